This is an optimization exercise on Yosys and OpenROAD, whose aim is small area, a short achievable clock period and few clock cycles per item, not a production implementation. RTL that was checked went through simulation tests only; none was proved equivalent to the original. The runs stand in the order in which they began. Some may have run side by side, so a run need not build on the results above it, and the first need not be the original design. Not every run is shown, and edits may drop behaviour that the tests do not exercise. No functional check of the RTL was part of runs 3 to 9, 11, 13 to 16, 23 and 24. Power is estimated from default activity; no workload was simulated.

==> flow/design.v <==
package cne_pkg;
    localparam int NUM_TAGS = 6;
    localparam int QUEUE_DEPTH = 4;
    localparam int MAX_BYTES = 9;
    localparam logic [2:0] REG_TAG_ZERO     = 3'd0;
    localparam logic [2:0] REG_TAG_ONE      = 3'd1;
    localparam logic [2:0] REG_TAG_INTEGER  = 3'd2;
    localparam logic [2:0] REG_TAG_HALF     = 3'd3;
    localparam logic [2:0] REG_TAG_SINGLE   = 3'd4;
    localparam logic [2:0] REG_TAG_DOUBLE   = 3'd5;
    typedef struct packed {
        logic [71:0] bytes;
        logic [3:0]  count;
    } t_run;
    typedef struct packed {
        logic [7:0] zero;
        logic [7:0] one;
        logic [7:0] integ;
        logic [7:0] half;
        logic [7:0] single;
        logic [7:0] dbl;
    } t_tags;
    function automatic logic [2:0] follow_count(input logic [31:0] mag);
        logic [27:0] s;
        s = mag[31:4];
        if (s == 28'd0) follow_count = 3'd0;
        else if (s[27:8] == 20'd0) follow_count = 3'd1;
        else if (s[27:16] == 12'd0) follow_count = 3'd2;
        else if (s[27:24] == 4'd0) follow_count = 3'd3;
        else follow_count = 3'd4;
    endfunction
endpackage
module cne_front (
    input  logic                i_clk,
    input  logic                i_rst_n,
    input  logic                i_valid,
    input  logic                i_func,
    input  logic signed [31:0]  i_int_value,
    input  logic [63:0]         i_real_bits,
    input  logic                i_is_double,
    input  cne_pkg::t_tags      i_tags,
    output logic                o_valid,
    output cne_pkg::t_run       o_run
);
    logic        r_v1;
    logic        r_func;
    logic [31:0] r_int;
    logic [63:0] r_bits;
    logic        r_dbl;
    logic [31:0] r_fbits;
    logic        r_exact;
    logic        r_iok;
    logic [31:0] r_iraw;
    logic        r_hok;
    logic [31:0] r_hraw;
    logic        r_zero;
    logic        r_one;
    logic [31:0] n_fbits;
    logic        n_exact;
    logic        n_iok, n_hok;
    logic [31:0] n_iraw, n_hraw;
    always_comb begin
        logic        sgn;
        logic [10:0] e;
        logic [51:0] m;
        logic [52:0] sig;
        logic signed [12:0] ex;
        logic [5:0]  s;
        logic [31:0] base;
        logic [63:0] q;
        logic [63:0] r;
        logic [63:0] half;
        logic [63:0] msk;
        logic signed [12:0] ue;
        logic [52:0] ival;
        logic [52:0] fmask;
        logic [5:0]  fsh;
        logic [31:0] mag;
        sgn = i_real_bits[63];
        e = i_real_bits[62:52];
        m = i_real_bits[51:0];
        n_fbits = 32'd0;
        n_exact = 1'b0;
        sig = (e == 11'd0) ? {1'b0, m} : {1'b1, m};
        ex = (e == 11'd0) ? -13'sd1022 : $signed({2'b00, e}) - 13'sd1023;
        s = 6'd0;
        base = 32'd0;
        q = 64'd0;
        r = 64'd0;
        half = 64'd0;
        msk = 64'd0;
        if (e == 11'h7ff) begin
            n_exact = (m == 52'd0);
            n_fbits = (m == 52'd0) ? {sgn, 31'h7f800000}
                                   : {sgn, 31'h7fc00000} | {9'd0, m[51:29]};
        end else if (sig == 53'd0) begin
            n_exact = 1'b1;
            n_fbits = {sgn, 31'd0};
        end else if (ex > 13'sd127) begin
            n_fbits = {sgn, 31'h7f800000};
        end else if (ex < -13'sd151) begin
            n_fbits = {sgn, 31'd0};
        end else begin
            if (ex >= -13'sd126) begin
                s = 6'd29;
                base = {6'd0, 8'(ex + 13'sd126), 18'd0} << 5;
            end else begin
                s = 6'(-ex - 13'sd97);
            end
            q = 64'(sig) >> s;
            msk = (64'd1 << s) - 64'd1;
            r = 64'(sig) & msk;
            half = 64'd1 << (s - 6'd1);
            if (r > half || (r == half && q[0])) q = q + 64'd1;
            n_exact = (r == 64'd0);
            n_fbits = {sgn, 31'd0} | (base + q[31:0]);
        end
        n_iok = 1'b0;
        n_hok = 1'b0;
        n_iraw = 32'd0;
        n_hraw = 32'd0;
        ue = $signed({2'b00, e}) - 13'sd1023;
        ival = 53'd0;
        fmask = 53'd0;
        fsh = 6'd0;
        mag = 32'd0;
        if (e != 11'h7ff && e != 11'd0 && ue <= 13'sd31) begin
            if (ue >= 13'sd0) begin
                fsh = 6'(13'sd52 - ue);
                fmask = (53'd1 << fsh) - 53'd1;
                if ((sig & fmask) == 53'd0) begin
                    ival = sig >> fsh;
                    mag = ival[31:0];
                    if (ue <= 13'sd30 || (sgn && m == 52'd0)) begin
                        n_iok = 1'b1;
                        n_iraw = sgn ? (32'd0 - mag) : mag;
                    end
                end
            end
            if (ue >= -13'sd1 && ue <= 13'sd30) begin
                fsh = 6'(13'sd51 - ue);
                fmask = (53'd1 << fsh) - 53'd1;
                if ((sig & fmask) == 53'd0) begin
                    ival = sig >> fsh;
                    mag = ival[31:0];
                    if (ue <= 13'sd29 || (sgn && m == 52'd0)) begin
                        n_hok = 1'b1;
                        n_hraw = sgn ? (32'd0 - mag) : mag;
                    end
                end
            end
        end
    end
    always_ff @(posedge i_clk) begin
        if (!i_rst_n) begin
            r_v1 <= 1'b0;
        end else begin
            r_v1 <= i_valid;
        end
        r_func  <= i_func;
        r_int   <= i_int_value;
        r_bits  <= i_real_bits;
        r_dbl   <= i_is_double;
        r_fbits <= n_fbits;
        r_exact <= n_exact;
        r_iok   <= n_iok;
        r_iraw  <= n_iraw;
        r_hok   <= n_hok;
        r_hraw  <= n_hraw;
        r_zero  <= (i_real_bits[62:0] == 63'd0);
        r_one   <= (i_real_bits == 64'h3ff0000000000000);
    end
    function automatic cne_pkg::t_run int_code(input logic [31:0] raw);
        logic [71:0] rb;
        logic [31:0] mag;
        logic [2:0]  cnt;
        mag = raw[31] ? (32'd0 - raw) : raw;
        cnt = cne_pkg::follow_count(mag);
        rb = {36'd0, mag[31:4], ~raw[31], cnt, mag[3:0]};
        rb = rb & ((72'd1 << (8 * (32'(cnt) + 1))) - 72'd1);
        int_code = {rb, 4'(cnt) + 4'd1};
    endfunction
    cne_pkg::t_run ic;
    cne_pkg::t_run hc;
    logic [3:0] rbytes;
    always_comb begin
        ic = int_code(r_iraw);
        hc = int_code(r_hraw);
        rbytes = (r_dbl && !r_exact) ? 4'd8 : 4'd4;
        if (!r_func) begin
            o_run = int_code(r_int);
        end else if (r_zero) begin
            o_run = {{64'd0, i_tags.zero}, 4'd1};
        end else if (r_one) begin
            o_run = {{64'd0, i_tags.one}, 4'd1};
        end else if (r_iok && ic.count < rbytes) begin
            o_run = {{ic.bytes[63:0], i_tags.integ}, ic.count + 4'd1};
        end else if (r_hok && hc.count < rbytes) begin
            o_run = {{hc.bytes[63:0], i_tags.half}, hc.count + 4'd1};
        end else if (rbytes == 4'd4) begin
            o_run = {{32'd0, r_fbits, i_tags.single}, 4'd5};
        end else begin
            o_run = {{r_bits, i_tags.dbl}, 4'd9};
        end
    end
    assign o_valid = r_v1;
endmodule
module cne_back #(
    parameter int DEPTH = cne_pkg::QUEUE_DEPTH
) (
    input  logic           i_clk,
    input  logic           i_rst_n,
    input  logic           i_valid,
    input  cne_pkg::t_run  i_run,
    output logic           o_full,
    output logic           o_strobe,
    output logic [7:0]     o_out_byte,
    output logic           o_last_byte
);
    localparam int AW = $clog2(DEPTH);
    logic [75:0]   r_mem [DEPTH];
    logic [AW-1:0] r_wp, r_rp;
    logic [AW:0]   r_cnt;
    logic [3:0]    r_idx;
    logic          pop;
    logic [AW:0]   n_cnt;
    cne_pkg::t_run cur;
    logic [71:0]   cur_bytes;
    logic [3:0]    cur_count;
    assign cur = r_mem[r_rp];
    assign cur_bytes = cur[75:4];
    assign cur_count = cur[3:0];
    assign pop = (r_cnt != '0) && (r_idx == cur_count - 4'd1);
    assign n_cnt = r_cnt + (AW+1)'(i_valid) - (AW+1)'(pop);
    assign o_full = (r_cnt >= (AW+1)'(DEPTH - 2));
    always_ff @(posedge i_clk) begin
        if (i_valid) r_mem[r_wp] <= i_run;
    end
    always_ff @(posedge i_clk) begin
        if (!i_rst_n) begin
            r_wp <= '0;
            r_rp <= '0;
            r_cnt <= '0;
            r_idx <= 4'd0;
        end else begin
            if (i_valid) r_wp <= (r_wp == AW'(DEPTH - 1)) ? '0 : r_wp + 1'b1;
            if (pop) begin
                r_rp <= (r_rp == AW'(DEPTH - 1)) ? '0 : r_rp + 1'b1;
                r_idx <= 4'd0;
            end else if (r_cnt != '0) begin
                r_idx <= r_idx + 4'd1;
            end
            r_cnt <= n_cnt;
        end
    end
    always_ff @(posedge i_clk) begin
        if (!i_rst_n) begin
            o_strobe <= 1'b0;
        end else begin
            o_strobe <= (r_cnt != '0);
        end
        o_out_byte  <= cur_bytes[8*r_idx +: 8];
        o_last_byte <= pop;
    end
endmodule
module compact_number_encoder #(
    parameter int QUEUE_DEPTH = cne_pkg::QUEUE_DEPTH
) (
    input  logic                i_clk,
    input  logic                i_rst_n,
    input  logic                start,
    output logic                busy,
    input  logic                i_func,
    input  logic signed [31:0]  i_int_value,
    input  logic [63:0]         i_real_bits,
    input  logic                i_is_double,
    output logic                o_strobe,
    output logic [7:0]          o_out_byte,
    output logic                o_last_byte,
    input  logic                psel,
    input  logic                penable,
    input  logic                pwrite,
    input  logic [4:0]          paddr,
    input  logic [31:0]         pwdata,
    output logic [31:0]         prdata,
    output logic                pready
);
    cne_pkg::t_tags r_tags;
    cne_pkg::t_run  run;
    logic           fr_valid;
    logic           full;
    assign pready = 1'b1;
    assign busy = full;
    always_ff @(posedge i_clk) begin
        if (!i_rst_n) begin
            r_tags <= {8'd0, 8'd1, 8'd2, 8'd3, 8'd4, 8'd5};
        end else if (psel && penable && pwrite && pready) begin
            unique case (paddr[4:2])
                cne_pkg::REG_TAG_ZERO:    r_tags.zero   <= pwdata[7:0];
                cne_pkg::REG_TAG_ONE:     r_tags.one    <= pwdata[7:0];
                cne_pkg::REG_TAG_INTEGER: r_tags.integ  <= pwdata[7:0];
                cne_pkg::REG_TAG_HALF:    r_tags.half   <= pwdata[7:0];
                cne_pkg::REG_TAG_SINGLE:  r_tags.single <= pwdata[7:0];
                cne_pkg::REG_TAG_DOUBLE:  r_tags.dbl    <= pwdata[7:0];
                default: ;
            endcase
        end
    end
    always_comb begin
        unique case (paddr[4:2])
            cne_pkg::REG_TAG_ZERO:    prdata = {24'd0, r_tags.zero};
            cne_pkg::REG_TAG_ONE:     prdata = {24'd0, r_tags.one};
            cne_pkg::REG_TAG_INTEGER: prdata = {24'd0, r_tags.integ};
            cne_pkg::REG_TAG_HALF:    prdata = {24'd0, r_tags.half};
            cne_pkg::REG_TAG_SINGLE:  prdata = {24'd0, r_tags.single};
            cne_pkg::REG_TAG_DOUBLE:  prdata = {24'd0, r_tags.dbl};
            default:                  prdata = 32'd0;
        endcase
    end
    cne_front u_front (
        .i_clk       (i_clk),
        .i_rst_n     (i_rst_n),
        .i_valid     (start && !busy),
        .i_func      (i_func),
        .i_int_value (i_int_value),
        .i_real_bits (i_real_bits),
        .i_is_double (i_is_double),
        .i_tags      (r_tags),
        .o_valid     (fr_valid),
        .o_run       (run)
    );
    cne_back #(.DEPTH(QUEUE_DEPTH)) u_back (
        .i_clk       (i_clk),
        .i_rst_n     (i_rst_n),
        .i_valid     (fr_valid),
        .i_run       (run),
        .o_full      (full),
        .o_strobe    (o_strobe),
        .o_out_byte  (o_out_byte),
        .o_last_byte (o_last_byte)
    );
endmodule
==> flow/run.sh <==
#!/bin/bash
# synth_recipe.tcl (not shown) runs the flow's synth.tcl, then flattens the netlist and writes it again
# the make line also repeats each setting of config.mk as NAME=value (left out here)
make -C /OpenROAD-flow-scripts/flow DESIGN_CONFIG=/design/flow/config.mk WORK_HOME=/design/flow/orfs CLKGATE_MAP_FILE= SYNTH_SCRIPT=/design/flow/synth_recipe.tcl finish
==> flow/config.mk <==
export PLATFORM = sky130hd
export DESIGN_NAME = compact_number_encoder
export DESIGN_NICKNAME = compact_number_encoder
export VERILOG_FILES = /design/flow/design.v
export SDC_FILE = /design/flow/constraint.sdc
export NUM_CORES = 4
export LEC_CHECK = 0
export CAP_MARGIN = 20
export CORE_MARGIN = 2
export CORE_UTILIZATION = 40
export SLEW_MARGIN = 20
==> flow/constraint.sdc <==
create_clock -name core_clock -period 9.0 [get_ports {i_clk}]
set_input_delay 1.8000 -clock core_clock [delete_from_list [all_inputs] [get_ports {i_clk}]]
set_output_delay 1.8000 -clock core_clock [all_outputs]
set_load 0.01 [all_outputs]
==> out/results.ini, run 1 <==
[worst_hold_path]
hold_path.class=register to register
worstHoldPathCells=2
hold_path_end=r_tags[32]$_SDFFE_PN1P_
min_from=r_tags[32]$_SDFFE_PN1P_

[setup_path]
cp.required_ns=9.47
cp_slowest_cell=or3_4
r2r_slack_ns=1.97
r2r_cells=19
cp_data_arrival_time_ns=9.21
cp_slowest_stage_delay_ns=0.44
cp-startpoint=i_real_bits[53]
crit_type=input port to register
crit_fanout=8
r2r-start=u_front.r_iraw[1]$_SDFF_PN0_
regToRegEndpoint=u_back.r_mem[1][4]$_DFFE_PP_
cp-start-kind=input port
endpoint_kind=register
cpMostUsedCell=buf_6

[global_routing]
antenna_found_initial=25
grt_pass1_vias=43026
overflow=0
grt_pass1_wl_um=304000
grt_usage=0.365
grt_max_degree=71

[die]
io_pins=185
start_util=0.403
die_width_um=338
die_y_um=338
die_area_sq_um=114000
rows=122
coreArea_sq_um=111000

[layout]
final_area_sq_um=53600
layout_common_cells=buf_4, nand2_1, nor2_1, edfxtp_1, o21ai_0
nets=5760
postLayoutCoreUtil=0.485
stdcell_count=7060
drive_above_1_share=0.208
layout_commonest_cell=buf_4
area_growth_pct=20.4

[power_and_ir_drop]
powerDensity_nw_per_um2=166
switchingPower_mw=3.25
p_seq_frac=0.340
combPwrFrac=0.389
max-vdd-ir-drop_v=0.000175
p_leak_nw=20.3
internal_power_mw=5.67
swShare=0.365
power_frac_clock=0.271

[logic_synthesis]
yosysWarnings=3
syn_inst=5092
synth_edf_count=304
synth_seq_cells=575
synth_flop_cell=edfxtp_1
ys_types=114
async_reset_ff_frac=0
synth-seq-area-share=0.327
postSynthAreaPerCell_sq_um=8.75
syn_area_sq_um=44600

[placed_design]
place.gp.congestion=1.05
placed_area_sq_um=51000
dp.final_hpwl_um=155000
portBuffers=133
post-place-cells=6895

[clock_network]
cts.clk_slew.worst_paths_ns=0.07
cts_buffers=58
clkLatencyLatePin_ns=0.63
cts_buffer_depth=3
cts_root_buffer=clkbuf_16
htreeDepth=2
cts_tree=built
clock_sinks=575

[route]
drc=0
vias=45401
avgViaCountPerCell=6.43
dr.first_iter.drc_count=6426
ant_nets=0
drt-total-wl_um=214000
first_pass_iters=10
wl_per_cell_um=30.3

[timing]
worst_slew_pin_slew_ns=1.15
fmax_ghz=0.114
min_period_ns=8.74
hold_viol=0
final_max_slew_viol_count=0
timing.slew.headroom=0.232
post-route-period-util=0.971
setup_viol=0
skew_ns=0.0206

[run]
cap_violations=0

[status]
status=no timing/DRC/antenna violations

## sequential cells by signal, summed over array words and instances, names as in the netlist, 2 cells and up, named ones only
name / count
u_front.r_iraw: 32
u_back.r_mem: 304
u_front.r_int: 32
u_back.r_cnt: 3
u_front.r_hraw: 32
u_front.r_bits: 64
u_front.r_fbits: 32
u_back.o_out_byte: 8
u_back.r_wp: 2
u_back.r_rp: 2
r_tags: 48
u_back.r_idx: 4
## synthesized netlist by cell type, drive strengths merged (69+ instances only)
master,number,area share
a211oi,84,0.015
a21oi,286,0.032
buf,151,0.018
clkbuf,298,0.025
dfxtp,271,0.12
edfxtp,304,0.20
ha,110,0.031
inv,80,0.0067
mux2,74,0.019
mux2i,235,0.053
mux4,161,0.081
nand2,605,0.051
nand3,140,0.016
nand4,69,0.0098
nor2,503,0.043
nor2b,73,0.010
nor3,123,0.014
o21ai,325,0.037
o22ai,89,0.012
xnor2,98,0.020
xor2,150,0.029
## stage by stage
step	setup TNS (ns)	worst slack, ns	hold slack (ns)	total power [mW]
after detailed placement	-6.58	-1.11	0.489	6.37
after global routing	-0.258	-0.135	0.546	9.23
after CTS	0	0.00410	0.507	8.80
final	0	0.259	0.506	8.92
after global placement	-5.78	-1.03	0.480	6.36
after floorplan	-2.54	-0.691	0.459	5.04
## kinds of logic (layout without fill, tap and decap cells)
kind of cell               Yosys count  after routing  share of synthesized area
buffers and inverters              533            972                     0.0504
and+or+nand+nor                   1838           1838                      0.194
other                                2             43                   0.000169
adders and majority gates          112            112                     0.0318
AOI/OAI and AO/OA                 1314           1314                      0.194
xor gates and xnor gates           248            248                     0.0493
DFF                                575            575                      0.327
muxes                              470            470                      0.153
## what timing repair did
item | in CTS | in global routing
hold buffers | 0 | 0
resized for setup | 32 | 77
pin swaps | 17 | 53
endpoints found under the setup margin | 5 | 7
setup buffers | 11 | 29
gates cloned | 0 | 0
## critical path: cells and delay by family
kind	cells	cell delay [ns]
AND/OR/NAND/NOR	14	2.76
adder cells (fa/ha/maj)	4	0.96
XOR/XNOR	3	0.50
buffers and inverters	6	0.93
AO/OA/AOI/OAI	14	2.25
## area by class of cell
class                   count  area, sq um
inverters                  84          329
flip-flops and latches    575        14600
multi-input cells        4010        28500
well taps                1488         1860
clock inverters            32          285
diodes                     15         37.5
clock buffers              78         1640
repair buffers            778         6430
fillers                 10617        56900
## worst max path at each step
| stage | slack, ns | endpoint |
|---|---|---|
| after global placement | -1.03 | u_front.r_fbits[31]$_DFF_P_ |
| after global routing | -0.14 | u_front.r_fbits[30]$_SDFF_PP1_ |
| after floorplan | -0.69 | u_front.r_fbits[31]$_DFF_P_ |
| after CTS | 0.004 | u_front.r_fbits[30]$_SDFF_PP1_ |
| final | 0.26 | u_front.r_fbits[30]$_SDFF_PP1_ |
| after detailed placement | -1.11 | u_front.r_fbits[30]$_SDFF_PP1_ |
## metal layers
layer | wire length (um) | global-route usage
met1 | 80500 | 0.450
met4 | 17100 | 0.243
met2 | 93400 | 0.561
met5 | 135 | 0.00511
met3 | 22700 | 0.0972
## power by group through the flow
stage	logic [mW]	registers (mW)	clock network, mW
5_1_grt	3.64	3.04	2.55
6_report	3.47	3.03	2.42
4_1_cts	3.32	3.03	2.46
2_1_floorplan	1.99	3.05	0
3_3_place_gp	3.28	3.08	0
3_5_place_dp	3.28	3.08	0
Testbench counts, summed over its fixed seeds: cycles 14,865, items 3,200.
==> run 2: changes to the inputs <==
==> flow/design.v (replaced) <==
package cne_pkg;
    localparam int NUM_TAGS = 6;
    localparam int MAX_BYTES = 9;
    localparam logic [2:0] REG_TAG_ZERO     = 3'd0;
    localparam logic [2:0] REG_TAG_ONE      = 3'd1;
    localparam logic [2:0] REG_TAG_INTEGER  = 3'd2;
    localparam logic [2:0] REG_TAG_HALF     = 3'd3;
    localparam logic [2:0] REG_TAG_SINGLE   = 3'd4;
    localparam logic [2:0] REG_TAG_DOUBLE   = 3'd5;
    typedef struct packed {
        logic [7:0] zero;
        logic [7:0] one;
        logic [7:0] integ;
        logic [7:0] half;
        logic [7:0] single;
        logic [7:0] dbl;
    } t_tags;
endpackage
module cne_front (
    input  logic                i_func,
    input  logic [31:0]         i_int_value,
    input  logic [63:0]         i_real_bits,
    input  logic                i_is_double,
    input  cne_pkg::t_tags      i_tags,
    output logic [7:0]          o_byte0,
    output logic [63:0]         o_pay,
    output logic [3:0]          o_rem,
    output logic                o_cy,
    output logic                o_inv
);
    logic        s;
    logic [10:0] e;
    logic [51:0] m;
    assign s = i_real_bits[63];
    assign e = i_real_bits[62:52];
    assign m = i_real_bits[51:0];
    logic        neg;
    logic [3:0]  lo4;
    logic        lt4, lt12, lt20, lt28;
    logic [2:0]  n0;
    assign neg = i_int_value[31];
    assign lo4 = (i_int_value[3:0] ^ {4{neg}}) + {3'd0, neg};
    assign lt4  = neg ? (&i_int_value[31:4]  & |i_int_value[3:0])  : ~|i_int_value[31:4];
    assign lt12 = neg ? (&i_int_value[31:12] & |i_int_value[11:0]) : ~|i_int_value[31:12];
    assign lt20 = neg ? (&i_int_value[31:20] & |i_int_value[19:0]) : ~|i_int_value[31:20];
    assign lt28 = neg ? (&i_int_value[31:28] & |i_int_value[27:0]) : ~|i_int_value[31:28];
    assign n0 = lt4 ? 3'd0 : lt12 ? 3'd1 : lt20 ? 3'd2 : lt28 ? 3'd3 : 3'd4;
    logic        int_mode;
    logic [5:0]  amt;
    logic [32:0] y;
    logic        st;
    assign int_mode = (e >= 11'd1022);
    assign amt = (int_mode ? 6'd30 : 6'd9) - e[5:0];
    always_comb begin
        logic [32:0] x;
        logic        t;
        x = {1'b1, m[51:20]};
        t = |m[19:0];
        if (amt[5]) begin t = t | (|x[31:0]); x = {32'd0, x[32]}; end
        if (amt[4]) begin t = t | (|x[15:0]); x = {16'd0, x[32:16]}; end
        if (amt[3]) begin t = t | (|x[7:0]);  x = {8'd0, x[32:8]}; end
        if (amt[2]) begin t = t | (|x[3:0]);  x = {4'd0, x[32:4]}; end
        if (amt[1]) begin t = t | (|x[1:0]);  x = {2'd0, x[32:2]}; end
        if (amt[0]) begin t = t | x[0];       x = {1'd0, x[32:1]}; end
        y = x;
        st = t;
    end
    logic        e_max, nrm, ovf, sub;
    logic [30:0] f_pre;
    logic        rup, exact;
    assign e_max = &e;
    assign nrm = (e >= 11'd897) && (e <= 11'd1150);
    assign ovf = (e >= 11'd1151) && !e_max;
    assign sub = (e >= 11'd872) && (e <= 11'd896);
    always_comb begin
        f_pre = 31'd0;
        rup = 1'b0;
        exact = 1'b0;
        if (e_max) begin
            f_pre = {8'hff, |m, m[50:29]};
            exact = ~|m;
        end else if (nrm) begin
            f_pre = {~e[7], e[6:0], m[51:29]};
            rup = m[28] & ((|m[27:0]) | m[29]);
            exact = ~|m[28:0];
        end else if (ovf) begin
            f_pre = {8'hff, 23'd0};
        end else if (sub) begin
            f_pre = {8'd0, y[23:1]};
            rup = y[0] & (st | y[1]);
            exact = ~y[0] & ~st;
        end
    end
    logic        w8, zero, one, int_f, half_f;
    logic [31:0] mag;
    logic [5:0]  p;
    logic [2:0]  nh;
    assign w8 = i_is_double & ~exact;
    assign zero = ~|i_real_bits[62:0];
    assign one = (i_real_bits == 64'h3ff0000000000000);
    assign int_f = (e >= 11'd1023) && (e <= 11'd1053) && !y[0] && !st
                   && ((e <= 11'd1042) || w8);
    assign half_f = (e >= 11'd1022) && (e <= 11'd1052) && y[0] && !st
                    && ((e <= 11'd1041) || w8);
    assign mag = y[0] ? y[31:0] : y[32:1];
    assign p = e[5:0] + 6'd1 + {5'd0, y[0]};
    assign nh = (p < 6'd4) ? 3'd0 : (p < 6'd12) ? 3'd1 : (p < 6'd20) ? 3'd2
              : (p < 6'd28) ? 3'd3 : 3'd4;
    always_comb begin
        o_pay = i_real_bits;
        o_cy = 1'b0;
        o_inv = 1'b0;
        if (!i_func) begin
            o_byte0 = {~neg, n0, lo4};
            o_pay[31:0] = {{4{neg}}, i_int_value[31:4]};
            o_rem = {1'b0, n0};
            o_cy = neg & ~|i_int_value[3:0];
            o_inv = neg;
        end else if (zero) begin
            o_byte0 = i_tags.zero;
            o_rem = 4'd0;
        end else if (one) begin
            o_byte0 = i_tags.one;
            o_rem = 4'd0;
        end else if (int_f || half_f) begin
            o_byte0 = y[0] ? i_tags.half : i_tags.integ;
            o_pay[39:0] = {4'd0, mag[31:4], ~s, nh, mag[3:0]};
            o_rem = {1'b0, nh} + 4'd1;
        end else if (!w8) begin
            o_byte0 = i_tags.single;
            o_pay[31:0] = {s, f_pre};
            o_rem = 4'd4;
            o_cy = rup;
        end else begin
            o_byte0 = i_tags.dbl;
            o_rem = 4'd8;
        end
    end
endmodule
module cne_back (
    input  logic           i_clk,
    input  logic           i_rst_n,
    input  logic           i_acc,
    input  logic [7:0]     i_byte0,
    input  logic [63:0]    i_pay,
    input  logic [3:0]     i_rem,
    input  logic           i_cy,
    input  logic           i_inv,
    output logic           o_busy,
    output logic           o_strobe,
    output logic [7:0]     o_out_byte,
    output logic           o_last_byte
);
    logic [63:0] r_sh;
    logic [3:0]  r_rem;
    logic        r_cy;
    logic        r_inv;
    logic [7:0]  x;
    assign o_busy = (r_rem != 4'd0);
    assign x = r_sh[7:0] ^ {8{r_inv}};
    always_ff @(posedge i_clk) begin
        if (!i_rst_n) begin
            r_rem <= 4'd0;
            o_strobe <= 1'b0;
        end else if (i_acc) begin
            r_rem <= i_rem;
            o_strobe <= 1'b1;
        end else begin
            if (r_rem != 4'd0) r_rem <= r_rem - 4'd1;
            o_strobe <= (r_rem != 4'd0);
        end
    end
    always_ff @(posedge i_clk) begin
        if (i_acc) begin
            o_out_byte <= i_byte0;
            o_last_byte <= (i_rem == 4'd0);
            r_sh <= i_pay;
            r_cy <= i_cy;
            r_inv <= i_inv;
        end else begin
            o_out_byte <= x + {7'd0, r_cy};
            o_last_byte <= (r_rem == 4'd1);
            r_sh <= {r_sh[63:56], r_sh[63:8]};
            r_cy <= r_cy & (&x);
        end
    end
endmodule
module compact_number_encoder (
    input  logic                i_clk,
    input  logic                i_rst_n,
    input  logic                start,
    output logic                busy,
    input  logic                i_func,
    input  logic signed [31:0]  i_int_value,
    input  logic [63:0]         i_real_bits,
    input  logic                i_is_double,
    output logic                o_strobe,
    output logic [7:0]          o_out_byte,
    output logic                o_last_byte,
    input  logic                psel,
    input  logic                penable,
    input  logic                pwrite,
    input  logic [4:0]          paddr,
    input  logic [31:0]         pwdata,
    output logic [31:0]         prdata,
    output logic                pready
);
    cne_pkg::t_tags r_tags;
    logic [7:0]     byte0;
    logic [63:0]    pay;
    logic [3:0]     rem;
    logic           cy, inv;
    assign pready = 1'b1;
    always_ff @(posedge i_clk) begin
        if (!i_rst_n) begin
            r_tags <= {8'd0, 8'd1, 8'd2, 8'd3, 8'd4, 8'd5};
        end else if (psel && penable && pwrite) begin
            case (paddr[4:2])
                cne_pkg::REG_TAG_ZERO:    r_tags.zero   <= pwdata[7:0];
                cne_pkg::REG_TAG_ONE:     r_tags.one    <= pwdata[7:0];
                cne_pkg::REG_TAG_INTEGER: r_tags.integ  <= pwdata[7:0];
                cne_pkg::REG_TAG_HALF:    r_tags.half   <= pwdata[7:0];
                cne_pkg::REG_TAG_SINGLE:  r_tags.single <= pwdata[7:0];
                cne_pkg::REG_TAG_DOUBLE:  r_tags.dbl    <= pwdata[7:0];
                default: ;
            endcase
        end
    end
    always_comb begin
        case (paddr[4:2])
            cne_pkg::REG_TAG_ZERO:    prdata = {24'd0, r_tags.zero};
            cne_pkg::REG_TAG_ONE:     prdata = {24'd0, r_tags.one};
            cne_pkg::REG_TAG_INTEGER: prdata = {24'd0, r_tags.integ};
            cne_pkg::REG_TAG_HALF:    prdata = {24'd0, r_tags.half};
            cne_pkg::REG_TAG_SINGLE:  prdata = {24'd0, r_tags.single};
            cne_pkg::REG_TAG_DOUBLE:  prdata = {24'd0, r_tags.dbl};
            default:                  prdata = 32'd0;
        endcase
    end
    cne_front u_front (
        .i_func      (i_func),
        .i_int_value (i_int_value),
        .i_real_bits (i_real_bits),
        .i_is_double (i_is_double),
        .i_tags      (r_tags),
        .o_byte0     (byte0),
        .o_pay       (pay),
        .o_rem       (rem),
        .o_cy        (cy),
        .o_inv       (inv)
    );
    cne_back u_back (
        .i_clk       (i_clk),
        .i_rst_n     (i_rst_n),
        .i_acc       (start && !busy),
        .i_byte0     (byte0),
        .i_pay       (pay),
        .i_rem       (rem),
        .i_cy        (cy),
        .i_inv       (inv),
        .o_busy      (busy),
        .o_strobe    (o_strobe),
        .o_out_byte  (o_out_byte),
        .o_last_byte (o_last_byte)
    );
endmodule
==> run 2 against run 1 <==
  * Fmax up 6.6%
  * Synthesized area down 77%
  * Global-route usage down 8.1 points
  * Critical path depth down 21
  * Still clean on timing, DRC and antenna
  * First-iteration DRC count down 78%
  * Final cell count down 75%
  * Combinational power down about 70%
  * Sequential cell count down 447
  * Setup slack better by 0.54 ns
  * Hold slack worse by 0.087 ns
  * Cell area down 77%
  * Clock skew down 0.011 ns
==> out/results.ini, run 2 <==
[logic_synthesis]
yosys.area.top_type=dfxtp_1
async_reset_ff_frac=0
synth_common_cells=nand2_1, mux2i_1, dfxtp_1
synth_flop_cell=dfxtp_1
yosysTopAreaCellShare=0.232
syn_area_sq_um=10300
synth-seq-area-share=0.258
syn_inst=1331
synthTopCellsByArea=dfxtp_1, mux2i_1, nand2_1, o21ai_0, a21oi_1
synth_seq_cells=128
ys_types=91
postSynthAreaPerCell_sq_um=7.73
yosysMostFrequentCell=nand2_1
yosysWarnings=3
synth_edf_count=9

[timing]
worst_slew_pin_slew_ns=1.12
setup_viol=0
rsz0062_at_grt=false
fmax_ghz=0.122
post-route-period-util=0.911
hold_viol=0
final_max_slew_viol_count=0
skew_ns=0.00986
hold_ws_ns=0.419
min_period_ns=8.20
timing.slew.headroom=0.243
tns_ns=0

[run]
cap_violations=0

[global_routing]
grt_max_degree=96
antenna_found_initial=0
overflow=0
grt_pass1_wl_um=58500
grt_usage=0.284
grt_pass1_vias=9812

[clock_network]
cts_setup_buffers=0
cts_tree=built
clkLatencyLatePin_ns=0.43
cts.clk_slew.worst_paths_ns=0.06
htreeDepth=4
cts_hold_buffers=0
cts_buffer_depth=2
clock_sinks=128
cts_buffers=17
cts_root_buffer=clkbuf_16
cts_resized=0

[route]
wl_per_cell_um=22.2
first_pass_iters=5
vias=10896
drc=0
drt-total-wl_um=39100
avgViaCountPerCell=6.18
ant_nets=0
dr.first_iter.drc_count=1441

[die]
die_y_um=164
die_width_um=164
coreArea_sq_um=25200
rows=58
start_util=0.408
io_pins=185
die_area_sq_um=27000

[layout]
top_register=u_back.r_sh
fill_cells=2467
layout_common_cells=nand2_1, mux2i_1, clkdlybuf4s50_1, dfxtp_1, o21ai_0
drive_above_1_share=0.0817
final_area_sq_um=12400
reg.largest.list=u_back.r_sh x64, r_tags x48, u_back.o_out_byte x8
diodes=0
multi_input_area_sq_um=7070
area_growth_pct=20.7
largest_reg_flops=64
nets=1573
postLayoutCoreUtil=0.493
seq_area_sq_um=2650
layout_commonest_cell=nand2_1

[setup_path]
cp_slowest_stage_delay_ns=0.64
cp-start-kind=input port
crit_type=input port to register
cp_data_arrival_time_ns=8.57
endpoint_kind=register
crit_fanout=15
crit_chain=clkdlybuf4s50_1, nand4_1, nor2_1, a21oi_1, inv_1, ha_1, fa_1, nand2b_1, or4_1, a21boi_1, o21bai_1, a211oi_2, o211ai_1, o41a_1, or4_4, o31a_1, nand2_1, o21ai_0, a221oi_1, a211o_1
cp_slowest_cell=a221oi_1
cp.required_ns=9.37

[placed_design]
dp.final_hpwl_um=29300
portBuffers=133
placed_area_sq_um=11800
place.gp.congestion=0.943

[power_and_ir_drop]
p_leak_nw=4.78
max-vdd-ir-drop_v=0.000132
finalPower_mw=2.56
powerDensity_nw_per_um2=206

[worst_hold_path]
hold_path.class=register to register

[status]
status=no timing/DRC/antenna violations

run 2: path summary, 6_finish.rpt:
| path | slack [ns] | to | startpoint | cells past startpoint |
|---|---|---|---|---|
| max | 0.80 | u_back.r_sh[24]$_DFF_P_ | i_real_bits[54] | 20 |
| min | 0.42 | u_back.r_sh[38]$_DFF_P_ | u_back.r_sh[46]$_DFF_P_ | 2 |
| max reg2reg | 6.44 | u_back.r_sh[23]$_DFF_P_ | u_back.r_rem[0]$_SDFFE_PN0P_ | 8 |
| min reg2reg | 0.42 | u_back.r_sh[38]$_DFF_P_ | u_back.r_sh[46]$_DFF_P_ | 2 |
run 2: cell type report:
| type | instances | area share |
|---|---|---|
| Timing Repair Buffer | 173 | 0.131 |
| Clock inverter | 12 | 0.00977 |
| Tap cell | 330 | 0.0332 |
| Inverter | 18 | 0.00544 |
| Sequential cell | 128 | 0.214 |
| Clock buffer | 19 | 0.0374 |
| Multi-Input combinational cell | 1082 | 0.569 |
run 2: power breakdown:
| group | switching, mW | internal [mW] | total, mW |
|---|---|---|---|
| clock | 0.290 | 0.408 | 0.698 |
| sequential | 0.0782 | 0.750 | 0.828 |
| combinational | 0.617 | 0.417 | 1.03 |
| total | 0.985 | 1.58 | 2.56 |
run 2: routing by layer:
metal / wire, um / track usage
met1: 17800 / 0.418
met2: 16700 / 0.428
met3: 3640 / 0.0429
met4: 900 / 0.0801
met5: 0 / 0
run 2: per-stage QoR:
step | instances | worst slack, ns
after floorplan | 1354 | 2.11
final | 1762 | 0.801
after global routing | 1762 | 0.484
after detailed placement | 1731 | 0.567
after global placement | 1731 | 0.630
after CTS | 1762 | 0.981
run 2: kinds of logic after synthesis:
group           after synthesis  synth area share
other cells                   2          0.000730
simple gates                490             0.236
mux                         172             0.172
fa+ha+maj                    12            0.0153
xor+xnor                     23            0.0196
flops                       128             0.258
buf+inv                     144            0.0652
compound gates              360             0.234
run 2: worst max-delay path, delay by kind of cell:
| family | cells | cell delay [ns] |
|---|---|---|
| AO/OA/AOI/OAI | 10 | 3.06 |
| AND/OR/NAND/NOR | 6 | 2.17 |
| adder cells (fa/ha/maj) | 2 | 0.77 |
| buffers and inverters | 2 | 0.75 |
Testbench counts for the RTL of run 2, summed over its fixed seeds: cycles 14,725, items 3,200.
==> run 3: changes to the inputs <==
--- a/flow/design.v
+++ b/flow/design.v
@@ -45,26 +45,24 @@
     assign lt20 = neg ? (&i_int_value[31:20] & |i_int_value[19:0]) : ~|i_int_value[31:20];
     assign lt28 = neg ? (&i_int_value[31:28] & |i_int_value[27:0]) : ~|i_int_value[31:28];
     assign n0 = lt4 ? 3'd0 : lt12 ? 3'd1 : lt20 ? 3'd2 : lt28 ? 3'd3 : 3'd4;
+    logic [51:0] mk_int, mk_half, mk_sub, mk_st;
+    logic [61:0] ones;
+    assign ones = '1;
+    assign mk_int  = e[10] ? 52'(ones[50:0] >> e[4:0]) : '1;
+    assign mk_half = e[10] ? 52'(ones[49:0] >> e[4:0]) : {~e[0], 51'h7ffffffffffff};
+    assign mk_sub  = e[5] ? 52'(ones[61:0] >> e[4:0]) : 52'h0003fffffff;
+    assign mk_st   = e[5] ? 52'(ones[60:0] >> e[4:0]) : 52'h0001fffffff;
+    logic fz_int, fz_half, fz_sub, st_sub;
+    assign fz_int  = ~|(m & mk_int);
+    assign fz_half = ~|(m & mk_half);
+    assign fz_sub  = ~|(m & mk_sub);
+    assign st_sub  = |(m & mk_st);
     logic        int_mode;
     logic [5:0]  amt;
     logic [32:0] y;
-    logic        st;
     assign int_mode = (e >= 11'd1022);
     assign amt = (int_mode ? 6'd30 : 6'd9) - e[5:0];
-    always_comb begin
-        logic [32:0] x;
-        logic        t;
-        x = {1'b1, m[51:20]};
-        t = |m[19:0];
-        if (amt[5]) begin t = t | (|x[31:0]); x = {32'd0, x[32]}; end
-        if (amt[4]) begin t = t | (|x[15:0]); x = {16'd0, x[32:16]}; end
-        if (amt[3]) begin t = t | (|x[7:0]);  x = {8'd0, x[32:8]}; end
-        if (amt[2]) begin t = t | (|x[3:0]);  x = {4'd0, x[32:4]}; end
-        if (amt[1]) begin t = t | (|x[1:0]);  x = {2'd0, x[32:2]}; end
-        if (amt[0]) begin t = t | x[0];       x = {1'd0, x[32:1]}; end
-        y = x;
-        st = t;
-    end
+    assign y = {1'b1, m[51:20]} >> amt;
     logic        e_max, nrm, ovf, sub;
     logic [30:0] f_pre;
     logic        rup, exact;
@@ -87,25 +85,27 @@
             f_pre = {8'hff, 23'd0};
         end else if (sub) begin
             f_pre = {8'd0, y[23:1]};
-            rup = y[0] & (st | y[1]);
-            exact = ~y[0] & ~st;
+            rup = y[0] & (st_sub | y[1]);
+            exact = fz_sub && (e >= 11'd874);
         end
     end
     logic        w8, zero, one, int_f, half_f;
     logic [31:0] mag;
-    logic [5:0]  p;
     logic [2:0]  nh;
     assign w8 = i_is_double & ~exact;
     assign zero = ~|i_real_bits[62:0];
     assign one = (i_real_bits == 64'h3ff0000000000000);
-    assign int_f = (e >= 11'd1023) && (e <= 11'd1053) && !y[0] && !st
+    assign int_f = (e >= 11'd1023) && (e <= 11'd1053) && fz_int
                    && ((e <= 11'd1042) || w8);
-    assign half_f = (e >= 11'd1022) && (e <= 11'd1052) && y[0] && !st
+    assign half_f = (e >= 11'd1022) && (e <= 11'd1052) && !(fz_int && e[10:0] != 11'd1022) && fz_half
                     && ((e <= 11'd1041) || w8);
-    assign mag = y[0] ? y[31:0] : y[32:1];
-    assign p = e[5:0] + 6'd1 + {5'd0, y[0]};
-    assign nh = (p < 6'd4) ? 3'd0 : (p < 6'd12) ? 3'd1 : (p < 6'd20) ? 3'd2
-              : (p < 6'd28) ? 3'd3 : 3'd4;
+    assign mag = half_f ? y[31:0] : y[32:1];
+    always_comb begin
+        logic [10:0] et;
+        et = half_f ? e + 11'd1 : e;
+        nh = (et < 11'd1027) ? 3'd0 : (et < 11'd1035) ? 3'd1 : (et < 11'd1043) ? 3'd2
+           : (et < 11'd1051) ? 3'd3 : 3'd4;
+    end
     always_comb begin
         o_pay = i_real_bits;
         o_cy = 1'b0;
@@ -123,7 +123,7 @@
             o_byte0 = i_tags.one;
             o_rem = 4'd0;
         end else if (int_f || half_f) begin
-            o_byte0 = y[0] ? i_tags.half : i_tags.integ;
+            o_byte0 = half_f ? i_tags.half : i_tags.integ;
             o_pay[39:0] = {4'd0, mag[31:4], ~s, nh, mag[3:0]};
             o_rem = {1'b0, nh} + 4'd1;
         end else if (!w8) begin
==> run 3 against run 2 <==
  * Still clean
  * Synthesized cell count up 17%
  * Critical path depth down 3
  * Count of clock-buffer cells in the layout up 3
  * Sequential power up 1%
  * Total power up 1.8%
  * Die area up 12%
  * Sequential share of layout area down 1.9 points
  * First-iteration DRC count up 6.0%
  * Critical endpoint is now u_back.r_sh[2]$_DFF_P_
  * Setup slack better by 0.98 ns
  * Combinational power up 5%
==> out/results.ini, run 3 <==
[layout]
drive_above_1_share=0.0856
layout_common_cells=nand2_1, o21ai_0, clkdlybuf4s50_1, dfxtp_1, a21oi_1
largest_reg_flops=64
top_register=u_back.r_sh
seq_area_sq_um=2650
layout_commonest_cell=nand2_1
reg.largest.list=u_back.r_sh x64, r_tags x48, u_back.o_out_byte x8
multi_input_area_sq_um=8130
postLayoutCoreUtil=0.479
nets=1770
stdcell_count=2008
area_growth_pct=18.5
final_area_sq_um=13600
fill_cells=2895

[global_routing]
grt_pass1_vias=11808
antenna_found_initial=1
grt_pass1_wl_um=73000
grt_usage=0.316
overflow=0
grt_max_degree=52

[logic_synthesis]
synth_seq_cells=128
synth-seq-area-share=0.231
yosysMostFrequentCell=nand2_1
postSynthAreaPerCell_sq_um=7.40
synth_common_cells=nand2_1, o21ai_0, dfxtp_1
syn_inst=1554
synth_edf_count=9
syn_area_sq_um=11500
yosysWarnings=3
yosysTopAreaCellShare=0.207
yosys.area.top_type=dfxtp_1
async_reset_ff_frac=0
synthTopCellsByArea=dfxtp_1, mux2i_1, nand2_1, o21ai_0, mux4_2
synth_flop_cell=dfxtp_1
ys_types=85

[placed_design]
dp.final_hpwl_um=35100
portBuffers=133
post-place-cells=1974
place.gp.congestion=0.992
placed_area_sq_um=13000

[power_and_ir_drop]
powerDensity_nw_per_um2=191
p_leak_nw=5.07
finalPower_mw=2.61
max-vdd-ir-drop_v=0.000106

[clock_network]
cts_resized=0
cts_setup_buffers=0
cts_hold_buffers=0
htreeDepth=4
cts_tree=built
clock_sinks=128
clkLatencyLatePin_ns=0.44
cts.clk_slew.worst_paths_ns=0.06
cts_root_buffer=clkbuf_16
cts_buffers=17
cts_buffer_depth=2

[run]
cap_violations=0

[setup_path]
r2r_slack_ns=5.79
regToRegEndpoint=u_back.r_sh[19]$_DFF_P_
cp_data_arrival_time_ns=7.53
crit_fanout=17
cp-start-kind=input port
crit_type=input port to register
endpoint_kind=register
cp.required_ns=9.31
cp_slowest_cell=clkdlybuf4s50_1
r2r-start=u_back.r_rem[0]$_SDFFE_PN0P_
crit_chain=clkdlybuf4s50_1, inv_1, ha_1, or2_2, a41o_1, ha_1, clkinv_1, o21ai_0, nor2_1, a21oi_1, mux4_2, nand2b_1, o21ai_0, nand3_1, o221ai_1, a221oi_1, nor3_1
r2r_cells=7
cp_slowest_stage_delay_ns=0.90
cp-startpoint=i_real_bits[52]

[status]
status=no timing/DRC/antenna violations

[timing]
fmax_ghz=0.138
rsz0062_at_grt=false
min_period_ns=7.22
hold_viol=0
skew_ns=0.00958
setup_viol=0
timing.slew.headroom=0.260
post-route-period-util=0.803
tns_ns=0
worst_slew_pin_slew_ns=1.10
final_max_slew_viol_count=0

[route]
drt-total-wl_um=49000
first_pass_iters=6
vias=12718
ant_nets=0
avgViaCountPerCell=6.33
drc=0
wl_per_cell_um=24.4
dr.first_iter.drc_count=1528

[worst_hold_path]
worstHoldPathCells=2
min_from=u_back.r_sh[48]$_DFF_P_
hold_path_end=u_back.r_sh[40]$_DFF_P_
hold_path.class=register to register

[die]
coreArea_sq_um=28500
io_pins=185
die_y_um=174
start_util=0.404
die_width_um=174
die_area_sq_um=30100
rows=62

==> run 3: cell count changes after synthesis, moves of 10 or more <==
cell	change
or3_1	+13
nand4_1	+10
clkbuf_1	+22
and3_1	+12
o21ai_0	+45
mux4_2	+23
nor3b_1	-26
mux2i_1	-52
nand3_1	+12
inv_1	+22
nor2_1	+36
a21oi_1	+36
==> run 3: metal layers <==
layer  vias to the layer above  GRT usage  wire length (um)
met5                         -          0                 0
met4                         0      0.134              1870
li1                       5787          -                 -
met1                      6012      0.438             20600
met3                       128     0.0697              5460
met2                       791      0.474             21000
==> run 3: layout make-up <==
| type | instances | share of cell area |
|---|---|---|
| antenna | 1 | 0.000184 |
| multi-input combinational | 1251 | 0.597 |
| clock inverter | 10 | 0.00716 |
| clock buffer | 22 | 0.0356 |
| inverter | 40 | 0.0110 |
| timing repair buffer | 172 | 0.119 |
| sequential | 128 | 0.195 |
| tap | 384 | 0.0353 |
==> run 3: worst max-delay path: cells and delay by family <==
family / cells / cell delay (ns)
compound gates: 6 / 1.80
fa+ha+maj: 2 / 1.13
buf+inv: 3 / 1.72
mux: 1 / 0.31
simple gates: 5 / 0.74
==> run 3: worst max-delay path by stage <==
stage          depth (start not counted)                    endpoint
2_1_floorplan                         18     u_back.r_sh[13]$_DFF_P_
3_3_place_gp                          17      u_back.r_sh[2]$_DFF_P_
3_5_place_dp                          17      u_back.r_sh[2]$_DFF_P_
4_1_cts                               17      u_back.r_sh[2]$_DFF_P_
5_1_grt                               19  u_back.o_last_byte$_DFF_P_
6_report                              17      u_back.r_sh[2]$_DFF_P_
==> run 3: cells by family (layout without fill, tap and decap cells) <==
group,count (synthesis),in the layout,share of synthesized area
and+or+nand+nor,590,590,0.253
AOI/OAI and AO/OA,458,458,0.254
buffers and inverters,198,244,0.0758
muxes,134,134,0.145
DFF,128,128,0.231
xor gates and xnor gates,25,25,0.0190
adders and majority gates,19,19,0.0213
other,2,26,0.000653
==> run 3: where the power goes <==
| part | total, mW | leakage (nW) | switching (mW) | internal, mW |
|---|---|---|---|---|
| Combinational | 1.08 | 3.73 | 0.657 | 0.422 |
| Clock | 0.692 | 0.275 | 0.279 | 0.413 |
| Sequential | 0.836 | 1.07 | 0.0830 | 0.753 |
==> run 3: stage by stage <==
| stage | setup slack (ns) | hold slack (ns) |
|---|---|---|
| CTS | 1.91 | 0.423 |
| global placement | 1.44 | 0.409 |
| detailed placement | 1.48 | 0.411 |
| finish | 1.78 | 0.419 |
| floorplan | 2.86 | 0.399 |
| global route | 1.54 | 0.441 |
==> run 4: changes to the inputs <==
--- a/flow/design.v
+++ b/flow/design.v
@@ -17,17 +17,35 @@
     } t_tags;
 endpackage
 module cne_front (
-    input  logic                i_func,
-    input  logic [31:0]         i_int_value,
-    input  logic [63:0]         i_real_bits,
-    input  logic                i_is_double,
+    input  logic                i_clk,
+    input  logic                i_acc,
+    input  logic                i_func_in,
+    input  logic [31:0]         i_int_value_in,
+    input  logic [63:0]         i_real_bits_in,
+    input  logic                i_is_double_in,
     input  cne_pkg::t_tags      i_tags,
     output logic [7:0]          o_byte0,
     output logic [63:0]         o_pay,
     output logic [3:0]          o_rem,
+    output logic                o_last0,
     output logic                o_cy,
     output logic                o_inv
 );
+    logic        i_func;
+    logic [31:0] i_int_value;
+    logic [63:0] i_real_bits;
+    logic        i_is_double;
+    logic [63:0] r_bits;
+    always_ff @(posedge i_clk) begin
+        if (i_acc) begin
+            i_func <= i_func_in;
+            i_is_double <= i_is_double_in;
+            r_bits <= {i_real_bits_in[63:32],
+                       i_func_in ? i_real_bits_in[31:0] : i_int_value_in};
+        end
+    end
+    assign i_real_bits = r_bits;
+    assign i_int_value = r_bits[31:0];
     logic        s;
     logic [10:0] e;
     logic [51:0] m;
@@ -45,24 +63,26 @@
     assign lt20 = neg ? (&i_int_value[31:20] & |i_int_value[19:0]) : ~|i_int_value[31:20];
     assign lt28 = neg ? (&i_int_value[31:28] & |i_int_value[27:0]) : ~|i_int_value[31:28];
     assign n0 = lt4 ? 3'd0 : lt12 ? 3'd1 : lt20 ? 3'd2 : lt28 ? 3'd3 : 3'd4;
-    logic [51:0] mk_int, mk_half, mk_sub, mk_st;
-    logic [61:0] ones;
-    assign ones = '1;
-    assign mk_int  = e[10] ? 52'(ones[50:0] >> e[4:0]) : '1;
-    assign mk_half = e[10] ? 52'(ones[49:0] >> e[4:0]) : {~e[0], 51'h7ffffffffffff};
-    assign mk_sub  = e[5] ? 52'(ones[61:0] >> e[4:0]) : 52'h0003fffffff;
-    assign mk_st   = e[5] ? 52'(ones[60:0] >> e[4:0]) : 52'h0001fffffff;
-    logic fz_int, fz_half, fz_sub, st_sub;
-    assign fz_int  = ~|(m & mk_int);
-    assign fz_half = ~|(m & mk_half);
-    assign fz_sub  = ~|(m & mk_sub);
-    assign st_sub  = |(m & mk_st);
-    logic        int_mode;
-    logic [5:0]  amt;
-    logic [32:0] y;
-    assign int_mode = (e >= 11'd1022);
-    assign amt = (int_mode ? 6'd30 : 6'd9) - e[5:0];
-    assign y = {1'b1, m[51:20]} >> amt;
+    logic [5:0]  e6;
+    logic [32:0] w;
+    logic [63:0] rot;
+    logic [32:0] yi;
+    logic [23:0] ys;
+    assign e6 = e[5:0];
+    assign w = {1'b1, m[51:20]};
+    assign rot = ({31'd0, w} << e6) | ({31'd0, w} >> (7'd64 - {1'b0, e6}));
+    assign yi = rot[62:30];
+    assign ys = rot[32:9];
+    logic [32:0] mki, mks;
+    logic        sti, sts;
+    always_comb begin
+        for (int k = 0; k < 33; k++) begin
+            mki[k] = e6[5] ? ((k < 31) || (k == 31 && !e6[0])) : ((k < 30) && (e6 < 6'(30 - k)));
+            mks[k] = (e6 == 6'd0) ? (k < 9) : ((k < 10) || (e6 < 6'(73 - k)));
+        end
+    end
+    assign sti = (|m[19:0]) | (|(w & mki));
+    assign sts = (|m[19:0]) | (|(w & mks));
     logic        e_max, nrm, ovf, sub;
     logic [30:0] f_pre;
     logic        rup, exact;
@@ -84,28 +104,32 @@
         end else if (ovf) begin
             f_pre = {8'hff, 23'd0};
         end else if (sub) begin
-            f_pre = {8'd0, y[23:1]};
-            rup = y[0] & (st_sub | y[1]);
-            exact = fz_sub && (e >= 11'd874);
+            f_pre = {8'd0, ys[23:1]};
+            rup = ys[0] & (sts | ys[1]);
+            exact = ~ys[0] & ~sts;
         end
     end
     logic        w8, zero, one, int_f, half_f;
     logic [31:0] mag;
-    logic [2:0]  nh;
+    logic [2:0]  nhi, nhh;
     assign w8 = i_is_double & ~exact;
     assign zero = ~|i_real_bits[62:0];
     assign one = (i_real_bits == 64'h3ff0000000000000);
-    assign int_f = (e >= 11'd1023) && (e <= 11'd1053) && fz_int
+    assign int_f = (e >= 11'd1023) && (e <= 11'd1053) && !yi[0] && !sti
                    && ((e <= 11'd1042) || w8);
-    assign half_f = (e >= 11'd1022) && (e <= 11'd1052) && !(fz_int && e[10:0] != 11'd1022) && fz_half
+    assign half_f = (e >= 11'd1022) && (e <= 11'd1052) && yi[0] && !sti
                     && ((e <= 11'd1041) || w8);
-    assign mag = half_f ? y[31:0] : y[32:1];
-    always_comb begin
-        logic [10:0] et;
-        et = half_f ? e + 11'd1 : e;
-        nh = (et < 11'd1027) ? 3'd0 : (et < 11'd1035) ? 3'd1 : (et < 11'd1043) ? 3'd2
-           : (et < 11'd1051) ? 3'd3 : 3'd4;
-    end
+    assign mag = half_f ? yi[31:0] : yi[32:1];
+    assign nhi = (e < 11'd1027) ? 3'd0 : (e < 11'd1035) ? 3'd1 : (e < 11'd1043) ? 3'd2
+               : (e < 11'd1051) ? 3'd3 : 3'd4;
+    assign nhh = (e < 11'd1026) ? 3'd0 : (e < 11'd1034) ? 3'd1 : (e < 11'd1042) ? 3'd2
+               : (e < 11'd1050) ? 3'd3 : 3'd4;
+    logic [3:0] ri, rh;
+    assign ri = (e < 11'd1027) ? 4'd1 : (e < 11'd1035) ? 4'd2 : (e < 11'd1043) ? 4'd3
+              : (e < 11'd1051) ? 4'd4 : 4'd5;
+    assign rh = (e < 11'd1026) ? 4'd1 : (e < 11'd1034) ? 4'd2 : (e < 11'd1042) ? 4'd3
+              : (e < 11'd1050) ? 4'd4 : 4'd5;
+    assign o_last0 = i_func ? (zero | one) : lt4;
     always_comb begin
         o_pay = i_real_bits;
         o_cy = 1'b0;
@@ -124,8 +148,8 @@
             o_rem = 4'd0;
         end else if (int_f || half_f) begin
             o_byte0 = half_f ? i_tags.half : i_tags.integ;
-            o_pay[39:0] = {4'd0, mag[31:4], ~s, nh, mag[3:0]};
-            o_rem = {1'b0, nh} + 4'd1;
+            o_pay[39:0] = {4'd0, mag[31:4], ~s, half_f ? nhh : nhi, mag[3:0]};
+            o_rem = half_f ? rh : ri;
         end else if (!w8) begin
             o_byte0 = i_tags.single;
             o_pay[31:0] = {s, f_pre};
@@ -144,9 +168,10 @@
     input  logic [7:0]     i_byte0,
     input  logic [63:0]    i_pay,
     input  logic [3:0]     i_rem,
+    input  logic           i_last0,
     input  logic           i_cy,
     input  logic           i_inv,
-    output logic           o_busy,
+    output logic           o_free,
     output logic           o_strobe,
     output logic [7:0]     o_out_byte,
     output logic           o_last_byte
@@ -156,7 +181,7 @@
     logic        r_cy;
     logic        r_inv;
     logic [7:0]  x;
-    assign o_busy = (r_rem != 4'd0);
+    assign o_free = (r_rem == 4'd0);
     assign x = r_sh[7:0] ^ {8{r_inv}};
     always_ff @(posedge i_clk) begin
         if (!i_rst_n) begin
@@ -173,7 +198,7 @@
     always_ff @(posedge i_clk) begin
         if (i_acc) begin
             o_out_byte <= i_byte0;
-            o_last_byte <= (i_rem == 4'd0);
+            o_last_byte <= i_last0;
             r_sh <= i_pay;
             r_cy <= i_cy;
             r_inv <= i_inv;
@@ -209,7 +234,7 @@
     logic [7:0]     byte0;
     logic [63:0]    pay;
     logic [3:0]     rem;
-    logic           cy, inv;
+    logic           cy, inv, last0;
     assign pready = 1'b1;
     always_ff @(posedge i_clk) begin
         if (!i_rst_n) begin
@@ -237,28 +262,41 @@
             default:                  prdata = 32'd0;
         endcase
     end
+    logic           acc, v1, ld, free;
+    assign busy = v1 && !free;
+    assign acc = start && !busy;
+    assign ld = v1 && free;
+    always_ff @(posedge i_clk) begin
+        if (!i_rst_n) v1 <= 1'b0;
+        else if (acc) v1 <= 1'b1;
+        else if (ld) v1 <= 1'b0;
+    end
     cne_front u_front (
-        .i_func      (i_func),
-        .i_int_value (i_int_value),
-        .i_real_bits (i_real_bits),
-        .i_is_double (i_is_double),
+        .i_clk          (i_clk),
+        .i_acc          (acc),
+        .i_func_in      (i_func),
+        .i_int_value_in (i_int_value),
+        .i_real_bits_in (i_real_bits),
+        .i_is_double_in (i_is_double),
         .i_tags      (r_tags),
         .o_byte0     (byte0),
         .o_pay       (pay),
         .o_rem       (rem),
+        .o_last0     (last0),
         .o_cy        (cy),
         .o_inv       (inv)
     );
     cne_back u_back (
         .i_clk       (i_clk),
         .i_rst_n     (i_rst_n),
-        .i_acc       (start && !busy),
+        .i_acc       (ld),
         .i_byte0     (byte0),
         .i_pay       (pay),
         .i_rem       (rem),
+        .i_last0     (last0),
         .i_cy        (cy),
         .i_inv       (inv),
-        .o_busy      (busy),
+        .o_free      (free),
         .o_strobe    (o_strobe),
         .o_out_byte  (o_out_byte),
         .o_last_byte (o_last_byte)
==> run 4 against run 3 <==
  * Total power rose by 45%
  * Global-route usage fell by 1.2 points
  * Utilization fell by 1.6 points
  * Die area rose by 28%
  * Setup slack improved by 1.2 ns
  * Synthesized cell count rose by 9.6%
  * Critical path depth fell by 12
  * Count of clock-buffer cells in the layout fell by 2
  * Fmax rose by 19%
  * Final cell count rose by 10%
  * Wire length rose by 21%
  * Clock skew rose by 0.0093 ns
==> out/results.ini, run 4 <==
[logic_synthesis]
yosysWarnings=3
synth-seq-area-share=0.314
postSynthAreaPerCell_sq_um=8.69
ys_types=93
synth_edf_count=75
syn_inst=1703
synth_common_cells=nand2_1, mux2i_1, dfxtp_1
yosysTopAreaCellShare=0.162
syn_area_sq_um=14800
synthTopCellsByArea=dfxtp_1, edfxtp_1, mux2i_1, mux4_2, nand2_1
synth_flop_cell=dfxtp_1
synth_seq_cells=195
yosysMostFrequentCell=nand2_1
yosys.area.top_type=dfxtp_1
async_reset_ff_frac=0

[setup_path]
cp.required_ns=7.20
endpoint_kind=output port
crit_fanout=16
cpMostUsedCell=clkdlybuf4s50_1
cp-start-kind=input port
cp_slowest_stage_delay_ns=0.79
crit_chain=clkdlybuf4s50_1, nor2_1, a22oi_1, o22ai_1, clkdlybuf4s50_1
crit_type=input port to output port
cp_slowest_cell=clkdlybuf4s50_1
cp_data_arrival_time_ns=4.26

[clock_network]
cts_buffers=17
cts_resized=0
cts_setup_buffers=0
cts_buffer_depth=2
clkLatencyLatePin_ns=0.48
cts_hold_buffers=0
clock_sinks=195
cts_root_buffer=clkbuf_16
htreeDepth=4
cts_tree=built
cts.clk_slew.worst_paths_ns=0.09

[timing]
final_max_slew_viol_count=0
tns_ns=0
skew_ns=0.0189
rsz0062_at_grt=false
worst_slew_pin_slew_ns=1.16
fmax_ghz=0.165
min_period_ns=6.06
post-route-period-util=0.674
setup_viol=0
finalWorstSetupSlack_ns=2.94
timing.slew.headroom=0.221
hold_viol=0

[layout]
nets=1888
reg.largest.list=u_back.r_sh x64, u_front.r_bits x64, r_tags x48
final_area_sq_um=16900
seq_area_sq_um=4650
diodes=0
layout_commonest_cell=nand2_1
postLayoutCoreUtil=0.463
stdcell_count=2217
fill_cells=3558
multi_input_area_sq_um=9260
drive_above_1_share=0.116
layout_common_cells=nand2_1, mux2i_1, clkdlybuf4s50_1, dfxtp_1, nor2_1
area_growth_pct=14.2

[worst_hold_path]
hold_path.class=register to register

[placed_design]
portBuffers=133
post-place-cells=2184
dp.final_hpwl_um=41000
pre_cts_ws_ns=3.03
place.gp.congestion=1.06
placed_area_sq_um=16300

[power_and_ir_drop]
max-vdd-ir-drop_v=0.000150
p_leak_nw=6.10
powerDensity_nw_per_um2=223

[global_routing]
grt_pass1_vias=13484
overflow=0
grt_pass1_wl_um=88000
grt_usage=0.304
grt_max_degree=67
antenna_found_initial=0

[die]
die_y_um=196
start_util=0.405
die_area_sq_um=38600
die_width_um=196
rows=70
io_pins=185
coreArea_sq_um=36500

[route]
first_pass_iters=7
vias=14460
avgViaCountPerCell=6.52
dr.first_iter.drc_count=1858
drt-total-wl_um=59400
ant_nets=0
drc=0
wl_per_cell_um=26.8

[run]
cap_violations=0

[status]
status=no timing/DRC/antenna violations

==> run 4: layout make-up <==
type	instances	area share
multi-input cells	1315	0.547
flip-flops and latches	195	0.275
repair buffers	178	0.0999
well taps	468	0.0346
clock buffers	20	0.0289
clock inverters	12	0.00755
inverters	29	0.00644
==> run 4: report_power, final <==
part,switching (mW),internal (mW)
registers,0.196,1.15
logic,0.991,0.624
clock network,0.404,0.411
==> run 4: routing by layer <==
metal	GRT usage	routed length, um	vias up
li1	-	-	6457
met3	0.0471	5530	180
met1	0.419	24700	6931
met5	0	0	-
met2	0.457	25800	892
met4	0.172	3390	0
==> run 4: critical path: cells and delay by family <==
| kind | cells | cell delay (ns) |
|---|---|---|
| buffers and inverters | 2 | 1.39 |
| AND/OR/NAND/NOR | 1 | 0.62 |
| AO/OA/AOI/OAI | 2 | 0.45 |
==> run 4: final timing paths <==
kind	startpoint	end	slack, ns	cells after the start
setup / recovery	paddr[4]	prdata[5]	2.94	5
hold / removal	u_back.r_sh[54]$_DFF_P_	u_back.r_sh[46]$_DFF_P_	0.42	2
setup reg to reg	u_front.r_bits[53]$_DFFE_PP_	u_back.r_sh[25]$_DFF_P_	3.03	16
hold reg to reg	u_back.r_sh[54]$_DFF_P_	u_back.r_sh[46]$_DFF_P_	0.42	2
==> run 4: through the flow <==
stage,power (mW),hold slack [ns]
5_1_grt,3.95,0.445
4_1_cts,3.74,0.428
2_1_floorplan,2.33,0.400
3_5_place_dp,2.92,0.415
3_3_place_gp,2.91,0.410
6_report,3.77,0.421
==> run 4: cells by family after synthesis <==
kind of cell | share of synthesized area
AND/OR/NAND/NOR | 0.170
AO/OA/AOI/OAI | 0.233
multiplexers | 0.192
buffers and inverters | 0.0681
flip-flops | 0.314
XOR/XNOR | 0.0124
adder cells (fa/ha/maj) | 0.00930
other | 0.000507
==> run 5: changes to the inputs <==
--- a/flow/design.v
+++ b/flow/design.v
@@ -17,12 +17,10 @@
     } t_tags;
 endpackage
 module cne_front (
-    input  logic                i_clk,
-    input  logic                i_acc,
-    input  logic                i_func_in,
-    input  logic [31:0]         i_int_value_in,
-    input  logic [63:0]         i_real_bits_in,
-    input  logic                i_is_double_in,
+    input  logic                i_func,
+    input  logic [31:0]         i_int_value,
+    input  logic [63:0]         i_real_bits,
+    input  logic                i_is_double,
     input  cne_pkg::t_tags      i_tags,
     output logic [7:0]          o_byte0,
     output logic [63:0]         o_pay,
@@ -31,21 +29,6 @@
     output logic                o_cy,
     output logic                o_inv
 );
-    logic        i_func;
-    logic [31:0] i_int_value;
-    logic [63:0] i_real_bits;
-    logic        i_is_double;
-    logic [63:0] r_bits;
-    always_ff @(posedge i_clk) begin
-        if (i_acc) begin
-            i_func <= i_func_in;
-            i_is_double <= i_is_double_in;
-            r_bits <= {i_real_bits_in[63:32],
-                       i_func_in ? i_real_bits_in[31:0] : i_int_value_in};
-        end
-    end
-    assign i_real_bits = r_bits;
-    assign i_int_value = r_bits[31:0];
     logic        s;
     logic [10:0] e;
     logic [51:0] m;
@@ -171,7 +154,7 @@
     input  logic           i_last0,
     input  logic           i_cy,
     input  logic           i_inv,
-    output logic           o_free,
+    output logic           o_busy,
     output logic           o_strobe,
     output logic [7:0]     o_out_byte,
     output logic           o_last_byte
@@ -181,7 +164,7 @@
     logic        r_cy;
     logic        r_inv;
     logic [7:0]  x;
-    assign o_free = (r_rem == 4'd0);
+    assign o_busy = (r_rem != 4'd0);
     assign x = r_sh[7:0] ^ {8{r_inv}};
     always_ff @(posedge i_clk) begin
         if (!i_rst_n) begin
@@ -262,22 +245,11 @@
             default:                  prdata = 32'd0;
         endcase
     end
-    logic           acc, v1, ld, free;
-    assign busy = v1 && !free;
-    assign acc = start && !busy;
-    assign ld = v1 && free;
-    always_ff @(posedge i_clk) begin
-        if (!i_rst_n) v1 <= 1'b0;
-        else if (acc) v1 <= 1'b1;
-        else if (ld) v1 <= 1'b0;
-    end
     cne_front u_front (
-        .i_clk          (i_clk),
-        .i_acc          (acc),
-        .i_func_in      (i_func),
-        .i_int_value_in (i_int_value),
-        .i_real_bits_in (i_real_bits),
-        .i_is_double_in (i_is_double),
+        .i_func      (i_func),
+        .i_int_value (i_int_value),
+        .i_real_bits (i_real_bits),
+        .i_is_double (i_is_double),
         .i_tags      (r_tags),
         .o_byte0     (byte0),
         .o_pay       (pay),
@@ -289,14 +261,14 @@
     cne_back u_back (
         .i_clk       (i_clk),
         .i_rst_n     (i_rst_n),
-        .i_acc       (ld),
+        .i_acc       (start && !busy),
         .i_byte0     (byte0),
         .i_pay       (pay),
         .i_rem       (rem),
         .i_last0     (last0),
         .i_cy        (cy),
         .i_inv       (inv),
-        .o_free      (free),
+        .o_busy      (busy),
         .o_strobe    (o_strobe),
         .o_out_byte  (o_out_byte),
         .o_last_byte (o_last_byte)
--- a/flow/config.mk
+++ b/flow/config.mk
@@ -8,4 +8,5 @@
 export CAP_MARGIN = 20
 export CORE_MARGIN = 2
 export CORE_UTILIZATION = 40
+export SETUP_SLACK_MARGIN = 3
 export SLEW_MARGIN = 20
==> run 5 against run 4 <==
  * Still clean
  * Global-route usage is 3.6 points higher
  * Fmax grew 1.8%
  * Cell area shrank 12%
  * Die area is 13% lower
  * Final cell count decreased by 6.4%
  * Critical path depth rose by 4
  * Utilization is 0.76 points higher
  * Non-clock buffer count decreased by 4
  * Sequential cell count is 67 lower
==> out/results.ini, run 5 <==
[status]
status=no timing/DRC/antenna violations

[clock_network]
cts.clk_slew.worst_paths_ns=0.06
cts_buffer_depth=2
cts_hold_buffers=0
cts_root_buffer=clkbuf_16
clock_sinks=128
cts_buffers=17
clkLatencyLatePin_ns=0.43
cts_setup_buffers=0
htreeDepth=4
cts_tree=built

[logic_synthesis]
yosysWarnings=3
syn_area_sq_um=12800
yosysMostFrequentCell=nand2_1
ys_types=92
synth_seq_cells=128
synth_flop_cell=dfxtp_1
synth_edf_count=9
yosys.area.top_type=dfxtp_1
syn_inst=1621
yosysTopAreaCellShare=0.186
synth_common_cells=nand2_1, mux2i_1, nor2_1
async_reset_ff_frac=0
synthTopCellsByArea=dfxtp_1, mux2i_1, mux4_2, nand2_1, a21oi_1
synth-seq-area-share=0.208
postSynthAreaPerCell_sq_um=7.88

[global_routing]
grt_max_degree=92
grt_pass1_vias=13274
grt_usage=0.340
grt_pass1_wl_um=85200
overflow=0
antenna_found_initial=1

[route]
avgViaCountPerCell=6.76
drt-total-wl_um=57300
vias=14037
ant_nets=0
first_pass_iters=6
dr.first_iter.drc_count=1727
drc=0
wl_per_cell_um=27.6

[setup_path]
crit_chain=clkdlybuf4s50_1, nor4_1, o22ai_1, a2111oi_2, nand3_1, or4b_1, a21oi_4, mux2i_1, o21ai_1
endpoint_kind=register
critPathTopFamily=simple AND/OR/NAND/NOR gates
r2r_slack_ns=6.12
cp.buffers_inverters=1
cp.required_ns=9.22
cp_slowest_cell=clkdlybuf4s50_1
cp-start-kind=input port
crit_fanout=14
cp_slowest_stage_delay_ns=0.95
cp_data_arrival_time_ns=6.17
crit_type=input port to register

[timing]
timing.slew.headroom=0.306
hold_viol=0
final_max_slew_viol_count=0
post-route-period-util=0.662
tns_ns=0
fmax_ghz=0.168
min_period_ns=5.95
rsz0062_at_grt=true
worst_slew_pin_slew_ns=1.04
finalWorstSetupSlack_ns=3.05
setup_viol=0
skew_ns=0.0197

[placed_design]
place.gp.congestion=1.10
dp.final_hpwl_um=41400
post-place-cells=2044
placed_area_sq_um=14100
pre_cts_ws_ns=2.32
portBuffers=133

[layout]
diodes=0
area_growth_pct=15.9
largest_reg_flops=64
layout_common_cells=nand2_1, mux2i_1, clkdlybuf4s50_1, nor2_1, dfxtp_1
nets=1813
drive_above_1_share=0.124
stdcell_count=2075
layout_commonest_cell=nand2_1
top_register=u_back.r_sh
reg.largest.list=u_back.r_sh x64, r_tags x48, u_back.o_out_byte x8
final_area_sq_um=14800
postLayoutCoreUtil=0.471

[die]
rows=65
coreArea_sq_um=31500
die_width_um=183
die_area_sq_um=33400
start_util=0.406
io_pins=185
die_y_um=183

[worst_hold_path]
hold_path.class=register to register

[run]
cap_violations=0

[power_and_ir_drop]
powerDensity_nw_per_um2=177
p_leak_nw=5.40
max-vdd-ir-drop_v=0.000118

## run 5: cells by family (layout without fill, tap and decap cells)
| kind of cell | Yosys count | after routing | synth area share |
|---|---|---|---|
| simple gates | 564 | 564 | 0.216 |
| compound gates | 466 | 466 | 0.250 |
| mux | 216 | 216 | 0.223 |
| buf+inv | 212 | 241 | 0.0771 |
| flops | 128 | 128 | 0.208 |
| xor+xnor | 22 | 22 | 0.0151 |
| fa+ha+maj | 11 | 11 | 0.0108 |
| other cells | 2 | 25 | 0.000588 |
## run 5: routing by layer
layer | vias up | GRT usage | wire, um
met4 | 2 | 0.161 | 2840
met2 | 925 | 0.535 | 25500
li1 | 6171 | - | -
met3 | 171 | 0.0737 | 5990
met5 | - | 0 | 12
met1 | 6768 | 0.445 | 23000
## run 5: repair_timing
item                                    CTS  global route
endpoints found under the setup margin   20            39
endpoints found under the hold margin     0             0
resized for setup                         6            17
## run 5: worst min-delay path: stages (launching register included)
cell     delay, ns
dfxtp_1       0.30
nand2_1       0.04
nand2_1       0.05
## run 5: final timing paths
check | startpoint | endpoint | cells after the start
min | u_back.r_sh[50]$_DFF_P_ | u_back.r_sh[42]$_DFF_P_ | 2
max reg2reg | u_back.r_rem[0]$_SDFFE_PN0P_ | u_back.r_sh[5]$_DFF_P_ | 8
max | i_real_bits[42] | u_back.r_sh[34]$_DFF_P_ | 9
min reg2reg | u_back.r_sh[50]$_DFF_P_ | u_back.r_sh[42]$_DFF_P_ | 2
## run 5: layout make-up
type | instances | area (sq um)
Clock buffer | 22 | 495
Clock inverter | 9 | 95.1
Fill cell | 3147 | 16700
Inverter | 36 | 138
Multi-Input combinational cell | 1304 | 9310
Sequential cell | 128 | 2650
Tap cell | 402 | 503
Timing Repair Buffer | 174 | 1620
## run 5: metrics by stage
stage | power (mW) | hold WS, ns
after global routing | 2.76 | 0.441
after detailed placement | 1.92 | 0.407
after floorplan | 1.50 | 0.400
after global placement | 1.91 | 0.411
final | 2.63 | 0.422
after CTS | 2.60 | 0.422
## run 5: power by group
part / internal (mW) / total [mW] / switching [mW]
clock: 0.421 / 0.689 / 0.269
sequential: 0.747 / 0.825 / 0.0776
combinational: 0.434 / 1.11 / 0.679
total: 1.60 / 2.63 / 1.03
==> run 6: changes to the inputs <==
==> flow/design.v: back to that of run 4 <==
--- a/flow/config.mk
+++ b/flow/config.mk
@@ -8,5 +8,5 @@
 export CAP_MARGIN = 20
 export CORE_MARGIN = 2
 export CORE_UTILIZATION = 40
-export SETUP_SLACK_MARGIN = 3
+export SETUP_SLACK_MARGIN = 5
 export SLEW_MARGIN = 20
==> run 6 against run 5 <==
  * Non-clock buffer count increased by 131
  * Critical endpoint is now prdata[1]
  * Count of clock-buffer cells in the layout shrank 4
  * Combinational power is 75% higher
==> out/results.ini, run 6 <==
[timing]
skew_ns=0.0182
final_max_slew_viol_count=0
hold_viol=0
hold_ws_ns=0.428
rsz0062_at_grt=true
setup_viol=0
tns_ns=0
finalWorstSetupSlack_ns=4.39
fmax_ghz=0.217
worst_slew_pin_slew_ns=1.17
min_period_ns=4.61
post-route-period-util=0.512
timing.slew.headroom=0.217

[die]
coreArea_sq_um=36500
die_width_um=196
io_pins=185
rows=70
die_y_um=196
start_util=0.405
die_area_sq_um=38600

[setup_path]
cpMostUsedCell=buf_12
r2r_slack_ns=4.94
r2r-start=u_front.r_bits[57]$_DFFE_PP_
crit_fanout=6
crit_type=input port to output port
cp.required_ns=7.20
regToRegEndpoint=u_back.r_sh[12]$_DFF_P_
crit_chain=buf_12, buf_12, buf_8, mux2i_1, nor2_1, a31oi_1, o221ai_2, buf_2
cp-start-kind=input port
cp_slowest_stage_delay_ns=0.17
endpoint_kind=output port
cp_data_arrival_time_ns=2.81
r2r_cells=11
cp_slowest_cell=a31oi_1

[layout]
layout_commonest_cell=nand2_1
diodes=0
reg.largest.list=u_back.r_sh x64, u_front.r_bits x64, r_tags x48
stdcell_count=2350
final_area_sq_um=19300
layout_common_cells=nand2_1, mux2i_1, clkdlybuf4s50_1, dfxtp_1, buf_4
nets=2021
drive_above_1_share=0.235
area_growth_pct=30.1

[route]
dr.first_iter.drc_count=2119
drc=0
drt-total-wl_um=66400
first_pass_iters=9
wl_per_cell_um=28.3
avgViaCountPerCell=6.60
vias=15502
ant_nets=0

[power_and_ir_drop]
p_leak_nw=7.17
max-vdd-ir-drop_v=0.000203
powerDensity_nw_per_um2=215

[worst_hold_path]
min_from=u_back.r_sh[51]$_DFF_P_
hold_path_end=u_back.r_sh[43]$_DFF_P_
hold_path.class=register to register
worstHoldPathCells=2

[clock_network]
clkLatencyLatePin_ns=0.48
cts_tree=built
cts_buffer_depth=2
htreeDepth=4
cts_root_buffer=clkbuf_16
cts.clk_slew.worst_paths_ns=0.08
cts_buffers=17
clock_sinks=195
cts_hold_buffers=0

[placed_design]
portBuffers=133
pre_cts_ws_ns=2.98
dp.final_hpwl_um=42800
post-place-cells=2186
place.gp.congestion=0.975
placed_area_sq_um=16300

[logic_synthesis]
syn_area_sq_um=14800
synth_common_cells=nand2_1, mux2i_1, dfxtp_1
async_reset_ff_frac=0
yosysTopAreaCellShare=0.162
syn_inst=1703
yosys.area.top_type=dfxtp_1
yosysWarnings=3
postSynthAreaPerCell_sq_um=8.69
synthTopCellsByArea=dfxtp_1, edfxtp_1, mux2i_1, mux4_2, nand2_1
synth_flop_cell=dfxtp_1
synth_seq_cells=195
synth-seq-area-share=0.314
ys_types=93
synth_edf_count=75
yosysMostFrequentCell=nand2_1

[global_routing]
antenna_found_initial=1
grt_max_degree=67
grt_pass1_wl_um=95200
grt_pass1_vias=14422
overflow=0
grt_usage=0.334

[status]
status=no timing/DRC/antenna violations

[run]
cap_violations=0

[run 6: changes by cell type after synthesis, sizes merged, moves of 14 or more]
cell,previous run,this run
o22ai,36,53
a211oi,23,9
clkbuf,91,109
nor2,122,104
o211ai,3,24
mux2,40,56
edfxtp,9,75
nand2,190,208
[run 6: worst max-delay path by stage]
| stage | to | cells after the start | startpoint | slack [ns] |
|---|---|---|---|---|
| after floorplan | prdata[3] | 5 | paddr[2] | 4.57 |
| after global placement | prdata[3] | 5 | paddr[4] | 3.02 |
| after detailed placement | prdata[3] | 5 | paddr[4] | 2.98 |
| after CTS | prdata[1] | 8 | paddr[2] | 4.37 |
| after global routing | prdata[1] | 8 | paddr[2] | 4.35 |
| final | prdata[1] | 8 | paddr[2] | 4.39 |
[run 6: kinds of logic (layout without fill, tap and decap cells)]
logic type      Yosys count  after routing  synth area share
simple gates            527            529             0.170
compound gates          501            505             0.233
mux                     230            230             0.192
buf+inv                 216            366            0.0681
flops                   195            195             0.314
xor+xnor                 21             21            0.0124
fa+ha+maj                11             11           0.00930
other cells               2             25          0.000507
[run 6: worst max-delay path, delay by kind of cell]
kind | cells | cell delay [ns]
and+or+nand+nor | 1 | 0.05
muxes | 1 | 0.14
AOI/OAI and AO/OA | 2 | 0.29
buffers and inverters | 4 | 0.52
[run 6: cell type report]
class	instances	area, sq um
timing repair buffer	305	3320
multi-input combinational	1321	9930
clock buffer	18	429
inverter	29	124
tap	468	586
fill	3379	17300
sequential	195	4650
clock inverter	14	213
[run 6: layer usage]
metal	up-vias	share of wire	GRT usage
met2	1066	0.44	0.510
met5	-	0	0
li1	6732	-	-
met1	7473	0.40	0.438
met4	0	0.060	0.185
met3	231	0.11	0.0770
[run 6: power by group]
part	internal [mW]	switching [mW]
combinational	0.812	1.13
sequential	1.15	0.205
clock	0.453	0.391
total	2.41	1.72
[run 6: stage by stage]
step | utilization | total power [mW]
2_1_floorplan | - | 2.34
3_3_place_gp | 0.447 | 2.93
3_5_place_dp | 0.447 | 2.94
4_1_cts | 0.500 | 3.93
5_1_grt | 0.527 | 4.30
6_report | 0.527 | 4.13
[run 6: what timing repair did]
item,CTS,global route
setup buffers,63,47
cloned,14,7
pin swaps,25,51
endpoints found under the setup margin,64,60
gates resized for setup,148,102
==> run 7: changes to the inputs <==
==> flow/design.v: back to that of run 5 <==
==> run 7 against run 6 <==
  * Via count up 2.9%
  * Largest power group unchanged
  * Clock skew down 0.0073 ns
  * Total power down 31%
  * Utilization up 9.4 points
  * Register-to-register slack better by 1.2 ns
  * Die area down 13%
  * Wire length up 0.31%
  * Critical path depth unchanged
  * Sequential share of layout area down 11 points
  * Sequential power down 39%
  * Combinational power down 28%
  * Setup slack worse by 0.042 ns
==> out/results.ini, run 7 <==
[timing]
skew_ns=0.0110
hold_viol=0
final_max_slew_viol_count=0
min_period_ns=4.65
rsz0062_at_grt=true
worst_slew_pin_slew_ns=0.952
timing.slew.headroom=0.366
hold_ws_ns=0.413
fmax_ghz=0.215
setup_viol=0
tns_ns=0
post-route-period-util=0.516

[worst_hold_path]
hold_path.class=register to register
min_from=u_back.r_sh[53]$_DFF_P_
worstHoldPathCells=2
hold_path_end=u_back.r_sh[45]$_DFF_P_

[layout]
layout_common_cells=nand2_1, buf_4, dfxtp_1, mux2i_1, nor2_1
seq_area_sq_um=2650
final_area_sq_um=19600
reg.largest.list=u_back.r_sh x64, r_tags x48, u_back.o_out_byte x8
largest_reg_flops=64
stdcell_count=2327
layout_commonest_cell=nand2_1
area_growth_pct=53.0
fill_cells=2606
drive_above_1_share=0.382
multi_input_area_sq_um=11100
nets=2063
top_register=u_back.r_sh

[power_and_ir_drop]
powerDensity_nw_per_um2=147
p_leak_nw=7.48
finalPower_mw=2.87
max-vdd-ir-drop_v=0.000149

[die]
die_width_um=183
rows=65
start_util=0.406
die_y_um=183
coreArea_sq_um=31500
die_area_sq_um=33400
io_pins=185

[route]
first_pass_iters=8
dr.first_iter.drc_count=2377
vias=15959
ant_nets=0
drc=0
avgViaCountPerCell=6.86
wl_per_cell_um=28.6
drt-total-wl_um=66600

[clock_network]
clock_sinks=128
htreeDepth=4
cts_tree=built
cts.clk_slew.worst_paths_ns=0.06
cts_buffers=17
cts_buffer_depth=2
cts_root_buffer=clkbuf_16
clkLatencyLatePin_ns=0.44
cts_hold_buffers=0

[logic_synthesis]
yosysMostFrequentCell=nand2_1
yosysTopAreaCellShare=0.186
yosys.area.top_type=dfxtp_1
ys_types=92
synth_flop_cell=dfxtp_1
yosysWarnings=3
syn_inst=1621
synth_seq_cells=128
syn_area_sq_um=12800
synthTopCellsByArea=dfxtp_1, mux2i_1, mux4_2, nand2_1, a21oi_1
synth-seq-area-share=0.208
synth_edf_count=9
postSynthAreaPerCell_sq_um=7.88
synth_common_cells=nand2_1, mux2i_1, nor2_1
async_reset_ff_frac=0

[status]
status=no timing/DRC/antenna violations

[placed_design]
placed_area_sq_um=14400
dp.final_hpwl_um=41100
place.gp.congestion=1.06
portBuffers=133
post-place-cells=2043

[setup_path]
crit_type=input port to output port
cp.required_ns=7.20
regToRegEndpoint=u_back.o_out_byte[7]$_DFF_P_
r2r_slack_ns=6.16
crit_fanout=5
r2r-start=u_back.r_rem[0]$_SDFFE_PN0P_
endpoint_kind=output port
cp-startpoint=paddr[3]
cp_data_arrival_time_ns=2.85
cp-start-kind=input port
r2r_cells=9

[global_routing]
grt_pass1_wl_um=93900
grt_max_degree=92
overflow=0
antenna_found_initial=0
grt_pass1_vias=14614
grt_usage=0.375

[run]
cap_violations=0

[run 7: power breakdown]
part	switching [mW]	internal [mW]	total (mW)
clock network	0.291	0.371	0.661
logic	0.785	0.601	1.39
registers	0.0740	0.747	0.821
[run 7: timing repair]
item                       CTS  global route
pin swaps                  122            88
setup endpoints to repair   62            61
gates cloned                16             5
setup buffers              161            69
gates resized for setup    634           162
[run 7: worst max-delay path by stage]
stage / end / slack, ns
final: prdata[5] / 4.35
after global routing: prdata[6] / 4.31
after CTS: prdata[4] / 4.34
after detailed placement: u_back.r_sh[10]$_DFF_P_ / 2.32
after global placement: u_back.o_out_byte[1]$_DFF_P_ / 2.34
after floorplan: u_back.r_sh[25]$_DFF_P_ / 4.28
[run 7: metrics by stage]
stage | worst slack (ns) | utilization
6_report | 4.35 | 0.621
5_1_grt | 4.31 | 0.621
4_1_cts | 4.34 | 0.576
3_5_place_dp | 2.32 | 0.457
3_3_place_gp | 2.34 | 0.457
2_1_floorplan | 4.28 | -
[run 7: cell families (layout without fill, tap and decap cells)]
group,Yosys count,after routing,synth area share
flops,128,128,0.208
mux,216,216,0.223
fa+ha+maj,11,11,0.0108
simple gates,564,566,0.216
compound gates,466,467,0.250
other cells,2,26,0.000588
buf+inv,212,489,0.0771
xor+xnor,22,22,0.0151
[run 7: critical path, stage by stage]
cell and delay [ns]:
buf_8 0.10, buf_12 0.12, nor2b_4 0.14, buf_12 0.13, buf_16 0.13, a21oi_1 0.17, o22ai_2 0.11, buf_2 0.15
[run 7: layer usage]
layer / GRT usage / wire, um / vias up
met2: 0.553 / 27500 / 1391
met4: 0.205 / 4750 / 0
li1: - / - / 6694
met5: 0 / 0 / -
met1: 0.504 / 25700 / 7514
met3: 0.0917 / 8690 / 360
[run 7: layout make-up]
type / instances / area share
Tap cell: 402 / 0.0257
Timing Repair Buffer: 420 / 0.234
Timing Repair inverter: 1 / 0.000448
Multi-Input combinational cell: 1307 / 0.566
Antenna cell: 1 / 0.000128
Inverter: 36 / 0.00979
Clock inverter: 13 / 0.00506
Clock buffer: 19 / 0.0232
Sequential cell: 128 / 0.136
==> run 8: changes to the inputs <==
==> flow/design.v (replaced) <==
package cne_pkg;
    localparam int NUM_TAGS = 6;
    localparam int MAX_BYTES = 9;
    localparam logic [2:0] REG_TAG_ZERO     = 3'd0;
    localparam logic [2:0] REG_TAG_ONE      = 3'd1;
    localparam logic [2:0] REG_TAG_INTEGER  = 3'd2;
    localparam logic [2:0] REG_TAG_HALF     = 3'd3;
    localparam logic [2:0] REG_TAG_SINGLE   = 3'd4;
    localparam logic [2:0] REG_TAG_DOUBLE   = 3'd5;
    typedef struct packed {
        logic [7:0] zero;
        logic [7:0] one;
        logic [7:0] integ;
        logic [7:0] half;
        logic [7:0] single;
        logic [7:0] dbl;
    } t_tags;
endpackage
module cne_front (
    input  logic                i_clk,
    input  logic                i_func,
    input  logic [31:0]         i_int_value,
    input  logic [63:0]         i_real_bits,
    input  logic                i_is_double,
    input  cne_pkg::t_tags      i_tags,
    output logic                o_last1,
    output logic [7:0]          o_byte0,
    output logic [63:0]         o_pay,
    output logic [3:0]          o_rem,
    output logic                o_cy,
    output logic                o_inv
);
    logic        ds;
    logic [10:0] de;
    logic [51:0] dm;
    logic [5:0]  de6;
    logic [63:0] dw;
    assign ds = i_real_bits[63];
    assign de = i_real_bits[62:52];
    assign dm = i_real_bits[51:0];
    assign de6 = de[5:0];
    assign dw = {31'd0, 1'b1, dm[51:20]};
    logic [63:0] hsel, gsel;
    always_comb begin
        for (int k = 0; k < 64; k++) begin
            hsel[k] = dw[(30 - k) & 63];
            gsel[k] = dw[(9 - k) & 63];
        end
    end
    logic hb, gb;
    assign hb = hsel[de6];
    assign gb = gsel[de6];
    logic [32:0] mki, mks;
    always_comb begin
        for (int k = 0; k < 33; k++) begin
            mki[k] = de6[5] ? ((k < 31) || (k == 31 && !de6[0]))
                            : ((k < 30) && (de6 < 6'(30 - k)));
            mks[k] = (de6 == 6'd0) ? (k < 9) : ((k < 10) || (de6 < 6'(73 - k)));
        end
    end
    logic sti, sts;
    assign sti = (|dm[19:0]) | (|(dw[32:0] & mki));
    assign sts = (|dm[19:0]) | (|(dw[32:0] & mks));
    logic d_exact, d_w8, d_zero, d_one, d_int, d_half;
    always_comb begin
        if (&de) d_exact = ~|dm;                                    
        else if (de >= 11'd897 && de <= 11'd1150) d_exact = ~|dm[28:0];   
        else if (de >= 11'd872 && de <= 11'd896) d_exact = ~gb & ~sts;   
        else d_exact = 1'b0;                                         
    end
    assign d_w8 = i_is_double & ~d_exact;
    assign d_zero = ~|i_real_bits[62:0];
    assign d_one = (i_real_bits == 64'h3ff0000000000000);
    assign d_int = (de >= 11'd1023) && (de <= 11'd1053) && !hb && !sti
                   && ((de <= 11'd1042) || d_w8);
    assign d_half = (de >= 11'd1022) && (de <= 11'd1052) && hb && !sti
                    && ((de <= 11'd1041) || d_w8);
    logic d_lt4;
    assign d_lt4 = i_int_value[31] ? (&i_int_value[31:4] & |i_int_value[3:0])
                                   : ~|i_int_value[31:4];
    logic [63:0] r_bits;
    logic        r_func, r_zero, r_one, r_int, r_half, r_w8, r_sts, r_last;
    always_ff @(posedge i_clk) begin
        r_bits <= {i_real_bits[63:32], i_func ? i_real_bits[31:0] : i_int_value};
        r_func <= i_func;
        r_zero <= d_zero;
        r_one  <= d_one;
        r_int  <= d_int;
        r_half <= d_half;
        r_w8   <= d_w8;
        r_sts  <= sts;
        r_last <= i_func ? (d_zero | d_one) : d_lt4;
    end
    assign o_last1 = r_last;
    logic        s;
    logic [10:0] e;
    logic [51:0] m;
    logic [31:0] iv;
    assign s = r_bits[63];
    assign e = r_bits[62:52];
    assign m = r_bits[51:0];
    assign iv = r_bits[31:0];
    logic        neg;
    logic [3:0]  lo4;
    logic        lt4, lt12, lt20, lt28;
    logic [2:0]  n0;
    assign neg = iv[31];
    assign lo4 = (iv[3:0] ^ {4{neg}}) + {3'd0, neg};
    assign lt4  = neg ? (&iv[31:4]  & |iv[3:0])  : ~|iv[31:4];
    assign lt12 = neg ? (&iv[31:12] & |iv[11:0]) : ~|iv[31:12];
    assign lt20 = neg ? (&iv[31:20] & |iv[19:0]) : ~|iv[31:20];
    assign lt28 = neg ? (&iv[31:28] & |iv[27:0]) : ~|iv[31:28];
    assign n0 = lt4 ? 3'd0 : lt12 ? 3'd1 : lt20 ? 3'd2 : lt28 ? 3'd3 : 3'd4;
    logic [63:0] w, rot;
    logic [32:0] yi;
    logic [23:0] ys;
    assign w = {31'd0, 1'b1, m[51:20]};
    assign rot = (w << e[5:0]) | (w >> (7'd64 - {1'b0, e[5:0]}));
    assign yi = rot[62:30];
    assign ys = rot[32:9];
    logic        e_max, nrm, ovf, sub;
    logic [30:0] f_pre;
    logic        rup;
    assign e_max = &e;
    assign nrm = (e >= 11'd897) && (e <= 11'd1150);
    assign ovf = (e >= 11'd1151) && !e_max;
    assign sub = (e >= 11'd872) && (e <= 11'd896);
    always_comb begin
        f_pre = 31'd0;
        rup = 1'b0;
        if (e_max) begin
            f_pre = {8'hff, |m, m[50:29]};
        end else if (nrm) begin
            f_pre = {~e[7], e[6:0], m[51:29]};
            rup = m[28] & ((|m[27:0]) | m[29]);
        end else if (ovf) begin
            f_pre = {8'hff, 23'd0};
        end else if (sub) begin
            f_pre = {8'd0, ys[23:1]};
            rup = ys[0] & (r_sts | ys[1]);
        end
    end
    logic [31:0] mag;
    logic [2:0]  nhi, nhh;
    logic [3:0]  ri, rh;
    assign mag = r_half ? yi[31:0] : yi[32:1];
    assign nhi = (e < 11'd1027) ? 3'd0 : (e < 11'd1035) ? 3'd1 : (e < 11'd1043) ? 3'd2
               : (e < 11'd1051) ? 3'd3 : 3'd4;
    assign nhh = (e < 11'd1026) ? 3'd0 : (e < 11'd1034) ? 3'd1 : (e < 11'd1042) ? 3'd2
               : (e < 11'd1050) ? 3'd3 : 3'd4;
    assign ri = (e < 11'd1027) ? 4'd1 : (e < 11'd1035) ? 4'd2 : (e < 11'd1043) ? 4'd3
              : (e < 11'd1051) ? 4'd4 : 4'd5;
    assign rh = (e < 11'd1026) ? 4'd1 : (e < 11'd1034) ? 4'd2 : (e < 11'd1042) ? 4'd3
              : (e < 11'd1050) ? 4'd4 : 4'd5;
    always_comb begin
        o_pay = r_bits;
        o_cy = 1'b0;
        o_inv = 1'b0;
        if (!r_func) begin
            o_byte0 = {~neg, n0, lo4};
            o_pay[31:0] = {{4{neg}}, iv[31:4]};
            o_rem = {1'b0, n0};
            o_cy = neg & ~|iv[3:0];
            o_inv = neg;
        end else if (r_zero) begin
            o_byte0 = i_tags.zero;
            o_rem = 4'd0;
        end else if (r_one) begin
            o_byte0 = i_tags.one;
            o_rem = 4'd0;
        end else if (r_int || r_half) begin
            o_byte0 = r_half ? i_tags.half : i_tags.integ;
            o_pay[39:0] = {4'd0, mag[31:4], ~s, r_half ? nhh : nhi, mag[3:0]};
            o_rem = r_half ? rh : ri;
        end else if (!r_w8) begin
            o_byte0 = i_tags.single;
            o_pay[31:0] = {s, f_pre};
            o_rem = 4'd4;
            o_cy = rup;
        end else begin
            o_byte0 = i_tags.dbl;
            o_rem = 4'd8;
        end
    end
endmodule
module cne_back (
    input  logic           i_clk,
    input  logic           i_rst_n,
    input  logic           i_ld,
    input  logic [7:0]     i_byte0,
    input  logic [63:0]    i_pay,
    input  logic [3:0]     i_rem,
    input  logic           i_cy,
    input  logic           i_inv,
    output logic           o_near,
    output logic           o_strobe,
    output logic [7:0]     o_out_byte,
    output logic           o_last_byte
);
    logic [63:0] r_sh;
    logic [3:0]  r_rem;
    logic        r_cy;
    logic        r_inv;
    logic [7:0]  x;
    assign o_near = (r_rem[3:1] == 3'd0);
    assign x = r_sh[7:0] ^ {8{r_inv}};
    always_ff @(posedge i_clk) begin
        if (!i_rst_n) begin
            r_rem <= 4'd0;
            o_strobe <= 1'b0;
        end else if (i_ld) begin
            r_rem <= i_rem;
            o_strobe <= 1'b1;
        end else begin
            if (r_rem != 4'd0) r_rem <= r_rem - 4'd1;
            o_strobe <= (r_rem != 4'd0);
        end
    end
    always_ff @(posedge i_clk) begin
        if (i_ld) begin
            o_out_byte <= i_byte0;
            o_last_byte <= (i_rem == 4'd0);
            r_sh <= i_pay;
            r_cy <= i_cy;
            r_inv <= i_inv;
        end else begin
            o_out_byte <= x + {7'd0, r_cy};
            o_last_byte <= (r_rem == 4'd1);
            r_sh <= {r_sh[63:56], r_sh[63:8]};
            r_cy <= r_cy & (&x);
        end
    end
endmodule
module compact_number_encoder (
    input  logic                i_clk,
    input  logic                i_rst_n,
    input  logic                start,
    output logic                busy,
    input  logic                i_func,
    input  logic signed [31:0]  i_int_value,
    input  logic [63:0]         i_real_bits,
    input  logic                i_is_double,
    output logic                o_strobe,
    output logic [7:0]          o_out_byte,
    output logic                o_last_byte,
    input  logic                psel,
    input  logic                penable,
    input  logic                pwrite,
    input  logic [4:0]          paddr,
    input  logic [31:0]         pwdata,
    output logic [31:0]         prdata,
    output logic                pready
);
    cne_pkg::t_tags r_tags;
    logic [7:0]     r_rd;
    logic [7:0]     byte0;
    logic [63:0]    pay;
    logic [3:0]     rem;
    logic           cy, inv;
    logic           r_v1, last1, near;
    assign pready = 1'b1;
    always_ff @(posedge i_clk) begin
        if (!i_rst_n) begin
            r_tags <= {8'd0, 8'd1, 8'd2, 8'd3, 8'd4, 8'd5};
        end else if (psel && penable && pwrite) begin
            case (paddr[4:2])
                cne_pkg::REG_TAG_ZERO:    r_tags.zero   <= pwdata[7:0];
                cne_pkg::REG_TAG_ONE:     r_tags.one    <= pwdata[7:0];
                cne_pkg::REG_TAG_INTEGER: r_tags.integ  <= pwdata[7:0];
                cne_pkg::REG_TAG_HALF:    r_tags.half   <= pwdata[7:0];
                cne_pkg::REG_TAG_SINGLE:  r_tags.single <= pwdata[7:0];
                cne_pkg::REG_TAG_DOUBLE:  r_tags.dbl    <= pwdata[7:0];
                default: ;
            endcase
        end
    end
    always_ff @(posedge i_clk) begin
        case (paddr[4:2])
            cne_pkg::REG_TAG_ZERO:    r_rd <= r_tags.zero;
            cne_pkg::REG_TAG_ONE:     r_rd <= r_tags.one;
            cne_pkg::REG_TAG_INTEGER: r_rd <= r_tags.integ;
            cne_pkg::REG_TAG_HALF:    r_rd <= r_tags.half;
            cne_pkg::REG_TAG_SINGLE:  r_rd <= r_tags.single;
            cne_pkg::REG_TAG_DOUBLE:  r_rd <= r_tags.dbl;
            default:                  r_rd <= 8'd0;
        endcase
    end
    assign prdata = {24'd0, r_rd};
    always_ff @(posedge i_clk) begin
        if (!i_rst_n) r_v1 <= 1'b0;
        else r_v1 <= start && !busy;
    end
    assign busy = (r_v1 && !last1) || !near;
    cne_front u_front (
        .i_clk       (i_clk),
        .i_func      (i_func),
        .i_int_value (i_int_value),
        .i_real_bits (i_real_bits),
        .i_is_double (i_is_double),
        .i_tags      (r_tags),
        .o_last1     (last1),
        .o_byte0     (byte0),
        .o_pay       (pay),
        .o_rem       (rem),
        .o_cy        (cy),
        .o_inv       (inv)
    );
    cne_back u_back (
        .i_clk       (i_clk),
        .i_rst_n     (i_rst_n),
        .i_ld        (r_v1),
        .i_byte0     (byte0),
        .i_pay       (pay),
        .i_rem       (rem),
        .i_cy        (cy),
        .i_inv       (inv),
        .o_near      (near),
        .o_strobe    (o_strobe),
        .o_out_byte  (o_out_byte),
        .o_last_byte (o_last_byte)
    );
endmodule
==> run 8 against run 7 <==
  * Fmax is 17% higher
  * Still clean on timing, DRC and antenna
  * Wire length is 11% higher
  * Clock power up about 60%
  * Non-clock buffer count is 227 lower
  * Combinational power fell by 17%
  * Critical path type is now register to register
  * First-iteration DRC count fell by 3.4%
==> out/results.ini, run 8 <==
[timing]
setup_viol=0
fmax_ghz=0.252
hold_ws_ns=0.434
hold_viol=0
tns_ns=0
finalWorstSetupSlack_ns=5.04
worst_slew_pin_slew_ns=1.18
final_max_slew_viol_count=0
timing.slew.headroom=0.210
skew_ns=0.0337
rsz0062_at_grt=true
post-route-period-util=0.440
min_period_ns=3.96

[worst_hold_path]
hold_path.class=register to register

[route]
wl_met2_um=31500
ant_nets=0
drc=0
top_layer=met4
wl_met1_um=31000
wl_per_cell_um=28.8
vias=17331
drt-total-wl_um=74100
first_pass_iters=8
dr.first_iter.drc_count=2297
wl_met3_um=7990
avgViaCountPerCell=6.73

[logic_synthesis]
synth_seq_cells=209
synth_flop_cell=dfxtp_1
synth_edf_count=9
async_reset_ff_frac=0
yosysMostFrequentCell=dfxtp_1
yosys.area.top_type=dfxtp_1
synthTopCellsByArea=dfxtp_1, mux4_2, mux2i_1, mux2_2, nand2_1
synth-seq-area-share=0.250
synth_common_cells=dfxtp_1, nand2_1, mux2i_1
syn_area_sq_um=17100
postSynthAreaPerCell_sq_um=8.59
syn_inst=1988
yosysTopAreaCellShare=0.235
ys_types=97
yosysWarnings=3

[setup_path]
critPathTopFamily=compound AO/OA/AOI/OAI gates
cp.required_ns=9.43
crit_type=register to register
cp_slowest_stage_delay_ns=0.68
crit_chain=inv_1, buf_4, ha_2, ha_1, buf_6, mux4_2, nand2_1, a31oi_1, a222oi_1, o21ai_0, a221o_1
endpoint_kind=register
cp_data_arrival_time_ns=4.39
cp-start-kind=register
cp_slowest_cell=a222oi_1
cp.buffers_inverters=3
crit_fanout=33

[placed_design]
portBuffers=133
dp.final_hpwl_um=51400
pre_cts_ws_ns=4.06
place.gp.congestion=1.01
post-place-cells=2518

[layout]
layout_commonest_cell=dfxtp_1
layout_common_cells=dfxtp_1, nand2_1, mux2i_1, nor2_1, clkdlybuf4s50_1
stdcell_count=2575
nets=2170
reg.largest.list=u_back.r_sh x64, u_front.r_bits x64, r_tags x48
diodes=0
drive_above_1_share=0.160
area_growth_pct=14.8

[power_and_ir_drop]
p_leak_nw=6.93
max-vdd-ir-drop_v=0.000129
finalPower_mw=3.47
combPwrFrac=0.332
powerDensity_nw_per_um2=177
power_frac_clock=0.305
switchingPower_mw=1.24
internal_power_mw=2.23
p_seq_frac=0.364
swShare=0.357

[die]
start_util=0.406
rows=75
io_pins=185
die_width_um=211
die_y_um=211
coreArea_sq_um=42000
die_area_sq_um=44400

[global_routing]
grt_max_degree=74
grt_usage=0.326
grt_pass1_wl_um=109000
grt_pass1_vias=16482
antenna_found_initial=2
overflow=0

[clock_network]
cts_tree=built
cts_root_buffer=clkbuf_16
cts_buffers=25
clkLatencyLatePin_ns=0.57
cts.clk_slew.worst_paths_ns=0.07
cts_buffer_depth=3
clock_sinks=209
htreeDepth=1

[status]
status=no timing/DRC/antenna violations

[run]
cap_violations=0

## run 8: per-stage QoR
step	area [sq um]	util
after detailed placement	18500	0.440
after floorplan	17200	-
after global placement	18500	0.439
after global routing	19600	0.466
after CTS	19500	0.464
final	19600	0.466
## run 8: final cells by class
cell class / count / area [sq um]
Clock buffer: 34 / 711
Clock inverter: 12 / 149
Fill cell: 4109 / 22400
Inverter: 33 / 141
Multi-Input combinational cell: 1555 / 11800
Sequential cell: 209 / 4290
Tap cell: 539 / 674
Timing Repair Buffer: 193 / 1870
## run 8: path summary, 6_finish.rpt
kind | start | to | slack [ns] | cells after the start
worst max-delay path | u_front.r_bits[52]$_DFF_P_ | u_back.r_sh[4]$_DFF_P_ | 5.04 | 11
worst min-delay path | u_back.r_sh[44]$_DFF_P_ | u_back.r_sh[36]$_DFF_P_ | 0.43 | 1
worst max register to register | u_front.r_bits[52]$_DFF_P_ | u_back.r_sh[4]$_DFF_P_ | 5.04 | 11
worst min register to register | u_back.r_sh[44]$_DFF_P_ | u_back.r_sh[36]$_DFF_P_ | 0.43 | 1
## run 8: worst reg2reg max path, stage by stage (launching register included)
cell and delay (ns):
dfxtp_4 0.36, inv_1 0.05, buf_4 0.40, ha_2 0.43, ha_1 0.24, buf_6 0.31
mux4_2 0.57, nand2_1 0.10, a31oi_1 0.11, a222oi_1 0.68, o21ai_0 0.22, a221o_1 0.36
## run 8: routing by layer
layer / vias up / GRT usage
met1: 8389 / 0.453
met3: 224 / 0.0730
met2: 1138 / 0.486
met5: - / 0
li1: 7580 / -
met4: 0 / 0.138
## run 8: cell families (layout without fill, tap and decap cells)
group           after synthesis  count (layout)  synth area share
simple gates                643             643             0.195
compound gates              536             536             0.217
mux                         315             315             0.245
buf+inv                     247             272            0.0700
flops                       209             209             0.250
xor+xnor                     22              22            0.0113
fa+ha+maj                    14              14           0.00997
other cells                   2              25          0.000440
## run 8: power by group through the flow
stage | registers, mW | clock network [mW] | logic (mW)
final | 1.26 | 1.06 | 1.15
after global routing | 1.27 | 1.11 | 1.22
after floorplan | 1.20 | 0 | 0.746
after global placement | 1.28 | 0 | 1.08
after CTS | 1.26 | 1.07 | 1.12
after detailed placement | 1.28 | 0 | 1.08
## run 8: repair_timing
action | 4_1_cts | 5_1_grt
setup endpoints to repair | 27 | 19
resized for setup | 14 | 12
setup buffers | 6 | 4
hold buffers | 0 | 0
pin swaps | 1 | 1
==> run 9: changes to the inputs <==
==> flow/flow/run.sh (new file) <==
#!/bin/bash
# Standard ORFS layout, with the port buffers made from buf_2 cells instead of
# the default delay-buffer cells (every port still gets its own buffer).
set -euo pipefail
export BUFFER_PORTS_ARGS="-buffer_cell sky130_fd_sc_hd__buf_2"
bash standard.sh synth > synth.log 2>&1
bash standard.sh finish > finish.log 2>&1
==> flow/standard.sh (new file) <==
#!/bin/bash
# synth_recipe.tcl (not shown) runs the flow's synth.tcl, then flattens the netlist and writes it again
# the make line also repeats each setting of config.mk as NAME=value (left out here)
make -C /OpenROAD-flow-scripts/flow DESIGN_CONFIG=/design/flow/config.mk WORK_HOME=/design/flow/orfs CLKGATE_MAP_FILE= SYNTH_SCRIPT=/design/flow/synth_recipe.tcl "${@:-finish}"
removed: flow/run.sh
==> run 9 against run 8 <==
  * Global-route usage is 0.89 points lower
  * Critical path type unchanged
  * Synthesized area stayed put
  * First-iteration DRC count down 7.5%
  * Combinational power fell by 7%
  * Synthesized cell count did not move
  * Critical path depth unchanged
  * Clock power barely moved
==> out/results.ini, run 9 <==
[die]
die_y_um=211
rows=75
io_pins=185
die_area_sq_um=44400
coreArea_sq_um=42000
die_width_um=211
start_util=0.406

[timing]
tns_ns=0
timing.slew.headroom=0.174
post-route-period-util=0.449
skew_ns=0.0151
min_period_ns=4.04
fmax_ghz=0.248
hold_viol=0
final_max_slew_viol_count=0
setup_viol=0
worst_slew_pin_slew_ns=1.23
rsz0062_at_grt=true

[logic_synthesis]
syn_inst=1988
ys_types=97
synth_seq_cells=209
synth-seq-area-share=0.250
async_reset_ff_frac=0
yosysTopAreaCellShare=0.235
syn_area_sq_um=17100
postSynthAreaPerCell_sq_um=8.59
yosysWarnings=3
yosysMostFrequentCell=dfxtp_1
yosys.area.top_type=dfxtp_1
synth_flop_cell=dfxtp_1
synth_common_cells=dfxtp_1, nand2_1, mux2i_1
synthTopCellsByArea=dfxtp_1, mux4_2, mux2i_1, mux2_2, nand2_1
synth_edf_count=9

[worst_hold_path]
min_from=u_back.r_sh[47]$_DFF_P_
hold_path.class=register to register

[power_and_ir_drop]
powerDensity_nw_per_um2=182
power_frac_clock=0.311
p_leak_nw=6.82
swShare=0.364
finalPower_mw=3.40
max-vdd-ir-drop_v=0.000146
combPwrFrac=0.315
internal_power_mw=2.16
switchingPower_mw=1.24
p_seq_frac=0.374

[setup_path]
crit_fanout=30
cp.required_ns=9.45
r2r_slack_ns=4.96
r2r-start=u_front.r_bits[52]$_DFF_P_
cp-startpoint=u_front.r_bits[52]$_DFF_P_
cp-start-kind=register
endpoint_kind=register
cp_data_arrival_time_ns=4.48
crit_type=register to register

[global_routing]
grt_pass1_wl_um=107000
grt_pass1_vias=16255
grt_usage=0.317
overflow=0
grt_max_degree=81
antenna_found_initial=3

[clock_network]
htreeDepth=1
clkLatencyLatePin_ns=0.56
clock_sinks=209
cts_buffers=25
cts_tree=built
cts_root_buffer=clkbuf_16
cts_buffer_depth=3
cts.clk_slew.worst_paths_ns=0.07
cts_hold_buffers=0

[layout]
layout_commonest_cell=dfxtp_1
drive_above_1_share=0.218
layout_common_cells=dfxtp_1, nand2_1, mux2i_1, nor2_1, buf_2
reg.largest.list=u_back.r_sh x64, u_front.r_bits x64, r_tags x48
area_growth_pct=9.59
nets=2152

[route]
vias=17237
first_pass_iters=6
ant_nets=0
dr.first_iter.drc_count=2125
drc=0
wl_per_cell_um=28.2
avgViaCountPerCell=6.74
drt-total-wl_um=72100

[run]
cap_violations=0

[placed_design]
portBuffers=133
place.gp.congestion=1.00
dp.final_hpwl_um=50300

[status]
status=no timing/DRC/antenna violations

[run 9: cell counts after synthesis]
No cell type changed its count.
[run 9: logic make-up (layout without fill, tap and decap cells)]
family | after synthesis | count (layout) | share of synthesized area
buffers and inverters | 247 | 253 | 0.0700
xor gates and xnor gates | 22 | 22 | 0.0113
DFF | 209 | 209 | 0.250
AOI/OAI and AO/OA | 536 | 536 | 0.217
muxes | 315 | 315 | 0.245
other | 2 | 26 | 0.000440
and+or+nand+nor | 643 | 643 | 0.195
adders and majority gates | 14 | 14 | 0.00997
[run 9: worst paths after layout]
path,depth (start not counted),end
setup / recovery,11,u_back.r_sh[4]$_DFF_P_
hold / removal,1,u_back.r_sh[39]$_DFF_P_
setup reg to reg,11,u_back.r_sh[4]$_DFF_P_
hold reg to reg,1,u_back.r_sh[39]$_DFF_P_
[run 9: power groups by stage]
| stage | Combinational (mW) | Clock, mW | Sequential, mW |
|---|---|---|---|
| floorplan | 0.746 | 0 | 1.20 |
| global placement | 1.03 | 0 | 1.28 |
| detailed placement | 1.04 | 0 | 1.28 |
| CTS | 1.05 | 1.07 | 1.26 |
| global route | 1.14 | 1.11 | 1.28 |
| finish | 1.07 | 1.06 | 1.27 |
[run 9: critical path, stage by stage (launching register included)]
cell      delay [ns]
dfxtp_4         0.52
inv_1           0.09
buf_6           0.22
ha_2            0.32
ha_4            0.46
buf_4           0.31
mux4_2          0.55
nand2_1         0.10
a31oi_1         0.10
a222oi_1        0.62
o21ai_0         0.22
a221o_1         0.38
[run 9: metal layers]
metal  global-route usage  up-vias  wire, um
li1                     -     7549         -
met2                0.471     1111     30700
met4                0.147        0      3870
met5                    0        -         0
met1                0.439     8374     29900
met3               0.0678      203      7660
[run 9: area by class of cell]
type                            instances  area, sq um
Clock inverter                         16          180
Timing Repair Buffer                  175         1020
Antenna cell                            1         2.50
Sequential cell                       209         4290
Fill cell                            4165        23300
Multi-Input combinational cell       1555        11700
Inverter                               33          124
Clock buffer                           29          682
Tap cell                              539          674
[run 9: what timing repair did]
action,CTS,global route
pin swaps,2,1
resized for setup,6,6
endpoints found under the setup margin,25,10
setup buffers,2,0
[run 9: through the flow]
stage          instances  hold slack (ns)  area [sq um]  utilization  worst slack (ns)
3_3_place_gp        2509            0.416         17700        0.422              4.20
3_5_place_dp        2509            0.416         17800        0.422              4.09
2_1_floorplan       2011            0.403         17200            -              5.27
4_1_cts             2556            0.437         18700        0.444              4.96
5_1_grt             2556            0.441         18700        0.445              4.87
6_report            2557            0.432         18700        0.445              4.96
==> run 10: changes to the inputs <==
--- a/flow/design.v
+++ b/flow/design.v
@@ -40,6 +40,10 @@
     assign dm = i_real_bits[51:0];
     assign de6 = de[5:0];
     assign dw = {31'd0, 1'b1, dm[51:20]};
+    logic [5:0] d_amt, d_amt_i, d_amt_s;
+    assign d_amt_i = 6'd30 - de6;
+    assign d_amt_s = 6'd9 - de6;
+    assign d_amt = (de >= 11'd1022) ? d_amt_i : d_amt_s;
     logic [63:0] hsel, gsel;
     always_comb begin
         for (int k = 0; k < 64; k++) begin
@@ -61,33 +65,25 @@
     logic sti, sts;
     assign sti = (|dm[19:0]) | (|(dw[32:0] & mki));
     assign sts = (|dm[19:0]) | (|(dw[32:0] & mks));
-    logic d_exact, d_w8, d_zero, d_one, d_int, d_half;
-    always_comb begin
-        if (&de) d_exact = ~|dm;                                    
-        else if (de >= 11'd897 && de <= 11'd1150) d_exact = ~|dm[28:0];   
-        else if (de >= 11'd872 && de <= 11'd896) d_exact = ~gb & ~sts;   
-        else d_exact = 1'b0;                                         
-    end
-    assign d_w8 = i_is_double & ~d_exact;
+    logic d_zero, d_one;
     assign d_zero = ~|i_real_bits[62:0];
     assign d_one = (i_real_bits == 64'h3ff0000000000000);
-    assign d_int = (de >= 11'd1023) && (de <= 11'd1053) && !hb && !sti
-                   && ((de <= 11'd1042) || d_w8);
-    assign d_half = (de >= 11'd1022) && (de <= 11'd1052) && hb && !sti
-                    && ((de <= 11'd1041) || d_w8);
     logic d_lt4;
     assign d_lt4 = i_int_value[31] ? (&i_int_value[31:4] & |i_int_value[3:0])
                                    : ~|i_int_value[31:4];
     logic [63:0] r_bits;
-    logic        r_func, r_zero, r_one, r_int, r_half, r_w8, r_sts, r_last;
+    logic [5:0]  r_amt;
+    logic        r_func, r_dbl, r_zero, r_one, r_hb, r_gb, r_sti, r_sts, r_last;
     always_ff @(posedge i_clk) begin
         r_bits <= {i_real_bits[63:32], i_func ? i_real_bits[31:0] : i_int_value};
         r_func <= i_func;
+        r_amt  <= d_amt;
+        r_dbl  <= i_is_double;
         r_zero <= d_zero;
         r_one  <= d_one;
-        r_int  <= d_int;
-        r_half <= d_half;
-        r_w8   <= d_w8;
+        r_hb   <= hb;
+        r_gb   <= gb;
+        r_sti  <= sti;
         r_sts  <= sts;
         r_last <= i_func ? (d_zero | d_one) : d_lt4;
     end
@@ -111,13 +107,22 @@
     assign lt20 = neg ? (&iv[31:20] & |iv[19:0]) : ~|iv[31:20];
     assign lt28 = neg ? (&iv[31:28] & |iv[27:0]) : ~|iv[31:28];
     assign n0 = lt4 ? 3'd0 : lt12 ? 3'd1 : lt20 ? 3'd2 : lt28 ? 3'd3 : 3'd4;
-    logic [63:0] w, rot;
     logic [32:0] yi;
     logic [23:0] ys;
-    assign w = {31'd0, 1'b1, m[51:20]};
-    assign rot = (w << e[5:0]) | (w >> (7'd64 - {1'b0, e[5:0]}));
-    assign yi = rot[62:30];
-    assign ys = rot[32:9];
+    assign yi = {1'b1, m[51:20]} >> r_amt;
+    assign ys = yi[23:0];
+    logic exact, r_w8, r_int, r_half;
+    always_comb begin
+        if (&e) exact = ~|m;                                       
+        else if (e >= 11'd897 && e <= 11'd1150) exact = ~|m[28:0];   
+        else if (e >= 11'd872 && e <= 11'd896) exact = ~r_gb & ~r_sts;  
+        else exact = 1'b0;                                         
+    end
+    assign r_w8 = r_dbl & ~exact;
+    assign r_int = (e >= 11'd1023) && (e <= 11'd1053) && !r_hb && !r_sti
+                   && ((e <= 11'd1042) || (r_dbl && |m[28:0]));
+    assign r_half = (e >= 11'd1022) && (e <= 11'd1052) && r_hb && !r_sti
+                    && ((e <= 11'd1041) || (r_dbl && |m[28:0]));
     logic        e_max, nrm, ovf, sub;
     logic [30:0] f_pre;
     logic        rup;
==> run 10 against run 9 <==
  * Total power fell by 5.6%
  * Clock power is essentially flat
  * Sequential share of layout area increased by 5.4 points
  * Die area down 18%
  * Largest power group unchanged
  * Cell area decreased by 16%
  * Still clean
  * First-iteration DRC count fell by 30%
  * Utilization is 0.87 points higher
  * Global-route usage fell by 3.9 points
==> out/results.ini, run 10 <==
[placed_design]
portBuffers=133
place.gp.congestion=0.961
dp.final_hpwl_um=36700
pre_cts_ws_ns=4.22
post-place-cells=2080

[logic_synthesis]
synth_common_cells=dfxtp_1, nand2_1, nor2_1
synth_edf_count=9
ys_types=90
yosysTopAreaCellShare=0.297
synthTopCellsByArea=dfxtp_1, mux4_2, mux2i_1, mux2_2, a21oi_1
synth-seq-area-share=0.317
yosysMostFrequentCell=dfxtp_1
async_reset_ff_frac=0
synth_seq_cells=216
syn_inst=1596
yosysWarnings=3
syn_area_sq_um=13900
yosys.area.top_type=dfxtp_1
postSynthAreaPerCell_sq_um=8.73
synth_flop_cell=dfxtp_1

[layout]
layout_commonest_cell=dfxtp_1
drive_above_1_share=0.208
nets=1807
fill_cells=3434
area_growth_pct=12.2
seq_area_sq_um=4420
stdcell_count=2127
diodes=0
multi_input_area_sq_um=8820
layout_common_cells=dfxtp_1, buf_2, nand2_1, nor2_1, a21oi_1
reg.largest.list=u_back.r_sh x64, u_front.r_bits x64, r_tags x48

[timing]
setup_viol=0
timing.slew.headroom=0.228
skew_ns=0.00912
hold_viol=0
rsz0062_at_grt=false
fmax_ghz=0.259
min_period_ns=3.86
post-route-period-util=0.429
final_max_slew_viol_count=0
worst_slew_pin_slew_ns=1.15
hold_ws_ns=0.452
tns_ns=0
finalWorstSetupSlack_ns=5.14

[power_and_ir_drop]
p_seq_frac=0.406
switchingPower_mw=1.08
swShare=0.337
p_leak_nw=5.77
power_frac_clock=0.320
internal_power_mw=2.13
powerDensity_nw_per_um2=205
max-vdd-ir-drop_v=0.000144
combPwrFrac=0.274

[clock_network]
clock_sinks=216
cts_hold_buffers=0
cts_tree=built
cts.clk_slew.worst_paths_ns=0.06
clkLatencyLatePin_ns=0.53
cts_buffer_depth=3
cts_root_buffer=clkbuf_16
htreeDepth=1
cts_buffers=24

[die]
die_y_um=191
die_area_sq_um=36300
coreArea_sq_um=34500
rows=68
io_pins=185
start_util=0.404
die_width_um=191

[route]
vias=13539
drt-total-wl_um=51900
avgViaCountPerCell=6.37
dr.first_iter.drc_count=1493
first_pass_iters=8
drc=0
ant_nets=0
wl_per_cell_um=24.4

[global_routing]
grt_max_degree=64
grt_usage=0.279
antenna_found_initial=0
grt_pass1_vias=12797
grt_pass1_wl_um=78100
overflow=0

[setup_path]
cp-start-kind=input port
cp.required_ns=9.38
crit_type=input port to register
cp_data_arrival_time_ns=4.24
endpoint_kind=register
crit_fanout=28

[status]
status=no timing/DRC/antenna violations

[worst_hold_path]
hold_path.class=register to register

[run]
cap_violations=0

-- run 10: stage by stage --
stage / power (mW) / utilization / cell area (sq um)
floorplan: 1.85 / - / 14000
global route: 3.35 / 0.454 / 15600
finish: 3.21 / 0.454 / 15600
detailed placement: 2.17 / 0.428 / 14700
global placement: 2.16 / 0.428 / 14700
CTS: 3.21 / 0.452 / 15600
-- run 10: worst paths after layout --
kind,from,to,slack [ns],cells after the start
worst max-delay path,i_real_bits[52],u_front.r_sts$_DFF_P_,5.14,9
worst min-delay path,u_back.r_sh[48]$_DFF_P_,u_back.r_sh[40]$_DFF_P_,0.45,1
worst max register to register,u_front.r_amt[0]$_DFF_P_,u_back.r_sh[3]$_DFF_P_,5.18,8
worst min register to register,u_back.r_sh[48]$_DFF_P_,u_back.r_sh[40]$_DFF_P_,0.45,1
-- run 10: repair_timing --
item | CTS | global route
endpoints found under the setup margin | 10 | 29
pin swaps | 0 | 1
resized for setup | 5 | 6
setup buffers | 1 | 1
cloned | 1 | 1
-- run 10: worst max-delay path: stages --
cell and delay, ns:
buf_4 0.32, inv_1 0.28, ha_2 0.36, nand2b_1 0.17
a22o_1 0.23, a211oi_1 0.36, o221ai_1 0.17, o31ai_1 0.39
nand4_1 0.14
-- run 10: layout make-up --
cell class | count | area share
Clock inverter | 16 | 0.0118
Sequential cell | 216 | 0.283
Multi-Input combinational cell | 1217 | 0.564
Timing Repair inverter | 1 | 0.000320
Inverter | 40 | 0.00984
Timing Repair Buffer | 155 | 0.0541
Tap cell | 455 | 0.0364
Clock buffer | 27 | 0.0405
-- run 10: cell families (layout without fill, tap and decap cells) --
| kind of cell | count (synthesis) | in the layout | share of synthesized area |
|---|---|---|---|
| adder cells (fa/ha/maj) | 11 | 11 | 0.00988 |
| XOR/XNOR | 24 | 24 | 0.0151 |
| other | 2 | 25 | 0.000539 |
| AO/OA/AOI/OAI | 447 | 448 | 0.219 |
| multiplexers | 206 | 206 | 0.195 |
| buffers and inverters | 187 | 239 | 0.0606 |
| flip-flops | 216 | 216 | 0.317 |
| AND/OR/NAND/NOR | 503 | 503 | 0.183 |
-- run 10: power groups by stage --
stage	Combinational (mW)	Clock [mW]	Sequential [mW]
after detailed placement	0.855	0	1.31
after global routing	0.951	1.08	1.32
final	0.879	1.03	1.30
after global placement	0.850	0	1.31
after CTS	0.863	1.05	1.30
after floorplan	0.617	0	1.24
-- run 10: routing by layer --
layer  wire length [um]  part of all wire  global-route usage  up-vias
met4               2450             0.047               0.118        0
met1              22100              0.43               0.384     6540
met5                  0                 0                   0        -
met3               4360             0.084              0.0392      157
li1                   -                 -                   -     6109
met2              23000              0.44               0.436      733
Testbench counts for the RTL of run 10, summed over its fixed seeds: cycles 14,733, items 3,200.
==> run 11: changes to the inputs <==
--- a/flow/design.v
+++ b/flow/design.v
@@ -23,21 +23,35 @@
     input  logic [63:0]         i_real_bits,
     input  logic                i_is_double,
     input  cne_pkg::t_tags      i_tags,
-    output logic                o_last1,
+    output logic                o_last0,
+    output logic                o_le2,
     output logic [7:0]          o_byte0,
     output logic [63:0]         o_pay,
     output logic [3:0]          o_rem,
     output logic                o_cy,
     output logic                o_inv
 );
+    logic [63:0] q_bits;
+    logic        q_func, q_dbl, q_last;
+    logic        i_lt4;
+    assign i_lt4 = i_int_value[31] ? (&i_int_value[31:4] & |i_int_value[3:0])
+                                   : ~|i_int_value[31:4];
+    always_ff @(posedge i_clk) begin
+        q_bits <= {i_real_bits[63:32], i_func ? i_real_bits[31:0] : i_int_value};
+        q_func <= i_func;
+        q_dbl  <= i_is_double;
+        q_last <= i_func ? ((~|i_real_bits[62:0]) | (i_real_bits == 64'h3ff0000000000000))
+                         : i_lt4;
+    end
+    assign o_last0 = q_last;
     logic        ds;
     logic [10:0] de;
     logic [51:0] dm;
     logic [5:0]  de6;
     logic [63:0] dw;
-    assign ds = i_real_bits[63];
-    assign de = i_real_bits[62:52];
-    assign dm = i_real_bits[51:0];
+    assign ds = q_bits[63];
+    assign de = q_bits[62:52];
+    assign dm = q_bits[51:0];
     assign de6 = de[5:0];
     assign dw = {31'd0, 1'b1, dm[51:20]};
     logic [5:0] d_amt, d_amt_i, d_amt_s;
@@ -65,29 +79,40 @@
     logic sti, sts;
     assign sti = (|dm[19:0]) | (|(dw[32:0] & mki));
     assign sts = (|dm[19:0]) | (|(dw[32:0] & mks));
-    logic d_zero, d_one;
-    assign d_zero = ~|i_real_bits[62:0];
-    assign d_one = (i_real_bits == 64'h3ff0000000000000);
-    logic d_lt4;
-    assign d_lt4 = i_int_value[31] ? (&i_int_value[31:4] & |i_int_value[3:0])
-                                   : ~|i_int_value[31:4];
+    logic d_exact, d_w8, d_zero, d_one, d_int, d_half;
+    always_comb begin
+        if (&de) d_exact = ~|dm;                                         
+        else if (de >= 11'd897 && de <= 11'd1150) d_exact = ~|dm[28:0];   
+        else if (de >= 11'd872 && de <= 11'd896) d_exact = ~gb & ~sts;    
+        else d_exact = 1'b0;                                             
+    end
+    assign d_w8 = q_dbl & ~d_exact;
+    assign d_zero = ~|q_bits[62:0];
+    assign d_one = (q_bits == 64'h3ff0000000000000);
+    assign d_int = (de >= 11'd1023) && (de <= 11'd1053) && !hb && !sti
+                   && ((de <= 11'd1042) || (q_dbl && |dm[28:0]));
+    assign d_half = (de >= 11'd1022) && (de <= 11'd1052) && hb && !sti
+                    && ((de <= 11'd1041) || (q_dbl && |dm[28:0]));
+    logic d_lt12, d_le2;
+    assign d_lt12 = q_bits[31] ? (&q_bits[31:12] & |q_bits[11:0]) : ~|q_bits[31:12];
+    assign d_le2 = q_func ? (d_zero | d_one | (d_int && de < 11'd1027) | (d_half && de < 11'd1026))
+                          : d_lt12;
     logic [63:0] r_bits;
     logic [5:0]  r_amt;
-    logic        r_func, r_dbl, r_zero, r_one, r_hb, r_gb, r_sti, r_sts, r_last;
+    logic        r_func, r_zero, r_one, r_int, r_half, r_w8, r_sts, r_le2;
     always_ff @(posedge i_clk) begin
-        r_bits <= {i_real_bits[63:32], i_func ? i_real_bits[31:0] : i_int_value};
-        r_func <= i_func;
+        r_bits <= q_bits;
+        r_func <= q_func;
         r_amt  <= d_amt;
-        r_dbl  <= i_is_double;
         r_zero <= d_zero;
         r_one  <= d_one;
-        r_hb   <= hb;
-        r_gb   <= gb;
-        r_sti  <= sti;
+        r_int  <= d_int;
+        r_half <= d_half;
+        r_w8   <= d_w8;
         r_sts  <= sts;
-        r_last <= i_func ? (d_zero | d_one) : d_lt4;
+        r_le2  <= d_le2;
     end
-    assign o_last1 = r_last;
+    assign o_le2 = r_le2;
     logic        s;
     logic [10:0] e;
     logic [51:0] m;
@@ -111,18 +136,6 @@
     logic [23:0] ys;
     assign yi = {1'b1, m[51:20]} >> r_amt;
     assign ys = yi[23:0];
-    logic exact, r_w8, r_int, r_half;
-    always_comb begin
-        if (&e) exact = ~|m;                                       
-        else if (e >= 11'd897 && e <= 11'd1150) exact = ~|m[28:0];   
-        else if (e >= 11'd872 && e <= 11'd896) exact = ~r_gb & ~r_sts;  
-        else exact = 1'b0;                                         
-    end
-    assign r_w8 = r_dbl & ~exact;
-    assign r_int = (e >= 11'd1023) && (e <= 11'd1053) && !r_hb && !r_sti
-                   && ((e <= 11'd1042) || (r_dbl && |m[28:0]));
-    assign r_half = (e >= 11'd1022) && (e <= 11'd1052) && r_hb && !r_sti
-                    && ((e <= 11'd1041) || (r_dbl && |m[28:0]));
     logic        e_max, nrm, ovf, sub;
     logic [30:0] f_pre;
     logic        rup;
@@ -197,7 +210,7 @@
     input  logic [3:0]     i_rem,
     input  logic           i_cy,
     input  logic           i_inv,
-    output logic           o_near,
+    output logic           o_near2,
     output logic           o_strobe,
     output logic [7:0]     o_out_byte,
     output logic           o_last_byte
@@ -207,7 +220,7 @@
     logic        r_cy;
     logic        r_inv;
     logic [7:0]  x;
-    assign o_near = (r_rem[3:1] == 3'd0);
+    assign o_near2 = (r_rem <= 4'd2);
     assign x = r_sh[7:0] ^ {8{r_inv}};
     always_ff @(posedge i_clk) begin
         if (!i_rst_n) begin
@@ -262,7 +275,7 @@
     logic [63:0]    pay;
     logic [3:0]     rem;
     logic           cy, inv;
-    logic           r_v1, last1, near;
+    logic           r_v0, r_v1, last0, le2, near2;
     assign pready = 1'b1;
     always_ff @(posedge i_clk) begin
         if (!i_rst_n) begin
@@ -292,10 +305,15 @@
     end
     assign prdata = {24'd0, r_rd};
     always_ff @(posedge i_clk) begin
-        if (!i_rst_n) r_v1 <= 1'b0;
-        else r_v1 <= start && !busy;
+        if (!i_rst_n) begin
+            r_v0 <= 1'b0;
+            r_v1 <= 1'b0;
+        end else begin
+            r_v0 <= start && !busy;
+            r_v1 <= r_v0;
+        end
     end
-    assign busy = (r_v1 && !last1) || !near;
+    assign busy = r_v0 ? !last0 : r_v1 ? !le2 : !near2;
     cne_front u_front (
         .i_clk       (i_clk),
         .i_func      (i_func),
@@ -303,7 +321,8 @@
         .i_real_bits (i_real_bits),
         .i_is_double (i_is_double),
         .i_tags      (r_tags),
-        .o_last1     (last1),
+        .o_last0     (last0),
+        .o_le2       (le2),
         .o_byte0     (byte0),
         .o_pay       (pay),
         .o_rem       (rem),
@@ -319,7 +338,7 @@
         .i_rem       (rem),
         .i_cy        (cy),
         .i_inv       (inv),
-        .o_near      (near),
+        .o_near2     (near2),
         .o_strobe    (o_strobe),
         .o_out_byte  (o_out_byte),
         .o_last_byte (o_last_byte)
==> flow/flow/run.sh (replaced) <==
#!/bin/bash
# Standard ORFS layout with two changes: the port buffers are buf_2 cells
# instead of the default delay-buffer cells (every port still gets its own
# buffer), and timing repair aims for 6 ns of setup slack.
set -euo pipefail
export BUFFER_PORTS_ARGS="-buffer_cell sky130_fd_sc_hd__buf_2"
bash standard.sh SETUP_SLACK_MARGIN=6 synth > synth.log 2>&1
bash standard.sh SETUP_SLACK_MARGIN=6 finish > finish.log 2>&1
--- a/flow/config.mk
+++ b/flow/config.mk
@@ -8,5 +8,4 @@
 export CAP_MARGIN = 20
 export CORE_MARGIN = 2
 export CORE_UTILIZATION = 40
-export SETUP_SLACK_MARGIN = 5
 export SLEW_MARGIN = 20
==> run 11 against run 10 <==
  * Sequential power rose by 24%
  * Critical path depth shrank 3
  * Via count grew 10%
  * Cell area up 16%
  * Critical path type is now register to output port
==> out/results.ini, run 11 <==
[power_and_ir_drop]
power_frac_clock=0.340
combPwrFrac=0.229
swShare=0.321
p_leak_nw=6.84
switchingPower_mw=1.20
internal_power_mw=2.54
powerDensity_nw_per_um2=207
p_seq_frac=0.431
max-vdd-ir-drop_v=0.000177

[placed_design]
dp.final_hpwl_um=40800
post-place-cells=2306
portBuffers=133
placed_area_sq_um=16700
pre_cts_ws_ns=4.70
place.gp.congestion=0.996

[clock_network]
cts_buffer_depth=3
cts.clk_slew.worst_paths_ns=0.06
cts_root_buffer=clkbuf_16
clkLatencyLatePin_ns=0.59
cts_tree=built
cts_hold_buffers=0
cts_buffers=31
htreeDepth=1
clock_sinks=283

[logic_synthesis]
synthTopCellsByArea=dfxtp_1, mux2i_1, mux4_2, mux2_2, nand2_1
yosys.area.top_type=dfxtp_1
async_reset_ff_frac=0
yosysMostFrequentCell=dfxtp_1
synth_edf_count=9
synth-seq-area-share=0.365
yosysWarnings=3
synth_flop_cell=dfxtp_1
yosysTopAreaCellShare=0.348
postSynthAreaPerCell_sq_um=8.95
syn_area_sq_um=15800
synth_seq_cells=283
syn_inst=1761
synth_common_cells=dfxtp_1, nand2_1, nor2_1
ys_types=85

[timing]
final_max_slew_viol_count=0
worst_slew_pin_slew_ns=0.986
setup_viol=0
rsz0062_at_grt=true
timing.slew.headroom=0.340
skew_ns=0.0162
fmax_ghz=0.288
tns_ns=0
post-route-period-util=0.386
finalWorstSetupSlack_ns=5.53
hold_viol=0
min_period_ns=3.47

[route]
wl_per_cell_um=24.7
dr.first_iter.drc_count=1660
ant_nets=0
vias=14957
avgViaCountPerCell=6.28
drc=0
drt-total-wl_um=58800
first_pass_iters=7

[layout]
area_growth_pct=14.6
drive_above_1_share=0.210
layout_common_cells=dfxtp_1, nand2_1, buf_2, nor2_1, mux2i_1
final_area_sq_um=18100
nets=1998
stdcell_count=2381
diodes=0
layout_commonest_cell=dfxtp_1
postLayoutCoreUtil=0.467
fill_cells=3745
reg.largest.list=u_back.r_sh x64, u_front.q_bits x64, u_front.r_bits x64

[worst_hold_path]
hold_path.class=register to register
worstHoldPathCells=0
hold_path_end=u_front.r_bits[10]$_DFF_P_
min_from=u_front.q_bits[10]$_DFF_P_

[global_routing]
grt_max_degree=76
grt_pass1_vias=14165
overflow=0
antenna_found_initial=0
grt_usage=0.275
grt_pass1_wl_um=87500

[setup_path]
cp_data_arrival_time_ns=1.67
r2r_cells=7
r2r_slack_ns=5.74
endpoint_kind=output port
cp.required_ns=7.20
regToRegEndpoint=u_back.o_last_byte$_DFF_P_
crit_type=register to output port
r2r-start=u_front.r_bits[1]$_DFF_P_
cp-start-kind=register
crit_fanout=2
cp-startpoint=u_back.r_rem[0]$_SDFFE_PN0P_

[die]
die_y_um=203
start_util=0.407
io_pins=185
coreArea_sq_um=38700
rows=72
die_area_sq_um=41000
die_width_um=203

[status]
status=no timing/DRC/antenna violations

[run]
cap_violations=0

run 11: critical path, stage by stage, from the launching register on:
cell,delay (ns)
dfxtp_2,0.34
inv_2,0.05
ha_4,0.15
o21ai_4,0.14
o21ai_1,0.07
mux2i_1,0.17
buf_2,0.16
run 11: worst max-delay path by stage:
| stage | to | slack, ns | cells after the start |
|---|---|---|---|
| after global routing | busy | 5.45 | 6 |
| after detailed placement | u_front.q_last$_DFF_P_ | 4.70 | 6 |
| final | busy | 5.53 | 6 |
| after global placement | u_front.q_last$_DFF_P_ | 4.84 | 6 |
| after CTS | busy | 5.47 | 6 |
| after floorplan | u_front.r_half$_DFF_P_ | 6.00 | 12 |
run 11: routing by layer:
layer | routed length, um | GRT usage | share of wire | up-vias
met5 | 0 | 0 | 0 | -
met4 | 2800 | 0.115 | 0.048 | 0
met3 | 5720 | 0.0465 | 0.097 | 184
met2 | 26200 | 0.440 | 0.45 | 873
met1 | 24100 | 0.367 | 0.41 | 7151
li1 | - | - | - | 6749
run 11: area by class of cell:
class | instances | area (sq um) | share of cell area
clock inverters | 14 | 120 | 0.00664
well taps | 518 | 648 | 0.0359
repair inverters | 3 | 15.0 | 0.000831
flip-flops and latches | 283 | 5780 | 0.320
clock buffers | 43 | 903 | 0.0500
repair buffers | 166 | 1030 | 0.0571
inverters | 41 | 173 | 0.00955
multi-input cells | 1313 | 9410 | 0.520
run 11: cells by family after synthesis:
kind of cell | Yosys count | synth area share
simple gates | 573 | 0.184
compound gates | 451 | 0.189
flops | 283 | 0.365
mux | 222 | 0.181
buf+inv | 189 | 0.0537
xor+xnor | 23 | 0.0128
fa+ha+maj | 18 | 0.0143
other cells | 2 | 0.000476
run 11: power by group through the flow:
| stage | Combinational (mW) | Clock [mW] | Sequential (mW) |
|---|---|---|---|
| floorplan | 0.589 | 0 | 1.55 |
| global placement | 0.795 | 0 | 1.62 |
| detailed placement | 0.798 | 0 | 1.62 |
| CTS | 0.824 | 1.28 | 1.60 |
| global route | 0.921 | 1.34 | 1.63 |
| finish | 0.855 | 1.27 | 1.61 |
run 11: through the flow:
stage	power, mW	hold slack [ns]
floorplan	2.14	0.331
global placement	2.42	0.345
detailed placement	2.42	0.351
CTS	3.71	0.359
global route	3.89	0.364
finish	3.73	0.357
run 11: timing repair:
action,in CTS,in global routing
resized for setup,28,30
setup buffers,2,9
endpoints found under the setup margin,40,41
pin swaps,3,5
cloned,2,5
==> run 12: changes to the inputs <==
==> flow/design.v: back to that of run 10 <==
==> run 12 against run 11 <==
  * Still clean on timing, DRC and antenna
  * Register-to-register slack better by 0.13 ns
  * Combinational power is 23% higher
  * Sequential power is about 20% lower
  * Largest cell class unchanged
  * Largest power group unchanged
  * Highest routed layer unchanged
==> out/results.ini, run 12 <==
[status]
status=no timing/DRC/antenna violations

[placed_design]
portBuffers=133
dp.final_hpwl_um=36700
post-place-cells=2079
placed_area_sq_um=14800
place.gp.congestion=0.993

[power_and_ir_drop]
internal_power_mw=2.22
power_frac_clock=0.307
combPwrFrac=0.313
p_seq_frac=0.381
finalPower_mw=3.36
switchingPower_mw=1.14
max-vdd-ir-drop_v=0.000125
p_leak_nw=6.55
powerDensity_nw_per_um2=190
swShare=0.340

[global_routing]
grt_pass1_vias=13712
grt_pass1_wl_um=83000
grt_usage=0.296
antenna_found_initial=0
overflow=0
grt_max_degree=72

[logic_synthesis]
postSynthAreaPerCell_sq_um=8.73
syn_area_sq_um=13900
yosysWarnings=3
synth-seq-area-share=0.317
synthTopCellsByArea=dfxtp_1, mux4_2, mux2i_1, mux2_2, a21oi_1
synth_flop_cell=dfxtp_1
yosysTopAreaCellShare=0.297
synth_common_cells=dfxtp_1, nand2_1, nor2_1
async_reset_ff_frac=0
yosys.area.top_type=dfxtp_1
synth_edf_count=9
ys_types=90
yosysMostFrequentCell=dfxtp_1
syn_inst=1596
synth_seq_cells=216

[layout]
multi_input_area_sq_um=9640
nets=1904
layout_common_cells=dfxtp_1, buf_2, nand2_1, nor2_1, buf_4
final_area_sq_um=17600
drive_above_1_share=0.316
diodes=0
area_growth_pct=26.6
layout_commonest_cell=dfxtp_1
seq_area_sq_um=4460
fill_cells=3233
reg.largest.list=u_back.r_sh x64, u_front.r_bits x64, r_tags x48
stdcell_count=2223

[setup_path]
cp_data_arrival_time_ns=1.40
cp_slowest_stage_delay_ns=0.37
crit_type=register to output port
crit_chain=clkinvlp_4, o211ai_1, buf_4, buf_6
cp.required_ns=7.20
cp.buffers_inverters=3
r2r_slack_ns=5.87
cp-start-kind=register
critPathTopFamily=flip-flops
crit_fanout=2
endpoint_kind=output port
cp_slowest_cell=dfxtp_4

[timing]
setup_viol=0
fmax_ghz=0.313
post-route-period-util=0.355
hold_viol=0
worst_slew_pin_slew_ns=0.916
skew_ns=0.0165
min_period_ns=3.20
timing.slew.headroom=0.388
tns_ns=0
final_max_slew_viol_count=0
rsz0062_at_grt=true
hold_ws_ns=0.455

[route]
wl_per_cell_um=25.1
ant_nets=0
avgViaCountPerCell=6.44
drt-total-wl_um=55900
first_pass_iters=8
vias=14326
dr.first_iter.drc_count=1640
drc=0

[die]
coreArea_sq_um=34500
die_area_sq_um=36300
die_y_um=191
start_util=0.404
die_width_um=191
io_pins=185
rows=68

[clock_network]
cts.clk_slew.worst_paths_ns=0.06
cts_hold_buffers=0
cts_buffer_depth=3
htreeDepth=1
cts_buffers=24
cts_root_buffer=clkbuf_16
clock_sinks=216
cts_tree=built
clkLatencyLatePin_ns=0.54

[worst_hold_path]
hold_path.class=register to register

[run]
cap_violations=0

[run 12: changes by cell type in the layout (fill, tap and decap cells not counted), sizes merged, moves of 10 or more]
cell    delta
nand2     -28
nor4      -20
clkbuf    -10
dfxtp     -67
buf       +80
nor2b     +11
mux2i     -16
[run 12: worst paths after layout]
| path | from | to | cells after the start |
|---|---|---|---|
| min reg2reg | u_back.r_sh[53]$_DFF_P_ | u_back.r_sh[45]$_DFF_P_ | 1 |
| min | u_back.r_sh[53]$_DFF_P_ | u_back.r_sh[45]$_DFF_P_ | 1 |
| max reg2reg | u_front.r_bits[55]$_DFF_P_ | u_back.r_sh[3]$_DFF_P_ | 10 |
| max | r_v1$_SDFF_PN0_ | busy | 4 |
[run 12: layout make-up]
| type | count | area share |
|---|---|---|
| multi-input cells | 1218 | 0.546 |
| flip-flops and latches | 216 | 0.253 |
| repair buffers | 251 | 0.111 |
| clock buffers | 33 | 0.0394 |
| well taps | 455 | 0.0323 |
| inverters | 40 | 0.00979 |
| clock inverters | 9 | 0.00766 |
| repair inverters | 1 | 0.000284 |
[run 12: worst register-to-register path, cell delays in order, from the launching register on]
cell      delay, ns
dfxtp_4        0.37
or3_4          0.44
o31ai_4        0.32
a221oi_4       0.12
buf_6          0.16
nor2b_4        0.14
o41a_4         0.56
buf_12         0.19
o21ai_4        0.18
or3b_1         0.40
a31oi_2        0.18
[run 12: kinds of logic after synthesis]
kind of cell / count (synthesis) / synth area share
multiplexers: 206 / 0.195
XOR/XNOR: 24 / 0.0151
buffers and inverters: 187 / 0.0606
AO/OA/AOI/OAI: 447 / 0.219
other: 2 / 0.000539
adder cells (fa/ha/maj): 11 / 0.00988
AND/OR/NAND/NOR: 503 / 0.183
flip-flops: 216 / 0.317
[run 12: per-layer routing]
layer | GRT usage | routed length (um)
met1 | 0.386 | 22800
met2 | 0.472 | 24800
met5 | 0 | 0
met4 | 0.145 | 3040
met3 | 0.0552 | 5190
[run 12: repair_timing]
action	CTS	global route
pin swaps	32	53
setup endpoints to repair	90	54
cloned	8	3
setup buffers	55	36
gates resized for setup	133	85
[run 12: power groups by stage]
stage | clock network (mW) | registers (mW) | logic [mW]
floorplan | 0 | 1.24 | 0.622
global placement | 0 | 1.29 | 0.882
detailed placement | 0 | 1.29 | 0.885
CTS | 1.05 | 1.27 | 0.981
global route | 1.09 | 1.29 | 1.12
finish | 1.03 | 1.28 | 1.05
[run 12: per-stage QoR]
step,util,setup WS [ns]
finish,0.512,5.80
global route,0.512,5.74
CTS,0.489,5.79
detailed placement,0.430,4.40
global placement,0.430,4.37
floorplan,-,5.77
Testbench counts for the RTL of run 12, summed over its fixed seeds: cycles 14,733, items 3,200.
==> run 13: changes to the inputs <==
--- a/flow/design.v
+++ b/flow/design.v
@@ -23,7 +23,8 @@
     input  logic [63:0]         i_real_bits,
     input  logic                i_is_double,
     input  cne_pkg::t_tags      i_tags,
-    output logic                o_last1,
+    output logic                o_dlast,
+    output logic                o_le2,
     output logic [7:0]          o_byte0,
     output logic [63:0]         o_pay,
     output logic [3:0]          o_rem,
@@ -73,7 +74,7 @@
                                    : ~|i_int_value[31:4];
     logic [63:0] r_bits;
     logic [5:0]  r_amt;
-    logic        r_func, r_dbl, r_zero, r_one, r_hb, r_gb, r_sti, r_sts, r_last;
+    logic        r_func, r_dbl, r_zero, r_one, r_hb, r_gb, r_sti, r_sts;
     always_ff @(posedge i_clk) begin
         r_bits <= {i_real_bits[63:32], i_func ? i_real_bits[31:0] : i_int_value};
         r_func <= i_func;
@@ -85,9 +86,8 @@
         r_gb   <= gb;
         r_sti  <= sti;
         r_sts  <= sts;
-        r_last <= i_func ? (d_zero | d_one) : d_lt4;
     end
-    assign o_last1 = r_last;
+    assign o_dlast = i_func ? (d_zero | d_one) : d_lt4;
     logic        s;
     logic [10:0] e;
     logic [51:0] m;
@@ -187,6 +187,7 @@
             o_rem = 4'd8;
         end
     end
+    assign o_le2 = (o_rem[3:1] == 3'd0);
 endmodule
 module cne_back (
     input  logic           i_clk,
@@ -197,7 +198,7 @@
     input  logic [3:0]     i_rem,
     input  logic           i_cy,
     input  logic           i_inv,
-    output logic           o_near,
+    output logic           o_near2,
     output logic           o_strobe,
     output logic [7:0]     o_out_byte,
     output logic           o_last_byte
@@ -207,7 +208,7 @@
     logic        r_cy;
     logic        r_inv;
     logic [7:0]  x;
-    assign o_near = (r_rem[3:1] == 3'd0);
+    assign o_near2 = (r_rem <= 4'd2);
     assign x = r_sh[7:0] ^ {8{r_inv}};
     always_ff @(posedge i_clk) begin
         if (!i_rst_n) begin
@@ -262,7 +263,7 @@
     logic [63:0]    pay;
     logic [3:0]     rem;
     logic           cy, inv;
-    logic           r_v1, last1, near;
+    logic           r_v1, r_busy, dlast, le2, near2;
     assign pready = 1'b1;
     always_ff @(posedge i_clk) begin
         if (!i_rst_n) begin
@@ -292,10 +293,15 @@
     end
     assign prdata = {24'd0, r_rd};
     always_ff @(posedge i_clk) begin
-        if (!i_rst_n) r_v1 <= 1'b0;
-        else r_v1 <= start && !busy;
+        if (!i_rst_n) begin
+            r_v1 <= 1'b0;
+            r_busy <= 1'b0;
+        end else begin
+            r_v1 <= start && !r_busy;
+            r_busy <= (start && !r_busy && !dlast) || (r_v1 ? !le2 : !near2);
+        end
     end
-    assign busy = (r_v1 && !last1) || !near;
+    assign busy = r_busy;
     cne_front u_front (
         .i_clk       (i_clk),
         .i_func      (i_func),
@@ -303,7 +309,8 @@
         .i_real_bits (i_real_bits),
         .i_is_double (i_is_double),
         .i_tags      (r_tags),
-        .o_last1     (last1),
+        .o_dlast     (dlast),
+        .o_le2       (le2),
         .o_byte0     (byte0),
         .o_pay       (pay),
         .o_rem       (rem),
@@ -319,7 +326,7 @@
         .i_rem       (rem),
         .i_cy        (cy),
         .i_inv       (inv),
-        .o_near      (near),
+        .o_near2     (near2),
         .o_strobe    (o_strobe),
         .o_out_byte  (o_out_byte),
         .o_last_byte (o_last_byte)
==> flow/flow/run.sh (replaced) <==
#!/bin/bash
# Standard ORFS layout with two changes: the port buffers are buf_2 cells
# instead of the default delay-buffer cells (every port still gets its own
# buffer), and timing repair aims for 7 ns of setup slack.
set -euo pipefail
export BUFFER_PORTS_ARGS="-buffer_cell sky130_fd_sc_hd__buf_2"
bash standard.sh SETUP_SLACK_MARGIN=7 synth > synth.log 2>&1
bash standard.sh SETUP_SLACK_MARGIN=7 finish > finish.log 2>&1
==> run 13 against run 12 <==
  * Register-to-register slack gained 0.11 ns
  * Setup slack got worse by 0.11 ns
  * Final cell count up 2.9%
  * First-iteration DRC count up 12%
  * Global-route usage is 2.8 points higher
  * Critical path depth rose by 5
  * Combinational power shrank 5%
  * Utilization is 7.1 points higher
  * Non-clock buffer count grew 82
  * Via count increased by 4.3%
  * Cell area up 14%
  * Highest routed layer unchanged
==> out/results.ini, run 13 <==
[status]
status=no timing/DRC/antenna violations

[layout]
seq_area_sq_um=4510
nets=1967
reg.largest.list=u_back.r_sh x64, u_front.r_bits x64, r_tags x48
diodes=0
multi_input_area_sq_um=10700
layout_commonest_cell=dfxtp_1
fill_cells=2962
postLayoutCoreUtil=0.582
layout_common_cells=dfxtp_1, buf_4, buf_2, nand2_1, nor2_1
area_growth_pct=42.7
drive_above_1_share=0.431

[setup_path]
cp-start-kind=input port
endpoint_kind=register
crit_type=input port to register
crit_fanout=5
cp.required_ns=9.42
cp_slowest_cell=or4_4
cp_slowest_stage_delay_ns=0.45
cp.buffers_inverters=2
critPathTopFamily=simple AND/OR/NAND/NOR gates
cp_data_arrival_time_ns=3.73
crit_chain=buf_8, or3_4, or4_4, nor3_4, nand4_1, buf_6, a21o_4, a221o_1, o2bb2ai_1

[worst_hold_path]
hold_path.class=register to register

[power_and_ir_drop]
switchingPower_mw=1.10
swShare=0.336
p_leak_nw=7.60
power_frac_clock=0.316
powerDensity_nw_per_um2=162
p_seq_frac=0.379
max-vdd-ir-drop_v=0.000172
combPwrFrac=0.305
internal_power_mw=2.17

[placed_design]
dp.final_hpwl_um=38600
place.gp.congestion=0.975
pre_cts_ws_ns=4.34
portBuffers=133

[timing]
finalWorstSetupSlack_ns=5.69
tns_ns=0
worst_slew_pin_slew_ns=1.01
skew_ns=0.0110
hold_viol=0
timing.slew.headroom=0.324
setup_viol=0
rsz0062_at_grt=true
fmax_ghz=0.302
post-route-period-util=0.368
final_max_slew_viol_count=0
min_period_ns=3.31

[route]
ant_nets=0
drt-total-wl_um=61600
first_pass_iters=7
vias=14936
drc=0
dr.first_iter.drc_count=1843
wl_per_cell_um=26.9
avgViaCountPerCell=6.53

[logic_synthesis]
synth_comb_area_leader=compound AO/OA/AOI/OAI gates
yosys.area.top_type=dfxtp_1
synth_seq_cells=216
yosysWarnings=3
synthSimpleGateAreaFrac=0.181
synth-compound-area-share=0.223
synth-adder-area-share=0.0106
synth_common_cells=dfxtp_1, nor2_1, nand2_1
syn_area_sq_um=14100
syn_inst=1577
muxShareOfSynthArea=0.197
synth_flop_cell=dfxtp_1
synth_edf_count=9
async_reset_ff_frac=0
synthTopCellsByArea=dfxtp_1, mux4_2, mux2_2, mux2i_1, o21ai_0
yosysMostFrequentCell=dfxtp_1
synth_xor_area_frac=0.0155
postSynthAreaPerCell_sq_um=8.96
ys_types=88
synth-seq-area-share=0.312
yosysTopAreaCellShare=0.293

[die]
die_width_um=192
start_util=0.408
die_area_sq_um=36800
coreArea_sq_um=34600
rows=68
die_y_um=192
io_pins=185

[clock_network]
cts_root_buffer=clkbuf_16
cts_hold_buffers=0
cts_tree=built
cts_buffer_depth=3
clkLatencyLatePin_ns=0.54
clock_sinks=216
htreeDepth=1
cts.clk_slew.worst_paths_ns=0.06
cts_buffers=25

[global_routing]
overflow=0
grt_usage=0.325
antenna_found_initial=0
grt_max_degree=86
grt_pass1_wl_um=90100
grt_pass1_vias=14317

[run]
cap_violations=0

==> run 13: cell count changes in the layout (fill, tap and decap cells not counted), sizes merged, moves of 10 or more <==
cell    before  now
nand2b      24   13
nand2      113   96
buf        243  328
and3         7   18
nor3        39   23
a21oi       96   86
==> run 13: logic make-up after synthesis <==
family                     after synthesis
muxes                                  208
adders and majority gates               12
buffers and inverters                  183
other                                    2
DFF                                    216
and+or+nand+nor                        471
xor gates and xnor gates                25
AOI/OAI and AO/OA                      460
==> run 13: power by group through the flow <==
stage | Sequential [mW] | Clock, mW | Combinational (mW)
after floorplan | 1.20 | 0 | 0.595
after global placement | 1.25 | 0 | 0.780
after detailed placement | 1.25 | 0 | 0.785
after CTS | 1.23 | 1.05 | 0.931
after global routing | 1.25 | 1.08 | 1.06
final | 1.24 | 1.03 | 0.998
==> run 13: final timing paths <==
check,end,slack (ns),start,depth (start not counted)
worst max-delay path,r_busy$_SDFF_PN0_,5.69,i_real_bits[38],9
worst min-delay path,u_back.r_sh[32]$_DFF_P_,0.44,u_back.r_sh[40]$_DFF_P_,2
worst max register to register,u_back.o_out_byte[6]$_DFF_P_,5.98,u_front.r_bits[29]$_DFF_P_,9
worst min register to register,u_back.r_sh[32]$_DFF_P_,0.44,u_back.r_sh[40]$_DFF_P_,2
==> run 13: layout make-up <==
type                            instances  area share
Clock inverter                         18     0.00912
Inverter                               33     0.00769
Multi-Input combinational cell       1203       0.530
Tap cell                              455      0.0282
Timing Repair Buffer                  333       0.169
Clock buffer                           28      0.0321
Sequential cell                       216       0.224
Timing Repair inverter                  2    0.000621
==> run 13: timing repair <==
item / 4_1_cts / 5_1_grt
cloned: 17 / 1
endpoints found under the setup margin: 179 / 143
setup buffers: 128 / 43
endpoints found under the hold margin: 0 / 0
pin swaps: 125 / 89
gates resized for setup: 323 / 111
==> run 13: per-stage QoR <==
step	std cells	power (mW)	cell area [sq um]	hold WS, ns
final	2288	3.27	20200	0.440
after global routing	2288	3.39	20200	0.449
after CTS	2244	3.21	19300	0.425
after detailed placement	2053	2.04	15600	0.419
after global placement	2053	2.03	15600	0.421
after floorplan	1600	1.79	15500	0.406
==> run 13: per-layer routing <==
layer | vias up | track usage | part of all wire
li1 | 6494 | - | -
met1 | 7230 | 0.414 | 0.39
met2 | 944 | 0.517 | 0.45
met3 | 268 | 0.0696 | 0.098
met4 | 0 | 0.167 | 0.064
met5 | - | 0.00137 | 0
==> run 13: worst min-delay path: cells and delay by family (launching register included) <==
kind / cells / cell delay [ns]
AO/OA/AOI/OAI: 1 / 0.05
buffers and inverters: 1 / 0.05
flip-flops: 1 / 0.31
==> run 14: changes to the inputs <==
--- a/flow/design.v
+++ b/flow/design.v
@@ -23,8 +23,9 @@
     input  logic [63:0]         i_real_bits,
     input  logic                i_is_double,
     input  cne_pkg::t_tags      i_tags,
-    output logic                o_dlast,
-    output logic                o_le2,
+    input  logic [63:0]         i_req,
+    output logic [63:0]         o_req,
+    output logic                o_last1,
     output logic [7:0]          o_byte0,
     output logic [63:0]         o_pay,
     output logic [3:0]          o_rem,
@@ -41,10 +42,13 @@
     assign dm = i_real_bits[51:0];
     assign de6 = de[5:0];
     assign dw = {31'd0, 1'b1, dm[51:20]};
-    logic [5:0] d_amt, d_amt_i, d_amt_s;
+    logic [5:0] d_amt, d_amt1, d_amt_i, d_amt_s;
+    logic       d_imode;
     assign d_amt_i = 6'd30 - de6;
     assign d_amt_s = 6'd9 - de6;
-    assign d_amt = (de >= 11'd1022) ? d_amt_i : d_amt_s;
+    assign d_imode = (de >= 11'd1022);
+    assign d_amt = d_imode ? d_amt_i : d_amt_s;
+    assign d_amt1 = 6'd31 - de6;
     logic [63:0] hsel, gsel;
     always_comb begin
         for (int k = 0; k < 64; k++) begin
@@ -72,13 +76,16 @@
     logic d_lt4;
     assign d_lt4 = i_int_value[31] ? (&i_int_value[31:4] & |i_int_value[3:0])
                                    : ~|i_int_value[31:4];
+    assign o_req = {i_real_bits[63:32], i_func ? i_real_bits[31:0] : i_int_value};
     logic [63:0] r_bits;
-    logic [5:0]  r_amt;
+    logic [5:0]  r_amt, r_amt1;
+    logic        r_imode;
     logic        r_func, r_dbl, r_zero, r_one, r_hb, r_gb, r_sti, r_sts;
     always_ff @(posedge i_clk) begin
-        r_bits <= {i_real_bits[63:32], i_func ? i_real_bits[31:0] : i_int_value};
         r_func <= i_func;
         r_amt  <= d_amt;
+        r_amt1 <= d_amt1;
+        r_imode <= d_imode;
         r_dbl  <= i_is_double;
         r_zero <= d_zero;
         r_one  <= d_one;
@@ -87,7 +94,10 @@
         r_sti  <= sti;
         r_sts  <= sts;
     end
-    assign o_dlast = i_func ? (d_zero | d_one) : d_lt4;
+    logic r_last;
+    always_ff @(posedge i_clk) r_last <= i_func ? (d_zero | d_one) : d_lt4;
+    assign o_last1 = r_last;
+    assign r_bits = i_req;
     logic        s;
     logic [10:0] e;
     logic [51:0] m;
@@ -109,7 +119,7 @@
     assign n0 = lt4 ? 3'd0 : lt12 ? 3'd1 : lt20 ? 3'd2 : lt28 ? 3'd3 : 3'd4;
     logic [32:0] yi;
     logic [23:0] ys;
-    assign yi = {1'b1, m[51:20]} >> r_amt;
+    assign yi = {1'b1, m[51:20]} >> ((r_imode && !r_hb) ? r_amt1 : r_amt);
     assign ys = yi[23:0];
     logic exact, r_w8, r_int, r_half;
     always_comb begin
@@ -148,7 +158,7 @@
     logic [31:0] mag;
     logic [2:0]  nhi, nhh;
     logic [3:0]  ri, rh;
-    assign mag = r_half ? yi[31:0] : yi[32:1];
+    assign mag = yi[31:0];
     assign nhi = (e < 11'd1027) ? 3'd0 : (e < 11'd1035) ? 3'd1 : (e < 11'd1043) ? 3'd2
                : (e < 11'd1051) ? 3'd3 : 3'd4;
     assign nhh = (e < 11'd1026) ? 3'd0 : (e < 11'd1034) ? 3'd1 : (e < 11'd1042) ? 3'd2
@@ -187,18 +197,20 @@
             o_rem = 4'd8;
         end
     end
-    assign o_le2 = (o_rem[3:1] == 3'd0);
 endmodule
 module cne_back (
     input  logic           i_clk,
     input  logic           i_rst_n,
-    input  logic           i_ld,
+    input  logic           i_acc,
+    input  logic [63:0]    i_req,
+    input  logic           i_first,
+    output logic [63:0]    o_req,
     input  logic [7:0]     i_byte0,
     input  logic [63:0]    i_pay,
     input  logic [3:0]     i_rem,
     input  logic           i_cy,
     input  logic           i_inv,
-    output logic           o_near2,
+    output logic           o_near,
     output logic           o_strobe,
     output logic [7:0]     o_out_byte,
     output logic           o_last_byte
@@ -208,13 +220,13 @@
     logic        r_cy;
     logic        r_inv;
     logic [7:0]  x;
-    assign o_near2 = (r_rem <= 4'd2);
+    assign o_near = (r_rem[3:1] == 3'd0);
     assign x = r_sh[7:0] ^ {8{r_inv}};
     always_ff @(posedge i_clk) begin
         if (!i_rst_n) begin
             r_rem <= 4'd0;
             o_strobe <= 1'b0;
-        end else if (i_ld) begin
+        end else if (i_first) begin
             r_rem <= i_rem;
             o_strobe <= 1'b1;
         end else begin
@@ -223,19 +235,21 @@
         end
     end
     always_ff @(posedge i_clk) begin
-        if (i_ld) begin
+        if (i_first) begin
             o_out_byte <= i_byte0;
             o_last_byte <= (i_rem == 4'd0);
-            r_sh <= i_pay;
             r_cy <= i_cy;
             r_inv <= i_inv;
         end else begin
             o_out_byte <= x + {7'd0, r_cy};
             o_last_byte <= (r_rem == 4'd1);
-            r_sh <= {r_sh[63:56], r_sh[63:8]};
             r_cy <= r_cy & (&x);
         end
+        if (i_acc) r_sh <= i_req;
+        else if (i_first) r_sh <= i_pay;
+        else r_sh <= {r_sh[63:56], r_sh[63:8]};
     end
+    assign o_req = r_sh;
 endmodule
 module compact_number_encoder (
     input  logic                i_clk,
@@ -260,10 +274,10 @@
     cne_pkg::t_tags r_tags;
     logic [7:0]     r_rd;
     logic [7:0]     byte0;
-    logic [63:0]    pay;
+    logic [63:0]    pay, req_in, req_q;
     logic [3:0]     rem;
     logic           cy, inv;
-    logic           r_v1, r_busy, dlast, le2, near2;
+    logic           r_v1, acc, last1, near;
     assign pready = 1'b1;
     always_ff @(posedge i_clk) begin
         if (!i_rst_n) begin
@@ -293,15 +307,11 @@
     end
     assign prdata = {24'd0, r_rd};
     always_ff @(posedge i_clk) begin
-        if (!i_rst_n) begin
-            r_v1 <= 1'b0;
-            r_busy <= 1'b0;
-        end else begin
-            r_v1 <= start && !r_busy;
-            r_busy <= (start && !r_busy && !dlast) || (r_v1 ? !le2 : !near2);
-        end
+        if (!i_rst_n) r_v1 <= 1'b0;
+        else r_v1 <= acc;
     end
-    assign busy = r_busy;
+    assign busy = r_v1 ? !last1 : !near;
+    assign acc = start && !busy;
     cne_front u_front (
         .i_clk       (i_clk),
         .i_func      (i_func),
@@ -309,8 +319,9 @@
         .i_real_bits (i_real_bits),
         .i_is_double (i_is_double),
         .i_tags      (r_tags),
-        .o_dlast     (dlast),
-        .o_le2       (le2),
+        .i_req       (req_q),
+        .o_req       (req_in),
+        .o_last1     (last1),
         .o_byte0     (byte0),
         .o_pay       (pay),
         .o_rem       (rem),
@@ -320,13 +331,16 @@
     cne_back u_back (
         .i_clk       (i_clk),
         .i_rst_n     (i_rst_n),
-        .i_ld        (r_v1),
+        .i_acc       (acc),
+        .i_req       (req_in),
+        .i_first     (r_v1),
+        .o_req       (req_q),
         .i_byte0     (byte0),
         .i_pay       (pay),
         .i_rem       (rem),
         .i_cy        (cy),
         .i_inv       (inv),
-        .o_near2     (near2),
+        .o_near      (near),
         .o_strobe    (o_strobe),
         .o_out_byte  (o_out_byte),
         .o_last_byte (o_last_byte)
==> flow/flow/run.sh (replaced) <==
#!/bin/bash
# Standard ORFS layout with two changes: the port buffers are buf_2 cells
# instead of the default delay-buffer cells (every port still gets its own
# buffer), and timing repair aims for 6 ns of setup slack.
set -euo pipefail
export BUFFER_PORTS_ARGS="-buffer_cell sky130_fd_sc_hd__buf_2"
bash standard.sh SETUP_SLACK_MARGIN=6 synth > synth.log 2>&1
bash standard.sh SETUP_SLACK_MARGIN=6 finish > finish.log 2>&1
==> run 14 against run 13 <==
  * Largest cell class unchanged
  * Non-clock buffer count shrank 57
  * Utilization is 4.7 points lower
  * Hold slack gained 0.059 ns
  * Synthesized area shrank 9.7%
  * Largest power group is now combinational cells
==> out/results.ini, run 14 <==
[logic_synthesis]
syn_inst=1550
yosysWarnings=3
yosys.area.top_type=edfxtp_1
postSynthAreaPerCell_sq_um=8.23
synth_common_cells=nand2_1, mux2i_1, nor2_1
syn_area_sq_um=12800
synth_seq_cells=159
synthTopCellsByArea=edfxtp_1, dfxtp_1, mux2i_1, nand2_1, a21oi_1
async_reset_ff_frac=0
synth_flop_cell=dfxtp_1
synth-seq-area-share=0.301
yosysMostFrequentCell=nand2_1
synth_edf_count=65
ys_types=79
yosysTopAreaCellShare=0.153

[power_and_ir_drop]
max-vdd-ir-drop_v=0.000212
power_frac_clock=0.180
p_leak_nw=6.59
p_seq_frac=0.349
finalPower_mw=3.95
internal_power_mw=2.14
switchingPower_mw=1.81
combPwrFrac=0.470
powerDensity_nw_per_um2=234
swShare=0.458

[setup_path]
crit_path_end=u_back.r_sh[25]$_DFFE_PP_
cp-start-kind=register
cp.required_ns=9.15
cp.buffers_inverters=3
regToRegEndpoint=u_back.r_sh[25]$_DFFE_PP_
r2r-start=u_back.r_sh[19]$_DFFE_PP_
critPathTopFamily=simple AND/OR/NAND/NOR gates
endpoint_kind=register
cp_slowest_cell=or4_4
cp_slowest_stage_delay_ns=0.61
cp_data_arrival_time_ns=3.67
cp.depth=10
crit_fanout=8
cp-startpoint=u_back.r_sh[19]$_DFFE_PP_
r2r_slack_ns=5.48
r2r_cells=10
crit_chain=or4_4, or4_4, or2_4, o31ai_4, a31oi_2, buf_6, and2_4, o31ai_4, buf_6, clkbuf_16
crit_type=register to register

[route]
drc=0
ant_nets=0
vias=14084
dr.first_iter.drc_count=2153
drt-total-wl_um=54200
first_pass_iters=6
avgViaCountPerCell=6.58
wl_per_cell_um=25.3

[placed_design]
placed_area_sq_um=13700
dp.final_hpwl_um=36300
place.gp.congestion=0.965
portBuffers=133

[layout]
reg.largest.list=u_back.r_sh x64, r_tags x48
top_register=u_back.r_sh
diodes=0
largest_reg_flops=64
drive_above_1_share=0.290
layout_commonest_cell=nand2_1
nets=1880
area_growth_pct=32.2
fill_cells=2883
final_area_sq_um=16900
layout_common_cells=nand2_1, mux2i_1, buf_2, dfxtp_1

[timing]
worst_slew_pin_slew_ns=1.04
fmax_ghz=0.284
skew_ns=0.0173
tns_ns=0
setup_viol=0
rsz0062_at_grt=true
hold_viol=0
min_period_ns=3.52
timing.slew.headroom=0.305
final_max_slew_viol_count=0
post-route-period-util=0.391

[clock_network]
htreeDepth=4
cts.clk_slew.worst_paths_ns=0.07
clock_sinks=159
cts_root_buffer=clkbuf_16
cts_buffer_depth=2
clkLatencyLatePin_ns=0.44
cts_buffers=17
cts_tree=built

[global_routing]
grt_usage=0.317
grt_pass1_wl_um=81500
overflow=0
grt_pass1_vias=13323
antenna_found_initial=1
grt_max_degree=68

[die]
die_width_um=183
die_y_um=183
coreArea_sq_um=31500
io_pins=185
die_area_sq_um=33300
start_util=0.405
rows=65

[status]
status=no timing/DRC/antenna violations

[worst_hold_path]
min_from=r_tags[2]$_SDFFE_PN1P_
hold_path.class=register to register

[run]
cap_violations=0

==> run 14: metrics by stage <==
step | cells | setup WS (ns) | hold slack, ns | utilization
2_1_floorplan | 1573 | 5.22 | 0.453 | -
3_3_place_gp | 1977 | 4.46 | 0.468 | 0.434
3_5_place_dp | 1977 | 4.43 | 0.477 | 0.434
4_1_cts | 2110 | 5.60 | 0.497 | 0.508
5_1_grt | 2142 | 5.43 | 0.533 | 0.536
6_report | 2142 | 5.48 | 0.499 | 0.536
==> run 14: tightest hold or removal path, cell delays in order, from the launching register on <==
cell	delay, ns
dfxtp_1	0.35
mux2i_1	0.07
nand2_1	0.06
==> run 14: power by group through the flow <==
stage,Clock (mW),Sequential (mW),Combinational (mW)
floorplan,0,1.15,1.12
global placement,0,1.39,1.42
detailed placement,0,1.39,1.43
CTS,0.716,1.35,1.73
global route,0.746,1.38,1.99
finish,0.712,1.38,1.86
==> run 14: worst min-delay path by stage <==
| stage | cells after the start | slack [ns] | endpoint |
|---|---|---|---|
| after global placement | 2 | 0.47 | r_tags[2]$_SDFFE_PN1P_ |
| after CTS | 2 | 0.50 | r_tags[2]$_SDFFE_PN1P_ |
| after global routing | 2 | 0.53 | r_tags[2]$_SDFFE_PN1P_ |
| final | 2 | 0.50 | r_tags[2]$_SDFFE_PN1P_ |
| after floorplan | 2 | 0.45 | r_tags[2]$_SDFFE_PN1P_ |
| after detailed placement | 2 | 0.48 | r_tags[2]$_SDFFE_PN1P_ |
==> run 14: kinds of logic after synthesis <==
logic type	share of synthesized area
AOI/OAI and AO/OA	0.230
other	0.000589
and+or+nand+nor	0.215
adders and majority gates	0.0118
xor gates and xnor gates	0.0130
muxes	0.168
DFF	0.301
buffers and inverters	0.0617
==> run 14: area by class of cell <==
type / instances / area [sq um] / area share
Clock buffer: 18 / 439 / 0.0261
Clock inverter: 14 / 123 / 0.00727
Inverter: 32 / 155 / 0.00920
Multi-Input combinational cell: 1241 / 9330 / 0.554
Sequential cell: 159 / 3840 / 0.228
Tap cell: 402 / 503 / 0.0298
Timing Repair Buffer: 276 / 2470 / 0.146
==> run 14: what timing repair did <==
item                                    CTS  global route
gates cloned                             10             3
hold buffers                              0             0
gates resized for setup                 176           123
pin swaps                                69            74
hold endpoints to repair                  0             0
setup buffers                            91            29
endpoints found under the setup margin  153           108
==> run 14: metal layers <==
layer	vias up	routed length, um	part of all wire	track usage
li1	6230	-	-	-
met1	6740	22500	0.42	0.442
met2	943	23500	0.43	0.491
met3	169	5990	0.11	0.0595
met4	2	2210	0.041	0.113
met5	-	12	0.00022	0
==> run 15: changes to the inputs <==
--- a/flow/design.v
+++ b/flow/design.v
@@ -25,7 +25,8 @@
     input  cne_pkg::t_tags      i_tags,
     input  logic [63:0]         i_req,
     output logic [63:0]         o_req,
-    output logic                o_last1,
+    output logic                o_dlast,
+    output logic                o_le2,
     output logic [7:0]          o_byte0,
     output logic [63:0]         o_pay,
     output logic [3:0]          o_rem,
@@ -94,9 +95,7 @@
         r_sti  <= sti;
         r_sts  <= sts;
     end
-    logic r_last;
-    always_ff @(posedge i_clk) r_last <= i_func ? (d_zero | d_one) : d_lt4;
-    assign o_last1 = r_last;
+    assign o_dlast = i_func ? (d_zero | d_one) : d_lt4;
     assign r_bits = i_req;
     logic        s;
     logic [10:0] e;
@@ -197,6 +196,7 @@
             o_rem = 4'd8;
         end
     end
+    assign o_le2 = (o_rem[3:1] == 3'd0);
 endmodule
 module cne_back (
     input  logic           i_clk,
@@ -210,7 +210,7 @@
     input  logic [3:0]     i_rem,
     input  logic           i_cy,
     input  logic           i_inv,
-    output logic           o_near,
+    output logic           o_near2,
     output logic           o_strobe,
     output logic [7:0]     o_out_byte,
     output logic           o_last_byte
@@ -220,7 +220,7 @@
     logic        r_cy;
     logic        r_inv;
     logic [7:0]  x;
-    assign o_near = (r_rem[3:1] == 3'd0);
+    assign o_near2 = (r_rem <= 4'd2);
     assign x = r_sh[7:0] ^ {8{r_inv}};
     always_ff @(posedge i_clk) begin
         if (!i_rst_n) begin
@@ -277,7 +277,7 @@
     logic [63:0]    pay, req_in, req_q;
     logic [3:0]     rem;
     logic           cy, inv;
-    logic           r_v1, acc, last1, near;
+    logic           r_v1, r_busy, dlast, le2, near2;
     assign pready = 1'b1;
     always_ff @(posedge i_clk) begin
         if (!i_rst_n) begin
@@ -307,11 +307,15 @@
     end
     assign prdata = {24'd0, r_rd};
     always_ff @(posedge i_clk) begin
-        if (!i_rst_n) r_v1 <= 1'b0;
-        else r_v1 <= acc;
+        if (!i_rst_n) begin
+            r_v1 <= 1'b0;
+            r_busy <= 1'b0;
+        end else begin
+            r_v1 <= start && !r_busy;
+            r_busy <= (start && !r_busy && !dlast) || (r_v1 ? !le2 : !near2);
+        end
     end
-    assign busy = r_v1 ? !last1 : !near;
-    assign acc = start && !busy;
+    assign busy = r_busy;
     cne_front u_front (
         .i_clk       (i_clk),
         .i_func      (i_func),
@@ -321,7 +325,8 @@
         .i_tags      (r_tags),
         .i_req       (req_q),
         .o_req       (req_in),
-        .o_last1     (last1),
+        .o_dlast     (dlast),
+        .o_le2       (le2),
         .o_byte0     (byte0),
         .o_pay       (pay),
         .o_rem       (rem),
@@ -331,7 +336,7 @@
     cne_back u_back (
         .i_clk       (i_clk),
         .i_rst_n     (i_rst_n),
-        .i_acc       (acc),
+        .i_acc       (start && !r_busy),
         .i_req       (req_in),
         .i_first     (r_v1),
         .o_req       (req_q),
@@ -340,7 +345,7 @@
         .i_rem       (rem),
         .i_cy        (cy),
         .i_inv       (inv),
-        .o_near      (near),
+        .o_near2     (near2),
         .o_strobe    (o_strobe),
         .o_out_byte  (o_out_byte),
         .o_last_byte (o_last_byte)
==> run 15 against run 14 <==
  * Die area is 4.8% higher
  * Critical endpoint is now u_back.r_sh[22]$_DFFE_PP_
  * Final cell count increased by 7.3%
  * Synthesized cell count is 9.1% higher
  * Largest cell class unchanged
  * Combinational power fell by 21%
  * Still clean on timing, DRC and antenna
  * Cell area grew 3.6%
  * Clock power rose by 11%
==> out/results.ini, run 15 <==
[layout]
area_growth_pct=30.5
layout_common_cells=nand2_1, mux2i_1, buf_2, buf_4, nor2_1
stdcell_count=2299
nets=1995
largest_reg_flops=64
layout_commonest_cell=nand2_1
drive_above_1_share=0.277
top_register=u_back.r_sh
reg.largest.list=u_back.r_sh x64, r_tags x48

[setup_path]
cp.buffers_inverters=1
crit_chain=or4_4, or4_4, o31a_4, o21a_4, nor2_4, buf_12, o31ai_1, a31oi_1, o21ai_1
cp_slowest_stage_delay_ns=0.58
endpoint_kind=register
cp.required_ns=9.19
r2r_cells=9
r2r_slack_ns=5.72
cp_slowest_cell=or4_4
crit_type=register to register
critPathTopFamily=simple AND/OR/NAND/NOR gates
cp-start-kind=register
crit_fanout=13
regToRegEndpoint=u_back.r_sh[22]$_DFFE_PP_
r2r-start=u_back.r_sh[25]$_DFFE_PP_
cpMostUsedCell=or4_4
cp_data_arrival_time_ns=3.47

[power_and_ir_drop]
internal_power_mw=1.96
swShare=0.437
switchingPower_mw=1.52
combPwrFrac=0.424
p_seq_frac=0.348
power_frac_clock=0.228
p_leak_nw=6.51
powerDensity_nw_per_um2=199
max-vdd-ir-drop_v=0.000156

[timing]
rsz0062_at_grt=true
hold_viol=0
setup_viol=0
skew_ns=0.0145
min_period_ns=3.28
fmax_ghz=0.305
tns_ns=0
post-route-period-util=0.364
worst_slew_pin_slew_ns=0.900
final_max_slew_viol_count=0
timing.slew.headroom=0.399

[placed_design]
dp.final_hpwl_um=40600
portBuffers=133
place.gp.congestion=0.986
post-place-cells=2134

[worst_hold_path]
min_from=r_tags[39]$_SDFFE_PN0P_
hold_path_end=u_back.o_out_byte[7]$_DFF_P_
worstHoldPathCells=2
hold_path.class=register to register

[logic_synthesis]
synth_flop_cell=dfxtp_1
synth_common_cells=nand2_1, mux2i_1, a21oi_1
yosys.area.top_type=edfxtp_1
synth_edf_count=65
yosysTopAreaCellShare=0.146
synth-seq-area-share=0.286
synthTopCellsByArea=edfxtp_1, dfxtp_1, mux2i_1, nand2_1, a21oi_1
syn_inst=1691
ys_types=83
yosysMostFrequentCell=nand2_1
postSynthAreaPerCell_sq_um=7.91
synth_seq_cells=159
yosysWarnings=3
syn_area_sq_um=13400
async_reset_ff_frac=0

[global_routing]
grt_pass1_wl_um=91100
overflow=0
grt_max_degree=59
antenna_found_initial=4
grt_pass1_vias=14339
grt_usage=0.337

[clock_network]
cts_buffer_depth=2
cts_hold_buffers=0
cts.clk_slew.worst_paths_ns=0.07
cts_root_buffer=clkbuf_16
htreeDepth=4
cts_buffers=17
clkLatencyLatePin_ns=0.44
cts_tree=built
clock_sinks=159

[route]
first_pass_iters=7
drc=0
vias=15398
ant_nets=0
drt-total-wl_um=61300
dr.first_iter.drc_count=2285
wl_per_cell_um=26.7
avgViaCountPerCell=6.70

[die]
die_area_sq_um=34900
io_pins=185
die_y_um=187
coreArea_sq_um=32700
die_width_um=187
start_util=0.409
rows=66

[run]
cap_violations=0

[status]
status=no timing/DRC/antenna violations

run 15: cell types whose count changed after synthesis, sizes merged, moves of 16 or more:
cell / previous run / this run
a2111oi: 5 / 21
mux2i: 153 / 128
a21oi: 93 / 116
and3: 22 / 6
o21ai: 70 / 99
a211oi: 21 / 64
clkbuf: 84 / 112
run 15: worst max-delay path by stage:
stage	start	to	slack, ns	depth (start not counted)
6_report	u_back.r_sh[25]$_DFFE_PP_	u_back.r_sh[22]$_DFFE_PP_	5.72	9
5_1_grt	u_back.r_sh[13]$_DFFE_PP_	u_back.o_out_byte[5]$_DFF_P_	5.67	9
2_1_floorplan	i_real_bits[52]	u_front.r_sti$_DFF_P_	5.54	11
4_1_cts	u_back.r_sh[25]$_DFFE_PP_	u_back.o_out_byte[5]$_DFF_P_	5.77	9
3_3_place_gp	start	u_back.r_sh[11]$_DFFE_PP_	4.19	9
3_5_place_dp	start	u_back.r_sh[11]$_DFFE_PP_	4.10	9
run 15: final cells by class:
cell class / count / area [sq um]
Sequential cell: 159 / 3840
Multi-Input combinational cell: 1347 / 9920
Timing Repair inverter: 1 / 8.76
Inverter: 45 / 239
Clock buffer: 23 / 543
Clock inverter: 9 / 103
Tap cell: 442 / 553
Fill cell: 3077 / 15200
Antenna cell: 3 / 7.51
Timing Repair Buffer: 270 / 2260
run 15: stage by stage:
| stage | power (mW) | worst slack [ns] | area, sq um | hold WS [ns] | utilization |
|---|---|---|---|---|---|
| 3_5_place_dp | 2.38 | 4.10 | 14300 | 0.474 | 0.436 |
| 2_1_floorplan | 1.93 | 5.54 | 13900 | 0.449 | - |
| 4_1_cts | 3.34 | 5.77 | 16800 | 0.498 | 0.514 |
| 5_1_grt | 3.60 | 5.67 | 17500 | 0.534 | 0.534 |
| 6_report | 3.47 | 5.72 | 17500 | 0.501 | 0.534 |
| 3_3_place_gp | 2.37 | 4.19 | 14300 | 0.480 | 0.436 |
run 15: worst register-to-register path: cells and delay by family, from the launching register on:
kind	cells	cell delay [ns]
DFF	1	0.45
and+or+nand+nor	3	1.26
buffers and inverters	1	0.15
AOI/OAI and AO/OA	5	1.17
run 15: cells by family (layout without fill, tap and decap cells):
| logic type | count (synthesis) | count (layout) | synth area share |
|---|---|---|---|
| and+or+nand+nor | 577 | 586 | 0.213 |
| xor gates and xnor gates | 23 | 23 | 0.0151 |
| other | 2 | 28 | 0.000561 |
| adders and majority gates | 13 | 13 | 0.0122 |
| muxes | 151 | 151 | 0.126 |
| buffers and inverters | 217 | 348 | 0.0707 |
| AOI/OAI and AO/OA | 549 | 549 | 0.276 |
| DFF | 159 | 159 | 0.286 |
run 15: power groups by stage:
stage / clock network (mW) / registers (mW) / logic, mW
2_1_floorplan: 0 / 1.05 / 0.881
3_3_place_gp: 0 / 1.23 / 1.14
3_5_place_dp: 0 / 1.23 / 1.15
4_1_cts: 0.798 / 1.18 / 1.36
5_1_grt: 0.829 / 1.21 / 1.57
6_report: 0.793 / 1.21 / 1.47
run 15: timing repair:
action | in CTS | in global routing
gates resized for setup | 195 | 107
setup buffers | 90 | 25
setup endpoints to repair | 148 | 105
cloned | 15 | 0
pin swaps | 59 | 53
run 15: routing by layer:
metal / track usage / up-vias / share of wire
met2: 0.489 / 1076 / 0.42
met3: 0.0857 / 223 / 0.12
met4: 0.161 / 0 / 0.055
met5: 0 / - / 0
met1: 0.466 / 7355 / 0.40
li1: - / 6744 / -
==> run 16: changes to the inputs <==
==> flow/design.v: back to that of run 14 <==
--- a/flow/config.mk
+++ b/flow/config.mk
@@ -7,5 +7,5 @@
 export LEC_CHECK = 0
 export CAP_MARGIN = 20
 export CORE_MARGIN = 2
-export CORE_UTILIZATION = 40
+export CORE_UTILIZATION = 65
 export SLEW_MARGIN = 20
==> run 16 against run 15 <==
  * The run now fails in 5_1_grt
  * Synthesized area decreased by 4.7%
  * Synthesized cell count is 8.3% lower
==> out/results.ini, run 16 <==
[status]
status=aborted with a tool error
error=[ERROR GRT-0232] Routing congestion too high. Check the congestion heatmap in the GUI.
lastStage=5_1_grt

[logic_synthesis]
async_reset_ff_frac=0
yosysWarnings=3
synth-seq-area-share=0.301
syn_inst=1550
postSynthAreaPerCell_sq_um=8.23
synth_edf_count=65
yosysTopAreaCellShare=0.153
synth_flop_cell=dfxtp_1
synth_common_cells=nand2_1, mux2i_1, nor2_1
synthTopCellsByArea=edfxtp_1, dfxtp_1, mux2i_1, nand2_1, a21oi_1
yosysMostFrequentCell=nand2_1
yosys.area.top_type=edfxtp_1
syn_area_sq_um=12800
ys_types=79
synth_seq_cells=159

[clock_network]
cts_buffers=17
cts_buffer_depth=2
clock_sinks=159
htreeDepth=4
cts_root_buffer=clkbuf_16
cts_hold_buffers=0

[global_routing]
grt_usage=0.807
grt_max_degree=68
overflow=31

[timing]
timing.worst_endpoint.kind=sequential cell input
postGrtWorstEndpoint=u_back.r_cy$_DFF_P_/D

[die]
die_width_um=144
rows=51
io_pins=185
start_util=0.660
die_y_um=144

[placed_design]
place.gp.congestion=1.03
placed_area_sq_um=13500
pre_cts_ws_ns=4.50
portBuffers=133
dp.final_hpwl_um=33100

run 16: logic make-up after synthesis:
| logic type | synth area share |
|---|---|
| AND/OR/NAND/NOR | 0.215 |
| AO/OA/AOI/OAI | 0.230 |
| multiplexers | 0.168 |
| buffers and inverters | 0.0617 |
| flip-flops | 0.301 |
| XOR/XNOR | 0.0130 |
| adder cells (fa/ha/maj) | 0.0118 |
| other | 0.000589 |
run 16: how the worst min path moves through the flow:
stage	startpoint	to	slack, ns
after detailed placement	r_tags[2]$_SDFFE_PN1P_	r_tags[2]$_SDFFE_PN1P_	0.48
after CTS	r_tags[2]$_SDFFE_PN1P_	r_tags[2]$_SDFFE_PN1P_	0.50
after floorplan	r_tags[2]$_SDFFE_PN1P_	r_tags[2]$_SDFFE_PN1P_	0.45
after global placement	r_tags[2]$_SDFFE_PN1P_	r_tags[2]$_SDFFE_PN1P_	0.47
run 16: power groups by stage:
| stage | Sequential (mW) | Combinational (mW) | Clock [mW] |
|---|---|---|---|
| after floorplan | 1.15 | 1.12 | 0 |
| after global placement | 1.37 | 1.38 | 0 |
| after detailed placement | 1.37 | 1.40 | 0 |
| after CTS | 1.32 | 1.76 | 0.739 |
run 16: metrics by stage:
step	total power, mW	instances
3_5_place_dp	2.77	1838
2_1_floorplan	2.27	1573
4_1_cts	3.82	2013
3_3_place_gp	2.75	1838
run 16: per-layer routing:
layer | GRT overflow | track usage
met5 | 0 | 0.441
met3 | 1 | 0.708
met4 | 11 | 0.784
met1 | 0 | 0.808
met2 | 19 | 0.928
run 16: timing repair:
item / in CTS
setup buffers: 128
gates resized for setup: 232
pin swaps: 96
gates cloned: 15
endpoints found under the hold margin: 0
endpoints found under the setup margin: 156
==> run 17: changes to the inputs <==
--- a/flow/design.v
+++ b/flow/design.v
@@ -245,11 +245,11 @@
             o_last_byte <= (r_rem == 4'd1);
             r_cy <= r_cy & (&x);
         end
-        if (i_acc) r_sh <= i_req;
+        if (i_acc) r_sh <= {i_req[55:0], i_req[63:56]};
         else if (i_first) r_sh <= i_pay;
-        else r_sh <= {r_sh[63:56], r_sh[63:8]};
+        else r_sh <= {r_sh[7:0], r_sh[63:8]};
     end
-    assign o_req = r_sh;
+    assign o_req = {r_sh[7:0], r_sh[63:8]};
 endmodule
 module compact_number_encoder (
     input  logic                i_clk,
==> flow/flow/run.sh (replaced) <==
#!/bin/bash
# Standard ORFS layout with two changes: the port buffers are buf_2 cells
# instead of the default delay-buffer cells (every port still gets its own
# buffer), and timing repair aims for 6.5 ns of setup slack.
set -euo pipefail
export BUFFER_PORTS_ARGS="-buffer_cell sky130_fd_sc_hd__buf_2"
bash standard.sh SETUP_SLACK_MARGIN=6.5 synth > synth.log 2>&1
bash standard.sh SETUP_SLACK_MARGIN=6.5 finish > finish.log 2>&1
--- a/flow/config.mk
+++ b/flow/config.mk
@@ -7,5 +7,5 @@
 export LEC_CHECK = 0
 export CAP_MARGIN = 20
 export CORE_MARGIN = 2
-export CORE_UTILIZATION = 65
+export CORE_UTILIZATION = 40
 export SLEW_MARGIN = 20
==> run 17 against run 16 <==
  * The run now finishes clean
  * Synthesized area down 0.50%
  * Synthesized cell count rose by 6.0%
==> out/results.ini, run 17 <==
[timing]
worst_slew_pin_slew_ns=1.24
fmax_ghz=0.303
hold_ws_ns=0.488
final_max_slew_viol_count=0
hold_viol=0
post-route-period-util=0.367
rsz0062_at_grt=true
tns_ns=0
setup_viol=0
timing.slew.headroom=0.175
skew_ns=0.0138
min_period_ns=3.30

[setup_path]
cp.required_ns=9.39
cp-start-kind=register
cp_slowest_cell=dfxtp_2
cp.buffers_inverters=6
critPathTopFamily=compound AO/OA/AOI/OAI gates
crit_chain=nor4_4, nand3_2, buf_6, buf_6, buf_6, buf_4, nand3b_1, buf_4, a31o_4, buf_4, a21oi_4, o21ai_0, a311o_1, a21oi_1
endpoint_kind=register
cp-startpoint=u_back.r_sh[15]$_DFF_P_
cp_slowest_stage_delay_ns=0.39
r2r-start=u_back.r_sh[15]$_DFF_P_
crit_fanout=8
cp_data_arrival_time_ns=3.69
crit_type=register to register

[placed_design]
place.gp.congestion=1.05
dp.final_hpwl_um=41000
portBuffers=133

[die]
start_util=0.404
die_area_sq_um=33200
coreArea_sq_um=31400
io_pins=185
die_width_um=182
die_y_um=182
rows=65

[layout]
area_growth_pct=51.8
fill_cells=2563
multi_input_area_sq_um=11100
nets=2052
layout_commonest_cell=nand2_1
top_register=u_back.r_sh
drive_above_1_share=0.440
reg.largest.list=u_back.r_sh x64, r_tags x48
seq_area_sq_um=3290
largest_reg_flops=64
layout_common_cells=nand2_1, buf_4, mux2i_1, dfxtp_1, buf_2

[run]
cap_violations=0

[logic_synthesis]
async_reset_ff_frac=0
ys_types=95
synth_edf_count=1
syn_inst=1643
synth_xor_area_frac=0.0172
yosysWarnings=3
synth_common_cells=nand2_1, dfxtp_1, mux2i_1
postSynthAreaPerCell_sq_um=7.73
yosysMostFrequentCell=nand2_1
yosys.area.top_type=dfxtp_1
synth_seq_cells=159
synthTopCellsByArea=dfxtp_1, mux2i_1, nand2_1, a211oi_1, a21oi_1
synthSimpleGateAreaFrac=0.215
synth-adder-area-share=0.0116
syn_area_sq_um=12700
synth-seq-area-share=0.252
synth_comb_area_leader=compound AO/OA/AOI/OAI gates
yosysTopAreaCellShare=0.249
synth-compound-area-share=0.285
synth_flop_cell=dfxtp_1
muxShareOfSynthArea=0.147

[route]
dr.first_iter.drc_count=2642
drt-total-wl_um=67900
avgViaCountPerCell=6.96
first_pass_iters=14
drc=0
wl_per_cell_um=29.3
vias=16133
ant_nets=0

[clock_network]
cts_buffers=17
htreeDepth=4
cts_root_buffer=clkbuf_16
clkLatencyLatePin_ns=0.46
cts_tree=built
cts.clk_slew.worst_paths_ns=0.08
cts_buffer_depth=2
clock_sinks=159

[global_routing]
antenna_found_initial=3
grt_pass1_wl_um=94900
grt_max_degree=71
overflow=0
grt_pass1_vias=14841
grt_usage=0.378

[worst_hold_path]
hold_path.class=register to register
min_from=r_tags[25]$_SDFFE_PN1P_

[power_and_ir_drop]
finalPower_mw=4.87
p_leak_nw=7.27
max-vdd-ir-drop_v=0.000169
powerDensity_nw_per_um2=253

[status]
status=no timing/DRC/antenna violations

[run 17: cell count changes after synthesis, sizes merged, moves of 13 or more]
cell and delta:
a211oi +67, dfxtp +64, edfxtp -64, a21oi +23, buf +23, o21ai +23, a31oi -20, nand2 +19
and3 -18, nand3 -15, mux2i -13
[run 17: per-layer routing]
layer  vias to the layer above  GRT usage  wire, um  share of wire
li1                       6712          -         -              -
met5                         -          0         0              0
met4                         0      0.212      5030          0.074
met3                       400      0.104      8140           0.12
met1                      7696      0.484     25700           0.38
met2                      1325      0.573     29000           0.43
[run 17: kinds of logic (layout without fill, tap and decap cells)]
family / Yosys count / count (layout)
adders and majority gates: 12 / 12
AOI/OAI and AO/OA: 527 / 528
DFF: 159 / 159
and+or+nand+nor: 557 / 558
muxes: 171 / 171
other: 2 / 28
buffers and inverters: 190 / 435
xor gates and xnor gates: 25 / 25
[run 17: area by class of cell]
type,count,area share
multi-input cells,1319,0.577
repair buffers,369,0.187
flip-flops and latches,159,0.171
well taps,402,0.0261
clock buffers,18,0.0228
inverters,34,0.00890
clock inverters,14,0.00701
diodes,3,0.000390
[run 17: worst paths after layout]
| kind | cells after the start | endpoint | slack (ns) |
|---|---|---|---|
| setup reg to reg | 14 | u_back.r_sh[5]$_DFF_P_ | 5.70 |
| hold / removal | 2 | r_tags[25]$_SDFFE_PN1P_ | 0.49 |
| setup / recovery | 14 | u_back.r_sh[5]$_DFF_P_ | 5.70 |
| hold reg to reg | 2 | r_tags[25]$_SDFFE_PN1P_ | 0.49 |
[run 17: through the flow]
stage / util / std cells / cell area [sq um] / setup WS (ns)
4_1_cts: 0.572 / 2258 / 17900 / 5.75
6_report: 0.614 / 2318 / 19300 / 5.70
5_1_grt: 0.614 / 2315 / 19300 / 5.74
3_3_place_gp: 0.435 / 2059 / 13600 / 4.43
3_5_place_dp: 0.435 / 2059 / 13600 / 4.42
2_1_floorplan: - / 1666 / 13600 / 5.49
[run 17: tightest hold or removal path: cells and delay by family, from the launching register on]
family           cells  cell delay, ns
flip-flops           1            0.35
multiplexers         1            0.07
AND/OR/NAND/NOR      1            0.05
[run 17: report_power, final]
part / total [mW] / switching (mW) / internal [mW]
Sequential: 1.50 / 0.555 / 0.943
Clock: 0.734 / 0.359 / 0.375
Combinational: 2.63 / 1.54 / 1.10
[run 17: what timing repair did]
action	CTS	global route
setup endpoints to repair	151	119
setup buffers	149	55
hold buffers	0	0
resized for setup	489	170
pin swaps	144	106
cloned	18	2
Testbench counts for the RTL of run 17, summed over its fixed seeds: cycles 14,733, items 3,200.
==> run 18: changes to the inputs <==
==> flow/flow/run.sh (replaced) <==
#!/bin/bash
# Standard ORFS layout with two changes: the port buffers are buf_2 cells
# instead of the default delay-buffer cells (every port still gets its own
# buffer), and timing repair aims for 6 ns of setup slack.
set -euo pipefail
export BUFFER_PORTS_ARGS="-buffer_cell sky130_fd_sc_hd__buf_2"
bash standard.sh SETUP_SLACK_MARGIN=6 synth > synth.log 2>&1
bash standard.sh SETUP_SLACK_MARGIN=6 finish > finish.log 2>&1
==> run 18 against run 17 <==
  * Hold slack better by 0.015 ns
  * Clock skew rose by 0.00082 ns
  * Final cell count fell by 5.3%
  * Count of clock-buffer cells in the layout increased by 2
  * Cell area decreased by 17%
  * Synthesized area stayed put
  * Sequential share of layout area rose by 3.3 points
  * Combinational power down 27%
  * Non-clock buffer count fell by 120
  * Critical path type is now input port to register
==> out/results.ini, run 18 <==
[layout]
layout_common_cells=nand2_1, buf_2, dfxtp_1, mux2i_1, a21oi_1
reg.largest.list=u_back.r_sh x64, r_tags x48
layout_commonest_cell=nand2_1
nets=1931
largest_reg_flops=64
diodes=0
top_register=u_back.r_sh
drive_above_1_share=0.276
fill_cells=3075
area_growth_pct=26.0

[timing]
setup_viol=0
rsz0062_at_grt=true
timing.slew.headroom=0.227
finalWorstSetupSlack_ns=5.69
final_max_slew_viol_count=0
hold_viol=0
worst_slew_pin_slew_ns=1.15
fmax_ghz=0.302
min_period_ns=3.31
skew_ns=0.0146
post-route-period-util=0.368
tns_ns=0

[placed_design]
place.gp.congestion=0.951
pre_cts_ws_ns=4.44
portBuffers=133
dp.final_hpwl_um=43100

[global_routing]
overflow=0
grt_max_degree=71
grt_pass1_wl_um=88100
antenna_found_initial=0
grt_usage=0.354
grt_pass1_vias=13361

[route]
avgViaCountPerCell=6.71
wl_met3_um=6890
drc=0
wl_per_cell_um=27.8
ant_nets=0
first_pass_iters=6
drt-total-wl_um=61000
top_layer=met4
wl_met2_um=25500
dr.first_iter.drc_count=1968
vias=14722
wl_met1_um=26100

[run]
cap_violations=0

[logic_synthesis]
postSynthAreaPerCell_sq_um=7.73
synthTopCellsByArea=dfxtp_1, mux2i_1, nand2_1, a211oi_1, a21oi_1
syn_inst=1643
synth_flop_cell=dfxtp_1
yosysWarnings=3
yosys.area.top_type=dfxtp_1
synth-seq-area-share=0.252
synth_common_cells=nand2_1, dfxtp_1, mux2i_1
yosysTopAreaCellShare=0.249
synth_edf_count=1
syn_area_sq_um=12700
ys_types=95
synth_seq_cells=159
yosysMostFrequentCell=nand2_1
async_reset_ff_frac=0

[clock_network]
cts_buffers=17
cts_hold_buffers=0
htreeDepth=4
cts_root_buffer=clkbuf_16
cts_buffer_depth=2
clkLatencyLatePin_ns=0.46
cts_tree=built
cts.clk_slew.worst_paths_ns=0.07
clock_sinks=159

[setup_path]
cp-startpoint=i_real_bits[53]
cp_data_arrival_time_ns=3.62
r2r_cells=12
cp.buffers_inverters=3
crit_chain=buf_8, buf_12, clkinv_8, ha_4, or4_4, a221oi_2, a31oi_1, nor4_2, o2111ai_1
cp.required_ns=9.31
crit_type=input port to register
r2r-start=u_back.r_sh[31]$_DFF_P_
critPathTopFamily=simple AND/OR/NAND/NOR gates
cp-start-kind=input port
cp.depth=9
crit_fanout=4
cp_slowest_stage_delay_ns=0.42
endpoint_kind=register
cp_slowest_cell=nor4_2

[power_and_ir_drop]
p_leak_nw=6.02
max-vdd-ir-drop_v=0.000174
powerDensity_nw_per_um2=258

[status]
status=no timing/DRC/antenna violations

[die]
die_y_um=182
coreArea_sq_um=31400
rows=65
start_util=0.404
die_area_sq_um=33200
die_width_um=182
io_pins=185

[worst_hold_path]
worstHoldPathCells=2
hold_path.class=register to register
min_from=r_tags[2]$_SDFFE_PN1P_

run 18: cell counts after synthesis:
No cell type changed its count.
run 18: area by class of cell:
type	instances	area (sq um)	share of cell area
clock inverters	12	121	0.00759
flip-flops and latches	159	3270	0.204
repair buffers	249	1940	0.121
well taps	402	503	0.0314
multi-input cells	1318	9570	0.598
inverters	34	151	0.00946
clock buffers	20	447	0.0279
run 18: kinds of logic after synthesis:
| group | after synthesis | synth area share |
|---|---|---|
| simple gates | 557 | 0.215 |
| buf+inv | 190 | 0.0723 |
| flops | 159 | 0.252 |
| other cells | 2 | 0.000592 |
| mux | 171 | 0.147 |
| xor+xnor | 25 | 0.0172 |
| compound gates | 527 | 0.285 |
| fa+ha+maj | 12 | 0.0116 |
run 18: layer usage:
metal  vias up  global-route usage
met4         0               0.146
li1       6435                   -
met1      7102               0.506
met5         -                   0
met2      1022               0.515
met3       163              0.0752
run 18: power breakdown:
| part | switching (mW) | internal [mW] | leakage (nW) |
|---|---|---|---|
| Sequential | 0.551 | 0.936 | 1.33 |
| Clock | 0.328 | 0.394 | 0.271 |
| Combinational | 1.15 | 0.774 | 4.43 |
| Total | 2.03 | 2.10 | 6.02 |
run 18: repair_timing:
item	CTS	global route
setup buffers	52	39
pin swaps	28	45
endpoints found under the hold margin	0	0
resized for setup	145	116
cloned	5	3
setup endpoints to repair	99	79
run 18: worst min-delay path: cells and delay by family (launching register included):
family	cells	cell delay, ns
muxes	1	0.07
DFF	1	0.35
and+or+nand+nor	1	0.06
run 18: through the flow:
step           cell area, sq um  instances  power [mW]  hold WS, ns  utilization
6_report                  16000       2194        4.13        0.503        0.510
3_3_place_gp              13400       2063        2.96        0.476        0.427
4_1_cts                   15100       2152        3.85        0.501        0.481
3_5_place_dp              13400       2063        2.95        0.483        0.427
2_1_floorplan             13000       1666        2.30        0.455            -
5_1_grt                   16000       2194        4.29        0.536        0.510
run 18: final timing paths:
| path | to | slack, ns |
|---|---|---|
| worst min-delay path | r_tags[2]$_SDFFE_PN1P_ | 0.50 |
| worst max register to register | u_back.r_sh[21]$_DFF_P_ | 5.95 |
| worst min register to register | r_tags[2]$_SDFFE_PN1P_ | 0.50 |
| worst max-delay path | u_front.r_sts$_DFF_P_ | 5.69 |
==> run 19: changes to the inputs <==
==> flow/flow/run.sh (replaced) <==
#!/bin/bash
# Standard ORFS layout with two changes: the port buffers are buf_2 cells
# instead of the default delay-buffer cells (every port still gets its own
# buffer), and timing repair aims for 5.6 ns of setup slack.
set -euo pipefail
export BUFFER_PORTS_ARGS="-buffer_cell sky130_fd_sc_hd__buf_2"
bash standard.sh SETUP_SLACK_MARGIN=5.6 synth > synth.log 2>&1
bash standard.sh SETUP_SLACK_MARGIN=5.6 finish > finish.log 2>&1
==> run 19 against run 18 <==
  * Still clean on timing, DRC and antenna
  * Combinational power is 13% lower
  * Count of clock-buffer cells in the layout is 2 lower
  * Synthesized area stayed put
  * Wire length is 7.4% lower
  * Register-to-register slack worse by 0.31 ns
  * Die area stayed put
  * Global-route usage is 2.3 points lower
  * Setup slack worse by 0.21 ns
  * Via count is 4.3% lower
  * Final cell count is 3.7% lower
  * Total power is 8.0% lower
  * Critical path type unchanged
  * Largest power group unchanged
==> out/results.ini, run 19 <==
[timing]
finalWorstSetupSlack_ns=5.48
timing.slew.headroom=0.306
tns_ns=0
final_max_slew_viol_count=0
rsz0062_at_grt=true
hold_viol=0
worst_slew_pin_slew_ns=1.03
setup_viol=0
post-route-period-util=0.391
skew_ns=0.0151
fmax_ghz=0.284
hold_ws_ns=0.507
min_period_ns=3.52

[power_and_ir_drop]
p_seq_frac=0.368
max-vdd-ir-drop_v=0.000319
combPwrFrac=0.440
internal_power_mw=1.92
p_leak_nw=5.44
power_frac_clock=0.192
switchingPower_mw=1.88
swShare=0.495
powerDensity_nw_per_um2=264

[setup_path]
endpoint_kind=register
crit_type=input port to register
cp-startpoint=i_real_bits[56]
crit_fanout=10
cp-start-kind=input port
cp.required_ns=9.29
r2r_cells=9
r2r_slack_ns=5.64
cp_data_arrival_time_ns=3.81
regToRegEndpoint=u_back.r_sh[21]$_DFF_P_
r2r-start=u_back.r_sh[17]$_DFF_P_

[route]
drt-total-wl_um=56500
ant_nets=0
vias=14083
avgViaCountPerCell=6.66
drc=0
wl_per_cell_um=26.8
first_pass_iters=6
dr.first_iter.drc_count=1971

[logic_synthesis]
postSynthAreaPerCell_sq_um=7.73
syn_inst=1643
yosys.area.top_type=dfxtp_1
synth_flop_cell=dfxtp_1
synth_edf_count=1
syn_area_sq_um=12700
synth-seq-area-share=0.252
ys_types=95
yosysMostFrequentCell=nand2_1
yosysTopAreaCellShare=0.249
synthTopCellsByArea=dfxtp_1, mux2i_1, nand2_1, a211oi_1, a21oi_1
async_reset_ff_frac=0
synth_seq_cells=159
synth_common_cells=nand2_1, dfxtp_1, mux2i_1
yosysWarnings=3

[layout]
layout_common_cells=nand2_1, dfxtp_1, mux2i_1, buf_2, a21oi_1
largest_reg_flops=64
top_register=u_back.r_sh
layout_commonest_cell=nand2_1
nets=1850
area_growth_pct=13.4
drive_above_1_share=0.184
diodes=0
reg.largest.list=u_back.r_sh x64, r_tags x48
fill_cells=3211

[global_routing]
grt_pass1_wl_um=83500
grt_usage=0.332
grt_max_degree=71
grt_pass1_vias=12983
overflow=0
antenna_found_initial=0

[placed_design]
place.gp.congestion=1.02
dp.final_hpwl_um=41400
portBuffers=133
pre_cts_ws_ns=4.25

[worst_hold_path]
worstHoldPathCells=2
hold_path_end=r_tags[0]$_SDFFE_PN1P_
min_from=r_tags[0]$_SDFFE_PN1P_
hold_path.class=register to register

[clock_network]
htreeDepth=4
cts_tree=built
cts_buffer_depth=2
clock_sinks=159
clkLatencyLatePin_ns=0.44
cts_root_buffer=clkbuf_16
cts.clk_slew.worst_paths_ns=0.08
cts_buffers=17
cts_hold_buffers=0

[status]
status=no timing/DRC/antenna violations

[die]
rows=65
die_y_um=182
io_pins=185
start_util=0.404
coreArea_sq_um=31400
die_area_sq_um=33200
die_width_um=182

[run]
cap_violations=0

## run 19: cell counts after synthesis
No cell type changed its count.
## run 19: power groups by stage
stage | Combinational, mW | Clock (mW) | Sequential (mW)
final | 1.67 | 0.731 | 1.40
after global routing | 1.81 | 0.768 | 1.39
after CTS | 1.60 | 0.736 | 1.35
after detailed placement | 1.57 | 0 | 1.36
after global placement | 1.57 | 0 | 1.36
after floorplan | 1.23 | 0 | 1.07
## run 19: how the worst max path moves through the flow
stage                     slack [ns]                     to
after global routing            5.46  u_front.r_sts$_DFF_P_
final                           5.48  u_front.r_sts$_DFF_P_
after global placement          4.23  u_front.r_sts$_DFF_P_
after detailed placement        4.25  u_front.r_sts$_DFF_P_
after floorplan                 5.49  u_front.r_sts$_DFF_P_
after CTS                       5.47  u_front.r_sts$_DFF_P_
## run 19: final cells by class
type,count,area [sq um],share of cell area
Clock buffer,18,450,0.0313
Clock inverter,14,143,0.00991
Inverter,34,150,0.0104
Multi-Input combinational cell,1318,8920,0.620
Sequential cell,159,3210,0.223
Tap cell,402,503,0.0349
Timing Repair Buffer,168,1020,0.0710
## run 19: cells by family (layout without fill, tap and decap cells)
family / after synthesis / in the layout / share of synthesized area
and+or+nand+nor: 557 / 558 / 0.215
AOI/OAI and AO/OA: 527 / 527 / 0.285
buffers and inverters: 190 / 234 / 0.0723
muxes: 171 / 171 / 0.147
DFF: 159 / 159 / 0.252
xor gates and xnor gates: 25 / 25 / 0.0172
adders and majority gates: 12 / 12 / 0.0116
other: 2 / 25 / 0.000592
## run 19: worst max-delay path, cell delays in order
cell        delay, ns
buf_2            0.26
clkinvlp_4       0.14
buf_4            0.17
nor2_1           0.23
nand3_1          0.19
a221oi_4         0.36
nor2_1           0.09
nor4_2           0.43
o2111ai_1        0.14
## run 19: per-stage QoR
| stage | utilization | power (mW) | std cells | cell area (sq um) |
|---|---|---|---|---|
| after floorplan | - | 2.29 | 1666 | 12900 |
| after global placement | 0.426 | 2.93 | 2064 | 13400 |
| after detailed placement | 0.426 | 2.93 | 2064 | 13400 |
| after CTS | 0.453 | 3.69 | 2108 | 14200 |
| after global routing | 0.459 | 3.96 | 2113 | 14400 |
| final | 0.459 | 3.80 | 2113 | 14400 |
## run 19: per-layer routing
layer	track usage	share of wire	wire length, um	vias up
li1	-	-	-	6262
met1	0.464	0.42	24000	6677
met4	0.139	0.047	2640	0
met5	0	0	0	-
met2	0.492	0.42	23600	979
met3	0.0704	0.11	6330	165
## run 19: repair_timing
action,in CTS,in global routing
resized for setup,37,33
setup endpoints to repair,60,52
setup buffers,11,4
pin swaps,4,5
gates cloned,1,1
==> run 20: changes to the inputs <==
==> flow/flow/run.sh (replaced) <==
#!/bin/bash
# Standard ORFS layout with two changes: the port buffers are buf_2 cells
# instead of the default delay-buffer cells (every port still gets its own
# buffer), and timing repair aims for 6 ns of setup slack.
set -euo pipefail
export BUFFER_PORTS_ARGS="-buffer_cell sky130_fd_sc_hd__buf_2"
bash standard.sh SETUP_SLACK_MARGIN=6 synth > synth.log 2>&1
bash standard.sh SETUP_SLACK_MARGIN=6 finish > finish.log 2>&1
--- a/flow/config.mk
+++ b/flow/config.mk
@@ -9,3 +9,4 @@
 export CORE_MARGIN = 2
 export CORE_UTILIZATION = 40
 export SLEW_MARGIN = 20
+export TNS_END_PERCENT = 5
==> run 20 against run 19 <==
  * Count of clock-buffer cells in the layout shrank 1
  * Setup slack gained 0.25 ns
  * Non-clock buffer count grew 36
  * Synthesized cell count is the same
  * Final cell count grew 1.7%
  * Via count grew 1.9%
  * Fmax grew 7.5%
  * Total power grew 2.4%
  * Critical path type unchanged
  * Largest cell class unchanged
  * Largest power group unchanged
  * Highest routed layer unchanged
==> out/results.ini, run 20 <==
[setup_path]
crit_type=input port to register
r2r_cells=9
cp.required_ns=9.29
cp-startpoint=i_real_bits[55]
critPathTopFamily=simple AND/OR/NAND/NOR gates
crit_chain=buf_12, inv_6, or4_4, a221oi_2, a31oi_1, nor4_2, o2111ai_1
cp_data_arrival_time_ns=3.56
regToRegEndpoint=u_back.r_cy$_DFF_P_
cp.depth=7
crit_fanout=25
cp.buffers_inverters=2
cp_slowest_stage_delay_ns=0.49
r2r_slack_ns=5.75
endpoint_kind=register
crit_path_end=u_front.r_sts$_DFF_P_
cp_slowest_cell=or4_4
r2r-start=u_back.r_sh[37]$_DFF_P_
cp-start-kind=input port

[timing]
timing.slew.headroom=0.219
min_period_ns=3.28
skew_ns=0.0194
tns_ns=0
hold_viol=0
worst_slew_pin_slew_ns=1.16
final_max_slew_viol_count=0
post-route-period-util=0.364
setup_viol=0
rsz0062_at_grt=true
fmax_ghz=0.305
finalWorstSetupSlack_ns=5.72

[worst_hold_path]
hold_path.class=register to register
min_from=r_tags[25]$_SDFFE_PN1P_

[global_routing]
overflow=0
antenna_found_initial=0
grt_pass1_vias=13422
grt_max_degree=71
grt_usage=0.338
grt_pass1_wl_um=85000

[clock_network]
cts_buffers=17
cts_buffer_depth=2
clock_sinks=159
cts_tree=built
htreeDepth=4
clkLatencyLatePin_ns=0.45
cts_hold_buffers=0
cts_root_buffer=clkbuf_16
cts.clk_slew.worst_paths_ns=0.07

[route]
wl_met2_um=23700
vias=14350
ant_nets=0
wl_met1_um=24200
first_pass_iters=6
wl_per_cell_um=26.8
avgViaCountPerCell=6.68
wl_met3_um=6970
drc=0
dr.first_iter.drc_count=1810
drt-total-wl_um=57700
top_layer=met4

[logic_synthesis]
ys_types=95
syn_area_sq_um=12700
syn_inst=1643
synth-seq-area-share=0.252
synth_seq_cells=159
synth_common_cells=nand2_1, dfxtp_1, mux2i_1
yosysTopAreaCellShare=0.249
synth_flop_cell=dfxtp_1
postSynthAreaPerCell_sq_um=7.73
synth_edf_count=1
yosysMostFrequentCell=nand2_1
async_reset_ff_frac=0
yosysWarnings=3
yosys.area.top_type=dfxtp_1
synthTopCellsByArea=dfxtp_1, mux2i_1, nand2_1, a211oi_1, a21oi_1

[die]
rows=65
die_width_um=182
start_util=0.404
coreArea_sq_um=31400
io_pins=185
die_y_um=182
die_area_sq_um=33200

[layout]
area_growth_pct=18.4
drive_above_1_share=0.222
reg.largest.list=u_back.r_sh x64, r_tags x48
layout_common_cells=nand2_1, dfxtp_1, mux2i_1, buf_2, a21oi_1
largest_reg_flops=64
final_area_sq_um=15000
diodes=0
postLayoutCoreUtil=0.479
nets=1886
layout_commonest_cell=nand2_1
top_register=u_back.r_sh

[power_and_ir_drop]
power_frac_clock=0.184
switchingPower_mw=1.94
swShare=0.499
p_seq_frac=0.367
max-vdd-ir-drop_v=0.000297
internal_power_mw=1.95
combPwrFrac=0.449
powerDensity_nw_per_um2=259
p_leak_nw=5.67

[placed_design]
portBuffers=133
pre_cts_ws_ns=4.26
place.gp.congestion=1.02
dp.final_hpwl_um=41700
placed_area_sq_um=13400

[run]
cap_violations=0

[status]
status=no timing/DRC/antenna violations

==> run 20: cell counts after synthesis <==
No cell type changed its count.
==> run 20: area by class of cell <==
class                           count  area, sq um
Clock buffer                       17          425
Clock inverter                     15          141
Fill cell                        3187        16400
Inverter                           34          156
Multi-Input combinational cell   1318         9120
Sequential cell                   159         3220
Tap cell                          402          503
Timing Repair Buffer              204         1460
==> run 20: layer usage <==
| metal | vias to the layer above | global-route usage |
|---|---|---|
| met3 | 176 | 0.0976 |
| met5 | - | 0 |
| met2 | 989 | 0.489 |
| met4 | 0 | 0.148 |
| met1 | 6835 | 0.466 |
| li1 | 6350 | - |
==> run 20: worst register-to-register path, delay by kind of cell, from the launching register on <==
kind                   cells  cell delay [ns]
AOI/OAI and AO/OA          7             1.91
and+or+nand+nor            1             0.24
DFF                        1             0.69
buffers and inverters      1             0.32
==> run 20: power by group through the flow <==
stage	clock network, mW	registers [mW]	logic (mW)
final	0.717	1.43	1.75
after global placement	0	1.36	1.58
after global routing	0.754	1.42	1.87
after floorplan	0	1.07	1.23
after CTS	0.723	1.37	1.66
after detailed placement	0	1.36	1.59
==> run 20: cells by family (layout without fill, tap and decap cells) <==
group,after synthesis,count (layout),share of synthesized area
AO/OA/AOI/OAI,527,527,0.285
XOR/XNOR,25,25,0.0172
adder cells (fa/ha/maj),12,12,0.0116
buffers and inverters,190,270,0.0723
flip-flops,159,159,0.252
multiplexers,171,171,0.147
other,2,25,0.000592
AND/OR/NAND/NOR,557,558,0.215
==> run 20: metrics by stage <==
step | total power, mW | instances | hold WS, ns
final | 3.89 | 2149 | 0.501
after global routing | 4.04 | 2149 | 0.542
after CTS | 3.75 | 2137 | 0.497
after detailed placement | 2.94 | 2068 | 0.478
after global placement | 2.94 | 2067 | 0.478
after floorplan | 2.30 | 1666 | 0.455
==> run 20: repair_timing <==
| item | 4_1_cts | 5_1_grt |
|---|---|---|
| gates resized for setup | 113 | 39 |
| pin swaps | 14 | 11 |
| setup endpoints to repair | 87 | 90 |
| cloned | 3 | 1 |
| setup buffers | 34 | 11 |
==> run 20: worst min path at each step <==
stage                                       to  slack (ns)  depth (start not counted)
floorplan           u_back.r_inv$_SDFFCE_PP0P_        0.46                          0
global placement       r_tags[16]$_SDFFE_PN1P_        0.48                          2
detailed placement     r_tags[25]$_SDFFE_PN1P_        0.48                          2
CTS                    r_tags[25]$_SDFFE_PN1P_        0.50                          2
global route           r_tags[25]$_SDFFE_PN1P_        0.54                          2
finish                 r_tags[25]$_SDFFE_PN1P_        0.50                          2
==> run 21: changes to the inputs <==
--- a/flow/config.mk
+++ b/flow/config.mk
@@ -9,4 +9,4 @@
 export CORE_MARGIN = 2
 export CORE_UTILIZATION = 40
 export SLEW_MARGIN = 20
-export TNS_END_PERCENT = 5
+export TNS_END_PERCENT = 0
==> run 21 against run 20 <==
  * Non-clock buffer count down 27
  * Sequential share of layout area up 0.57 points
  * Die area unchanged
  * Global-route usage up 0.13 points
  * Clock power up 4.7%
  * Via count down 0.98%
  * Fmax down 2.3%
  * Critical endpoint unchanged
  * Synthesized cell count unchanged
  * Synthesized area unchanged
  * Sequential cell count unchanged
  * First-iteration DRC count up 8.0%
==> out/results.ini, run 21 <==
[status]
status=no timing/DRC/antenna violations

[power_and_ir_drop]
max-vdd-ir-drop_v=0.000221
p_leak_nw=5.51
power_frac_clock=0.195
swShare=0.494
p_seq_frac=0.372
combPwrFrac=0.433
powerDensity_nw_per_um2=264
switchingPower_mw=1.90
internal_power_mw=1.95

[layout]
diodes=0
layout_common_cells=nand2_1, dfxtp_1, mux2i_1, buf_2, a21oi_1
seq_area_sq_um=3210
largest_reg_flops=64
nets=1859
area_growth_pct=14.8
postLayoutCoreUtil=0.464
layout_commonest_cell=nand2_1
multi_input_area_sq_um=8940
top_register=u_back.r_sh
drive_above_1_share=0.188
fill_cells=3174
reg.largest.list=u_back.r_sh x64, r_tags x48

[die]
die_y_um=182
rows=65
die_width_um=182
die_area_sq_um=33200
io_pins=185
coreArea_sq_um=31400
start_util=0.404

[route]
drc=0
drt-total-wl_um=57400
ant_nets=0
first_pass_iters=9
dr.first_iter.drc_count=1954
wl_per_cell_um=27.0
vias=14209
avgViaCountPerCell=6.70

[setup_path]
cp_data_arrival_time_ns=3.66
r2r_slack_ns=5.65
cp-start-kind=input port
regToRegEndpoint=u_back.r_sh[14]$_DFF_P_
crit_type=input port to register
crit_fanout=5
r2r-start=u_back.r_sh[60]$_DFF_P_
endpoint_kind=register
r2r_cells=10
cp.required_ns=9.31

[logic_synthesis]
synth_flop_cell=dfxtp_1
async_reset_ff_frac=0
synth-seq-area-share=0.252
syn_area_sq_um=12700
ys_types=95
synth_seq_cells=159
yosysMostFrequentCell=nand2_1
yosysWarnings=3
syn_inst=1643
synth_common_cells=nand2_1, dfxtp_1, mux2i_1
synthTopCellsByArea=dfxtp_1, mux2i_1, nand2_1, a211oi_1, a21oi_1
synth_edf_count=1
postSynthAreaPerCell_sq_um=7.73
yosysTopAreaCellShare=0.249
yosys.area.top_type=dfxtp_1

[worst_hold_path]
hold_path_end=r_tags[25]$_SDFFE_PN1P_
hold_path.class=register to register
min_from=r_tags[25]$_SDFFE_PN1P_
worstHoldPathCells=2

[timing]
min_period_ns=3.35
timing.slew.headroom=0.354
skew_ns=0.0249
fmax_ghz=0.298
rsz0062_at_grt=true
setup_viol=0
post-route-period-util=0.373
worst_slew_pin_slew_ns=0.969
tns_ns=0
hold_ws_ns=0.502
hold_viol=0
final_max_slew_viol_count=0

[placed_design]
dp.final_hpwl_um=41800
place.gp.congestion=0.988
portBuffers=133

[clock_network]
htreeDepth=4
clock_sinks=159
cts_buffers=17
cts_tree=built
cts_buffer_depth=2
cts_root_buffer=clkbuf_16
clkLatencyLatePin_ns=0.47
cts.clk_slew.worst_paths_ns=0.07

[global_routing]
antenna_found_initial=0
overflow=0
grt_pass1_wl_um=84800
grt_usage=0.339
grt_pass1_vias=13259
grt_max_degree=71

[run]
cap_violations=0

run 21: cell count changes in the layout (fill, tap and decap cells not counted), moves of 4 or more:
cell       delta
inv_8         -4
a211oi_2      -6
a2111oi_1     +4
dfxtp_2       -4
a211oi_1      +6
nand2_1       +4
buf_4        -20
dfxtp_1       +7
run 21: how the worst max path moves through the flow:
stage                    startpoint                    end  cells past startpoint
floorplan           i_real_bits[53]  u_front.r_sts$_DFF_P_                      8
detailed placement  i_real_bits[53]  u_front.r_sts$_DFF_P_                      9
global route        i_real_bits[53]  u_front.r_sts$_DFF_P_                      9
global placement    i_real_bits[53]  u_front.r_sts$_DFF_P_                     10
CTS                 i_real_bits[53]  u_front.r_sts$_DFF_P_                      9
finish              i_real_bits[53]  u_front.r_sts$_DFF_P_                      9
run 21: cell families (layout without fill, tap and decap cells):
group,count (synthesis),count (layout),synth area share
muxes,171,171,0.147
buffers and inverters,190,243,0.0723
DFF,159,159,0.252
other,2,25,0.000592
adders and majority gates,12,12,0.0116
AOI/OAI and AO/OA,527,527,0.285
and+or+nand+nor,557,558,0.215
xor gates and xnor gates,25,25,0.0172
run 21: power groups by stage:
stage | Sequential (mW) | Clock, mW | Combinational (mW)
final | 1.43 | 0.751 | 1.67
after global routing | 1.42 | 0.785 | 1.79
after CTS | 1.37 | 0.758 | 1.61
after detailed placement | 1.38 | 0 | 1.56
after global placement | 1.38 | 0 | 1.56
after floorplan | 1.07 | 0 | 1.22
run 21: stage by stage:
| step | std cells | cell area, sq um | setup WS (ns) | power, mW |
|---|---|---|---|---|
| final | 2122 | 14600 | 5.65 | 3.85 |
| after global routing | 2122 | 14600 | 5.59 | 4.00 |
| after CTS | 2122 | 14400 | 5.72 | 3.74 |
| after detailed placement | 2065 | 13400 | 4.46 | 2.94 |
| after global placement | 2064 | 13400 | 4.48 | 2.94 |
| after floorplan | 1666 | 12900 | 5.49 | 2.29 |
run 21: routing by layer:
metal | GRT usage | wire length [um] | vias up
li1 | - | - | 6299
met1 | 0.484 | 24700 | 6808
met2 | 0.498 | 24000 | 938
met3 | 0.0615 | 6060 | 164
met4 | 0.148 | 2580 | 0
met5 | 0 | 0 | -
run 21: critical path: stages:
cell and delay, ns:
buf_8 0.08, buf_12 0.11, clkinv_8 0.05, ha_4 0.17
or4_4 0.43, a221oi_4 0.25, a31oi_1 0.14, nor4_2 0.48
o2111ai_1 0.15
run 21: layout make-up:
class,instances,area share
timing repair buffer,177,0.0800
clock buffer,19,0.0311
multi-input combinational,1318,0.614
sequential,159,0.220
tap,402,0.0345
clock inverter,13,0.00962
inverter,34,0.0107
run 21: timing repair:
item                                    4_1_cts  5_1_grt
setup buffers                                22        0
pin swaps                                    10        1
hold buffers                                  0        0
gates resized for setup                      63       26
endpoints found under the setup margin       86       92
cloned                                        3        0
==> run 22: changes to the inputs <==
==> flow/flow/run.sh (replaced) <==
#!/bin/bash
# Standard ORFS layout with two changes: the port buffers are buf_2 cells
# instead of the default delay-buffer cells (every port still gets its own
# buffer), and timing repair aims for 5.6 ns of setup slack.
set -euo pipefail
export BUFFER_PORTS_ARGS="-buffer_cell sky130_fd_sc_hd__buf_2"
bash standard.sh SETUP_SLACK_MARGIN=5.6 synth > synth.log 2>&1
bash standard.sh SETUP_SLACK_MARGIN=5.6 finish > finish.log 2>&1
--- a/flow/config.mk
+++ b/flow/config.mk
@@ -9,4 +9,4 @@
 export CORE_MARGIN = 2
 export CORE_UTILIZATION = 40
 export SLEW_MARGIN = 20
-export TNS_END_PERCENT = 0
+export TNS_END_PERCENT = 5
==> run 22 against run 21 <==
  * Total power shrank 0.42%
  * Fmax shrank 2.6%
  * Sequential cell count is the same
  * Synthesized area is the same
  * Cell area shrank 0.60%
  * Utilization shrank 0.28 points
  * Register-to-register slack lost 0.05 ns
  * Non-clock buffer count grew 1
  * Largest power group unchanged
==> out/results.ini, run 22 <==
[die]
die_area_sq_um=33200
rows=65
io_pins=185
die_y_um=182
start_util=0.404
die_width_um=182
coreArea_sq_um=31400

[logic_synthesis]
synth_edf_count=1
async_reset_ff_frac=0
syn_inst=1643
synthTopCellsByArea=dfxtp_1, mux2i_1, nand2_1, a211oi_1, a21oi_1
synth-compound-area-share=0.285
syn_area_sq_um=12700
yosysMostFrequentCell=nand2_1
synth_seq_cells=159
synthSimpleGateAreaFrac=0.215
yosysWarnings=3
postSynthAreaPerCell_sq_um=7.73
yosysTopAreaCellShare=0.249
synth_xor_area_frac=0.0172
synth_common_cells=nand2_1, dfxtp_1, mux2i_1
synth_flop_cell=dfxtp_1
synth-seq-area-share=0.252
synth_comb_area_leader=compound AO/OA/AOI/OAI gates
yosys.area.top_type=dfxtp_1
muxShareOfSynthArea=0.147
synth-adder-area-share=0.0116
ys_types=95

[route]
avgViaCountPerCell=6.69
ant_nets=0
first_pass_iters=8
drc=0
dr.first_iter.drc_count=1951
vias=14198
drt-total-wl_um=57100
wl_per_cell_um=26.9

[clock_network]
cts_buffers=17
cts_hold_buffers=0
cts_buffer_depth=2
cts_tree=built
htreeDepth=4
cts.clk_slew.worst_paths_ns=0.07
clkLatencyLatePin_ns=0.47
clock_sinks=159
cts_root_buffer=clkbuf_16

[setup_path]
endpoint_kind=register
cp_data_arrival_time_ns=3.75
crit_fanout=25
cp-start-kind=input port
cp.required_ns=9.31
cp_slowest_stage_delay_ns=0.53
crit_chain=buf_6, inv_2, or4_4, a221oi_4, nor2_1, nor4_2, o2111ai_1
r2r_cells=10
crit_type=input port to register
cp_slowest_cell=or4_4

[timing]
fmax_ghz=0.291
final_max_slew_viol_count=0
finalWorstSetupSlack_ns=5.56
setup_viol=0
timing.slew.headroom=0.344
tns_ns=0
min_period_ns=3.44
post-route-period-util=0.382
skew_ns=0.0240
rsz0062_at_grt=true
worst_slew_pin_slew_ns=0.984
hold_viol=0

[placed_design]
pre_cts_ws_ns=4.46
portBuffers=133
dp.final_hpwl_um=41800
place.gp.congestion=0.988

[power_and_ir_drop]
max-vdd-ir-drop_v=0.000220
powerDensity_nw_per_um2=265
internal_power_mw=1.94
p_seq_frac=0.371
power_frac_clock=0.196
combPwrFrac=0.434
p_leak_nw=5.48
switchingPower_mw=1.89
finalPower_mw=3.84
swShare=0.494

[layout]
diodes=0
layout_common_cells=nand2_1, dfxtp_1, mux2i_1, buf_2, a21oi_1
top_register=u_back.r_sh
nets=1860
reg.largest.list=u_back.r_sh x64, r_tags x48
fill_cells=3194
drive_above_1_share=0.187
layout_commonest_cell=nand2_1
area_growth_pct=14.1
largest_reg_flops=64

[worst_hold_path]
hold_path.class=register to register
worstHoldPathCells=2

[global_routing]
overflow=0
grt_pass1_vias=13128
grt_pass1_wl_um=84300
grt_max_degree=71
grt_usage=0.337
antenna_found_initial=0

[status]
status=no timing/DRC/antenna violations

[run]
cap_violations=0

-- run 22: cell counts after synthesis --
No cell type changed its count.
-- run 22: worst max-delay path: cells and delay by family --
kind / cells / cell delay [ns]
AO/OA/AOI/OAI: 2 / 0.47
buffers and inverters: 2 / 0.38
AND/OR/NAND/NOR: 3 / 1.08
-- run 22: per-layer routing --
metal,wire length (um),vias to the layer above,part of all wire,global-route usage
met5,0,-,0,0
met4,2350,0,0.041,0.138
met3,6330,168,0.11,0.0716
met2,24000,971,0.42,0.495
met1,24500,6766,0.43,0.477
li1,-,6293,-,-
-- run 22: logic make-up after synthesis --
group / after synthesis
xor+xnor: 25
fa+ha+maj: 12
flops: 159
mux: 171
buf+inv: 190
compound gates: 527
simple gates: 557
other cells: 2
-- run 22: worst paths after layout --
path	end	slack, ns	start
worst min register to register	r_tags[25]$_SDFFE_PN1P_	0.50	r_tags[25]$_SDFFE_PN1P_
worst max register to register	u_back.r_sh[14]$_DFF_P_	5.60	u_back.r_sh[63]$_DFF_P_
worst max-delay path	u_front.r_sts$_DFF_P_	5.56	i_real_bits[55]
worst min-delay path	r_tags[25]$_SDFFE_PN1P_	0.50	r_tags[25]$_SDFFE_PN1P_
-- run 22: final cells by class --
| type | instances | area [sq um] | area share |
|---|---|---|---|
| Multi-Input combinational cell | 1318 | 8930 | 0.617 |
| Sequential cell | 159 | 3200 | 0.221 |
| Timing Repair Buffer | 178 | 1100 | 0.0762 |
| Tap cell | 402 | 503 | 0.0347 |
| Clock buffer | 19 | 453 | 0.0313 |
| Inverter | 34 | 150 | 0.0104 |
| Clock inverter | 13 | 140 | 0.00968 |
-- run 22: power groups by stage --
stage	registers, mW	logic, mW	clock network [mW]
after floorplan	1.07	1.22	0
after global placement	1.38	1.56	0
after detailed placement	1.38	1.56	0
after CTS	1.36	1.59	0.758
after global routing	1.41	1.79	0.785
final	1.42	1.66	0.750
-- run 22: what timing repair did --
| item | in CTS | in global routing |
|---|---|---|
| pin swaps | 8 | 8 |
| setup buffers | 15 | 9 |
| endpoints found under the setup margin | 41 | 50 |
| gates cloned | 2 | 0 |
| hold endpoints to repair | 0 | 0 |
| gates resized for setup | 21 | 50 |
-- run 22: metrics by stage --
step / std cells / utilization / hold slack [ns] / cell area, sq um
5_1_grt: 2123 / 0.461 / 0.523 / 14500
3_3_place_gp: 2064 / 0.426 / 0.472 / 13400
6_report: 2123 / 0.461 / 0.503 / 14500
4_1_cts: 2114 / 0.452 / 0.498 / 14200
2_1_floorplan: 1666 / - / 0.455 / 12900
3_5_place_dp: 2065 / 0.426 / 0.481 / 13400
==> run 23: changes to the inputs <==
--- a/flow/design.v
+++ b/flow/design.v
@@ -67,9 +67,12 @@
             mks[k] = (de6 == 6'd0) ? (k < 9) : ((k < 10) || (de6 < 6'(73 - k)));
         end
     end
-    logic sti, sts;
-    assign sti = (|dm[19:0]) | (|(dw[32:0] & mki));
-    assign sts = (|dm[19:0]) | (|(dw[32:0] & mks));
+    logic [2:0] sti_p, sts_p;
+    logic [32:0] dwi, dws;
+    assign dwi = dw[32:0] & mki;
+    assign dws = dw[32:0] & mks;
+    assign sti_p = {|dwi[32:22], |dwi[21:11], |dwi[10:0]};
+    assign sts_p = {|dws[32:22], |dws[21:11], |dws[10:0]};
     logic d_zero, d_one;
     assign d_zero = ~|i_real_bits[62:0];
     assign d_one = (i_real_bits == 64'h3ff0000000000000);
@@ -80,7 +83,8 @@
     logic [63:0] r_bits;
     logic [5:0]  r_amt, r_amt1;
     logic        r_imode;
-    logic        r_func, r_dbl, r_zero, r_one, r_hb, r_gb, r_sti, r_sts;
+    logic        r_func, r_dbl, r_zero, r_one, r_hb, r_gb;
+    logic [2:0]  r_sti_p, r_sts_p;
     always_ff @(posedge i_clk) begin
         r_func <= i_func;
         r_amt  <= d_amt;
@@ -91,8 +95,8 @@
         r_one  <= d_one;
         r_hb   <= hb;
         r_gb   <= gb;
-        r_sti  <= sti;
-        r_sts  <= sts;
+        r_sti_p <= sti_p;
+        r_sts_p <= sts_p;
     end
     logic r_last;
     always_ff @(posedge i_clk) r_last <= i_func ? (d_zero | d_one) : d_lt4;
@@ -121,6 +125,9 @@
     logic [23:0] ys;
     assign yi = {1'b1, m[51:20]} >> ((r_imode && !r_hb) ? r_amt1 : r_amt);
     assign ys = yi[23:0];
+    logic r_sti, r_sts;
+    assign r_sti = (|m[19:0]) | (|r_sti_p);
+    assign r_sts = (|m[19:0]) | (|r_sts_p);
     logic exact, r_w8, r_int, r_half;
     always_comb begin
         if (&e) exact = ~|m;                                       
==> flow/flow/run.sh (replaced) <==
#!/bin/bash
# Standard ORFS layout with two changes: the port buffers are buf_2 cells
# instead of the default delay-buffer cells (every port still gets its own
# buffer), and timing repair aims for 6 ns of setup slack.
set -euo pipefail
export BUFFER_PORTS_ARGS="-buffer_cell sky130_fd_sc_hd__buf_2"
bash standard.sh SETUP_SLACK_MARGIN=6 synth > synth.log 2>&1
bash standard.sh SETUP_SLACK_MARGIN=6 finish > finish.log 2>&1
==> run 23 against run 22 <==
  * Die area increased by 1.4%
  * Utilization increased by 4.1 points
  * Wire length increased by 3.4%
  * Sequential share of layout area decreased by 1.0 points
  * Critical path depth increased by 4
  * Clock skew decreased by 0.0082 ns
  * Clock power decreased by 0.9%
  * Register-to-register slack improved by 0.13 ns
  * Via count increased by 3.0%
  * Global-route usage increased by 0.090 points
  * First-iteration DRC count increased by 11%
  * Largest power group unchanged
==> out/results.ini, run 23 <==
[timing]
skew_ns=0.0158
fmax_ghz=0.306
final_max_slew_viol_count=0
timing.slew.headroom=0.303
worst_slew_pin_slew_ns=1.04
hold_ws_ns=0.505
min_period_ns=3.27
setup_viol=0
post-route-period-util=0.363
hold_viol=0
tns_ns=0
rsz0062_at_grt=true

[route]
vias=14631
first_pass_iters=6
drt-total-wl_um=59100
avgViaCountPerCell=6.67
ant_nets=0
dr.first_iter.drc_count=2159
wl_per_cell_um=26.9
drc=0

[setup_path]
r2r-start=u_front.r_hb$_DFF_P_
crit_type=register to register
cp_slowest_stage_delay_ns=0.44
cp_data_arrival_time_ns=3.58
r2r_slack_ns=5.73
crit_path_end=u_back.r_sh[12]$_DFF_P_
cp.required_ns=9.31
endpoint_kind=register
cp_slowest_cell=o32ai_2
crit_chain=nand2b_2, buf_12, a21o_4, bufbuf_16, a211oi_1, nor2_1, mux2i_1, o32a_1, o21ai_0, o32ai_2, o21ai_0
r2r_cells=11
regToRegEndpoint=u_back.r_sh[12]$_DFF_P_
crit_fanout=18
critPathTopFamily=compound AO/OA/AOI/OAI gates
cp-start-kind=register
cp-startpoint=u_front.r_hb$_DFF_P_
cp.depth=11
cp.buffers_inverters=2
cpMostUsedCell=o21ai_0

[logic_synthesis]
yosys.area.top_type=dfxtp_1
syn_inst=1657
synthTopCellsByArea=dfxtp_1, mux2i_1, nand2_1, mux4_2, a21oi_1
syn_area_sq_um=12900
synth_common_cells=nand2_1, dfxtp_1, mux2i_1
ys_types=90
synth_flop_cell=dfxtp_1
synth_edf_count=1
postSynthAreaPerCell_sq_um=7.77
yosysWarnings=3
synth_seq_cells=163
async_reset_ff_frac=0
synth-seq-area-share=0.254
yosysTopAreaCellShare=0.252
yosysMostFrequentCell=nand2_1

[power_and_ir_drop]
p_leak_nw=6.05
powerDensity_nw_per_um2=263
finalPower_mw=4.17
max-vdd-ir-drop_v=0.000287

[clock_network]
cts_buffer_depth=2
cts_tree=built
clkLatencyLatePin_ns=0.45
cts_root_buffer=clkbuf_16
htreeDepth=4
cts_buffers=17
clock_sinks=163
cts.clk_slew.worst_paths_ns=0.08

[global_routing]
grt_max_degree=73
overflow=0
antenna_found_initial=0
grt_usage=0.338
grt_pass1_vias=13174
grt_pass1_wl_um=85000

[placed_design]
post-place-cells=2084
dp.final_hpwl_um=42200
portBuffers=133
placed_area_sq_um=13700
place.gp.congestion=1.03

[layout]
area_growth_pct=23.4
nets=1931
drive_above_1_share=0.260
reg.largest.list=u_back.r_sh x64, r_tags x48
layout_commonest_cell=nand2_1
stdcell_count=2194
largest_reg_flops=64
final_area_sq_um=15900
top_register=u_back.r_sh
diodes=0
layout_common_cells=nand2_1, dfxtp_1, mux2i_1, buf_2, nor2_1

[worst_hold_path]
hold_path.class=register to register

[die]
start_util=0.407
die_y_um=183
io_pins=185
die_area_sq_um=33600
coreArea_sq_um=31600
rows=65
die_width_um=183

[status]
status=no timing/DRC/antenna violations

[run]
cap_violations=0

[run 23: cell count changes after synthesis, moves of 14 or more]
cell / delta
a211oi_1: -28
nand2b_1: +19
o221ai_1: +15
o22ai_1: -15
clkbuf_1: +14
o211ai_1: +14
[run 23: final cells by class]
cell class | instances | area [sq um]
Tap cell | 402 | 503
Sequential cell | 163 | 3350
Multi-Input combinational cell | 1322 | 9540
Clock inverter | 14 | 159
Inverter | 39 | 175
Timing Repair Buffer | 236 | 1710
Fill cell | 3043 | 15800
Clock buffer | 18 | 439
[run 23: worst min-delay path by stage]
stage / start / end / slack (ns) / cells past startpoint
floorplan: r_tags[29]$_SDFFE_PN0P_ / r_rd[5]$_DFF_P_ / 0.45 / 2
global placement: r_tags[32]$_SDFFE_PN1P_ / r_tags[32]$_SDFFE_PN1P_ / 0.48 / 2
detailed placement: r_tags[32]$_SDFFE_PN1P_ / r_tags[32]$_SDFFE_PN1P_ / 0.48 / 2
CTS: r_tags[32]$_SDFFE_PN1P_ / r_tags[32]$_SDFFE_PN1P_ / 0.50 / 2
global route: r_tags[25]$_SDFFE_PN1P_ / r_tags[25]$_SDFFE_PN1P_ / 0.54 / 2
finish: r_tags[32]$_SDFFE_PN1P_ / r_tags[32]$_SDFFE_PN1P_ / 0.51 / 2
[run 23: through the flow]
| stage | util | worst slack [ns] |
|---|---|---|
| 6_report | 0.502 | 5.73 |
| 5_1_grt | 0.502 | 5.75 |
| 4_1_cts | 0.478 | 5.76 |
| 3_5_place_dp | 0.433 | 4.50 |
| 3_3_place_gp | 0.433 | 4.46 |
| 2_1_floorplan | - | 5.67 |
[run 23: per-layer routing]
layer,up-vias,part of all wire,global-route usage
met5,-,0,0
met4,0,0.044,0.137
met3,138,0.12,0.0745
met2,1043,0.41,0.485
met1,6963,0.43,0.487
li1,6487,-,-
[run 23: cells by family after synthesis]
group,count (synthesis),share of synthesized area
xor gates and xnor gates,22,0.0150
buffers and inverters,195,0.0674
other,2,0.000583
DFF,163,0.254
muxes,168,0.154
and+or+nand+nor,584,0.226
AOI/OAI and AO/OA,512,0.272
adders and majority gates,11,0.0107
[run 23: power by group]
part	internal (mW)	switching, mW
registers	0.958	0.502
logic	0.777	1.19
clock network	0.380	0.363
[run 23: timing repair]
item	4_1_cts	5_1_grt
setup endpoints to repair	111	108
cloned	4	4
gates resized for setup	127	83
setup buffers	22	48
hold buffers	0	0
hold endpoints to repair	0	0
pin swaps	12	31
[run 23: worst register-to-register path, delay by kind of cell, from the launching register on]
family	cells	cell delay [ns]
muxes	1	0.43
and+or+nand+nor	2	0.32
DFF	1	0.37
buffers and inverters	2	0.47
AOI/OAI and AO/OA	6	1.55
==> run 24: changes to the inputs <==
==> flow/flow/run.sh (replaced) <==
#!/bin/bash
# Standard ORFS layout with two changes: the port buffers are buf_1 cells
# instead of the default delay-buffer cells (every port still gets its own
# buffer), and timing repair aims for 6 ns of setup slack.
set -euo pipefail
export BUFFER_PORTS_ARGS="-buffer_cell sky130_fd_sc_hd__buf_1"
bash standard.sh SETUP_SLACK_MARGIN=6 synth > synth.log 2>&1
bash standard.sh SETUP_SLACK_MARGIN=6 finish > finish.log 2>&1
==> run 24 against run 23 <==
  * Wire length fell by 2.4%
  * Fmax grew 0.83%
  * Global-route usage decreased by 0.39 points
  * Sequential cell count unchanged
  * Sequential power is essentially flat
  * Clock power up 1%
  * Via count rose by 0.17%
  * Largest cell class unchanged
==> out/results.ini, run 24 <==
[setup_path]
cp-start-kind=register
crit_type=register to register
r2r_cells=11
r2r_slack_ns=5.76
r2r-start=u_front.r_hb$_DFF_P_
crit_fanout=18
endpoint_kind=register
cpMostUsedCell=buf_12
cp.buffers_inverters=2
critPathTopFamily=compound AO/OA/AOI/OAI gates
crit_chain=nand2b_4, buf_12, a21o_4, buf_12, a211oi_1, nor2_1, mux2i_2, o32a_1, o21ai_0, a311oi_1, o22ai_1
cp.required_ns=9.30
cp_slowest_stage_delay_ns=0.60
regToRegEndpoint=u_back.r_sh[7]$_DFF_P_
cp_data_arrival_time_ns=3.54
cp_slowest_cell=a311oi_1

[power_and_ir_drop]
p_seq_frac=0.352
combPwrFrac=0.466
power_frac_clock=0.182
swShare=0.485
p_leak_nw=5.77
powerDensity_nw_per_um2=261
max-vdd-ir-drop_v=0.000345
switchingPower_mw=2.01
internal_power_mw=2.14

[worst_hold_path]
worstHoldPathCells=2
hold_path.class=register to register
hold_path_end=r_tags[25]$_SDFFE_PN1P_
min_from=r_tags[25]$_SDFFE_PN1P_

[layout]
reg.largest.list=u_back.r_sh x64, r_tags x48
area_growth_pct=23.7
largest_reg_flops=64
top_register=u_back.r_sh
seq_area_sq_um=3350
fill_cells=3061
final_area_sq_um=15900
layout_commonest_cell=nand2_1
nets=1930
multi_input_area_sq_um=9690
drive_above_1_share=0.203
layout_common_cells=nand2_1, dfxtp_1, mux2i_1, buf_1, nor2_1
diodes=0

[logic_synthesis]
synth-seq-area-share=0.254
synth_flop_cell=dfxtp_1
syn_inst=1657
postSynthAreaPerCell_sq_um=7.77
synth_common_cells=nand2_1, dfxtp_1, mux2i_1
synthTopCellsByArea=dfxtp_1, mux2i_1, nand2_1, mux4_2, a21oi_1
async_reset_ff_frac=0
ys_types=90
synth_seq_cells=163
yosys.area.top_type=dfxtp_1
yosysMostFrequentCell=nand2_1
yosysTopAreaCellShare=0.252
syn_area_sq_um=12900
yosysWarnings=3
synth_edf_count=1

[clock_network]
cts_root_buffer=clkbuf_16
htreeDepth=4
cts.clk_slew.worst_paths_ns=0.07
cts_buffer_depth=2
clock_sinks=163
cts_buffers=17
clkLatencyLatePin_ns=0.44
cts_tree=built
cts_hold_buffers=0

[run]
cap_violations=0

[route]
ant_nets=0
avgViaCountPerCell=6.68
wl_per_cell_um=26.3
first_pass_iters=6
drt-total-wl_um=57600
dr.first_iter.drc_count=2109
vias=14656
drc=0

[die]
die_area_sq_um=33600
coreArea_sq_um=31600
die_y_um=183
die_width_um=183
io_pins=185
rows=65
start_util=0.407

[timing]
fmax_ghz=0.309
hold_viol=0
post-route-period-util=0.360
worst_slew_pin_slew_ns=0.838
hold_ws_ns=0.507
setup_viol=0
rsz0062_at_grt=true
timing.slew.headroom=0.437
min_period_ns=3.24
tns_ns=0
final_max_slew_viol_count=0
skew_ns=0.0155

[status]
status=no timing/DRC/antenna violations

[placed_design]
portBuffers=133
place.gp.congestion=1.03
dp.final_hpwl_um=41000
placed_area_sq_um=13600

[global_routing]
grt_max_degree=73
grt_pass1_vias=13598
antenna_found_initial=0
grt_pass1_wl_um=85100
overflow=0
grt_usage=0.334

[run 24: final cells by class]
| type | count | area share |
|---|---|---|
| clock buffer | 19 | 0.0272 |
| clock inverter | 13 | 0.0101 |
| inverter | 39 | 0.0112 |
| multi-input combinational | 1323 | 0.608 |
| sequential | 163 | 0.210 |
| tap | 402 | 0.0316 |
| timing repair buffer | 234 | 0.101 |
[run 24: repair_timing]
action,4_1_cts,5_1_grt
setup buffers,37,20
pin swaps,15,28
gates resized for setup,159,106
gates cloned,6,3
endpoints found under the setup margin,103,104
[run 24: how the worst max path moves through the flow]
stage / from / endpoint / slack, ns / cells after the start
2_1_floorplan: i_real_bits[24] / u_front.r_last$_DFF_P_ / 5.67 / 7
3_3_place_gp: u_back.r_sh[0]$_DFF_P_ / u_back.r_sh[14]$_DFF_P_ / 4.71 / 11
3_5_place_dp: i_real_bits[52] / u_front.r_sti_p[2]$_DFF_P_ / 4.67 / 9
4_1_cts: r_v1$_SDFF_PN0_ / busy / 5.77 / 4
5_1_grt: i_real_bits[53] / u_front.r_sti_p[1]$_DFF_P_ / 5.70 / 11
6_report: u_front.r_hb$_DFF_P_ / u_back.r_sh[7]$_DFF_P_ / 5.76 / 11
[run 24: power groups by stage]
stage	Sequential (mW)	Combinational, mW	Clock (mW)
3_3_place_gp	1.40	1.61	0
3_5_place_dp	1.40	1.62	0
4_1_cts	1.40	1.79	0.760
6_report	1.46	1.94	0.754
2_1_floorplan	1.11	1.23	0
5_1_grt	1.46	2.07	0.791
[run 24: per-layer routing]
metal / global-route usage / wire [um]
met4: 0.136 / 2680
met1: 0.475 / 24200
met5: 0 / 0
met2: 0.481 / 23700
met3: 0.0810 / 7010
[run 24: per-stage QoR]
step / worst slack [ns] / instances / power, mW / util
after floorplan: 5.67 / 1680 / 2.35 / -
after global placement: 4.71 / 2094 / 3.01 / 0.430
after detailed placement: 4.67 / 2095 / 3.02 / 0.431
after CTS: 5.77 / 2170 / 3.96 / 0.484
after global routing: 5.70 / 2193 / 4.32 / 0.503
final: 5.76 / 2193 / 4.15 / 0.503
[run 24: cell families after synthesis]
family                   synth area share
flip-flops                          0.254
buffers and inverters              0.0674
AO/OA/AOI/OAI                       0.272
XOR/XNOR                           0.0150
other                            0.000583
AND/OR/NAND/NOR                     0.226
multiplexers                        0.154
adder cells (fa/ha/maj)            0.0107
[run 24: worst register-to-register path, stage by stage (launching register included)]
cell      delay (ns)
dfxtp_4         0.39
nand2b_4        0.18
buf_12          0.16
a21o_4          0.25
buf_12          0.16
a211oi_1        0.39
nor2_1          0.13
mux2i_2         0.32
o32a_1          0.18
o21ai_0         0.20
a311oi_1        0.60
o22ai_1         0.14
==> run 25: changes to the inputs <==
--- a/flow/design.v
+++ b/flow/design.v
@@ -67,12 +67,9 @@
             mks[k] = (de6 == 6'd0) ? (k < 9) : ((k < 10) || (de6 < 6'(73 - k)));
         end
     end
-    logic [2:0] sti_p, sts_p;
-    logic [32:0] dwi, dws;
-    assign dwi = dw[32:0] & mki;
-    assign dws = dw[32:0] & mks;
-    assign sti_p = {|dwi[32:22], |dwi[21:11], |dwi[10:0]};
-    assign sts_p = {|dws[32:22], |dws[21:11], |dws[10:0]};
+    logic sti, sts;
+    assign sti = (|dm[19:0]) | (|(dw[32:0] & mki));
+    assign sts = (|dm[19:0]) | (|(dw[32:0] & mks));
     logic d_zero, d_one;
     assign d_zero = ~|i_real_bits[62:0];
     assign d_one = (i_real_bits == 64'h3ff0000000000000);
@@ -83,8 +80,7 @@
     logic [63:0] r_bits;
     logic [5:0]  r_amt, r_amt1;
     logic        r_imode;
-    logic        r_func, r_dbl, r_zero, r_one, r_hb, r_gb;
-    logic [2:0]  r_sti_p, r_sts_p;
+    logic        r_func, r_dbl, r_zero, r_one, r_hb, r_gb, r_sti, r_sts;
     always_ff @(posedge i_clk) begin
         r_func <= i_func;
         r_amt  <= d_amt;
@@ -95,8 +91,8 @@
         r_one  <= d_one;
         r_hb   <= hb;
         r_gb   <= gb;
-        r_sti_p <= sti_p;
-        r_sts_p <= sts_p;
+        r_sti  <= sti;
+        r_sts  <= sts;
     end
     logic r_last;
     always_ff @(posedge i_clk) r_last <= i_func ? (d_zero | d_one) : d_lt4;
@@ -125,9 +121,6 @@
     logic [23:0] ys;
     assign yi = {1'b1, m[51:20]} >> ((r_imode && !r_hb) ? r_amt1 : r_amt);
     assign ys = yi[23:0];
-    logic r_sti, r_sts;
-    assign r_sti = (|m[19:0]) | (|r_sti_p);
-    assign r_sts = (|m[19:0]) | (|r_sts_p);
     logic exact, r_w8, r_int, r_half;
     always_comb begin
         if (&e) exact = ~|m;                                       
==> flow/flow/run.sh (replaced) <==
#!/bin/bash
# Standard ORFS layout with two changes: the port buffers are buf_2 cells
# instead of the default delay-buffer cells (every port still gets its own
# buffer), and timing repair aims for 6 ns of setup slack.
set -euo pipefail
export BUFFER_PORTS_ARGS="-buffer_cell sky130_fd_sc_hd__buf_2"
bash standard.sh SETUP_SLACK_MARGIN=6 synth > synth.log 2>&1
bash standard.sh SETUP_SLACK_MARGIN=6 finish > finish.log 2>&1
--- a/flow/config.mk
+++ b/flow/config.mk
@@ -7,6 +7,6 @@
 export LEC_CHECK = 0
 export CAP_MARGIN = 20
 export CORE_MARGIN = 2
-export CORE_UTILIZATION = 40
+export CORE_UTILIZATION = 50
 export SLEW_MARGIN = 20
 export TNS_END_PERCENT = 5
==> run 25 against run 24 <==
  * Utilization up 9.7 points
  * Combinational power decreased by 8%
  * Fmax fell by 0.78%
  * Clock power barely moved
  * Sequential share of layout area is 0.39 points higher
  * Global-route usage up 7.3 points
  * Synthesized cell count shrank 0.84%
  * Hold slack worse by 0.00065 ns
  * Via count is 1.9% lower
  * Critical endpoint is now u_front.r_sts$_DFF_P_
==> out/results.ini, run 25 <==
[die]
start_util=0.507
rows=58
die_area_sq_um=26700
coreArea_sq_um=25000
die_y_um=163
io_pins=185
die_width_um=163

[timing]
post-route-period-util=0.363
min_period_ns=3.27
setup_viol=0
timing.slew.headroom=0.393
worst_slew_pin_slew_ns=0.911
fmax_ghz=0.306
tns_ns=0
hold_viol=0
final_max_slew_viol_count=0
rsz0062_at_grt=true
skew_ns=0.0148

[logic_synthesis]
synth_comb_area_leader=compound AO/OA/AOI/OAI gates
synth_seq_cells=159
ys_types=95
syn_inst=1643
yosysMostFrequentCell=nand2_1
synth-seq-area-share=0.252
synth_flop_cell=dfxtp_1
synth-compound-area-share=0.285
muxShareOfSynthArea=0.147
synth_edf_count=1
async_reset_ff_frac=0
syn_area_sq_um=12700
synth_common_cells=nand2_1, dfxtp_1, mux2i_1
synthSimpleGateAreaFrac=0.215
postSynthAreaPerCell_sq_um=7.73
yosysWarnings=3
synthTopCellsByArea=dfxtp_1, mux2i_1, nand2_1, a211oi_1, a21oi_1
synth-adder-area-share=0.0116
yosysTopAreaCellShare=0.249
synth_xor_area_frac=0.0172
yosys.area.top_type=dfxtp_1

[clock_network]
cts_buffers=17
cts_hold_buffers=0
htreeDepth=4
cts.clk_slew.worst_paths_ns=0.07
cts_root_buffer=clkbuf_16
clock_sinks=159
clkLatencyLatePin_ns=0.45
cts_tree=built
cts_buffer_depth=2

[worst_hold_path]
hold_path_end=r_tags[10]$_SDFFE_PN1P_
min_from=r_tags[10]$_SDFFE_PN1P_
hold_path.class=register to register
worstHoldPathCells=2

[setup_path]
cp_data_arrival_time_ns=3.56
r2r-start=u_front.r_hb$_DFF_P_
r2r_slack_ns=5.73
endpoint_kind=register
cp.required_ns=9.29
cp-start-kind=input port
cp.buffers_inverters=4
cp_slowest_stage_delay_ns=0.43
crit_type=input port to register
crit_chain=buf_8, buf_12, clkinv_8, ha_4, or4_4, a221oi_4, buf_4, nor2_2, nor4_4, o2111ai_1
r2r_cells=11
critPathTopFamily=simple AND/OR/NAND/NOR gates
crit_fanout=4
cp_slowest_cell=or4_4
regToRegEndpoint=u_back.r_sh[1]$_DFF_P_

[layout]
top_register=u_back.r_sh
diodes=0
nets=1874
postLayoutCoreUtil=0.600
layout_commonest_cell=nand2_1
multi_input_area_sq_um=9270
fill_cells=2337
drive_above_1_share=0.220
largest_reg_flops=64
reg.largest.list=u_back.r_sh x64, r_tags x48
seq_area_sq_um=3220
layout_common_cells=nand2_1, dfxtp_1, mux2i_1, buf_2, a21oi_1
area_growth_pct=18.4

[power_and_ir_drop]
p_leak_nw=5.66
max-vdd-ir-drop_v=0.000513
powerDensity_nw_per_um2=264

[route]
first_pass_iters=7
ant_nets=0
avgViaCountPerCell=6.97
drc=0
drt-total-wl_um=55800
vias=14384
wl_per_cell_um=27.0
dr.first_iter.drc_count=2408

[global_routing]
grt_pass1_wl_um=81600
busiest_layer=met2
grt_usage=0.408
antenna_found_initial=0
grt_use_met1=0.576
grt_max_degree=71
grt.met3_usage=0.100
grt_util_met2=0.591
overflow=0
grt_pass1_vias=12862

[placed_design]
portBuffers=133
dp.final_hpwl_um=40000
place.gp.congestion=1.01

[status]
status=no timing/DRC/antenna violations

[run]
cap_violations=0

## run 25: cell count changes after synthesis, sizes merged, moves of 13 or more
cell / previous run / this run
a211oi: 58 / 88
nand2b: 29 / 10
o221ai: 29 / 14
o22ai: 19 / 34
buf: 69 / 83
clkbuf: 87 / 73
a21oi: 103 / 116
a221oi: 25 / 12
a22oi: 12 / 25
mux4: 23 / 10
o211ai: 23 / 10
## run 25: final cells by class
type	count	area share
clock buffer	17	0.0283
tap	330	0.0275
sequential	159	0.214
clock inverter	15	0.0124
multi-input combinational	1319	0.617
timing repair buffer	191	0.0906
inverter	34	0.0101
## run 25: logic make-up (layout without fill, tap and decap cells)
group	after synthesis	count (layout)
AND/OR/NAND/NOR	557	559
AO/OA/AOI/OAI	527	527
buffers and inverters	190	257
multiplexers	171	171
flip-flops	159	159
XOR/XNOR	25	25
adder cells (fa/ha/maj)	12	12
other	2	25
## run 25: worst register-to-register path: stages (launching register included)
cell	delay, ns
dfxtp_2	0.48
nand2b_1	0.20
buf_12	0.20
a21o_1	0.19
buf_12	0.24
mux2i_1	0.27
o22ai_1	0.20
o21ai_0	0.26
nand4_1	0.40
o221a_2	0.43
a31oi_1	0.18
o31ai_1	0.08
## run 25: stage by stage
step	area, sq um	hold WS, ns	std cells	power (mW)	worst slack, ns
after detailed placement	13300	0.486	1992	2.90	4.57
after CTS	14600	0.509	2057	3.77	5.75
after global placement	13300	0.481	1992	2.90	4.56
after global routing	15000	0.526	2065	4.10	5.63
after floorplan	12900	0.455	1666	2.30	5.49
final	15000	0.506	2065	3.97	5.73
## run 25: power breakdown
part / total [mW] / switching, mW / internal [mW]
logic: 1.78 / 1.08 / 0.696
clock network: 0.754 / 0.377 / 0.378
registers: 1.43 / 0.518 / 0.916
## run 25: what timing repair did
action,in CTS,in global routing
resized for setup,106,51
setup endpoints to repair,93,86
pin swaps,19,3
gates cloned,5,1
setup buffers,28,7
## run 25: worst max-delay path by stage
stage / startpoint / endpoint / slack (ns) / cells after the start
3_5_place_dp: i_real_bits[53] / u_front.r_sts$_DFF_P_ / 4.57 / 9
2_1_floorplan: i_real_bits[53] / u_front.r_sts$_DFF_P_ / 5.49 / 8
3_3_place_gp: i_real_bits[53] / u_front.r_sts$_DFF_P_ / 4.56 / 9
6_report: i_real_bits[53] / u_front.r_sts$_DFF_P_ / 5.73 / 10
4_1_cts: i_real_bits[53] / u_front.r_sts$_DFF_P_ / 5.75 / 9
5_1_grt: i_real_bits[53] / u_front.r_sts$_DFF_P_ / 5.63 / 10
## run 25: routing by layer
metal / vias to the layer above / share of wire
met2: 1098 / 0.41
met3: 195 / 0.14
met5: - / 0
met1: 6760 / 0.40
li1: 6331 / -
met4: 0 / 0.047
Testbench counts for the RTL of run 25, summed over its fixed seeds: cycles 14,733, items 3,200.
==> run 26: changes to the inputs <==
==> flow/flow/run.sh (replaced) <==
#!/bin/bash
# Standard ORFS layout with two changes: the port buffers are buf_1 cells
# instead of the default delay-buffer cells (every port still gets its own
# buffer), and timing repair aims for 6 ns of setup slack.
set -euo pipefail
export BUFFER_PORTS_ARGS="-buffer_cell sky130_fd_sc_hd__buf_1"
bash standard.sh SETUP_SLACK_MARGIN=6 synth > synth.log 2>&1
bash standard.sh SETUP_SLACK_MARGIN=6 finish > finish.log 2>&1
--- a/flow/config.mk
+++ b/flow/config.mk
@@ -7,6 +7,6 @@
 export LEC_CHECK = 0
 export CAP_MARGIN = 20
 export CORE_MARGIN = 2
-export CORE_UTILIZATION = 50
+export CORE_UTILIZATION = 40
 export SLEW_MARGIN = 20
 export TNS_END_PERCENT = 5
==> run 26 against run 25 <==
  * Still clean
  * Synthesized cell count did not move
  * Via count rose by 1.9%
  * Hold slack got worse by 0.0028 ns
  * Clock skew rose by 0.0011 ns
  * Die area rose by 24%
  * Synthesized area did not move
  * Cell area rose by 1.7%
  * Total power rose by 0.68%
  * Utilization fell by 11 points
  * Register-to-register slack improved by 0.08 ns
  * First-iteration DRC count fell by 22%
  * Largest cell class unchanged
==> out/results.ini, run 26 <==
[status]
status=no timing/DRC/antenna violations

[logic_synthesis]
yosysMostFrequentCell=nand2_1
yosys.area.top_type=dfxtp_1
syn_inst=1643
synth_seq_cells=159
ys_types=95
synth_edf_count=1
synth_common_cells=nand2_1, dfxtp_1, mux2i_1
postSynthAreaPerCell_sq_um=7.73
yosysTopAreaCellShare=0.249
yosysWarnings=3
synth_flop_cell=dfxtp_1
synth-seq-area-share=0.252
syn_area_sq_um=12700
synthTopCellsByArea=dfxtp_1, mux2i_1, nand2_1, a211oi_1, a21oi_1
async_reset_ff_frac=0

[route]
drt-total-wl_um=59000
drc=0
vias=14663
first_pass_iters=6
wl_per_cell_um=27.3
avgViaCountPerCell=6.77
ant_nets=0
dr.first_iter.drc_count=1877

[layout]
largest_reg_flops=64
layout_commonest_cell=nand2_1
seq_area_sq_um=3240
diodes=0
postLayoutCoreUtil=0.487
drive_above_1_share=0.168
fill_cells=3121
reg.largest.list=u_back.r_sh x64, r_tags x48
top_register=u_back.r_sh
area_growth_pct=20.4
layout_common_cells=nand2_1, dfxtp_1, mux2i_1, buf_1, a21oi_1
multi_input_area_sq_um=9320
nets=1902

[worst_hold_path]
min_from=r_tags[25]$_SDFFE_PN1P_
hold_path.class=register to register
worstHoldPathCells=2
hold_path_end=r_tags[25]$_SDFFE_PN1P_

[global_routing]
grt_max_degree=71
antenna_found_initial=0
grt_pass1_vias=13461
overflow=0
grt_usage=0.343
grt_pass1_wl_um=86400

[placed_design]
portBuffers=133
dp.final_hpwl_um=41400
place.gp.congestion=1.00
pre_cts_ws_ns=4.56

[power_and_ir_drop]
max-vdd-ir-drop_v=0.000193
powerDensity_nw_per_um2=261
finalPower_mw=3.99
p_leak_nw=5.46

[timing]
setup_viol=0
hold_ws_ns=0.503
rsz0062_at_grt=true
fmax_ghz=0.295
min_period_ns=3.39
tns_ns=0
timing.slew.headroom=0.271
worst_slew_pin_slew_ns=1.08
final_max_slew_viol_count=0
finalWorstSetupSlack_ns=5.61
skew_ns=0.0159
hold_viol=0
post-route-period-util=0.377

[die]
coreArea_sq_um=31400
die_width_um=182
rows=65
io_pins=185
die_y_um=182
start_util=0.404
die_area_sq_um=33200

[setup_path]
r2r_cells=10
r2r_slack_ns=5.81
r2r-start=u_back.r_sh[19]$_DFF_P_
cp.required_ns=9.29
cp_data_arrival_time_ns=3.68
regToRegEndpoint=u_back.o_out_byte[2]$_DFF_P_
endpoint_kind=register
crit_fanout=10
cp-start-kind=input port
crit_type=input port to register

[clock_network]
clkLatencyLatePin_ns=0.45
clock_sinks=159
cts.clk_slew.worst_paths_ns=0.08
cts_hold_buffers=0
htreeDepth=4
cts_tree=built
cts_buffers=17
cts_buffer_depth=2
cts_root_buffer=clkbuf_16

[run]
cap_violations=0

## run 26: cell counts after synthesis
Identical to the previous run, type by type.
## run 26: stage by stage
stage	std cells	cell area (sq um)
after CTS	2140	14700
after global placement	2070	13200
after global routing	2165	15300
after detailed placement	2070	13200
after floorplan	1666	12900
final	2165	15300
## run 26: per-layer routing
| layer | GRT usage | routed length (um) | vias up |
|---|---|---|---|
| met3 | 0.0930 | 7680 | 212 |
| met5 | 0 | 0 | - |
| met1 | 0.471 | 23800 | 6981 |
| met4 | 0.140 | 2870 | 0 |
| met2 | 0.509 | 24700 | 1080 |
| li1 | - | - | 6390 |
## run 26: worst max path at each step
| stage | start | to | depth (start not counted) |
|---|---|---|---|
| after floorplan | i_real_bits[53] | u_front.r_sts$_DFF_P_ | 8 |
| after global placement | i_real_bits[57] | u_front.r_sts$_DFF_P_ | 7 |
| after detailed placement | i_real_bits[53] | u_front.r_sts$_DFF_P_ | 9 |
| after CTS | i_real_bits[53] | u_front.r_sts$_DFF_P_ | 9 |
| after global routing | i_real_bits[53] | u_front.r_sts$_DFF_P_ | 10 |
| final | i_real_bits[55] | u_front.r_sts$_DFF_P_ | 9 |
## run 26: cells by family after synthesis
logic type / after synthesis / synth area share
flops: 159 / 0.252
buf+inv: 190 / 0.0723
simple gates: 557 / 0.215
fa+ha+maj: 12 / 0.0116
mux: 171 / 0.147
other cells: 2 / 0.000592
xor+xnor: 25 / 0.0172
compound gates: 527 / 0.285
## run 26: cell type report
class / count / share of cell area
inverter: 34 / 0.0102
sequential: 159 / 0.212
clock buffer: 17 / 0.0278
multi-input combinational: 1319 / 0.610
clock inverter: 15 / 0.0110
timing repair buffer: 219 / 0.0963
tap: 402 / 0.0329
## run 26: power by group
group | total [mW] | switching [mW] | internal, mW
combinational | 1.81 | 1.12 | 0.694
sequential | 1.45 | 0.528 | 0.925
clock | 0.729 | 0.356 | 0.373
total | 3.99 | 2.00 | 1.99
## run 26: what timing repair did
| item | 4_1_cts | 5_1_grt |
|---|---|---|
| resized for setup | 111 | 82 |
| pin swaps | 17 | 27 |
| setup buffers | 32 | 23 |
| cloned | 6 | 2 |
| setup endpoints to repair | 84 | 85 |
## run 26: worst max-delay path, cell delays in order
cell and delay [ns]:
buf_4 0.11, buf_12 0.10, inv_4 0.08, or4_4 0.56
a221oi_4 0.28, buf_4 0.15, nor2_2 0.04, nor4_4 0.39
o2111ai_2 0.16

what the ideal ports hide:
No port has a modelled driver above. Below, the same layouts with a new extraction and two added sets of constraints.
Step 1 sets driving cells, clkbuf_16 on the clock port and buf_2 on the other inputs (assumed; they add their load-dependent delay and slew).
Step 2 also shifts input and output timing later by t, the mid clock arrival at the registers, as if the neighbouring blocks saw the same clock.
Slacks: ideal ports / drivers / drivers and shift; pairs: ideal ports / drivers.
| run | shift t [ns] | slack for setup (ns) | hold slack, ns | cell pins on the clock port's net |
|---|---|---|---|---|
| run 1 | 0.691 | 0.259 / 0.295 / -0.396 | 0.506 / 0.506 / 0.506 | 1 |
| run 2 | 0.469 | 0.801 / 0.820 / 0.351 | 0.419 / 0.419 / 0.419 | 1 |
| run 3 | 0.485 | 1.777 / 1.807 / 1.322 | 0.419 / 0.419 / 0.419 | 1 |
| run 4 | 0.520 | 2.937 / 2.911 / 2.911 | 0.421 / 0.421 / 0.421 | 1 |
| run 5 | 0.467 | 3.046 / 3.070 / 2.603 | 0.422 / 0.422 / 0.422 | 1 |
| run 6 | 0.526 | 4.394 / 4.333 / 4.333 | 0.428 / 0.428 / 0.428 | 1 |
| run 7 | 0.483 | 4.352 / 4.276 / 3.793 | 0.413 / 0.413 / 0.413 | 1 |
| run 8 | 0.609 | 5.036 / 5.036 / 4.532 | 0.434 / 0.434 / 0.434 | 1 |
| run 9 | 0.611 | 4.963 / 4.963 / 4.551 | 0.432 / 0.432 / 0.432 | 1 |
| run 10 | 0.585 | 5.138 / 5.081 / 4.581 | 0.452 / 0.452 / 0.452 | 1 |
| run 11 | 0.638 | 5.530 / 5.472 / 5.401 | 0.357 / 0.357 / 0.357 | 1 |
| run 12 | 0.589 | 5.802 / 5.746 / 5.223 | 0.455 / 0.455 / 0.455 | 1 |
| run 13 | 0.596 | 5.690 / 5.710 / 5.114 | 0.440 / 0.440 / 0.440 | 1 |
| run 14 | 0.483 | 5.480 / 5.480 / 5.317 | 0.499 / 0.499 / 0.499 | 1 |
| run 15 | 0.487 | 5.720 / 5.720 / 5.337 | 0.501 / 0.501 / 0.501 | 1 |
| run 17 | 0.508 | 5.695 / 5.692 / 5.184 | 0.488 / 0.488 / 0.488 | 1 |
| run 18 | 0.508 | 5.691 / 5.664 / 5.155 | 0.503 / 0.503 / 0.503 | 1 |
| run 19 | 0.486 | 5.477 / 5.414 / 4.927 | 0.507 / 0.507 / 0.507 | 1 |
| run 20 | 0.487 | 5.724 / 5.640 / 5.152 | 0.501 / 0.501 / 0.501 | 1 |
| run 21 | 0.512 | 5.646 / 5.518 / 5.006 | 0.502 / 0.502 / 0.502 | 1 |
| run 22 | 0.508 | 5.558 / 5.563 / 5.055 | 0.503 / 0.503 / 0.503 | 1 |
| run 23 | 0.494 | 5.732 / 5.732 / 5.338 | 0.505 / 0.505 / 0.505 | 1 |
| run 24 | 0.486 | 5.759 / 5.759 / 5.365 | 0.507 / 0.507 / 0.507 | 1 |
| run 25 | 0.495 | 5.733 / 5.647 / 5.151 | 0.506 / 0.506 / 0.506 | 1 |
| run 26 | 0.487 | 5.609 / 5.611 / 5.123 | 0.503 / 0.503 / 0.503 | 1 |
Met with ideal ports but missed after step 2: setup timing in run 1. The setup slack of run 1, which loses most, moves by +0.036 ns with the drivers and by -0.655 ns with both steps.
